Background: an optimization exercise with open tools, aiming at small area. Do not read the settings as production practice. Only simulation tests tie the RTL to the original design; equivalence was not proved. Order is by start time. A run may have started before the one above it ended, and the first run may already hold edits. Some runs may be left out. An edit can pass the tests and still lose a function that they never use. The clock port is modelled as an ideal driver; clocking choices that lean on that would not hold on a real chip. Power is estimated from default activity; no workload was simulated.

### config.mk
export PLATFORM = sky130hd
export DESIGN_NAME = ebpf_data_mem
export DESIGN_NICKNAME = ebpf_data_mem
export VERILOG_FILES = /design/flow/design.v
export SDC_FILE = /design/flow/constraint.sdc
export NUM_CORES = 4
export LEC_CHECK = 0
export CAP_MARGIN = 40
export CORE_MARGIN = 2
export CORE_UTILIZATION = 35
export SLEW_MARGIN = 20
### constraint.sdc
create_clock -name core_clock -period 12.0 [get_ports {clk}]
set_input_delay 2.4000 -clock core_clock [delete_from_list [all_inputs] [get_ports {clk}]]
set_output_delay 2.4000 -clock core_clock [all_outputs]
set_load 0.01 [all_outputs]
### design.v
module ebpf_data_mem #(
    parameter int DEPTH_LOG2  = 5,
    parameter int BYTE_ADDR_W = 64
) (
    input  logic                   clk,
    input  logic                   rst,
    input  logic                   req_valid,
    output logic                   req_ready,
    input  logic                   req_write,
    input  logic                   req_xadd,
    input  logic [1:0]             req_size,
    input  logic [BYTE_ADDR_W-1:0] req_addr,
    input  logic [63:0]            req_wdata,
    output logic                   rsp_valid,
    output logic [63:0]            rsp_rdata,
    output logic                   rsp_err
);
    localparam int DEPTH = 1 << DEPTH_LOG2;
    localparam int TOP   = DEPTH_LOG2 + 3;   
    typedef enum logic [0:0] {IDLE, XADD} state_t;
    function automatic logic [7:0] size_be(input logic [1:0] size);
        case (size)
            2'd0:    size_be = 8'h01;
            2'd1:    size_be = 8'h03;
            2'd2:    size_be = 8'h0F;
            default: size_be = 8'hFF;
        endcase
    endfunction
    function automatic logic [63:0] size_mask(input logic [1:0] size);
        case (size)
            2'd0:    size_mask = 64'h0000_0000_0000_00FF;
            2'd1:    size_mask = 64'h0000_0000_0000_FFFF;
            2'd2:    size_mask = 64'h0000_0000_FFFF_FFFF;
            default: size_mask = 64'hFFFF_FFFF_FFFF_FFFF;
        endcase
    endfunction
    logic [63:0]           mem [DEPTH];
    state_t                state_q;
    state_t                state_d;
    logic [DEPTH_LOG2-1:0] idx;
    logic [2:0]            lane;
    logic                  misaligned;
    logic                  out_of_range;
    logic                  xadd_size_ok;
    logic                  req_err;
    logic                  accept;
    logic                  go_xadd;
    logic [63:0]           rd_val;
    logic                  mem_we;
    logic [DEPTH_LOG2-1:0] mem_widx;
    logic [7:0]            mem_be;
    logic [63:0]           mem_wdata;
    assign idx  = req_addr[DEPTH_LOG2+2:3];
    assign lane = req_addr[2:0];
    always_comb begin
        case (req_size)
            2'd0:    misaligned = 1'b0;
            2'd1:    misaligned = lane[0];
            2'd2:    misaligned = |lane[1:0];
            default: misaligned = |lane;
        endcase
    end
    assign out_of_range = |req_addr[BYTE_ADDR_W-1:TOP];
    assign xadd_size_ok = req_size[1];   
    assign req_err   = misaligned | out_of_range | (req_xadd & ~xadd_size_ok);
    assign req_ready = (state_q == IDLE) & ~rst;
    assign accept    = req_valid & req_ready;
    assign go_xadd   = accept & req_xadd & ~req_err;
    assign rd_val = (mem[idx] >> {lane, 3'b000}) & size_mask(req_size);
    logic [DEPTH_LOG2-1:0] x_idx;
    logic [2:0]            x_lane;
    logic [1:0]            x_size;
    logic [63:0]           x_addend;
    logic [63:0]           x_old;
    logic [63:0]           x_sum;
    always_ff @(posedge clk) begin
        if (go_xadd) begin
            x_idx    <= idx;
            x_lane   <= lane;
            x_size   <= req_size;
            x_addend <= req_wdata;
        end
    end
    assign x_old = (mem[x_idx] >> {x_lane, 3'b000}) & size_mask(x_size);
    assign x_sum = (x_old + x_addend) & size_mask(x_size);
    always_ff @(posedge clk) begin
        if (rst) state_q <= IDLE;
        else     state_q <= state_d;
    end
    always_comb begin
        state_d = state_q;
        case (state_q)
            IDLE:    state_d = go_xadd ? XADD : IDLE;
            XADD:    state_d = IDLE;
            default: state_d = IDLE;
        endcase
    end
    always_comb begin
        mem_we    = 1'b0;
        mem_widx  = idx;
        mem_be    = 8'h00;
        mem_wdata = 64'h0;
        if (accept && req_write && !req_xadd && !req_err) begin
            mem_we    = 1'b1;
            mem_be    = size_be(req_size) << lane;
            mem_wdata = req_wdata << {lane, 3'b000};
        end
        if (state_q == XADD && !rst) begin
            mem_we    = 1'b1;
            mem_widx  = x_idx;
            mem_be    = size_be(x_size) << x_lane;
            mem_wdata = x_sum << {x_lane, 3'b000};
        end
    end
    always_ff @(posedge clk) begin
        if (mem_we) begin
            for (int b = 0; b < 8; b++) begin
                if (mem_be[b]) mem[mem_widx][8*b +: 8] <= mem_wdata[8*b +: 8];
            end
        end
    end
    always_ff @(posedge clk) begin
        if (rst) begin
            rsp_valid <= 1'b0;
            rsp_rdata <= 64'h0;
            rsp_err   <= 1'b0;
        end else begin
            rsp_valid <= 1'b0;
            if (accept && !go_xadd) begin
                rsp_valid <= 1'b1;
                rsp_err   <= req_err;
                rsp_rdata <= (req_err || req_write || req_xadd) ? 64'h0 : rd_val;
            end
            else if (state_q == XADD) begin
                rsp_valid <= 1'b1;
                rsp_err   <= 1'b0;
                rsp_rdata <= x_old;
            end
        end
    end
endmodule
### run.sh
#!/bin/bash
# synth_recipe.tcl (not shown) runs the flow's synth.tcl, then flattens the netlist and writes it again
# the make line also repeats each setting of config.mk as NAME=value (left out here)
make -C /OpenROAD-flow-scripts/flow DESIGN_CONFIG=/design/flow/config.mk WORK_HOME=/design/flow/orfs CLKGATE_MAP_FILE= SYNTH_SCRIPT=/design/flow/synth_recipe.tcl finish
==> reports/results.ini, run 1 <==
[synthesis]
synth-compound-area-share_pct=5.239
synthSimpleGateAreaFrac_pct=4.726
synth_area_sq_mm=0.1115
async_flop_share_pct=0
ys_types=88
yosysWarnings=1
muxShareOfSynthArea_pct=28.02
synth_edf_count=2122
yosys_most_used_dff=edfxtp_1
synth_comb_area_leader=multiplexers
synth-seq-area-share_pct=58.45
synth_xor_area_share_pct=0.4007
syn-instance-count=6539
ys_ff_latch=2194
synthAdderAreaFrac_pct=0.7250
avgSynthCellArea_sq_um=17.05

[place]
io_buffer_count=201
dp_worst_setup_slack_ns=2.837
gp_congestion=1.036
dp_hpwl_um=308000
place_area_sq_mm=0.1210

[pwr]
power_switching_mw=3.508
leakagePower_nw=34.78
seq_power_share_pct=51.7
pwr-share-comb_pct=3.9
ir_drop_v=0.0001353
swShare_pct=21.89
p_clk_share_pct=44.4
power.density_mw_per_mm2=124.5
intPower_mw=12.51

[global_routing]
grt_usage_pct=26.45
grt_pass1_wl_um=593700
grt_pass1_vias=70850
grt_max_degree=100
grt-ovfl-total=0
antenna_found_initial=39

[setup_path]
reg2reg_depth=20
critPathMaxFanout=77
end_kind=flop
crit_required_ns=12.73
cp-start-kind=flop
arrival_ns=10.03
path_class=reg -> reg

[die]
dieHeight_um=568.4
core_sq_mm=0.3175
start_util_pct=35.11
dieArea_sq_mm=0.3231
fp.dieW_um=568.4
ioPinCount=202
rows=207

[sta]
tightest_slew_ns=1.180
fin_tns_setup_ns=0
rsz0062_at_grt=false
timing.final.crit_period_ns=9.295
slew_headroom_pct=21.33
finalSetupViolations=0
skew_ns=0.08352
slew_viol_final=0
setup_slack_ns=2.705
hold_viol=0
max_freq_mhz=107.6
fin_crit_sh_pct=77.46

[routing]
wl_per_cell_um=38.47
drt_wl_total_um=436100
vias_per_cell=6.417
drcViolationCount=0
via_count=72750
ant_nets=0
drt_first_pass_iters=6
drt_iter0_drc=11010
met2WireLength_um=195900
wl_met3_um=48970
routed.top_layer=met5
wl_met1_um=170900

[layout]
n_fill_cell=28380
layout.area.seq_sq_mm=0.06518
syn2layout_area_growth_pct=15.46
drive_gt1_share_pct=33.04
nets=7163
design_area_sq_mm=0.1287
multi_input_area_sq_mm=0.04412

[min_path]
holdPathStages=2
hp-class=reg -> reg

[clock_network]
cts_max_level=4
post_cts_buffers=0
cts_tree=done
cts_root_buffer=clkbuf_16
postCtsHoldBufs=0
cts.sinks=2194
cts_buffers=228
cts_resized=0
clk_transition_reported_paths_ns=0.06
clock_latency_ns=0.94
clockBufferDepth=4

[status]
status=complete, no violations

[job]
maxCapViolations=0

-- state kept, by name, indices dropped and copies added (netlist names), named ones only --
name / cells
mem: 2048
rsp_rdata: 64
x_addend: 64
x_idx: 5
x_lane: 3
x_size: 2
rsp_err: 1
rsp_valid: 1
state_q: 1
-- power groups by stage --
stage	registers (mW)	logic [mW]	clock network (mW)
finish	8.29	0.628	7.11
global route	8.28	0.637	7.45
CTS	8.29	0.607	7.19
detailed placement	8.45	0.605	0
global placement	8.45	0.599	0
floorplan	8.45	0.311	0
-- cell usage in the layout, fill, tap and decap left out, types with 65 or more instances in the layout --
cell type,synthesis,final
mux4_2,1264,1264
clkdlybuf4s50_1,0,192
buf_4,63,381
nand2_1,394,378
mux2_2,82,82
a21oi_1,208,205
edfxtp_1,2122,2122
clkbuf_16,0,230
o21ai_0,202,176
dfxtp_1,72,67
nor2_2,1,65
nor2_1,590,525
mux2i_1,182,178
-- worst max-delay path, stage by stage (launching register included) --
cell,delay [ns]
dfxtp_4,0.80
buf_12,0.46
mux4_2,0.42
mux4_2,0.49
mux2_2,0.40
mux2i_1,0.60
nor2_1,0.08
a31oi_1,0.69
mux2i_1,0.43
ha_1,0.49
a21oi_1,0.16
o211a_1,0.24
nor3_1,0.38
o211ai_1,0.36
a21oi_1,0.63
xor2_1,0.58
a22oi_1,0.29
a2bb2oi_1,0.28
a21oi_1,0.29
a2bb2oi_2,0.62
buf_6,0.26
-- cells in the mapped netlist, drive strengths merged (19+ instances only) --
library cell	n	area [sq um]
a211oi	57	427.9
a21o	45	337.8
a21oi	208	1041
a221oi	19	166.4
a22oi	28	210.2
a31oi	35	219.0
buf	270	1625
clkbuf	247	927.1
dfxtp	72	1441
edfxtp	2122	63720
ha	63	788.3
inv	41	153.9
mux2	82	923.4
mux2i	184	1849
mux4	1264	28470
nand2	394	1479
nand3	42	222.7
nand4	40	250.2
nor2	592	2232
nor3	64	320.3
o211ai	33	252.7
o21a	20	150.1
o21ai	219	1100
o221ai	28	245.2
o22ai	35	219.0
xnor2	31	271.5
xor2	20	175.2
-- per-stage QoR --
stage	instances	hold slack (ns)	power (mW)	util [%]
after detailed placement	10890	0.4847	9.055	38.10
after global placement	10730	0.4792	9.049	37.59
after CTS	11300	0.4935	16.08	40.40
after floorplan	6539	0.4656	8.764	-
after global routing	11320	0.5096	16.37	40.53
final	11340	0.4864	16.02	40.54
-- cell type report --
type	instances	area share, %
Sequential cell	2194	50.64
Multi-Input combinational cell	3784	34.27
Tap cell	4180	4.063
Inverter	44	0.1332
Timing Repair Buffer	712	5.190
Clock inverter	142	1.075
Clock buffer	267	4.602
Antenna cell	14	0.02722
-- metal layers --
layer	vias up	GRT usage, %
met4	28	10.76
li1	28230	-
met3	844	6.636
met5	-	0
met1	38730	36.38
met2	4930	40.13
-- cells by family (layout without fill, tap and decap cells) --
logic type,after synthesis,after routing
fa+ha+maj,64,64
compound gates,893,893
xor+xnor,51,51
other cells,0,14
simple gates,1246,1246
mux,1530,1530
flops,2194,2194
buf+inv,561,1165
-- final timing paths --
path                                   end  slack (ns)  startpoint
worst max-delay path            mem[0][51]        2.70        flop
worst min register to register     rsp_err        0.49     rsp_err
worst min-delay path               rsp_err        0.49     rsp_err
worst max register to register  mem[0][51]        2.70        flop
==> inputs of run 2 (changes only) <==
==> design.v (replaced) <==
module ebpf_data_mem #(
    parameter int DEPTH_LOG2  = 5,
    parameter int BYTE_ADDR_W = 64
) (
    input  logic                   clk,
    input  logic                   rst,
    input  logic                   req_valid,
    output logic                   req_ready,
    input  logic                   req_write,
    input  logic                   req_xadd,
    input  logic [1:0]             req_size,
    input  logic [BYTE_ADDR_W-1:0] req_addr,
    input  logic [63:0]            req_wdata,
    output logic                   rsp_valid,
    output logic [63:0]            rsp_rdata,
    output logic                   rsp_err
);
    localparam int DEPTH = 1 << DEPTH_LOG2;
    localparam int TOP   = DEPTH_LOG2 + 3;
    logic [63:0] mem_q [DEPTH];
    logic [DEPTH_LOG2-1:0] idx;
    logic [2:0]            lane;
    logic                  misaligned;
    logic                  out_of_range;
    logic                  req_err;
    logic                  accept;
    logic                  go_xadd;
    logic                  xc;           
    assign idx  = req_addr[DEPTH_LOG2+2:3];
    assign lane = req_addr[2:0];
    always_comb begin
        case (req_size)
            2'd0:    misaligned = 1'b0;
            2'd1:    misaligned = lane[0];
            2'd2:    misaligned = |lane[1:0];
            default: misaligned = |lane;
        endcase
    end
    assign out_of_range = |req_addr[BYTE_ADDR_W-1:TOP];
    assign req_err   = misaligned | out_of_range | (req_xadd & ~req_size[1]);
    assign req_ready = ~xc & ~rst;
    assign accept    = req_valid & req_ready;
    assign go_xadd   = accept & req_xadd & ~req_err;
    logic [63:0] wd_al;
    always_comb begin
        for (int j = 0; j < 8; j++) begin
            case (req_size)
                2'd0:    wd_al[8*j +: 8] = req_wdata[8*(j & 0) +: 8];
                2'd1:    wd_al[8*j +: 8] = req_wdata[8*(j & 1) +: 8];
                2'd2:    wd_al[8*j +: 8] = req_wdata[8*(j & 3) +: 8];
                default: wd_al[8*j +: 8] = req_wdata[8*(j & 7) +: 8];
            endcase
        end
    end
    logic [DEPTH_LOG2-1:0] x_idx;
    logic                  x_hi;         
    logic                  x_dw;         
    logic [63:0]           x_add;
    always_ff @(posedge clk) begin
        x_idx <= idx;
        x_hi  <= lane[2];
        x_dw  <= req_size[0];
        x_add <= wd_al;
    end
    always_ff @(posedge clk) begin
        if (rst) xc <= 1'b0;
        else     xc <= go_xadd;
    end
    logic [DEPTH_LOG2-1:0] a_idx;
    logic [2:0]            a_lane;
    logic [1:0]            a_size;
    logic                  rd_en;
    logic                  wr_en;
    assign a_idx  = xc ? x_idx : idx;
    assign a_lane = xc ? {x_hi, 2'b00} : lane;
    assign a_size = xc ? {1'b1, x_dw} : req_size;
    assign rd_en = (xc & ~rst) | (accept & ~req_write & ~req_xadd & ~req_err);
    assign wr_en = (xc & ~rst) | (accept &  req_write & ~req_xadd & ~req_err);
    logic [7:0] be;
    always_comb begin
        for (int j = 0; j < 8; j++) begin
            case (a_size)
                2'd0:    be[j] = (a_lane == 3'(j));
                2'd1:    be[j] = (a_lane[2:1] == 2'(j >> 1));
                2'd2:    be[j] = (a_lane[2] == 1'(j >> 2));
                default: be[j] = 1'b1;
            endcase
        end
    end
    logic [DEPTH-1:0] dec;
    always_comb begin
        for (int w = 0; w < DEPTH; w++) dec[w] = (a_idx == DEPTH_LOG2'(w));
    end
    logic [63:0] port;
    always_comb begin
        port = 64'h0;
        for (int w = 0; w < DEPTH; w++)
            port = port | (mem_q[w] & {64{dec[w] & rd_en}});
    end
    logic [32:0] sum_lo;
    logic [31:0] sum_hi;
    assign sum_lo = {1'b0, port[31:0]} + {1'b0, x_add[31:0]};
    assign sum_hi = port[63:32] + x_add[63:32] + {31'b0, sum_lo[32] & x_dw};
    logic [63:0] col;
    assign col = xc ? {sum_hi, sum_lo[31:0]} : wd_al;
    always_ff @(posedge clk) begin
        for (int w = 0; w < DEPTH; w++)
            for (int b = 0; b < 8; b++)
                if (wr_en && dec[w] && be[b]) mem_q[w][8*b +: 8] <= col[8*b +: 8];
    end
    logic [7:0]  rd_b0;
    logic [7:0]  rd_b1;
    logic [63:0] rd_al;
    always_comb begin
        rd_b0 = 8'h0;
        for (int l = 0; l < 8; l++)
            rd_b0 = rd_b0 | (port[8*l +: 8] & {8{a_lane == 3'(l)}});
    end
    always_comb begin
        rd_b1 = 8'h0;
        for (int l = 0; l < 4; l++)
            rd_b1 = rd_b1 | (port[16*l + 8 +: 8] & {8{a_lane[2:1] == 2'(l)}});
    end
    assign rd_al[7:0]   = rd_b0;
    assign rd_al[15:8]  = rd_b1 & {8{a_size != 2'd0}};
    assign rd_al[31:16] = ((port[31:16] & {16{~a_lane[2]}}) | (port[63:48] & {16{a_lane[2]}}))
                          & {16{a_size[1]}};
    assign rd_al[63:32] = port[63:32] & {32{a_size == 2'd3}};
    logic resp;
    assign resp = (accept & ~go_xadd) | (xc & ~rst);
    always_ff @(posedge clk) begin
        rsp_valid <= resp;
        if (rst | resp) begin
            rsp_rdata <= rd_al;
            rsp_err   <= accept & req_err;
        end
    end
endmodule
==> run 2 against run 1 <==
  * Flip-flop and latch count is 8 lower
  * Combinational power is 33% higher
  * Non-clock buffer count is 91 higher
  * Critical path type is now in -> reg
  * First-iteration DRC count is 1.8% lower
  * Sequential share of layout area is 13 points higher
  * Die area is 24% lower
  * Global-route usage is 0.21 points lower
  * Utilization is 1.9 points higher
  * Final cell count is 17% lower
  * Largest cell class unchanged
  * Clock-buffer cell count is 9 lower
  * Still clean
  * Power is 0.43% higher
==> reports/results.ini, run 2 <==
[status]
status=complete, no violations

[synthesis]
yosysMostFrequentCell=edfxtp_1
ys_ff_latch=2186
yosys.area.top_type=edfxtp_1
async_flop_share_pct=0
synth-seq-area-share_pct=76.51
synthTopCellsByCount=edfxtp_1, a22oi_1, nor2_1
synth.top_cell.area_share_pct=74.79
syn-instance-count=5333
synth_area_sq_mm=0.08484
yosysWarnings=2
avgSynthCellArea_sq_um=15.91
ys_types=84
synthTopCellsByArea=edfxtp_1, a22oi_1, nor2_1
synth_edf_count=2113
yosys_most_used_dff=edfxtp_1

[global_routing]
grt-ovfl-total=0
antenna_found_initial=17
grt_pass1_vias=54780
grt_max_degree=66
grt_usage_pct=26.25
grt_pass1_wl_um=451300

[setup_path]
cp-start-kind=input port
path_delay_family=compound AO/OA/AOI/OAI gates
crit_required_ns=12.62
critPathBufInv=7
rr_endpoint=mem_q[11][56]
end_kind=flop
cp_slowest_stage_delay_ns=0.74
arrival_ns=12.15
path_class=in -> reg
slowest_stage=nor2_1
reg2reg_from=xc
reg2reg_depth=36
critPathMaxFanout=32
r2r_setup_slack_ns=1.82

[pwr]
swShare_pct=22.53
power_mw=16.09
power.density_mw_per_mm2=157.3
seq_power_share_pct=52.8
leakagePower_nw=33.49
ir_drop_v=0.0001541
pwr-share-comb_pct=5.2
intPower_mw=12.47
power_switching_mw=3.625
p_clk_share_pct=42.0

[routing]
drcViolationCount=0
drt_iter0_drc=10810
via_count=58660
drt_first_pass_iters=8
wl_per_cell_um=35.26
ant_nets=0
vias_per_cell=6.236
drt_wl_total_um=331700

[clock_network]
postCtsHoldBufs=0
clock_latency_ns=0.91
cts_max_level=4
cts.sinks=2186
clockBufferDepth=3
cts_tree=done
post_cts_buffers=0
clk_transition_reported_paths_ns=0.06
cts_root_buffer=clkbuf_16
cts_resized=0
cts_buffers=212

[layout]
reg_top3=mem_q (2048), rsp_rdata (64), x_add (64)
layout_commonest_cell=edfxtp_1
top_register=mem_q
design_area_sq_mm=0.1023
syn2layout_area_growth_pct=20.57
n_fill_cell=21220
fin_util_pct=42.49
largest_register_ffs=2048
drive_gt1_share_pct=18.19
nets=6230
most-common-layout-cells=edfxtp_1, a22oi_1, buf_4

[die]
dieHeight_um=496.3
fp.dieW_um=496.3
core_sq_mm=0.2408
dieArea_sq_mm=0.2464
start_util_pct=35.24
rows=180
ioPinCount=202

[min_path]
worstHoldStart=mem_q[8][60]
holdPathStages=2
hold_end=rsp_rdata[60]
hp-class=reg -> reg

[place]
place_area_sq_mm=0.09509
dp_hpwl_um=229100
gp_congestion=0.9871
io_buffer_count=201

[sta]
slew_headroom_pct=32.81
finalSetupViolations=0
tightest_slew_ns=1.008
fin_tns_setup_ns=0
rsz0062_at_grt=false
slew_viol_final=0
fin_crit_sh_pct=96.10
skew_ns=0.08091
max_freq_mhz=86.72
timing.final.crit_period_ns=11.53
hold_viol=0

[job]
maxCapViolations=0

[run 2: cell types whose count changed in the layout (fill, tap and decap cells not counted), sizes merged, moves of 65 or more]
| cell | change |
|---|---|
| mux2i | -174 |
| a222oi | +107 |
| buf | +83 |
| a21oi | -97 |
| o21ai | -127 |
| and3 | +65 |
| a22oi | +653 |
| mux4 | -1264 |
| nand3 | +66 |
| nor2 | -162 |
| nand2 | -134 |
| a22o | +89 |
[run 2: worst min-delay path, delay by kind of cell, from the launching register on]
kind / cells / cell delay [ns]
AO/OA/AOI/OAI: 2 / 0.35
flip-flops: 1 / 0.32
[run 2: cell type report]
| type | instances | area (sq um) | area share [%] |
|---|---|---|---|
| Sequential cell | 2186 | 64920 | 63.46 |
| Multi-Input combinational cell | 2775 | 19020 | 18.59 |
| Timing Repair Buffer | 803 | 7139 | 6.980 |
| Clock buffer | 258 | 5539 | 5.415 |
| Tap cell | 3185 | 3985 | 3.896 |
| Clock inverter | 141 | 1483 | 1.450 |
| Inverter | 48 | 180.2 | 0.1761 |
| Antenna cell | 11 | 27.53 | 0.02691 |
[run 2: worst max-delay path by stage]
stage / from / endpoint / depth (start not counted)
floorplan: req_size[0] / mem_q[0][44] / 34
global placement: req_addr[3] / mem_q[15][56] / 37
detailed placement: rst / mem_q[4][56] / 35
CTS: rst / mem_q[14][56] / 35
global route: rst / mem_q[10][56] / 35
finish: req_addr[6] / mem_q[11][56] / 37
[run 2: power groups by stage]
stage	clock network (mW)	registers, mW	logic (mW)
detailed placement	0	8.66	0.802
global route	7.07	8.50	0.862
finish	6.76	8.50	0.836
global placement	0	8.66	0.785
CTS	6.78	8.50	0.804
floorplan	0	8.67	0.334
[run 2: cell families (layout without fill, tap and decap cells)]
group	count (synthesis)	in the layout	synth area share [%]
muxes	56	56	0.7286
AOI/OAI and AO/OA	1455	1455	12.98
xor gates and xnor gates	42	42	0.4336
adders and majority gates	69	69	1.044
and+or+nand+nor	1153	1153	6.467
DFF	2186	2186	76.51
buffers and inverters	372	1250	1.830
other	0	11	0
[run 2: layer usage]
metal  vias up  part of all wire, %  track usage [%]
li1      23240                    -                -
met1     29650                   38            36.78
met2      5020                   43            38.72
met3       748                   15            6.906
met4         6                  4.7            10.66
met5         -                0.012                0
[run 2: metrics by stage]
step                      setup slack (ns)  hold WS [ns]  std cells
after floorplan                     0.9292        0.6012       5333
after global placement             -0.1257        0.7955       8807
after CTS                           0.8430        0.8216       9383
final                               0.4680        0.8450       9407
after detailed placement          -0.02563        0.8131       8984
after global routing                0.3525        0.8957       9405
==> inputs of run 3 (changes only) <==
--- a/config.mk
+++ b/config.mk
@@ -5,7 +5,7 @@
 export SDC_FILE = /design/flow/constraint.sdc
 export NUM_CORES = 4
 export LEC_CHECK = 0
-export CAP_MARGIN = 40
+export CAP_MARGIN = 10
 export CORE_MARGIN = 2
-export CORE_UTILIZATION = 35
-export SLEW_MARGIN = 20
+export CORE_UTILIZATION = 50
+export SLEW_MARGIN = 10
==> run 3 against run 2 <==
  * The layout now fails its checks (max-capacitance violations, max-slew violations)
  * Critical path depth stayed put
  * Critical endpoint is now mem_q[12][56]
  * Synthesized cell count stayed put
  * Critical path type unchanged
  * Area after synthesis stayed put
==> reports/results.ini, run 3 <==
[global_routing]
antenna_found_initial=20
grt_pass1_vias=53790
grt_max_degree=66
grt_usage_pct=37.63
grt-ovfl-total=0
grt_pass1_wl_um=447300

[setup_path]
cp_slowest_stage_delay_ns=0.74
cpMostUsedCell=o21ai_0
reg2reg_depth=33
slowest_stage=nor3_1
critPathMaxFanout=32
cp-start-kind=input port
end_kind=flop
path_class=in -> reg
crit_required_ns=12.63
arrival_ns=11.72

[routing]
drt_first_pass_iters=11
drt_wl_total_um=329700
via_count=57910
vias_per_cell=7.023
drcViolationCount=0
ant_nets=0
wl_per_cell_um=39.98
drt_iter0_drc=10530

[synthesis]
yosys_most_used_dff=edfxtp_1
muxShareOfSynthArea_pct=0.7285
synthTopCellsByCount=edfxtp_1, a22oi_1, nor2_1
synthSimpleGateAreaFrac_pct=6.467
ys_ff_latch=2186
synthAdderAreaFrac_pct=1.044
synth_xor_area_share_pct=0.4336
synth.top_cell.area_share_pct=74.79
ys_types=84
synth_edf_count=2113
yosysMostFrequentCell=edfxtp_1
avgSynthCellArea_sq_um=15.91
synth_comb_area_leader=compound AO/OA/AOI/OAI gates
syn-instance-count=5333
yosysWarnings=2
synth-seq-area-share_pct=76.51
synth-compound-area-share_pct=12.98
synthTopCellsByArea=edfxtp_1, a22oi_1, nor2_1
yosys.area.top_type=edfxtp_1
synth_area_sq_mm=0.08484
async_flop_share_pct=0

[die]
dieHeight_um=415.9
dieArea_sq_mm=0.1730
ioPinCount=202
start_util_pct=50.23
rows=151
fp.dieW_um=415.9
core_sq_mm=0.1689

[pwr]
pwr-share-comb_pct=5.2
p_clk_share_pct=41.8
swShare_pct=22.29
ir_drop_v=0.0001690
intPower_mw=12.47
seq_power_share_pct=53.0
leakagePower_nw=32.36
power.density_mw_per_mm2=161.9
power_switching_mw=3.576

[sta]
finalSetupViolations=0
slew_viol_final=1
max_freq_mhz=90.21
fin_crit_sh_pct=92.37
fin_tns_setup_ns=0
tightest_slew_ns=1.478
timing.final.crit_period_ns=11.08
rsz0062_at_grt=false
hold_viol=0
hold_ws_ns=0.7759
slew_headroom_pct=-1.092
skew_ns=0.05024

[clock_network]
cts_root_buffer=clkbuf_16
cts_resized=0
clk_transition_reported_paths_ns=0.06
cts.sinks=2186
clockBufferDepth=3
postCtsHoldBufs=0
cts_max_level=4
cts_tree=done
cts_buffers=215
post_cts_buffers=0
clock_latency_ns=0.90

[layout]
most-common-layout-cells=edfxtp_1, a22oi_1, buf_4
drive_gt1_share_pct=14.91
n_fill_cell=12910
design_area_sq_mm=0.09914
nets=6045
reg_top3=mem_q (2048), rsp_rdata (64), x_add (64)
layout_commonest_cell=edfxtp_1
layout.area.seq_sq_mm=0.06492
largest_register_ffs=2048
finalNonFillerCells=8246
syn2layout_area_growth_pct=16.85
multi_input_area_sq_mm=0.01897
top_register=mem_q

[job]
maxCapViolations=1

[place]
place_area_sq_mm=0.09219
gp_congestion=0.9725
dp_hpwl_um=222600
dp_cells=7838
io_buffer_count=201

[min_path]
hp-class=reg -> reg
holdPathStages=2

[status]
violations=max-capacitance violations, max-slew violations
status=failed layout checks

==> run 3: cell types whose count changed in the layout (fill, tap and decap cells not counted), sizes merged <==
cell / previous run / this run
clkbuf: 258 / 269
buf: 602 / 414
clkinv: 103 / 93
clkinvlp: 13 / 4
diode: 11 / 13
==> run 3: stage by stage <==
step	utilization [%]	worst slack, ns	total power [mW]
3_3_place_gp	54.56	0.03317	9.454
5_1_grt	58.68	0.4115	16.36
6_report	58.69	0.9150	16.05
4_1_cts	58.65	1.110	16.02
3_5_place_dp	54.58	0.2487	9.462
2_1_floorplan	-	0.9292	9.004
==> run 3: power groups by stage <==
stage	clock network [mW]	registers (mW)	logic [mW]
2_1_floorplan	0	8.67	0.334
3_3_place_gp	0	8.66	0.794
3_5_place_dp	0	8.66	0.801
4_1_cts	6.71	8.50	0.803
5_1_grt	7.00	8.50	0.855
6_report	6.71	8.50	0.833
==> run 3: critical path: cells and delay by family <==
family / cells / cell delay [ns]
compound gates: 18 / 3.70
xor+xnor: 1 / 0.16
fa+ha+maj: 4 / 1.46
buf+inv: 5 / 1.71
mux: 1 / 0.30
simple gates: 8 / 1.92
==> run 3: layout make-up <==
cell class	instances	area share [%]
Antenna cell	13	0.03281
Clock buffer	269	5.683
Clock inverter	122	1.242
Inverter	48	0.1817
Multi-Input combinational cell	2775	19.13
Sequential cell	2186	65.48
Tap cell	2218	2.799
Timing Repair Buffer	615	5.446
==> run 3: logic make-up (layout without fill, tap and decap cells) <==
logic type | Yosys count | after routing
AND/OR/NAND/NOR | 1153 | 1153
AO/OA/AOI/OAI | 1455 | 1455
XOR/XNOR | 42 | 42
multiplexers | 56 | 56
buffers and inverters | 372 | 1054
other | 0 | 13
flip-flops | 2186 | 2186
adder cells (fa/ha/maj) | 69 | 69
==> run 3: metal layers <==
metal | track usage (%) | vias up | routed length (um)
met2 | 54.81 | 4735 | 143500
met4 | 14.24 | 12 | 13990
met1 | 54.91 | 29590 | 127300
met5 | 0 | - | 82
met3 | 9.227 | 697 | 44810
li1 | - | 22880 | -
==> run 3: path summary, 6_finish.rpt <==
path	start	end	slack, ns
worst min-delay path	mem_q[26][47]	rsp_rdata[47]	0.78
worst max register to register	xc	mem_q[12][56]	2.37
worst min register to register	mem_q[26][47]	rsp_rdata[47]	0.78
worst max-delay path	req_size[1]	mem_q[12][56]	0.92
==> inputs of run 4 (changes only) <==
--- a/config.mk
+++ b/config.mk
@@ -5,7 +5,8 @@
 export SDC_FILE = /design/flow/constraint.sdc
 export NUM_CORES = 4
 export LEC_CHECK = 0
-export CAP_MARGIN = 10
+export CAP_MARGIN = 40
 export CORE_MARGIN = 2
-export CORE_UTILIZATION = 50
-export SLEW_MARGIN = 10
+export CORE_UTILIZATION = 35
+export CTS_BUF_LIST = sky130_fd_sc_hd__clkbuf_4 sky130_fd_sc_hd__clkbuf_8
+export SLEW_MARGIN = 20
==> run 4 against run 3 <==
  * The run now finishes clean
  * Area after synthesis did not move
  * Critical path depth fell by 2
  * Maximum frequency fell by 1.5%
  * Setup slack got worse by 0.17 ns
  * Non-clock buffer count rose by 189
  * Cell area rose by 3.3%
  * Sequential power barely moved
  * Synthesized cell count did not move
  * Flip-flop and latch count did not move
  * Hold slack improved by 0.079 ns
  * Critical endpoint is now mem_q[25][56]
==> reports/results.ini, run 4 <==
[status]
status=complete, no violations

[clock_network]
cts_tree=done
post_cts_buffers=0
cts.sinks=2186
cts_root_buffer=clkbuf_8
cts_resized=0
clock_latency_ns=1.12
clockBufferDepth=4
postCtsHoldBufs=0
cts_max_level=5
cts_buffers=361
clk_transition_reported_paths_ns=0.06

[pwr]
power_mw=15.97
power_switching_mw=3.603
leakagePower_nw=33.91
power.density_mw_per_mm2=155.9
intPower_mw=12.36
pwr-share-comb_pct=5.2
p_clk_share_pct=41.5
ir_drop_v=0.0001053
seq_power_share_pct=53.2
swShare_pct=22.56

[synthesis]
ys_types=84
ys_ff_latch=2186
syn-instance-count=5333
synthTopCellsByCount=edfxtp_1, a22oi_1, nor2_1
yosys_most_used_dff=edfxtp_1
async_flop_share_pct=0
synth-seq-area-share_pct=76.51
avgSynthCellArea_sq_um=15.91
yosysWarnings=2
synth.top_cell.area_share_pct=74.79
synth_area_sq_mm=0.08484
synth_edf_count=2113
yosysMostFrequentCell=edfxtp_1
yosys.area.top_type=edfxtp_1
synthTopCellsByArea=edfxtp_1, a22oi_1, nor2_1

[sta]
tightest_slew_ns=0.9700
fin_tns_setup_ns=0
rsz0062_at_grt=false
fin_crit_sh_pct=93.80
timing.final.crit_period_ns=11.26
slew_viol_final=0
finalSetupViolations=0
hold_viol=0
max_freq_mhz=88.84
skew_ns=0.1514
slew_headroom_pct=34.65

[setup_path]
cpMostUsedCell=o21ai_0
crit_required_ns=12.78
end_kind=flop
cp_slowest_stage_delay_ns=0.58
critPathMaxFanout=32
cp-start-kind=input port
arrival_ns=12.04
path_class=in -> reg
slowest_stage=or4b_1

[die]
ioPinCount=202
core_sq_mm=0.2408
start_util_pct=35.24
rows=180
dieArea_sq_mm=0.2464
fp.dieW_um=496.3
dieHeight_um=496.3

[job]
maxCapViolations=0

[routing]
drt_wl_total_um=333600
drt_first_pass_iters=9
vias_per_cell=6.182
ant_nets=0
drt_iter0_drc=10790
via_count=59630
wl_per_cell_um=34.59
drcViolationCount=0

[layout]
reg_top3=mem_q (2048), rsp_rdata (64), x_add (64)
top_register=mem_q
nets=6380
drive_gt1_share_pct=21.63
layout.area.seq_sq_mm=0.06492
multi_input_area_sq_mm=0.01902
most-common-layout-cells=edfxtp_1, a22oi_1, buf_4
syn2layout_area_growth_pct=20.75
layout_commonest_cell=edfxtp_1
largest_register_ffs=2048
n_fill_cell=21300

[global_routing]
antenna_found_initial=22
grt_usage_pct=26.38
grt_pass1_wl_um=454000
grt_pass1_vias=56120
grt_max_degree=66
grt-ovfl-total=0

[place]
io_buffer_count=201
gp_congestion=0.9871
dp_hpwl_um=229100

[min_path]
hp-class=reg -> reg

==> run 4: cell counts after synthesis <==
No cell type changed its count.
==> run 4: cell type report <==
cell class                 instances  area share [%]
sequential                      2186           63.37
multi-input combinational       2775           18.56
timing repair buffer             804           6.984
clock buffer                     503           5.994
tap                             3185           3.890
clock inverter                   130          0.9869
inverter                          48          0.1759
antenna                           15         0.03664
==> run 4: worst paths after layout <==
path                               startpoint             to  slack (ns)  cells after the start
worst max-delay path                      rst  mem_q[25][56]        0.74                     35
worst min-delay path            mem_q[25][60]  rsp_rdata[60]        0.85                      2
worst max register to register             xc  mem_q[25][56]        1.88                     36
worst min register to register  mem_q[25][60]  rsp_rdata[60]        0.85                      2
==> run 4: cells by family after synthesis <==
group / count (synthesis) / synth area share [%]
AO/OA/AOI/OAI: 1455 / 12.98
XOR/XNOR: 42 / 0.4336
adder cells (fa/ha/maj): 69 / 1.044
buffers and inverters: 372 / 1.830
flip-flops: 2186 / 76.51
multiplexers: 56 / 0.7286
AND/OR/NAND/NOR: 1153 / 6.467
==> run 4: power by group through the flow <==
stage | clock network (mW) | registers, mW | logic [mW]
final | 6.63 | 8.50 | 0.836
after global routing | 6.97 | 8.50 | 0.862
after CTS | 6.65 | 8.50 | 0.804
after detailed placement | 0 | 8.66 | 0.802
after global placement | 0 | 8.66 | 0.785
after floorplan | 0 | 8.67 | 0.334
==> run 4: worst max-delay path: cells and delay by family <==
kind            cells  cell delay (ns)
compound gates     19             4.26
xor+xnor            1             0.15
simple gates        6             2.33
mux                 1             0.36
buf+inv             5             1.30
fa+ha+maj           3             1.17
==> run 4: routing by layer <==
metal | vias up | track usage (%) | wire length, um
li1 | 23570 | - | -
met1 | 30130 | 36.50 | 126400
met2 | 5165 | 39.07 | 144600
met3 | 756 | 7.385 | 48240
met4 | 2 | 10.82 | 14420
met5 | - | 0 | 19
==> run 4: through the flow <==
stage          setup WS (ns)  cell area, sq um  util (%)  hold slack [ns]  instances
4_1_cts                1.045            102200     42.47           0.8068       9617
3_3_place_gp         -0.1257             93440     38.81           0.7955       8807
5_1_grt               0.5386            102400     42.54           0.8787       9634
2_1_floorplan         0.9292             84840         -           0.6012       5333
3_5_place_dp        -0.02563             95090     39.50           0.8131       8984
6_report              0.7438            102400     42.55           0.8546       9646
==> inputs of run 5 (changes only) <==
--- a/design.v
+++ b/design.v
@@ -87,15 +87,46 @@
             endcase
         end
     end
-    logic [DEPTH-1:0] dec;
+    logic [3:0]       pre_lo_r;
+    logic [3:0]       pre_lo_w;
+    logic [7:0]       pre_hi;
+    logic [DEPTH-1:0] rsel;      
+    logic [DEPTH-1:0] wsel_n;    
     always_comb begin
-        for (int w = 0; w < DEPTH; w++) dec[w] = (a_idx == DEPTH_LOG2'(w));
+        for (int i = 0; i < 4; i++) begin
+            pre_lo_r[i] = (a_idx[1:0] == 2'(i)) & rd_en;
+            pre_lo_w[i] = (a_idx[1:0] == 2'(i)) & wr_en;
+        end
+        for (int i = 0; i < 8; i++) pre_hi[i] = (a_idx[4:2] == 3'(i));
+        for (int w = 0; w < DEPTH; w++) begin
+            rsel[w]   =   pre_lo_r[w % 4] & pre_hi[w / 4];
+            wsel_n[w] = ~(pre_lo_w[w % 4] & pre_hi[w / 4]);
+        end
+    end
+    localparam int NG = (DEPTH + 2) / 3;
+    logic [63:0] grp_n [NG];
+    for (genvar g = 0; g < NG; g++) begin : g_rd
+        for (genvar i = 0; i < 64; i++) begin : g_bit
+            if (3*g + 2 < DEPTH) begin : g3
+                ebpf_dmem_aoi222 u_aoi (
+                    .a0(mem_q[3*g][i]),   .s0(rsel[3*g]),
+                    .a1(mem_q[3*g+1][i]), .s1(rsel[3*g+1]),
+                    .a2(mem_q[3*g+2][i]), .s2(rsel[3*g+2]),
+                    .y_n(grp_n[g][i])
+                );
+            end else begin : g2
+                ebpf_dmem_aoi22 u_aoi (
+                    .a0(mem_q[3*g][i]),   .s0(rsel[3*g]),
+                    .a1(mem_q[3*g+1][i]), .s1(rsel[3*g+1]),
+                    .y_n(grp_n[g][i])
+                );
+            end
+        end
     end
     logic [63:0] port;
     always_comb begin
         port = 64'h0;
-        for (int w = 0; w < DEPTH; w++)
-            port = port | (mem_q[w] & {64{dec[w] & rd_en}});
+        for (int g = 0; g < NG; g++) port = port | ~grp_n[g];
     end
     logic [32:0] sum_lo;
     logic [31:0] sum_hi;
@@ -103,10 +134,18 @@
     assign sum_hi = port[63:32] + x_add[63:32] + {31'b0, sum_lo[32] & x_dw};
     logic [63:0] col;
     assign col = xc ? {sum_hi, sum_lo[31:0]} : wd_al;
+    logic [7:0] be_n;
+    assign be_n = ~be;
+    logic [7:0] we [DEPTH];
+    for (genvar w = 0; w < DEPTH; w++) begin : g_we
+        for (genvar b = 0; b < 8; b++) begin : g_b
+            ebpf_dmem_nor2 u_we (.a(wsel_n[w]), .b(be_n[b]), .y(we[w][b]));
+        end
+    end
     always_ff @(posedge clk) begin
         for (int w = 0; w < DEPTH; w++)
             for (int b = 0; b < 8; b++)
-                if (wr_en && dec[w] && be[b]) mem_q[w][8*b +: 8] <= col[8*b +: 8];
+                if (we[w][b]) mem_q[w][8*b +: 8] <= col[8*b +: 8];
     end
     logic [7:0]  rd_b0;
     logic [7:0]  rd_b1;
@@ -136,3 +175,21 @@
         end
     end
 endmodule
+module ebpf_dmem_aoi222 (
+    input  logic a0, s0, a1, s1, a2, s2,
+    output logic y_n
+);
+    assign y_n = ~((a0 & s0) | (a1 & s1) | (a2 & s2));
+endmodule
+module ebpf_dmem_aoi22 (
+    input  logic a0, s0, a1, s1,
+    output logic y_n
+);
+    assign y_n = ~((a0 & s0) | (a1 & s1));
+endmodule
+module ebpf_dmem_nor2 (
+    input  logic a, b,
+    output logic y
+);
+    assign y = ~(a | b);
+endmodule
==> config.mk (replaced) <==
export PLATFORM = sky130hd
export DESIGN_NAME = ebpf_data_mem
export DESIGN_NICKNAME = ebpf_data_mem
export VERILOG_FILES = /design/flow/design.v
export SDC_FILE = /design/flow/constraint.sdc
export NUM_CORES = 4
export LEC_CHECK = 0
export CAP_MARGIN = 20
export CORE_MARGIN = 2
export CORE_UTILIZATION = 40
export CTS_CLUSTER_DIAMETER = 80
export CTS_CLUSTER_SIZE = 20
export SLEW_MARGIN = 20
export SYNTH_HIERARCHICAL = 1
==> run 5 against run 4 <==
  * Register-to-register slack improved by 1.0 ns
  * Maximum frequency increased by 1.6%
  * Power decreased by 15%
  * Flip-flop and latch count unchanged
  * Utilization rose by 3.7 points
  * Cell area fell by 8.5%
  * Synthesized cell count shrank 14%
  * Highest routed layer unchanged
  * Setup slack better by 0.18 ns
  * Critical path depth increased by 1
  * Hold slack worse by 0.0012 ns
  * Area after synthesis shrank 3.6%
  * Sequential power is essentially flat
==> reports/results.ini, run 5 <==
[status]
status=complete, no violations

[pwr]
leakagePower_nw=30.45
ir_drop_v=0.0001529
power_mw=13.59
power.density_mw_per_mm2=144.9

[synthesis]
synth_edf_count=2113
synth_area_sq_mm=0.08177
ys_types=78
synthAdderAreaFrac_pct=1.083
synthTopCellsByCount=edfxtp_1, a222oi_1, nor2_1
ys_ff_latch=2186
async_flop_share_pct=0
synth-seq-area-share_pct=79.38
avgSynthCellArea_sq_um=17.76
yosysWarnings=11
yosysMostFrequentCell=edfxtp_1
synthSimpleGateAreaFrac_pct=5.917
yosys_most_used_dff=edfxtp_1
muxShareOfSynthArea_pct=0.6931
synth-compound-area-share_pct=11.91
synthTopCellsByArea=edfxtp_1, a222oi_1, nor2_1
synth_comb_area_leader=compound AO/OA/AOI/OAI gates
syn-instance-count=4604
yosys.area.top_type=edfxtp_1
synth_xor_area_share_pct=0.4070
synth.top_cell.area_share_pct=77.60

[setup_path]
slowest_stage=clkdlybuf4s50_1
cp_slowest_stage_delay_ns=0.65
path_delay_family=simple AND/OR/NAND/NOR gates
critPathBufInv=9
path_class=in -> reg
arrival_ns=11.60
crit_required_ns=12.53
cp-start-kind=input port
cpMostUsedCell=buf_4
critPathMaxFanout=32
end_kind=flop

[global_routing]
antenna_found_initial=6
grt-ovfl-total=0
grt_max_degree=62
grt_pass1_wl_um=374400
grt_pass1_vias=49220
grt_usage_pct=25.18

[place]
dp_hpwl_um=189800
gp_congestion=1.106
io_buffer_count=201

[die]
dieArea_sq_mm=0.2081
fp.dieW_um=456.1
core_sq_mm=0.2027
dieHeight_um=456.1
rows=165
start_util_pct=40.33
ioPinCount=202

[layout]
top_register=mem_q
most-common-layout-cells=edfxtp_1, a222oi_1, nor2_1
layout_commonest_cell=edfxtp_1
nets=5394
reg_top3=mem_q (2048), rsp_rdata (64), x_add (64)
largest_register_ffs=2048
drive_gt1_share_pct=12.83
syn2layout_area_growth_pct=14.68

[clock_network]
post_cts_buffers=0
cts_resized=0
clk_transition_reported_paths_ns=0.08
clockBufferDepth=3
cts_tree=done
cts.sinks=2186
cts_max_level=4
cts_buffers=131
clock_latency_ns=0.83
cts_root_buffer=clkbuf_16
postCtsHoldBufs=0

[sta]
hold_viol=0
fin_tns_setup_ns=0
timing.final.crit_period_ns=11.08
slew_headroom_pct=18.79
rsz0062_at_grt=false
tightest_slew_ns=1.215
skew_ns=0.03794
slew_viol_final=0
max_freq_mhz=90.27
finalSetupViolations=0
fin_crit_sh_pct=92.31

[routing]
wl_per_cell_um=33.83
drt_wl_total_um=268300
vias_per_cell=6.345
drt_iter0_drc=8810
ant_nets=0
drt_first_pass_iters=13
drcViolationCount=0
via_count=50320

[min_path]
hp-class=reg -> reg

[job]
maxCapViolations=0

-- run 5: cell types whose count changed after synthesis, moves of 63 or more --
cell      before  now
a22oi_2        1   64
a221oi_1      79    5
nand4_1       78  166
a22o_1       104    2
and3_1        79   13
clkbuf_1     183   60
a22oi_1      680   31
a222oi_1     109  641
buf_2         95    0
nand2_1      260  190
-- run 5: layout make-up --
| class | count | area, sq um |
|---|---|---|
| diodes | 4 | 10.01 |
| clock buffers | 176 | 3521 |
| clock inverters | 22 | 246.5 |
| fillers | 17320 | 109000 |
| inverters | 61 | 229.0 |
| multi-input cells | 2287 | 16840 |
| flip-flops and latches | 2186 | 64920 |
| well taps | 2672 | 3343 |
| repair buffers | 523 | 4671 |
-- run 5: modules after synthesis, one instance, submodules excluded --
module | area (sq um) | cells inside
ebpf_data_mem | 73600 | 3644
ebpf_dmem_aoi22 | 12.51 | 1
ebpf_dmem_aoi222 | 10.01 | 1
ebpf_dmem_nor2 | 3.754 | 1
-- run 5: worst register-to-register path: cells and delay by family, from the launching register on --
| family | cells | cell delay [ns] |
|---|---|---|
| buffers and inverters | 7 | 1.46 |
| muxes | 1 | 0.55 |
| DFF | 1 | 0.46 |
| adders and majority gates | 3 | 0.86 |
| xor gates and xnor gates | 1 | 0.17 |
| and+or+nand+nor | 11 | 3.27 |
| AOI/OAI and AO/OA | 8 | 2.01 |
-- run 5: stage by stage --
step / hold WS [ns] / utilization, % / cell area (sq um) / setup slack, ns / cells
6_report: 0.8534 / 46.26 / 93780 / 0.9223 / 7931
5_1_grt: 0.9165 / 46.25 / 93770 / 0.3535 / 7927
4_1_cts: 0.8578 / 46.25 / 93760 / 1.091 / 7926
3_5_place_dp: 0.8507 / 44.39 / 89990 / 0.2937 / 7728
3_3_place_gp: 0.8467 / 44.38 / 89980 / 0.2763 / 7727
2_1_floorplan: 0.6529 / - / 81860 / 0.3747 / 4604
-- run 5: kinds of logic (layout without fill, tap and decap cells) --
kind of cell    Yosys count  in the layout
fa+ha+maj                69             69
buf+inv                 131            782
mux                      51             51
compound gates         1084           1084
flops                  2186           2186
other cells               0              4
simple gates           1045           1045
xor+xnor                 38             38
-- run 5: layer usage --
layer	track usage [%]	wire length (um)	vias to the layer above
met2	41.22	129300	2828
met1	30.90	96600	25730
met4	15.91	19300	12
met3	4.601	23030	591
met5	0	80	-
li1	-	-	21160
-- run 5: where the power goes --
part	switching (mW)	internal [mW]	leakage [nW]
clock	2.44	2.09	1.82
combinational	0.424	0.159	8.43
sequential	0.0139	8.47	20.2
total	2.87	10.7	30.4
-- run 5: path summary, 6_finish.rpt --
kind / start / endpoint / slack (ns) / depth (start not counted)
worst min register to register: mem_q[22][35] / rsp_rdata[35] / 0.85 / 5
worst max-delay path: req_size[1] / mem_q[19][60] / 0.92 / 36
worst min-delay path: mem_q[22][35] / rsp_rdata[35] / 0.85 / 5
worst max register to register: xc / mem_q[19][60] / 2.90 / 31
==> inputs of run 6 (changes only) <==
--- a/config.mk
+++ b/config.mk
@@ -5,7 +5,7 @@
 export SDC_FILE = /design/flow/constraint.sdc
 export NUM_CORES = 4
 export LEC_CHECK = 0
-export CAP_MARGIN = 20
+export CAP_MARGIN = 40
 export CORE_MARGIN = 2
 export CORE_UTILIZATION = 40
 export CTS_CLUSTER_DIAMETER = 80
==> run 6 against run 5 <==
  * Clock-buffer cell count decreased by 9
  * Final cell count grew 1.2%
  * Clock skew fell by 0.0030 ns
  * Via count is 0.73% higher
  * Setup slack got worse by 0.035 ns
  * First-iteration DRC count increased by 1.6%
  * Critical path depth did not move
  * Die area stayed put
  * Flip-flop and latch count did not move
  * Routed wire length is 0.47% higher
  * Combinational power rose by 1%
  * Highest routed layer unchanged
  * Area after synthesis did not move
  * Critical endpoint is now mem_q[18][60]
==> reports/results.ini, run 6 <==
[global_routing]
grt_max_degree=62
grt_usage_pct=25.22
grt_pass1_wl_um=375000
antenna_found_initial=5
grt-ovfl-total=0
grt_pass1_vias=49610

[sta]
skew_ns=0.03496
hold_viol=0
timing.final.crit_period_ns=11.11
slew_headroom_pct=25.36
slew_viol_final=0
tightest_slew_ns=1.120
max_freq_mhz=89.98
hold_ws_ns=0.8797
finalSetupViolations=0
fin_tns_setup_ns=0
rsz0062_at_grt=false
fin_crit_sh_pct=92.61

[setup_path]
cp-start-kind=input port
end_kind=flop
crit_required_ns=12.52
slowest_stage=clkdlybuf4s50_1
reg2reg_depth=31
cp_slowest_stage_delay_ns=0.65
worstSetupStartpoint=req_size[1]
arrival_ns=11.63
critPathBufInv=9
cp.depth=36
reg2reg_from=xc
cpMostUsedCell=buf_4
cp-endpoint=mem_q[18][60]
rr_endpoint=mem_q[18][60]
r2r_setup_slack_ns=2.81
path_class=in -> reg
path_delay_family=simple AND/OR/NAND/NOR gates
critPathMaxFanout=32

[layout]
syn2layout_area_growth_pct=15.67
largest_register_ffs=2048
nets=5495
n_fill_cell=17180
design_area_sq_mm=0.09458
top_register=mem_q
reg_top3=mem_q (2048), rsp_rdata (64), x_add (64)
drive_gt1_share_pct=14.51
layout_commonest_cell=edfxtp_1
most-common-layout-cells=edfxtp_1, a222oi_1, nor2_1

[synthesis]
avgSynthCellArea_sq_um=17.76
ys_ff_latch=2186
synthTopCellsByCount=edfxtp_1, a222oi_1, nor2_1
yosys.area.top_type=edfxtp_1
syn-instance-count=4604
yosysMostFrequentCell=edfxtp_1
synth_area_sq_mm=0.08177
yosys_most_used_dff=edfxtp_1
ys_types=78
async_flop_share_pct=0
synth-seq-area-share_pct=79.38
synth_edf_count=2113
synth.top_cell.area_share_pct=77.60
yosysWarnings=11
synthTopCellsByArea=edfxtp_1, a222oi_1, nor2_1

[routing]
via_count=50690
vias_per_cell=6.317
ant_nets=0
drt_wl_total_um=269600
wl_per_cell_um=33.59
drt_first_pass_iters=15
drt_iter0_drc=8949
drcViolationCount=0

[clock_network]
clk_transition_reported_paths_ns=0.08
cts_tree=done
cts_max_level=4
clock_latency_ns=0.82
post_cts_buffers=0
cts.sinks=2186
cts_root_buffer=clkbuf_16
postCtsHoldBufs=0
cts_resized=0
cts_buffers=131
clockBufferDepth=3

[die]
core_sq_mm=0.2027
dieArea_sq_mm=0.2081
start_util_pct=40.33
rows=165
ioPinCount=202
fp.dieW_um=456.1
dieHeight_um=456.1

[pwr]
leakagePower_nw=31.00
intPower_mw=10.69
power_switching_mw=2.876
ir_drop_v=0.0001543
pwr-share-comb_pct=4.4
seq_power_share_pct=62.5
p_clk_share_pct=33.1
power_mw=13.57
power.density_mw_per_mm2=143.5
swShare_pct=21.19

[status]
status=complete, no violations

[place]
dp_hpwl_um=192500
place_area_sq_mm=0.09042
io_buffer_count=201
gp_congestion=1.106

[min_path]
hp-class=reg -> reg

[job]
maxCapViolations=0

run 6: worst min path at each step:
stage	to	cells past startpoint	startpoint
2_1_floorplan	rsp_rdata[32]	4	mem_q[22][32]
3_3_place_gp	rsp_rdata[32]	5	mem_q[22][32]
4_1_cts	rsp_rdata[33]	5	mem_q[25][33]
3_5_place_dp	rsp_rdata[49]	3	mem_q[22][49]
5_1_grt	rsp_rdata[49]	3	mem_q[22][49]
6_report	rsp_rdata[33]	5	mem_q[25][33]
run 6: Yosys stat by module (local to each module, per instance):
module,flops+latches,cells,area [sq um],copies in the design
ebpf_dmem_aoi222,0,1,10.01,640
ebpf_dmem_nor2,0,1,3.754,256
ebpf_dmem_aoi22,0,1,12.51,64
ebpf_data_mem,2186,3644,73600,1
run 6: final cells by class:
| type | instances | area (sq um) | share of cell area (%) |
|---|---|---|---|
| Timing Repair Buffer | 624 | 5539 | 5.856 |
| Inverter | 61 | 229.0 | 0.2421 |
| Sequential cell | 2186 | 64920 | 68.63 |
| Antenna cell | 4 | 10.01 | 0.01058 |
| Clock inverter | 24 | 251.5 | 0.2659 |
| Tap cell | 2672 | 3343 | 3.535 |
| Multi-Input combinational cell | 2287 | 16840 | 17.80 |
| Clock buffer | 167 | 3456 | 3.654 |
run 6: per-layer routing:
metal | track usage, % | vias up | part of all wire, %
met4 | 16.34 | 4 | 7.4
met5 | 0.4133 | - | 0.046
met3 | 4.896 | 600 | 8.4
met2 | 41.14 | 2772 | 48
met1 | 30.69 | 25950 | 36
li1 | - | 21370 | -
run 6: logic make-up after synthesis:
family / after synthesis / synth area share [%]
DFF: 2186 / 79.38
xor gates and xnor gates: 38 / 0.4070
adders and majority gates: 69 / 1.083
and+or+nand+nor: 1045 / 5.917
muxes: 51 / 0.6932
buffers and inverters: 131 / 0.6029
AOI/OAI and AO/OA: 1084 / 11.91
run 6: worst register-to-register path, delay by kind of cell (launching register included):
kind | cells | cell delay, ns
compound gates | 8 | 1.99
xor+xnor | 1 | 0.17
fa+ha+maj | 3 | 0.88
buf+inv | 7 | 1.47
flops | 1 | 0.46
mux | 1 | 0.55
simple gates | 11 | 3.36
run 6: power by group through the flow:
stage          combinational (mW)  clock, mW  sequential [mW]
2_1_floorplan               0.237          0             8.67
3_3_place_gp                0.561          0             8.66
3_5_place_dp                0.577          0             8.66
4_1_cts                     0.579       4.57             8.48
5_1_grt                     0.623       4.81             8.49
6_report                    0.591       4.50             8.48
run 6: per-stage QoR:
step                util (%)  std cells  setup WS [ns]
floorplan                  -       4604         0.3747
global placement       44.38       7727         0.2763
detailed placement     44.60       7777         0.2891
CTS                    46.43       7968          1.065
global route           46.65       8021         0.4440
finish                 46.65       8025         0.8870
==> inputs of run 7 (changes only) <==
==> flow/run.sh (new file) <==
#!/bin/bash
# Standard layout with two changes: the port buffers use the smallest
# buffer cell, and clock tree synthesis clusters at most 20 sinks within
# 80 um per leaf buffer without inserting dummy loads.
set -euo pipefail
bash standard.sh \
  BUFFER_PORTS_ARGS="-buffer_cell sky130_fd_sc_hd__buf_1" \
  CTS_ARGS="-sink_clustering_enable -repair_clock_nets -dont_use_dummy_load -sink_clustering_size 20 -sink_clustering_max_diameter 80" \
  finish > standard.log 2>&1
==> standard.sh (new file) <==
#!/bin/bash
# synth_recipe.tcl (not shown) runs the flow's synth.tcl, then flattens the netlist and writes it again
# the make line also repeats each setting of config.mk as NAME=value (left out here)
make -C /OpenROAD-flow-scripts/flow DESIGN_CONFIG=/design/flow/config.mk WORK_HOME=/design/flow/orfs CLKGATE_MAP_FILE= SYNTH_SCRIPT=/design/flow/synth_recipe.tcl "${@:-finish}"
--- a/config.mk
+++ b/config.mk
@@ -8,7 +8,5 @@
 export CAP_MARGIN = 40
 export CORE_MARGIN = 2
 export CORE_UTILIZATION = 40
-export CTS_CLUSTER_DIAMETER = 80
-export CTS_CLUSTER_SIZE = 20
 export SLEW_MARGIN = 20
 export SYNTH_HIERARCHICAL = 1
removed: run.sh
==> run 7 against run 6 <==
  * First-iteration DRC count shrank 5.1%
  * Hold slack lost 0.068 ns
  * Clock-buffer cell count shrank 32
  * Critical path type unchanged
  * Critical endpoint is now mem_q[2][60]
==> reports/results.ini, run 7 <==
[layout]
n_fill_cell=17390
nets=5458
drive_gt1_share_pct=13.65
design_area_sq_mm=0.09277
syn2layout_area_growth_pct=13.45
largest_register_ffs=2048
top_register=mem_q
most-common-layout-cells=edfxtp_1, a222oi_1, nor2_1
finalNonFillerCells=7934
reg_top3=mem_q (2048), rsp_rdata (64), x_add (64)
layout_commonest_cell=edfxtp_1

[setup_path]
crit_required_ns=12.53
cp_slowest_stage_delay_ns=0.80
cpMostUsedCell=buf_4
critPathMaxFanout=32
end_kind=flop
cp-start-kind=input port
slowest_stage=nor2_4
path_class=in -> reg
arrival_ns=11.34

[sta]
hold_viol=0
fin_tns_setup_ns=0
slew_viol_final=0
slew_headroom_pct=23.48
rsz0062_at_grt=false
fin_crit_sh_pct=90.10
timing.final.crit_period_ns=10.81
max_freq_mhz=92.49
finalSetupViolations=0
skew_ns=0.1043
tightest_slew_ns=1.148

[synthesis]
syn-instance-count=4604
ys_ff_latch=2186
avgSynthCellArea_sq_um=17.76
synthTopCellsByCount=edfxtp_1, a222oi_1, nor2_1
synth-seq-area-share_pct=79.38
ys_types=78
synth.top_cell.area_share_pct=77.60
async_flop_share_pct=0
synth_area_sq_mm=0.08177
synthTopCellsByArea=edfxtp_1, a222oi_1, nor2_1
yosysWarnings=11
yosys_most_used_dff=edfxtp_1
synth_edf_count=2113
yosys.area.top_type=edfxtp_1
yosysMostFrequentCell=edfxtp_1

[place]
dp_hpwl_um=191700
place_area_sq_mm=0.08904
gp_congestion=1.078
dp_cells=7745
io_buffer_count=201

[die]
dieArea_sq_mm=0.2081
ioPinCount=202
rows=165
fp.dieW_um=456.1
core_sq_mm=0.2027
dieHeight_um=456.1
start_util_pct=40.33

[global_routing]
grt_pass1_vias=49270
grt_usage_pct=25.19
grt_use_met2_pct=41.97
busiest_layer=met2
antenna_found_initial=12
grt_util_met1_pct=30.90
grt_pass1_wl_um=372300
grt-ovfl-total=0
grt_max_degree=49
grt_util_met3_pct=4.367

[status]
status=complete, no violations

[pwr]
power_mw=13.34
power.density_mw_per_mm2=143.8
leakagePower_nw=30.14
ir_drop_v=0.0001551

[routing]
via_count=50430
vias_per_cell=6.356
wl_per_cell_um=33.84
ant_nets=0
drt_wl_total_um=268500
drt_first_pass_iters=11
drcViolationCount=0
drt_iter0_drc=8489

[clock_network]
postCtsHoldBufs=0
cts_root_buffer=clkbuf_16
post_cts_buffers=0
clk_transition_reported_paths_ns=0.08
cts_buffers=135
cts_resized=0
clockBufferDepth=3
cts_tree=done
cts.sinks=2186
cts_max_level=4
clock_latency_ns=0.84

[min_path]
hp-class=reg -> reg

[job]
maxCapViolations=0

[run 7: critical path, delay by kind of cell]
kind	cells	cell delay [ns]
mux	1	0.56
simple gates	12	3.12
compound gates	11	2.59
buf+inv	7	1.15
xor+xnor	1	0.16
fa+ha+maj	5	1.30
[run 7: logic make-up (layout without fill, tap and decap cells)]
| logic type | after synthesis | in the layout | share of synthesized area [%] |
|---|---|---|---|
| adder cells (fa/ha/maj) | 69 | 69 | 1.083 |
| AND/OR/NAND/NOR | 1045 | 1045 | 5.917 |
| buffers and inverters | 131 | 779 | 0.6029 |
| XOR/XNOR | 38 | 38 | 0.4070 |
| multiplexers | 51 | 51 | 0.6932 |
| other | 0 | 10 | 0 |
| AO/OA/AOI/OAI | 1084 | 1084 | 11.91 |
| flip-flops | 2186 | 2186 | 79.38 |
[run 7: area by class of cell]
class | count | area, sq um | area share (%)
Sequential cell | 2186 | 64920 | 69.97
Multi-Input combinational cell | 2287 | 16860 | 18.17
Timing Repair Buffer | 583 | 4025 | 4.339
Clock buffer | 135 | 3378 | 3.641
Tap cell | 2672 | 3343 | 3.604
Inverter | 61 | 229.0 | 0.2468
Antenna cell | 10 | 25.02 | 0.02697
[run 7: report_power, final]
part	internal [mW]	switching (mW)
clock	2.00	2.32
sequential	8.47	0.0162
combinational	0.115	0.426
total	10.6	2.76
[run 7: stage by stage]
stage	worst slack, ns	util [%]	hold WS, ns
finish	1.188	45.76	0.8118
global route	0.5190	45.75	0.8528
CTS	1.234	45.59	0.8065
detailed placement	0.4465	43.92	0.7882
global placement	0.5237	43.65	0.7619
floorplan	0.3747	-	0.6529
[run 7: worst paths after layout]
path,startpoint,cells past startpoint,endpoint,slack [ns]
worst max-delay path,req_size[0],37,mem_q[2][60],1.19
worst min-delay path,xc,2,rsp_valid,0.81
worst max register to register,xc,28,mem_q[2][60],2.60
worst min register to register,xc,2,rsp_valid,0.81
[run 7: metal layers]
layer / wire [um] / share of wire (%)
met3: 21870 / 8.1
met4: 18420 / 6.9
met2: 130900 / 49
met5: 48 / 0.018
met1: 97270 / 36
[run 7: Yosys stat by module, one instance, submodules excluded]
module / cells inside / flops+latches
ebpf_dmem_aoi222: 1 / 0
ebpf_dmem_aoi22: 1 / 0
ebpf_data_mem: 3644 / 2186
ebpf_dmem_nor2: 1 / 0
==> inputs of run 8 (changes only) <==
==> flow/run.sh (replaced) <==
#!/bin/bash
# Standard layout with these changes:
#  - port buffers use the smallest buffer cell;
#  - clock tree synthesis clusters at most 20 sinks within 80 um per leaf
#    buffer, without dummy loads;
#  - after CTS, clock buffers are downsized where the clock-pin slew stays
#    low (flow/clkdown.tcl);
#  - power recovery (gate downsizing off the critical paths) after global
#    routing.
set -euo pipefail
ARGS=(
  BUFFER_PORTS_ARGS="-buffer_cell sky130_fd_sc_hd__buf_1"
  CTS_ARGS="-sink_clustering_enable -repair_clock_nets -dont_use_dummy_load -sink_clustering_size 20 -sink_clustering_max_diameter 80"
  RECOVER_POWER=100
)
bash standard.sh "${ARGS[@]}" cts > standard_cts.log 2>&1
R=orfs/results/sky130hd/ebpf_data_mem/base
IN=$R/4_cts.odb OUT=$R/4_cts.odb SDC=$R/4_cts.sdc LIM=0.094 \
  openroad -no_init -exit flow/clkdown.tcl > clkdown.log 2>&1
bash standard.sh "${ARGS[@]}" finish > standard_finish.log 2>&1
==> flow/clkdown.tcl (new file) <==
# Downsize clock tree buffers (clkbuf_16 -> 8 -> 4) one at a time, keeping
# each change only while the worst flip-flop clock-pin slew, estimated from
# placement, stays under LIM (ns).
set plat $::env(FLOW_HOME)/platforms/sky130hd
read_db $::env(IN)
read_liberty $plat/lib/sky130_fd_sc_hd__tt_025C_1v80.lib
read_sdc $::env(SDC)
source $plat/setRC.tcl
estimate_parasitics -placement
set_propagated_clock [all_clocks]
estimate_parasitics -placement
set lim $::env(LIM)
proc maxslew {} {
  set mx 0
  foreach p [all_registers -clock_pins -edge_triggered] {
    foreach e {rise fall} { set s [get_property $p slew_max_$e]; if {$s > $mx} {set mx $s} }
  }
  return $mx
}
puts "start max [maxslew]"
set n 0
foreach {from to} {16 8 8 4} {
  foreach inst [get_cells -filter "ref_name == sky130_fd_sc_hd__clkbuf_$from"] {
    replace_cell $inst sky130_fd_sc_hd__clkbuf_$to
    estimate_parasitics -placement
    if {[maxslew] > $lim} {
      replace_cell $inst sky130_fd_sc_hd__clkbuf_$from
      estimate_parasitics -placement
    } else { incr n }
  }
}
puts "downsized $n final max [maxslew]"
write_db $::env(OUT)
--- a/config.mk
+++ b/config.mk
@@ -5,7 +5,7 @@
 export SDC_FILE = /design/flow/constraint.sdc
 export NUM_CORES = 4
 export LEC_CHECK = 0
-export CAP_MARGIN = 40
+export CAP_MARGIN = 20
 export CORE_MARGIN = 2
 export CORE_UTILIZATION = 40
 export SLEW_MARGIN = 20
==> run 8 against run 7 <==
  * Cell area fell by 2.0%
  * Now fails the layout checks on max-capacitance violations, max-slew violations
  * Register-to-register slack got worse by 0.43 ns
  * Critical endpoint is now mem_q[1][62]
  * Global-route usage about the same
  * Setup slack worse by 0.44 ns
  * First-iteration DRC count shrank 1.3%
==> reports/results.ini, run 8 <==
[status]
status=failed layout checks
violations=max-capacitance violations, max-slew violations

[setup_path]
critPathMaxFanout=32
path_class=in -> reg
cp_slowest_stage_delay_ns=0.72
cp-start-kind=input port
arrival_ns=12.25
cpMostUsedCell=clkbuf_1
end_kind=flop
reg2reg_depth=31
crit_required_ns=13.00
slowest_stage=nor2_4

[routing]
vias_per_cell=6.399
ant_nets=0
via_count=50180
drt_first_pass_iters=14
drcViolationCount=0
drt_iter0_drc=8378
drt_wl_total_um=269200
wl_per_cell_um=34.33

[synthesis]
synth_edf_count=2113
synth-seq-area-share_pct=79.38
ys_types=78
ys_ff_latch=2186
syn-instance-count=4604
synthTopCellsByArea=edfxtp_1, a222oi_1, nor2_1
synthTopCellsByCount=edfxtp_1, a222oi_1, nor2_1
yosysMostFrequentCell=edfxtp_1
yosys.area.top_type=edfxtp_1
avgSynthCellArea_sq_um=17.76
yosysWarnings=11
synth.top_cell.area_share_pct=77.60
synth_area_sq_mm=0.08177
yosys_most_used_dff=edfxtp_1
async_flop_share_pct=0

[job]
maxCapViolations=32

[global_routing]
grt_max_degree=49
grt-ovfl-total=0
antenna_found_initial=18
grt_pass1_wl_um=371800
grt_usage_pct=25.18
grt_pass1_vias=48760

[die]
dieHeight_um=456.1
core_sq_mm=0.2027
start_util_pct=40.33
dieArea_sq_mm=0.2081
fp.dieW_um=456.1
ioPinCount=202
rows=165

[pwr]
ir_drop_v=0.00009536
power.density_mw_per_mm2=142.6
leakagePower_nw=28.98

[sta]
max_freq_mhz=88.85
slew_headroom_pct=-129.9
slew_viol_final=964
rsz0062_at_grt=false
hold_viol=0
finalSetupViolations=0
skew_ns=0.1886
timing.final.crit_period_ns=11.25
setup_slack_ns=0.7456
fin_tns_setup_ns=0
fin_crit_sh_pct=93.79
tightest_slew_ns=3.413

[clock_network]
cts_max_level=4
cts_tree=done
post_cts_buffers=0
clock_latency_ns=1.37
cts_resized=0
postCtsHoldBufs=0
clk_transition_reported_paths_ns=0.09
cts_buffers=132
clockBufferDepth=3
cts_root_buffer=clkbuf_16
cts.sinks=2186

[place]
dp_worst_setup_slack_ns=0.4246
gp_congestion=1.078
dp_hpwl_um=189300
io_buffer_count=201

[layout]
most-common-layout-cells=edfxtp_1, a222oi_1, nor2_1
layout_commonest_cell=edfxtp_1
syn2layout_area_growth_pct=11.24
nets=5355
drive_gt1_share_pct=8.856
reg_top3=mem_q (2048), rsp_rdata (64), x_add (64)
largest_register_ffs=2048
top_register=mem_q

[min_path]
hp-class=reg -> reg
holdPathStages=2

-- run 8: cell counts after synthesis --
Identical to the previous run, type by type.
-- run 8: critical path, delay by kind of cell --
| kind | cells | cell delay, ns |
|---|---|---|
| compound gates | 11 | 2.28 |
| fa+ha+maj | 4 | 1.42 |
| buf+inv | 10 | 2.78 |
| simple gates | 11 | 3.32 |
-- run 8: final timing paths --
check / from / to / slack (ns)
worst max-delay path: req_size[1] / mem_q[1][62] / 0.75
worst min-delay path: xc / rsp_valid / 0.79
worst max register to register: xc / mem_q[1][62] / 2.17
worst min register to register: xc / rsp_valid / 0.79
-- run 8: power breakdown --
part | leakage, nW | internal (mW) | switching (mW)
combinational | 7.33 | 0.0980 | 0.426
sequential | 20.2 | 8.48 | 0.0163
clock | 1.45 | 1.68 | 2.27
total | 29.0 | 10.3 | 2.71
-- run 8: layout make-up --
cell class | count | area, sq um
fillers | 17570 | 111800
clock buffers | 132 | 2914
well taps | 2672 | 3343
multi-input cells | 2287 | 16760
flip-flops and latches | 2186 | 64920
repair buffers | 483 | 2748
inverters | 61 | 229.0
diodes | 21 | 52.55
-- run 8: modules after synthesis (local to each module, per instance) --
module / cell area [sq um] / times used / flip-flops and latches
ebpf_data_mem: 73600 / 1 / 2186
ebpf_dmem_aoi22: 12.51 / 64 / 0
ebpf_dmem_aoi222: 10.01 / 640 / 0
ebpf_dmem_nor2: 3.754 / 256 / 0
-- run 8: through the flow --
step / power (mW) / instance area [sq um] / std cells / hold slack [ns] / utilization [%]
after global routing: 13.33 / 90930 / 7828 / 0.8353 / 44.85
after CTS: 13.35 / 91810 / 7821 / 0.7937 / 45.29
final: 12.97 / 90960 / 7842 / 0.7883 / 44.87
after global placement: 9.178 / 88490 / 7688 / 0.7619 / 43.65
after floorplan: 8.904 / 81860 / 4604 / 0.6529 / -
after detailed placement: 9.191 / 88510 / 7689 / 0.7778 / 43.66
-- run 8: cells by family (layout without fill, tap and decap cells) --
family	Yosys count	count (layout)	synth area share, %
DFF	2186	2186	79.38
AOI/OAI and AO/OA	1084	1084	11.91
and+or+nand+nor	1045	1045	5.917
buffers and inverters	131	676	0.6029
adders and majority gates	69	69	1.083
muxes	51	51	0.6932
xor gates and xnor gates	38	38	0.4070
other	0	21	0
-- run 8: routing by layer --
| metal | GRT usage [%] | wire length [um] | vias up |
|---|---|---|---|
| met4 | 14.12 | 17180 | 6 |
| li1 | - | - | 21030 |
| met3 | 4.475 | 21550 | 542 |
| met5 | 0 | 34 | - |
| met2 | 42.13 | 131600 | 2624 |
| met1 | 30.90 | 98820 | 25980 |
==> inputs of run 9 (changes only) <==
--- a/design.v
+++ b/design.v
@@ -56,11 +56,16 @@
     logic                  x_hi;         
     logic                  x_dw;         
     logic [63:0]           x_add;
+    logic                  x_c;          
+    logic [31:0]           sum_a;        
+    logic                  cy_a;
+    logic [31:0]           sum_b;        
     always_ff @(posedge clk) begin
         x_idx <= idx;
         x_hi  <= lane[2];
         x_dw  <= req_size[0];
-        x_add <= wd_al;
+        x_c   <= cy_a & req_size[0];
+        x_add <= {wd_al[63:32], sum_a};
     end
     always_ff @(posedge clk) begin
         if (rst) xc <= 1'b0;
@@ -74,7 +79,7 @@
     assign a_idx  = xc ? x_idx : idx;
     assign a_lane = xc ? {x_hi, 2'b00} : lane;
     assign a_size = xc ? {1'b1, x_dw} : req_size;
-    assign rd_en = (xc & ~rst) | (accept & ~req_write & ~req_xadd & ~req_err);
+    assign rd_en = (xc & ~rst) | (accept & (~req_write | req_xadd) & ~req_err);
     assign wr_en = (xc & ~rst) | (accept &  req_write & ~req_xadd & ~req_err);
     logic [7:0] be;
     always_comb begin
@@ -128,12 +133,14 @@
         port = 64'h0;
         for (int g = 0; g < NG; g++) port = port | ~grp_n[g];
     end
-    logic [32:0] sum_lo;
-    logic [31:0] sum_hi;
-    assign sum_lo = {1'b0, port[31:0]} + {1'b0, x_add[31:0]};
-    assign sum_hi = port[63:32] + x_add[63:32] + {31'b0, sum_lo[32] & x_dw};
+    ebpf_dmem_add32 u_add_a (
+        .a(port[31:0]), .b(wd_al[31:0]), .ci(1'b0), .s(sum_a), .co(cy_a)
+    );
+    ebpf_dmem_add32 u_add_b (
+        .a(port[63:32]), .b(x_add[63:32]), .ci(x_c), .s(sum_b), .co()
+    );
     logic [63:0] col;
-    assign col = xc ? {sum_hi, sum_lo[31:0]} : wd_al;
+    assign col = xc ? {sum_b, x_add[31:0]} : wd_al;
     logic [7:0] be_n;
     assign be_n = ~be;
     logic [7:0] we [DEPTH];
@@ -193,3 +200,58 @@
 );
     assign y = ~(a | b);
 endmodule
+module ebpf_dmem_add32 (
+    input  logic [31:0] a, b,
+    input  logic        ci,
+    output logic [31:0] s,
+    output logic        co
+);
+    logic [31:0] g, p, c;
+    logic [8:0]  bc;     
+    logic [7:0]  bg, bp;
+    assign bc[0] = ci;
+    for (genvar k = 0; k < 8; k++) begin : g_blk
+        logic [2:0] gg;   
+        for (genvar i = 0; i < 4; i++) begin : g_bit
+            ebpf_dmem_ha u_ha (.a(a[4*k+i]), .b(b[4*k+i]), .g(g[4*k+i]), .p(p[4*k+i]));
+            if (i == 0) begin : g_c0
+                assign c[4*k] = bc[k];
+            end else begin : g_ci
+                ebpf_dmem_ao21 u_c (.g(g[4*k+i-1]), .p(p[4*k+i-1]), .c(c[4*k+i-1]), .y(c[4*k+i]));
+            end
+            ebpf_dmem_xor2 u_s (.a(p[4*k+i]), .b(c[4*k+i]), .y(s[4*k+i]));
+        end
+        ebpf_dmem_ao21 u_g1 (.g(g[4*k+1]), .p(p[4*k+1]), .c(g[4*k]), .y(gg[0]));
+        ebpf_dmem_ao21 u_g2 (.g(g[4*k+2]), .p(p[4*k+2]), .c(gg[0]),  .y(gg[1]));
+        ebpf_dmem_ao21 u_g3 (.g(g[4*k+3]), .p(p[4*k+3]), .c(gg[1]),  .y(gg[2]));
+        assign bg[k] = gg[2];
+        ebpf_dmem_and4 u_p (.a(p[4*k]), .b(p[4*k+1]), .c(p[4*k+2]), .d(p[4*k+3]), .y(bp[k]));
+        ebpf_dmem_ao21 u_bc (.g(bg[k]), .p(bp[k]), .c(bc[k]), .y(bc[k+1]));
+    end
+    assign co = bc[8];
+endmodule
+module ebpf_dmem_ha (
+    input  logic a, b,
+    output logic g, p
+);
+    assign g = a & b;
+    assign p = a ^ b;
+endmodule
+module ebpf_dmem_ao21 (
+    input  logic g, p, c,
+    output logic y
+);
+    assign y = g | (p & c);
+endmodule
+module ebpf_dmem_xor2 (
+    input  logic a, b,
+    output logic y
+);
+    assign y = a ^ b;
+endmodule
+module ebpf_dmem_and4 (
+    input  logic a, b, c, d,
+    output logic y
+);
+    assign y = a & b & c & d;
+endmodule
==> flow/run.sh (replaced) <==
#!/bin/bash
# Standard layout with these changes:
#  - port buffers use the smallest buffer cell;
#  - clock tree synthesis clusters at most 20 sinks within 80 um per leaf
#    buffer, without dummy loads;
#  - after CTS, clock buffers are downsized where the clock-pin slew stays
#    low (flow/clkdown.tcl).
set -euo pipefail
ARGS=(
  BUFFER_PORTS_ARGS="-buffer_cell sky130_fd_sc_hd__buf_1"
  CTS_ARGS="-sink_clustering_enable -repair_clock_nets -dont_use_dummy_load -sink_clustering_size 20 -sink_clustering_max_diameter 80"
)
bash standard.sh "${ARGS[@]}" cts > standard_cts.log 2>&1
R=orfs/results/sky130hd/ebpf_data_mem/base
IN=$R/4_cts.odb OUT=$R/4_cts.odb SDC=$R/4_cts.sdc LIM=0.105 \
  openroad -no_init -exit flow/clkdown.tcl > clkdown.log 2>&1
bash standard.sh "${ARGS[@]}" finish > standard_finish.log 2>&1
==> run 9 against run 8 <==
  * Now clean on timing, DRC and antenna
  * Maximum frequency up 19%
  * Combinational power is about 10% lower
  * Non-clock buffer count is 141 lower
==> reports/results.ini, run 9 <==
[die]
dieArea_sq_mm=0.2054
dieHeight_um=453.2
core_sq_mm=0.2001
ioPinCount=202
fp.dieW_um=453.2
start_util_pct=40.35
rows=164

[layout]
most-common-layout-cells=edfxtp_1, a222oi_1, nor2_1
finalNonFillerCells=7383
largest_register_ffs=2048
nets=4911
layout_commonest_cell=edfxtp_1
syn2layout_area_growth_pct=10.16
top_register=mem_q
fin_util_pct=44.44
drive_gt1_share_pct=10.56
reg_top3=mem_q (2048), rsp_rdata (64), x_add (64)

[global_routing]
grt_max_degree=53
grt_util_met1_pct=30.04
grt_usage_pct=24.25
grt_pass1_vias=45190
grt_util_met3_pct=5.389
grt_use_met2_pct=39.52
antenna_found_initial=16
grt-ovfl-total=0
busiest_layer=met2
grt_pass1_wl_um=350600

[pwr]
intPower_mw=10.19
pwr-share-comb_pct=3.7
p_clk_share_pct=30.4
swShare_pct=20.80
power_mw=12.87
power_switching_mw=2.676
ir_drop_v=0.00008911
leakagePower_nw=29.42
power.density_mw_per_mm2=144.7
seq_power_share_pct=66.0

[sta]
timing.final.crit_period_ns=9.437
tightest_slew_ns=1.283
fin_crit_sh_pct=78.65
finalSetupViolations=0
slew_viol_final=0
setup_slack_ns=2.563
max_freq_mhz=106.0
fin_tns_setup_ns=0
hold_viol=0
skew_ns=0.1054
slew_headroom_pct=13.15
rsz0062_at_grt=false

[synthesis]
yosysWarnings=11
avgSynthCellArea_sq_um=18.85
synth_area_sq_mm=0.08072
syn-instance-count=4282

[place]
gp_congestion=1.018
io_buffer_count=201
dp_cells=7227
dp_worst_setup_slack_ns=1.258
dp_hpwl_um=175700

[routing]
drt_iter0_drc=8029
drt_wl_total_um=254900
ant_nets=0
drt_first_pass_iters=14
via_count=47020
wl_per_cell_um=34.52
drcViolationCount=0
vias_per_cell=6.369

[job]
maxCapViolations=0

[setup_path]
path_class=in -> reg
critPathMaxFanout=32
arrival_ns=10.46
path_delay_family=compound AO/OA/AOI/OAI gates
slowest_stage=ha_1
end_kind=flop
cpMostUsedCell=a21o_1
cp_slowest_stage_delay_ns=0.71
cp-start-kind=input port
critPathBufInv=5
crit_required_ns=13.02

[clock_network]
postCtsHoldBufs=0
clock_latency_ns=1.39
post_cts_buffers=0
clk_transition_reported_paths_ns=0.09
clockBufferDepth=3
cts_max_level=4
cts_tree=done
cts_root_buffer=clkbuf_16
cts.sinks=2187
cts_resized=0
cts_buffers=132

[status]
status=complete, no violations

[min_path]
hp-class=reg -> reg

run 9: worst reg2reg max path, cell delays in order, from the launching register on:
cell and delay [ns]:
dfxtp_2 0.32, buf_4 0.28, inv_2 0.30, buf_4 0.69, nand2_1 0.18, o22ai_1 0.45
nand2_1 0.35, nor3_2 0.20, buf_4 0.66, a222oi_1 0.29, nand4_1 0.16, or3_1 0.26
ha_1 0.32, a21o_1 0.20, a21o_1 0.15, a21o_1 0.15, a21o_1 0.20, a21o_1 0.22
a21o_1 0.21, a21o_1 0.20, a21o_1 0.20, a21o_1 0.29, a21o_1 0.24, a21o_1 0.19
a21o_1 0.18, a21o_1 0.18, xor2_1 0.16, mux2_2 0.47
run 9: power groups by stage:
| stage | sequential [mW] | combinational (mW) | clock, mW |
|---|---|---|---|
| 5_1_grt | 8.49 | 0.502 | 4.23 |
| 3_5_place_dp | 8.66 | 0.462 | 0 |
| 4_1_cts | 8.49 | 0.463 | 4.33 |
| 6_report | 8.49 | 0.471 | 3.91 |
| 3_3_place_gp | 8.66 | 0.448 | 0 |
| 2_1_floorplan | 8.66 | 0.217 | 0 |
run 9: area by class of cell:
| type | instances | area, sq um |
|---|---|---|
| multi-input cells | 2011 | 15810 |
| clock buffers | 132 | 2845 |
| inverters | 34 | 127.6 |
| diodes | 21 | 52.55 |
| well taps | 2656 | 3323 |
| fillers | 17130 | 111200 |
| repair buffers | 342 | 1827 |
| flip-flops and latches | 2187 | 64930 |
run 9: stage by stage:
stage / instance area (sq um) / hold WS, ns
4_1_cts: 89290 / 0.8151
5_1_grt: 88890 / 0.8401
2_1_floorplan: 80730 / 0.6290
6_report: 88920 / 0.7826
3_3_place_gp: 85990 / 0.7540
3_5_place_dp: 85990 / 0.7744
run 9: final timing paths:
check / depth (start not counted) / from / endpoint / slack, ns
hold / removal: 4 / mem_q[22][1] / x_add[1] / 0.78
setup / recovery: 28 / req_size[0] / mem_q[28][63] / 2.56
setup reg to reg: 27 / xc / mem_q[28][63] / 3.92
hold reg to reg: 4 / mem_q[22][1] / x_add[1] / 0.78
run 9: per-layer routing:
metal	vias up	part of all wire (%)	routed length, um
li1	19640	-	-
met1	24460	37	93740
met2	2450	49	123600
met3	470	8.7	22120
met4	5	6.0	15300
met5	-	0.034	87
==> inputs of run 10 (changes only) <==
==> design.v: back to that of run 5 <==
==> run 10 against run 9 <==
  * Still clean on timing, DRC and antenna
  * Critical path depth increased by 8
  * Clock power about the same
  * Hold slack gained 0.0032 ns
  * Sequential share of layout area fell by 2.0 points
  * Routed wire length grew 5.5%
  * Synthesized cell count up 7.5%
  * Clock-buffer cell count unchanged
  * Critical path type unchanged
  * Largest cell class unchanged
==> reports/results.ini, run 10 <==
[status]
status=complete, no violations

[sta]
timing.final.crit_period_ns=10.41
hold_viol=0
fin_crit_sh_pct=86.78
slew_headroom_pct=15.28
max_freq_mhz=96.03
slew_viol_final=0
hold_ws_ns=0.7858
finalSetupViolations=0
rsz0062_at_grt=false
skew_ns=0.1882
fin_tns_setup_ns=0
tightest_slew_ns=1.254

[clock_network]
cts_root_buffer=clkbuf_16
post_cts_buffers=0
clk_transition_reported_paths_ns=0.08
cts_tree=done
cts_buffers=132
clockBufferDepth=3
postCtsHoldBufs=0
cts.sinks=2186
clock_latency_ns=1.38
cts_max_level=4
cts_resized=0

[setup_path]
path_class=in -> reg
crit_required_ns=13.00
r2r_setup_slack_ns=2.54
critPathBufInv=10
slowest_stage=nor3_1
cp_slowest_stage_delay_ns=0.63
end_kind=flop
cpMostUsedCell=buf_4
path_delay_family=simple AND/OR/NAND/NOR gates
arrival_ns=11.42
cp-start-kind=input port
critPathMaxFanout=32

[routing]
drcViolationCount=0
via_count=50040
drt_first_pass_iters=10
ant_nets=0
drt_wl_total_um=268900
wl_per_cell_um=34.31
drt_iter0_drc=8236
vias_per_cell=6.386

[synthesis]
syn-instance-count=4604
avgSynthCellArea_sq_um=17.76
async_flop_share_pct=0
synthTopCellsByArea=edfxtp_1, a222oi_1, nor2_1
ys_types=78
synth.top_cell.area_share_pct=77.60
yosys_most_used_dff=edfxtp_1
synth-seq-area-share_pct=79.38
synth_area_sq_mm=0.08177
yosysWarnings=11
ys_ff_latch=2186
synth_edf_count=2113
yosysMostFrequentCell=edfxtp_1
synthTopCellsByCount=edfxtp_1, a222oi_1, nor2_1
yosys.area.top_type=edfxtp_1

[place]
dp_hpwl_um=189300
io_buffer_count=201
gp_congestion=1.078

[global_routing]
grt-ovfl-total=0
grt_pass1_vias=48760
antenna_found_initial=16
grt_pass1_wl_um=371800
grt_use_met2_pct=42.13
grt_usage_pct=25.18
busiest_layer=met2
grt_util_met3_pct=4.475
grt_max_degree=49
grt_util_met1_pct=30.90

[die]
start_util_pct=40.33
dieHeight_um=456.1
ioPinCount=202
fp.dieW_um=456.1
rows=165
dieArea_sq_mm=0.2081
core_sq_mm=0.2027

[min_path]
hp-class=reg -> reg

[pwr]
seq_power_share_pct=65.6
pwr-share-comb_pct=4.2
ir_drop_v=0.00009570
p_clk_share_pct=30.2
swShare_pct=20.97
power_switching_mw=2.711
intPower_mw=10.22
power.density_mw_per_mm2=141.4
leakagePower_nw=29.33

[layout]
drive_gt1_share_pct=12.00
top_register=mem_q
nets=5355
largest_register_ffs=2048
most-common-layout-cells=edfxtp_1, a222oi_1, nor2_1
reg_top3=mem_q (2048), rsp_rdata (64), x_add (64)
layout_commonest_cell=edfxtp_1
syn2layout_area_growth_pct=11.79

[job]
maxCapViolations=0

run 10: routing by layer:
| metal | vias up | part of all wire, % |
|---|---|---|
| li1 | 21020 | - |
| met5 | - | 0.020 |
| met4 | 8 | 6.2 |
| met3 | 509 | 8.3 |
| met2 | 2706 | 49 |
| met1 | 25800 | 36 |
run 10: final cells by class:
type,instances,area [sq um]
antenna,15,37.54
sequential,2186,64920
timing repair buffer,483,3163
tap,2672,3343
fill,17470,111300
inverter,61,229.0
clock buffer,132,2845
multi-input combinational,2287,16880
run 10: worst paths after layout:
check | from | end | depth (start not counted)
setup / recovery | req_size[1] | mem_q[1][58] | 36
hold / removal | mem_q[22][32] | rsp_rdata[32] | 4
setup reg to reg | xc | mem_q[1][58] | 31
hold reg to reg | mem_q[22][32] | rsp_rdata[32] | 4
run 10: cells by family (layout without fill, tap and decap cells):
| family | count (synthesis) | count (layout) | synth area share [%] |
|---|---|---|---|
| flops | 2186 | 2186 | 79.38 |
| fa+ha+maj | 69 | 69 | 1.083 |
| compound gates | 1084 | 1084 | 11.91 |
| mux | 51 | 51 | 0.6932 |
| xor+xnor | 38 | 38 | 0.4070 |
| simple gates | 1045 | 1045 | 5.917 |
| other cells | 0 | 15 | 0 |
| buf+inv | 131 | 676 | 0.6029 |
run 10: through the flow:
| step | util (%) | instances | worst slack [ns] | cell area (sq um) | power, mW |
|---|---|---|---|---|---|
| 2_1_floorplan | - | 4604 | 0.3747 | 81860 | 8.904 |
| 3_3_place_gp | 43.65 | 7688 | 0.5237 | 88490 | 9.178 |
| 3_5_place_dp | 43.66 | 7689 | 0.4246 | 88510 | 9.191 |
| 4_1_cts | 45.29 | 7821 | 1.200 | 91810 | 13.35 |
| 5_1_grt | 45.08 | 7828 | 0.9220 | 91390 | 13.28 |
| 6_report | 45.09 | 7836 | 1.586 | 91410 | 12.93 |
run 10: Yosys stat by module (local to each module, per instance):
module / area [sq um] / cells
ebpf_data_mem: 73600 / 3644
ebpf_dmem_aoi22: 12.51 / 1
ebpf_dmem_aoi222: 10.01 / 1
ebpf_dmem_nor2: 3.754 / 1
run 10: worst reg2reg max path, delay by kind of cell (launching register included):
kind	cells	cell delay (ns)
AO/OA/AOI/OAI	9	2.10
AND/OR/NAND/NOR	10	3.13
adder cells (fa/ha/maj)	3	0.93
multiplexers	1	0.34
flip-flops	1	0.75
buffers and inverters	8	1.86
run 10: power groups by stage:
| stage | logic (mW) | clock network, mW | registers (mW) |
|---|---|---|---|
| 3_5_place_dp | 0.530 | 0 | 8.66 |
| 3_3_place_gp | 0.518 | 0 | 8.66 |
| 2_1_floorplan | 0.237 | 0 | 8.67 |
| 4_1_cts | 0.531 | 4.33 | 8.49 |
| 6_report | 0.538 | 3.90 | 8.49 |
| 5_1_grt | 0.570 | 4.22 | 8.49 |
==> inputs of run 11 (changes only) <==
==> design.v: back to that of run 9 <==
--- a/config.mk
+++ b/config.mk
@@ -7,6 +7,6 @@
 export LEC_CHECK = 0
 export CAP_MARGIN = 20
 export CORE_MARGIN = 2
-export CORE_UTILIZATION = 40
+export CORE_UTILIZATION = 55
 export SLEW_MARGIN = 20
 export SYNTH_HIERARCHICAL = 1
==> run 11 against run 10 <==
  * Largest power group unchanged
  * Non-clock buffer count shrank 134
  * Critical path depth down 8
  * Utilization increased by 15 points
  * Sequential share of layout area is 2.7 points higher
  * Still clean
  * Register-to-register slack better by 1.4 ns
  * Critical path type unchanged
  * Area after synthesis decreased by 1.3%
  * Hold slack got worse by 0.15 ns
  * Clock-buffer cell count decreased by 2
  * Flip-flop and latch count up 1
  * Clock power about the same
==> reports/results.ini, run 11 <==
[layout]
layout_commonest_cell=edfxtp_1
n_fill_cell=10700
syn2layout_area_growth_pct=9.118
reg_top3=mem_q (2048), rsp_rdata (64), x_add (64)
largest_register_ffs=2048
nets=4916
drive_gt1_share_pct=10.51
most-common-layout-cells=edfxtp_1, a222oi_1, nor2_1
top_register=mem_q
finalNonFillerCells=6651
fin_util_pct=60.43

[setup_path]
crit_required_ns=12.94
path_class=in -> reg
cp-start-kind=input port
arrival_ns=10.80
end_kind=flop
critPathMaxFanout=32

[routing]
drt_wl_total_um=255000
ant_nets=0
drt_iter0_drc=9676
vias_per_cell=7.269
via_count=48350
wl_per_cell_um=38.33
drt_first_pass_iters=12
drcViolationCount=0

[sta]
finalSetupViolations=0
hold_viol=0
slew_headroom_pct=17.38
fin_tns_setup_ns=0
skew_ns=0.1067
slew_viol_final=0
rsz0062_at_grt=false
max_freq_mhz=101.5
timing.final.crit_period_ns=9.857
hold_ws_ns=0.6318
tightest_slew_ns=1.230
fin_crit_sh_pct=82.14

[min_path]
hp-class=reg -> reg

[pwr]
power_mw=12.87
leakagePower_nw=29.50
ir_drop_v=0.0001342
power.density_mw_per_mm2=146.2

[global_routing]
grt_max_degree=65
grt_pass1_vias=44700
grt_pass1_wl_um=350900
antenna_found_initial=17
grt_usage_pct=33.63
grt-ovfl-total=0

[place]
dp_cells=6497
gp_congestion=0.9927
dp_hpwl_um=173100
io_buffer_count=201

[clock_network]
cts_root_buffer=clkbuf_16
clk_transition_reported_paths_ns=0.10
clock_latency_ns=1.35
cts_buffers=130
clockBufferDepth=3
cts_resized=0
postCtsHoldBufs=0
post_cts_buffers=0
cts_max_level=4
cts.sinks=2187
cts_tree=done

[die]
dieArea_sq_mm=0.1498
dieHeight_um=387.1
core_sq_mm=0.1457
ioPinCount=202
fp.dieW_um=387.1
start_util_pct=55.38
rows=140

[synthesis]
syn-instance-count=4282
avgSynthCellArea_sq_um=18.85
synth_area_sq_mm=0.08072
yosysWarnings=11

[job]
maxCapViolations=0

[status]
status=complete, no violations

[run 11: critical path, stage by stage]
cell and delay [ns]:
buf_1 0.38, inv_1 0.24, ha_1 0.63, nor2_1 0.15, o2111ai_1 0.52, o41a_2 0.68, buf_4 0.43, nor3_2 0.10
buf_4 0.29, buf_4 0.34, a222oi_1 0.40, nand4_1 0.14, nor3_1 0.48, inv_1 0.12, ha_1 0.36, and4_1 0.20
a21o_1 0.22, a21o_1 0.24, a21o_1 0.23, a21o_1 0.20, a21o_1 0.22, a21o_1 0.29, a21o_1 0.23, a21o_1 0.18
a21o_1 0.18, a21o_1 0.17, xor2_1 0.16, mux2_2 0.48
[run 11: report_power, final]
| part | switching (mW) | internal [mW] | leakage, nW |
|---|---|---|---|
| Sequential | 0.0164 | 8.47 | 20.6 |
| Clock | 2.27 | 1.65 | 1.43 |
| Combinational | 0.385 | 0.0802 | 7.50 |
| Total | 2.67 | 10.2 | 29.5 |
[run 11: path summary, 6_finish.rpt]
kind	from	to	slack (ns)	depth (start not counted)
worst max-delay path	req_size[0]	mem_q[27][63]	2.14	28
worst min-delay path	xc	rsp_valid	0.63	2
worst max register to register	xc	mem_q[27][63]	3.90	26
worst min register to register	xc	rsp_valid	0.63	2
[run 11: cell type report]
class	instances	area, sq um	share of cell area, %
repair buffers	349	1896	2.152
flip-flops and latches	2187	64930	73.72
diodes	23	57.56	0.06535
clock buffers	130	2870	3.259
inverters	34	127.6	0.1449
well taps	1917	2399	2.723
multi-input cells	2011	15790	17.93
[run 11: per-stage QoR]
step	area [sq um]	setup slack, ns
2_1_floorplan	80730	0.8874
3_3_place_gp	85090	1.375
3_5_place_dp	85110	1.156
4_1_cts	88370	1.961
5_1_grt	88040	1.967
6_report	88080	2.143
[run 11: metal layers]
layer | share of wire [%] | track usage [%] | up-vias
met5 | 0.030 | 0 | -
met3 | 13 | 8.626 | 324
met4 | 2.7 | 8.821 | 14
li1 | - | - | 19670
met1 | 40 | 50.18 | 25090
met2 | 45 | 49.75 | 3247
==> inputs of run 12 (changes only) <==
--- a/flow/run.sh
+++ b/flow/run.sh
@@ -4,7 +4,9 @@
 #  - clock tree synthesis clusters at most 20 sinks within 80 um per leaf
 #    buffer, without dummy loads;
 #  - after CTS, clock buffers are downsized where the clock-pin slew stays
-#    low (flow/clkdown.tcl).
+#    low (flow/clkdown.tcl);
+#  - then gates off the critical paths are downsized and any slew or
+#    capacitance violation repaired (flow/recover.tcl).
 set -euo pipefail
 ARGS=(
   BUFFER_PORTS_ARGS="-buffer_cell sky130_fd_sc_hd__buf_1"
@@ -14,4 +16,6 @@
 R=orfs/results/sky130hd/ebpf_data_mem/base
 IN=$R/4_cts.odb OUT=$R/4_cts.odb SDC=$R/4_cts.sdc LIM=0.105 \
   openroad -no_init -exit flow/clkdown.tcl > clkdown.log 2>&1
+IN=$R/4_cts.odb OUT=$R/4_cts.odb SDC=$R/4_cts.sdc \
+  openroad -no_init -exit flow/recover.tcl > recover.log 2>&1
 bash standard.sh "${ARGS[@]}" finish > standard_finish.log 2>&1
==> flow/recover.tcl (new file) <==
# Area recovery after CTS: downsize gates off the critical paths, then
# repair any slew or capacitance violation this leaves.
set plat $::env(FLOW_HOME)/platforms/sky130hd
read_db $::env(IN)
read_liberty $plat/lib/sky130_fd_sc_hd__tt_025C_1v80.lib
read_sdc $::env(SDC)
source $plat/setRC.tcl
set_propagated_clock [all_clocks]
estimate_parasitics -placement
puts "area before [rsz::design_area]"
repair_timing -recover_power 100 -match_cell_footprint
estimate_parasitics -placement
repair_design -cap_margin 20 -slew_margin 20 -match_cell_footprint
estimate_parasitics -placement
detailed_placement
check_placement
estimate_parasitics -placement
puts "area after [rsz::design_area]"
report_check_types -max_slew -max_capacitance -violators
report_worst_slack -max
report_worst_slack -min
write_db $::env(OUT)
--- a/config.mk
+++ b/config.mk
@@ -7,6 +7,6 @@
 export LEC_CHECK = 0
 export CAP_MARGIN = 20
 export CORE_MARGIN = 2
-export CORE_UTILIZATION = 55
+export CORE_UTILIZATION = 40
 export SLEW_MARGIN = 20
 export SYNTH_HIERARCHICAL = 1
==> run 12 against run 11 <==
  * Critical endpoint is now mem_q[8][59]
  * Sequential share of layout area down 0.87 points
  * Routed wire length down 0.23%
  * Critical path depth down 1
  * Setup slack worse by 0.068 ns
  * Hold slack better by 0.16 ns
  * Still clean
  * Sequential power about the same
  * Register-to-register slack worse by 0.39 ns
  * First-iteration DRC count down 16%
  * Synthesized cell count unchanged
  * Area after synthesis unchanged
  * Clock skew up 0.020 ns
==> reports/results.ini, run 12 <==
[layout]
largest_register_ffs=2048
reg_top3=mem_q (2048), rsp_rdata (64), x_add (64)
most-common-layout-cells=edfxtp_1, a222oi_1, nor2_1
finalNonFillerCells=7392
fin_util_pct=44.55
nets=4928
syn2layout_area_growth_pct=10.42
layout_commonest_cell=edfxtp_1
drive_gt1_share_pct=9.295
top_register=mem_q

[sta]
hold_viol=0
tightest_slew_ns=1.225
fin_tns_setup_ns=0
setup_slack_ns=2.075
fin_crit_sh_pct=82.71
timing.final.crit_period_ns=9.925
slew_viol_final=0
max_freq_mhz=100.8
slew_headroom_pct=16.01
finalSetupViolations=0
skew_ns=0.1272
rsz0062_at_grt=false

[routing]
wl_per_cell_um=34.41
drt_iter0_drc=8147
vias_per_cell=6.347
drt_first_pass_iters=14
drt_wl_total_um=254400
drcViolationCount=0
ant_nets=0
via_count=46920

[global_routing]
grt_max_degree=53
grt_pass1_wl_um=350600
antenna_found_initial=14
grt-ovfl-total=0
grt_usage_pct=24.22
grt_pass1_vias=45330

[pwr]
power.density_mw_per_mm2=144.3
leakagePower_nw=29.51
ir_drop_v=0.00008925
power_mw=12.86

[setup_path]
path_delay_family=compound AO/OA/AOI/OAI gates
reg2reg_from=xc
path_class=in -> reg
cpMostUsedCell=a21o_1
critPathMaxFanout=32
end_kind=flop
cp_slowest_stage_delay_ns=0.78
rr_endpoint=mem_q[8][59]
slowest_stage=mux2_1
critPathBufInv=4
arrival_ns=10.91
r2r_setup_slack_ns=3.51
crit_required_ns=12.99
reg2reg_depth=26
cp-start-kind=input port

[clock_network]
clk_transition_reported_paths_ns=0.09
cts_tree=done
cts_buffers=132
postCtsHoldBufs=0
cts_max_level=4
cts.sinks=2187
post_cts_buffers=0
clock_latency_ns=1.33
cts_resized=0
clockBufferDepth=3
cts_root_buffer=clkbuf_16

[synthesis]
syn-instance-count=4282
avgSynthCellArea_sq_um=18.85
synth_area_sq_mm=0.08072
yosysWarnings=11

[min_path]
worstHoldStart=mem_q[22][1]
hp-class=reg -> reg
hold_end=x_add[1]
holdPathStages=4

[die]
fp.dieW_um=453.2
start_util_pct=40.35
dieArea_sq_mm=0.2054
rows=164
ioPinCount=202
core_sq_mm=0.2001
dieHeight_um=453.2

[status]
status=complete, no violations

[job]
maxCapViolations=0

[place]
gp_congestion=1.018
dp_worst_setup_slack_ns=1.258
dp_cells=7227
io_buffer_count=201
dp_hpwl_um=175700

==> run 12: worst max-delay path by stage <==
stage	cells after the start	from	endpoint	slack, ns
floorplan	28	req_size[0]	mem_q[0][63]	0.89
detailed placement	28	req_size[0]	mem_q[0][63]	1.26
CTS	28	req_size[0]	mem_q[18][63]	2.10
finish	27	req_size[0]	mem_q[8][59]	2.07
global placement	28	req_size[0]	mem_q[0][63]	1.41
global route	27	req_size[0]	mem_q[22][59]	1.69
==> run 12: final cells by class <==
type / instances / area (sq um)
fillers: 17120 / 110900
flip-flops and latches: 2187 / 64930
multi-input cells: 2011 / 15780
well taps: 2656 / 3323
clock buffers: 132 / 2845
repair buffers: 359 / 2085
inverters: 34 / 127.6
diodes: 13 / 32.53
==> run 12: metrics by stage <==
stage,area (sq um),hold slack (ns)
after CTS,89290,0.8151
after detailed placement,85990,0.7744
after global placement,85990,0.7540
final,89130,0.7923
after global routing,89110,0.8414
after floorplan,80730,0.6290
==> run 12: worst reg2reg max path: cells and delay by family (launching register included) <==
kind	cells	cell delay, ns
AO/OA/AOI/OAI	14	3.09
XOR/XNOR	1	0.13
adder cells (fa/ha/maj)	1	0.33
buffers and inverters	4	2.01
flip-flops	1	0.32
multiplexers	1	0.78
AND/OR/NAND/NOR	5	1.49
==> run 12: power breakdown <==
part / switching, mW / total, mW / leakage, nW / internal [mW]
registers: 0.0131 / 8.49 / 20.6 / 8.48
logic: 0.389 / 0.469 / 7.52 / 0.0797
clock network: 2.27 / 3.91 / 1.42 / 1.64
total: 2.67 / 12.9 / 29.5 / 10.2
==> run 12: routing by layer <==
layer  vias up  global-route usage [%]  wire length (um)
met4         2                   13.85             16160
met1     24300                   30.01             93500
li1      19680                       -                 -
met5         -                       0                 7
met3       476                   5.288             21850
met2      2457                   39.29            122900
==> inputs of run 13 (changes only) <==
==> flow/run.sh (replaced) <==
#!/bin/bash
# Standard layout with these changes:
#  - port buffers use the smallest buffer cell;
#  - clock tree synthesis clusters at most 16 sinks within 60 um per leaf
#    buffer, without dummy loads;
#  - after CTS, clock buffers are downsized where the clock-pin slew stays
#    low (flow/clkdown.tcl).
set -euo pipefail
ARGS=(
  BUFFER_PORTS_ARGS="-buffer_cell sky130_fd_sc_hd__buf_1"
  CTS_ARGS="-sink_clustering_enable -repair_clock_nets -dont_use_dummy_load -sink_clustering_size 16 -sink_clustering_max_diameter 60"
)
bash standard.sh "${ARGS[@]}" cts > standard_cts.log 2>&1
R=orfs/results/sky130hd/ebpf_data_mem/base
IN=$R/4_cts.odb OUT=$R/4_cts.odb SDC=$R/4_cts.sdc LIM=0.105 STEPS="16 8 8 4 4 2" \
  openroad -no_init -exit flow/clkdown.tcl > clkdown.log 2>&1
bash standard.sh "${ARGS[@]}" finish > standard_finish.log 2>&1
--- a/flow/clkdown.tcl
+++ b/flow/clkdown.tcl
@@ -19,7 +19,9 @@
 }
 puts "start max [maxslew]"
 set n 0
-foreach {from to} {16 8 8 4} {
+set steps {16 8 8 4}
+if {[info exists ::env(STEPS)]} { set steps $::env(STEPS) }
+foreach {from to} $steps {
   foreach inst [get_cells -filter "ref_name == sky130_fd_sc_hd__clkbuf_$from"] {
     replace_cell $inst sky130_fd_sc_hd__clkbuf_$to
     estimate_parasitics -placement
removed: flow/recover.tcl
==> run 13 against run 12 <==
  * Still clean
  * Clock-buffer cell count up 34
  * Hold slack better by 0.023 ns
  * Utilization down 0.50 points
  * Via count up 0.51%
  * Critical path type unchanged
==> reports/results.ini, run 13 <==
[pwr]
swShare_pct=21.36
leakagePower_nw=29.11
p_clk_share_pct=27.1
ir_drop_v=0.00009031
power.density_mw_per_mm2=139.5
intPower_mw=9.666
pwr-share-comb_pct=3.8
power_switching_mw=2.626
power_mw=12.29
seq_power_share_pct=69.1

[setup_path]
end_kind=flop
cp-start-kind=input port
path_class=in -> reg
cpMostUsedCell=a21o_1
path_delay_family=compound AO/OA/AOI/OAI gates
critPathMaxFanout=32
cp_slowest_stage_delay_ns=0.71
slowest_stage=ha_1
critPathBufInv=5
arrival_ns=10.47
crit_required_ns=13.33

[sta]
slew_headroom_pct=14.15
finalSetupViolations=0
fin_tns_setup_ns=0
rsz0062_at_grt=false
timing.final.crit_period_ns=9.138
slew_viol_final=0
tightest_slew_ns=1.284
skew_ns=0.2100
fin_crit_sh_pct=76.15
hold_viol=0
max_freq_mhz=109.4

[place]
io_buffer_count=201
dp_hpwl_um=175700
gp_congestion=1.018

[clock_network]
cts_resized=0
clk_transition_reported_paths_ns=0.10
clock_latency_ns=1.76
cts_root_buffer=clkbuf_16
cts_max_level=4
postCtsHoldBufs=0
cts_tree=done
cts.sinks=2187
cts_buffers=166
post_cts_buffers=0
clockBufferDepth=3

[global_routing]
grt-ovfl-total=0
grt_pass1_wl_um=351200
grt_max_degree=53
grt_pass1_vias=45520
grt_usage_pct=24.24
antenna_found_initial=13

[min_path]
hp-class=reg -> reg

[die]
ioPinCount=202
dieHeight_um=453.2
fp.dieW_um=453.2
core_sq_mm=0.2001
rows=164
start_util_pct=40.35
dieArea_sq_mm=0.2054

[routing]
ant_nets=0
drcViolationCount=0
drt_iter0_drc=7670
wl_per_cell_um=34.45
vias_per_cell=6.370
drt_wl_total_um=255100
drt_first_pass_iters=15
via_count=47160

[job]
maxCapViolations=0

[layout]
reg_top3=mem_q (2048), rsp_rdata (64), x_add (64)
nets=4944
most-common-layout-cells=edfxtp_1, a222oi_1, nor2_1
fin_util_pct=44.05
syn2layout_area_growth_pct=9.175
drive_gt1_share_pct=11.18
top_register=mem_q
largest_register_ffs=2048
layout_commonest_cell=edfxtp_1

[synthesis]
syn-instance-count=4282
yosysWarnings=11
synth_area_sq_mm=0.08072
avgSynthCellArea_sq_um=18.85

[status]
status=complete, no violations

[run 13: area by class of cell]
| class | instances | area (sq um) |
|---|---|---|
| fillers | 17250 | 111900 |
| flip-flops and latches | 2187 | 64930 |
| multi-input cells | 2011 | 15810 |
| well taps | 2656 | 3323 |
| clock buffers | 166 | 2091 |
| repair buffers | 341 | 1819 |
| inverters | 34 | 127.6 |
| diodes | 9 | 22.52 |
[run 13: final timing paths]
| kind | startpoint | end | slack, ns | cells past startpoint |
|---|---|---|---|---|
| setup / recovery | req_size[0] | mem_q[28][63] | 2.86 | 28 |
| hold / removal | mem_q[1][55] | rsp_rdata[55] | 0.82 | 4 |
| hold reg to reg | mem_q[1][55] | rsp_rdata[55] | 0.82 | 4 |
| setup reg to reg | xc | mem_q[28][63] | 3.99 | 27 |
[run 13: tightest hold or removal path: cells and delay by family (launching register included)]
kind / cells / cell delay [ns]
AND/OR/NAND/NOR: 3 / 0.27
flip-flops: 1 / 0.35
AO/OA/AOI/OAI: 1 / 0.07
[run 13: power by group through the flow]
stage,sequential [mW],clock [mW],combinational [mW]
4_1_cts,8.49,4.91,0.463
3_3_place_gp,8.66,0,0.448
5_1_grt,8.49,3.66,0.501
3_5_place_dp,8.66,0,0.462
2_1_floorplan,8.66,0,0.217
6_report,8.49,3.33,0.470
[run 13: routing by layer]
layer / vias to the layer above / share of wire (%) / track usage [%] / wire length [um]
met5: - / 0.15 / 1.306 / 391
met4: 5 / 6.0 / 13.23 / 15340
met3: 468 / 8.5 / 5.184 / 21610
met2: 2443 / 48 / 39.60 / 123300
met1: 24580 / 37 / 29.99 / 94420
li1: 19660 / - / - / -
[run 13: metrics by stage]
stage               area [sq um]  std cells  worst slack, ns  hold WS [ns]
finish                     88120       7404            2.862        0.8150
global route               88120       7401            2.595        0.6527
CTS                        90140       7393            2.112        0.7967
detailed placement         85990       7227            1.258        0.7744
global placement           85990       7227            1.408        0.7540
floorplan                  80730       4284           0.8874        0.6290
==> inputs of run 14 (changes only) <==
--- a/config.mk
+++ b/config.mk
@@ -8,5 +8,6 @@
 export CAP_MARGIN = 20
 export CORE_MARGIN = 2
 export CORE_UTILIZATION = 40
+export GPL_TIMING_DRIVEN = 0
 export SLEW_MARGIN = 20
 export SYNTH_HIERARCHICAL = 1
==> run 14 against run 13 <==
  * Routed wire length decreased by 0.89%
  * Sequential share of layout area down 1.6 points
  * First-iteration DRC count grew 4.5%
  * Largest power group unchanged
  * Maximum frequency shrank 10%
  * Critical endpoint is now mem_q[19][63]
  * Register-to-register slack got worse by 0.86 ns
  * Non-clock buffer count is 173 higher
  * Combinational power up 0.9%
  * Final cell count rose by 2.4%
  * Global-route usage fell by 0.19 points
  * Clock skew down 0.051 ns
  * Hold slack got worse by 0.032 ns
  * Clock-buffer cell count stayed put
  * Still clean
==> reports/results.ini, run 14 <==
[pwr]
pwr-share-comb_pct=3.9
intPower_mw=9.670
power.density_mw_per_mm2=136.4
p_clk_share_pct=27.1
power_switching_mw=2.614
ir_drop_v=0.00009190
seq_power_share_pct=69.1
power_mw=12.28
leakagePower_nw=30.15
swShare_pct=21.28

[sta]
tightest_slew_ns=1.307
fin_crit_sh_pct=85.07
skew_ns=0.1595
rsz0062_at_grt=false
hold_viol=0
slew_headroom_pct=12.22
slew_viol_final=0
timing.final.crit_period_ns=10.21
finalSetupViolations=0
max_freq_mhz=97.96
hold_ws_ns=0.7834

[die]
dieHeight_um=453.2
rows=164
core_sq_mm=0.2001
ioPinCount=202
start_util_pct=40.35
dieArea_sq_mm=0.2054
fp.dieW_um=453.2

[synthesis]
synth_area_sq_mm=0.08072
avgSynthCellArea_sq_um=18.85
yosysWarnings=11
syn-instance-count=4282

[layout]
syn2layout_area_growth_pct=11.54
top_register=mem_q
design_area_sq_mm=0.09003
layout_commonest_cell=edfxtp_1
drive_gt1_share_pct=13.97
largest_register_ffs=2048
most-common-layout-cells=edfxtp_1, a222oi_1, nor2_1
nets=5117
reg_top3=mem_q (2048), rsp_rdata (64), x_add (64)

[routing]
ant_nets=0
drt_wl_total_um=252800
drcViolationCount=0
wl_per_cell_um=33.35
drt_iter0_drc=8012
drt_first_pass_iters=11
vias_per_cell=6.263
via_count=47480

[min_path]
holdPathStages=4
hp-class=reg -> reg
worstHoldStart=mem_q[25][55]
hold_end=rsp_rdata[55]

[clock_network]
cts_max_level=4
cts_resized=0
postCtsHoldBufs=0
cts_root_buffer=clkbuf_16
clock_latency_ns=1.81
clk_transition_reported_paths_ns=0.10
cts.sinks=2187
clockBufferDepth=3
cts_tree=done
cts_buffers=166
post_cts_buffers=0

[global_routing]
grt_max_degree=33
grt-ovfl-total=0
antenna_found_initial=7
grt_pass1_wl_um=347300
grt_usage_pct=24.05
grt_pass1_vias=45970

[setup_path]
cp-start-kind=input port
slowest_stage=a222oi_1
arrival_ns=11.66
r2r_setup_slack_ns=3.13
path_class=in -> reg
crit_required_ns=13.46
rr_endpoint=mem_q[19][63]
critPathMaxFanout=32
cp_slowest_stage_delay_ns=0.98
reg2reg_from=xc
cpMostUsedCell=a21o_1
reg2reg_depth=28
end_kind=flop

[place]
dp_hpwl_um=179000
io_buffer_count=200
gp_congestion=1.037
place_area_sq_mm=0.08790

[job]
maxCapViolations=0

[status]
status=complete, no violations

==> run 14: worst max-delay path: cells and delay by family <==
family / cells / cell delay (ns)
AO/OA/AOI/OAI: 16 / 4.48
buffers and inverters: 7 / 1.76
AND/OR/NAND/NOR: 4 / 1.72
adder cells (fa/ha/maj): 2 / 0.56
multiplexers: 1 / 0.55
XOR/XNOR: 1 / 0.15
==> run 14: metal layers <==
| layer | track usage, % | share of wire [%] |
|---|---|---|
| met1 | 28.44 | 35 |
| met2 | 39.69 | 49 |
| met3 | 4.210 | 8.0 |
| met4 | 17.32 | 8.3 |
| met5 | 0 | 0.013 |
==> run 14: worst max-delay path by stage <==
stage                                to  cells after the start         from
after floorplan            mem_q[0][63]                     28  req_size[0]
after global placement     mem_q[7][63]                     28  req_size[1]
final                     mem_q[19][63]                     31  req_size[1]
after CTS                 mem_q[19][63]                     31  req_size[1]
after detailed placement   mem_q[7][63]                     31  req_size[1]
after global routing      mem_q[19][63]                     31  req_size[1]
==> run 14: cell type report <==
type	instances	area, sq um
Multi-Input combinational cell	2011	15990
Inverter	34	127.6
Buffer	52	209.0
Tap cell	2656	3323
Fill cell	17130	110000
Clock buffer	166	2086
Timing Repair Buffer	462	3331
Sequential cell	2187	64930
Antenna cell	13	32.53
==> run 14: power by group through the flow <==
stage | Sequential (mW) | Combinational [mW] | Clock [mW]
global route | 8.49 | 0.506 | 3.66
detailed placement | 8.66 | 0.466 | 0
finish | 8.49 | 0.474 | 3.32
global placement | 8.66 | 0.422 | 0
floorplan | 8.66 | 0.217 | 0
CTS | 8.49 | 0.467 | 4.91
==> run 14: through the flow <==
stage | TNS [ns] | std cells | utilization (%) | setup slack (ns)
final | 0 | 7581 | 45.00 | 1.792
after global routing | 0 | 7578 | 45.00 | 1.916
after floorplan | 0 | 4284 | - | 0.8874
after global placement | -7430.13 | 7140 | 42.39 | -7.947
after detailed placement | 0 | 7400 | 43.94 | 0.2644
after CTS | 0 | 7566 | 46.01 | 1.102
==> inputs of run 15 (changes only) <==
--- a/config.mk
+++ b/config.mk
@@ -8,6 +8,6 @@
 export CAP_MARGIN = 20
 export CORE_MARGIN = 2
 export CORE_UTILIZATION = 40
-export GPL_TIMING_DRIVEN = 0
+export PLACE_DENSITY = 0.5
 export SLEW_MARGIN = 20
 export SYNTH_HIERARCHICAL = 1
==> run 15 against run 14 <==
  * Combinational power is 1% higher
  * Sequential share of layout area up 1.3 points
  * Flip-flop and latch count did not move
  * Clock power rose by 5%
==> reports/results.ini, run 15 <==
[routing]
drcViolationCount=0
drt_iter0_drc=7633
via_count=47100
wl_per_cell_um=36.73
drt_first_pass_iters=12
drt_wl_total_um=272600
ant_nets=0
vias_per_cell=6.346

[job]
maxCapViolations=0

[setup_path]
cp_slowest_stage_delay_ns=0.80
crit_required_ns=13.47
slowest_stage=nor3_2
cpMostUsedCell=a21o_1
end_kind=flop
path_class=in -> reg
arrival_ns=10.20
critPathMaxFanout=32
cp-start-kind=input port

[global_routing]
grt_pass1_vias=45480
grt_max_degree=66
antenna_found_initial=14
grt-ovfl-total=0
grt_usage_pct=26.05
grt_pass1_wl_um=371800

[place]
gp_congestion=0.9417
dp_cells=7228
dp_hpwl_um=184900
io_buffer_count=201

[layout]
top_register=mem_q
drive_gt1_share_pct=11.38
finalNonFillerCells=7421
largest_register_ffs=2048
most-common-layout-cells=edfxtp_1, a222oi_1, nor2_1
layout_commonest_cell=edfxtp_1
reg_top3=mem_q (2048), rsp_rdata (64), x_add (64)
nets=4952
syn2layout_area_growth_pct=9.572

[sta]
tightest_slew_ns=1.312
slew_headroom_pct=12.55
max_freq_mhz=114.5
skew_ns=0.2103
rsz0062_at_grt=false
finalSetupViolations=0
hold_viol=0
fin_crit_sh_pct=72.80
fin_tns_setup_ns=0
timing.final.crit_period_ns=8.736
slew_viol_final=0

[clock_network]
cts_max_level=4
cts_buffers=175
postCtsHoldBufs=0
cts_root_buffer=clkbuf_16
cts_resized=0
cts.sinks=2187
clockBufferDepth=3
post_cts_buffers=0
cts_tree=done
clock_latency_ns=1.80
clk_transition_reported_paths_ns=0.09

[synthesis]
syn-instance-count=4282
avgSynthCellArea_sq_um=18.85
yosysWarnings=11
synth_area_sq_mm=0.08072

[min_path]
hp-class=reg -> reg

[pwr]
leakagePower_nw=29.21
ir_drop_v=0.00009152
power.density_mw_per_mm2=140.7

[die]
dieHeight_um=453.2
fp.dieW_um=453.2
ioPinCount=202
start_util_pct=40.35
dieArea_sq_mm=0.2054
rows=164
core_sq_mm=0.2001

[status]
status=complete, no violations

## run 15: report_power, final
group	leakage (nW)	switching, mW	internal (mW)
combinational	7.46	0.396	0.0827
clock	1.19	2.29	1.19
sequential	20.6	0.0118	8.48
## run 15: stage by stage
stage	setup WS, ns	hold slack (ns)	total power [mW]	cell area, sq um	util (%)
after floorplan	0.8874	0.6290	8.879	80730	-
after global placement	1.707	0.6841	9.135	86120	43.04
after detailed placement	1.588	0.6937	9.144	86160	43.07
after CTS	2.406	0.7026	14.12	90540	45.25
after global routing	3.031	0.7339	12.85	88430	44.20
final	3.264	0.7088	12.45	88440	44.21
## run 15: critical path: cells and delay by family
family	cells	cell delay, ns
multiplexers	1	0.55
AND/OR/NAND/NOR	4	1.27
buffers and inverters	6	1.62
XOR/XNOR	1	0.15
adder cells (fa/ha/maj)	2	0.50
AO/OA/AOI/OAI	15	3.59
## run 15: per-layer routing
metal  up-vias  track usage (%)  part of all wire [%]
li1      19690                -                     -
met1     24960            32.88                    38
met2      2005            43.59                    50
met3       443            3.902                   6.3
met4         0            13.48                   5.7
met5         -                0                     0
## run 15: final timing paths
kind	slack [ns]	to	cells past startpoint	start
worst max-delay path	3.26	mem_q[16][63]	29	req_size[0]
worst min-delay path	0.71	xc	2	xc
worst max register to register	4.08	mem_q[16][63]	25	xc
worst min register to register	0.71	xc	2	xc
## run 15: layout make-up
cell class	instances	area [sq um]
Antenna cell	18	45.04
Clock buffer	175	2238
Fill cell	17390	111600
Inverter	34	127.6
Multi-Input combinational cell	2011	15830
Sequential cell	2187	64930
Tap cell	2656	3323
Timing Repair Buffer	340	1944
==> inputs of run 16 (changes only) <==
--- a/config.mk
+++ b/config.mk
@@ -8,6 +8,6 @@
 export CAP_MARGIN = 20
 export CORE_MARGIN = 2
 export CORE_UTILIZATION = 40
-export PLACE_DENSITY = 0.5
+export PLACE_DENSITY = 0.75
 export SLEW_MARGIN = 20
 export SYNTH_HIERARCHICAL = 1
==> run 16 against run 15 <==
  * Synthesized cell count unchanged
  * Hold slack improved by 0.14 ns
  * Setup slack lost 0.71 ns
  * Clock power down 5%
  * Die area unchanged
  * Combinational power grew 4%
  * Utilization shrank 0.19 points
  * Routed wire length decreased by 5.5%
  * Via count grew 4.2%
  * Largest cell class unchanged
  * Still clean on timing, DRC and antenna
==> reports/results.ini, run 16 <==
[status]
status=complete, no violations

[job]
maxCapViolations=0

[pwr]
leakagePower_nw=29.08
power.density_mw_per_mm2=139.5
power_mw=12.29
ir_drop_v=0.0001043

[routing]
drcViolationCount=0
via_count=49080
vias_per_cell=6.628
drt_iter0_drc=9955
drt_wl_total_um=257600
ant_nets=0
wl_per_cell_um=34.79
drt_first_pass_iters=12

[layout]
top_register=mem_q
drive_gt1_share_pct=10.94
reg_top3=mem_q (2048), rsp_rdata (64), x_add (64)
n_fill_cell=16900
layout.area.seq_sq_mm=0.06493
most-common-layout-cells=edfxtp_1, a222oi_1, nor2_1
largest_register_ffs=2048
nets=4939
multi_input_area_sq_mm=0.01576
design_area_sq_mm=0.08807
syn2layout_area_growth_pct=9.105
fin_util_pct=44.02
layout_commonest_cell=edfxtp_1

[sta]
hold_viol=0
slew_headroom_pct=15.11
skew_ns=0.2360
tightest_slew_ns=1.264
slew_viol_final=0
finalSetupViolations=0
fin_crit_sh_pct=78.68
fin_tns_setup_ns=0
max_freq_mhz=105.9
rsz0062_at_grt=false
timing.final.crit_period_ns=9.442
setup_slack_ns=2.558

[place]
place_area_sq_mm=0.08591
io_buffer_count=201
dp_hpwl_um=172500
dp_worst_setup_slack_ns=1.143
gp_congestion=1.046

[clock_network]
cts_buffers=164
postCtsHoldBufs=0
cts_root_buffer=clkbuf_16
cts.sinks=2187
cts_tree=done
clk_transition_reported_paths_ns=0.09
clockBufferDepth=3
clock_latency_ns=1.87
cts_max_level=4
cts_resized=0
post_cts_buffers=0

[die]
dieArea_sq_mm=0.2054
core_sq_mm=0.2001
start_util_pct=40.35
rows=164
dieHeight_um=453.2
fp.dieW_um=453.2
ioPinCount=202

[global_routing]
grt_max_degree=58
antenna_found_initial=22
grt_pass1_wl_um=354700
grt_pass1_vias=46770
grt-ovfl-total=0
grt_usage_pct=24.47

[setup_path]
path_class=in -> reg
cpMostUsedCell=a21o_1
cp-start-kind=input port
crit_required_ns=13.45
slowest_stage=nor3_1
end_kind=flop
critPathMaxFanout=33
arrival_ns=10.89
cp_slowest_stage_delay_ns=0.94

[synthesis]
yosysWarnings=11
syn-instance-count=4282
synth_area_sq_mm=0.08072
avgSynthCellArea_sq_um=18.85

[min_path]
hp-class=reg -> reg

## run 16: cell types whose count changed in the layout (fill, tap and decap cells not counted), sizes merged
cell	before	now
clkbuf	176	167
buf	339	335
diode	18	15
## run 16: through the flow
step,hold slack (ns),cells
after detailed placement,0.8073,7224
final,0.8507,7405
after CTS,0.8259,7388
after floorplan,0.6290,4284
after global placement,0.8130,7223
after global routing,0.7646,7395
## run 16: layout make-up
class / count / area share, %
well taps: 2656 / 3.773
repair buffers: 338 / 2.066
inverters: 34 / 0.1449
multi-input cells: 2011 / 17.90
clock buffers: 164 / 2.341
flip-flops and latches: 2187 / 73.73
diodes: 15 / 0.04262
## run 16: path summary, 6_finish.rpt
check               start            to  slack, ns  cells after the start
min          mem_q[22][6]      x_add[6]       0.85                      4
min reg2reg  mem_q[22][6]      x_add[6]       0.85                      4
max reg2reg            xc  mem_q[9][63]       3.45                     24
max           req_size[0]  mem_q[9][63]       2.56                     25
## run 16: power by group
| part | internal [mW] | total, mW | switching, mW | leakage (nW) |
|---|---|---|---|---|
| logic | 0.0823 | 0.498 | 0.415 | 7.41 |
| registers | 8.48 | 8.49 | 0.0129 | 20.6 |
| clock network | 1.09 | 3.30 | 2.21 | 1.11 |
## run 16: metal layers
metal	part of all wire (%)	up-vias	routed length, um	global-route usage (%)
li1	-	19650	-	-
met1	33	24650	83770	28.71
met2	45	3981	116300	37.42
met3	13	797	32290	7.089
met4	9.8	16	25150	20.03
met5	0.038	-	97	0
## run 16: critical path, delay by kind of cell
kind,cells,cell delay (ns)
compound gates,13,3.76
simple gates,4,1.46
buf+inv,4,1.40
fa+ha+maj,2,1.08
mux,1,0.55
xor+xnor,1,0.15
==> inputs of run 17 (changes only) <==
--- a/flow/run.sh
+++ b/flow/run.sh
@@ -4,7 +4,9 @@
 #  - clock tree synthesis clusters at most 16 sinks within 60 um per leaf
 #    buffer, without dummy loads;
 #  - after CTS, clock buffers are downsized where the clock-pin slew stays
-#    low (flow/clkdown.tcl).
+#    low (flow/clkdown.tcl), and so are the buffers that repair inserted,
+#    where the slews on their nets stay under 1 ns and no violation or
+#    setup slack under 1 ns results (flow/bufdown.tcl).
 set -euo pipefail
 ARGS=(
   BUFFER_PORTS_ARGS="-buffer_cell sky130_fd_sc_hd__buf_1"
@@ -14,4 +16,6 @@
 R=orfs/results/sky130hd/ebpf_data_mem/base
 IN=$R/4_cts.odb OUT=$R/4_cts.odb SDC=$R/4_cts.sdc LIM=0.105 STEPS="16 8 8 4 4 2" \
   openroad -no_init -exit flow/clkdown.tcl > clkdown.log 2>&1
+IN=$R/4_cts.odb OUT=$R/4_cts.odb SDC=$R/4_cts.sdc SLEWLIM=1.0 \
+  openroad -no_init -exit flow/bufdown.tcl > bufdown.log 2>&1
 bash standard.sh "${ARGS[@]}" finish > standard_finish.log 2>&1
==> flow/bufdown.tcl (new file) <==
# Downsize repair buffers one at a time; keep a change only if the slews on
# the buffer's output net stay under SLEWLIM (ns), no max-slew or max-cap
# violation is added, and the worst setup slack stays above 1 ns.
set plat $::env(FLOW_HOME)/platforms/sky130hd
read_db $::env(IN)
read_liberty $plat/lib/sky130_fd_sc_hd__tt_025C_1v80.lib
read_sdc $::env(SDC)
source $plat/setRC.tcl
set_propagated_clock [all_clocks]
estimate_parasitics -placement
set a0 [rsz::design_area]
set lim [expr {$::env(SLEWLIM) * 1e-9}]
set ::s0 [sta::max_slew_violation_count]
set ::c0 [sta::max_capacitance_violation_count]
proc netslew {inst} {
  set mx 0
  foreach op [get_pins -of_objects $inst -filter "direction == output"] {
    foreach p [concat $op [get_pins -of_objects [get_nets -of_objects $op] -filter "direction == input"]] {
      foreach e {rise fall} { set s [get_property $p slew_max_$e]; if {$s > $mx} {set mx $s} }
    }
  }
  return [sta::time_ui_sta $mx]
}
proc ok {inst} {
  if {[sta::max_slew_violation_count] > $::s0} { return 0 }
  if {[sta::max_capacitance_violation_count] > $::c0} { return 0 }
  if {[sta::worst_slack_cmd max] < 1.0e-9} { return 0 }
  if {[netslew $inst] > $::lim} { return 0 }
  return 1
}
puts "base viol slew $::s0 cap $::c0"
set n 0
foreach {from to} {buf_12 buf_8 buf_8 buf_6 buf_6 buf_4 buf_4 buf_2 buf_2 buf_1} {
  foreach inst [get_cells -filter "ref_name == sky130_fd_sc_hd__$from"] {
    set nm [get_full_name $inst]
    if {![string match "place*" $nm] && ![string match "wire*" $nm] && ![string match "max_cap*" $nm] && ![string match "load_slew*" $nm]} continue
    replace_cell $inst sky130_fd_sc_hd__$to
    estimate_parasitics -placement
    if {![ok $inst]} {
      replace_cell $inst sky130_fd_sc_hd__$from
      estimate_parasitics -placement
    } else { incr n }
  }
}
puts "downsized $n area [expr {$a0*1e12}] -> [expr {[rsz::design_area]*1e12}]"
puts "viol slew [sta::max_slew_violation_count] cap [sta::max_capacitance_violation_count] slack [sta::worst_slack_cmd max]"
write_db $::env(OUT)
--- a/flow/clkdown.tcl
+++ b/flow/clkdown.tcl
@@ -1,6 +1,6 @@
-# Downsize clock tree buffers (clkbuf_16 -> 8 -> 4) one at a time, keeping
-# each change only while the worst flip-flop clock-pin slew, estimated from
-# placement, stays under LIM (ns).
+# Downsize clock tree buffers one at a time (by default clkbuf_16 -> 8 -> 4;
+# STEPS lists the from/to sizes), keeping each change only while the worst
+# flip-flop clock-pin slew, estimated from placement, stays under LIM (ns).
 set plat $::env(FLOW_HOME)/platforms/sky130hd
 read_db $::env(IN)
 read_liberty $plat/lib/sky130_fd_sc_hd__tt_025C_1v80.lib
--- a/config.mk
+++ b/config.mk
@@ -8,6 +8,5 @@
 export CAP_MARGIN = 20
 export CORE_MARGIN = 2
 export CORE_UTILIZATION = 40
-export PLACE_DENSITY = 0.75
 export SLEW_MARGIN = 20
 export SYNTH_HIERARCHICAL = 1
==> run 17 against run 16 <==
  * Synthesized cell count did not move
  * First-iteration DRC count fell by 18%
  * Sequential power barely moved
  * Global-route usage fell by 0.23 points
  * Combinational power fell by 6.4%
  * Still clean on timing, DRC and antenna
  * Cell area fell by 0.35%
  * Largest power group unchanged
  * Sequential share of layout area rose by 0.26 points
  * Area after synthesis did not move
  * Routed wire length fell by 1.1%
  * Via count fell by 4.1%
  * Maximum frequency fell by 2.4%
  * Die area did not move
==> reports/results.ini, run 17 <==
[global_routing]
antenna_found_initial=14
grt_usage_pct=24.24
grt_max_degree=53
grt-ovfl-total=0
grt_pass1_vias=45530
grt_pass1_wl_um=351200

[sta]
max_freq_mhz=103.4
fin_tns_setup_ns=0
skew_ns=0.2056
setup_slack_ns=2.324
slew_headroom_pct=13.48
rsz0062_at_grt=false
timing.final.crit_period_ns=9.676
finalSetupViolations=0
slew_viol_final=0
fin_crit_sh_pct=80.63
tightest_slew_ns=1.262
hold_viol=0
hold_ws_ns=0.8047

[pwr]
power.density_mw_per_mm2=140.0
power_switching_mw=2.621
seq_power_share_pct=69.1
pwr-share-comb_pct=3.8
leakagePower_nw=28.92
power_mw=12.28
swShare_pct=21.34
intPower_mw=9.663
ir_drop_v=0.00009045
p_clk_share_pct=27.1

[setup_path]
critPathMaxFanout=32
arrival_ns=11.01
cpMostUsedCell=a21o_1
end_kind=flop
crit_required_ns=13.33
cp-endpoint=mem_q[28][63]
path_delay_family=compound AO/OA/AOI/OAI gates
r2r_setup_slack_ns=3.35
reg2reg_from=xc
critPathBufInv=5
cp-start-kind=input port
path_class=in -> reg
worstSetupStartpoint=req_size[0]
cp.depth=28
rr_endpoint=mem_q[28][63]
slowest_stage=buf_1
reg2reg_depth=26
cp_slowest_stage_delay_ns=0.82

[layout]
layout_commonest_cell=edfxtp_1
largest_register_ffs=2048
design_area_sq_mm=0.08776
top_register=mem_q
finalNonFillerCells=7409
nets=4944
fin_util_pct=43.87
most-common-layout-cells=edfxtp_1, a222oi_1, nor2_1
drive_gt1_share_pct=10.07
reg_top3=mem_q (2048), rsp_rdata (64), x_add (64)
syn2layout_area_growth_pct=8.727

[die]
dieHeight_um=453.2
dieArea_sq_mm=0.2054
core_sq_mm=0.2001
rows=164
start_util_pct=40.35
fp.dieW_um=453.2
ioPinCount=202

[place]
place_area_sq_mm=0.08599
dp_hpwl_um=175700
dp_worst_setup_slack_ns=1.258
gp_congestion=1.018
io_buffer_count=201
dp_cells=7227

[routing]
drt_first_pass_iters=14
drt_wl_total_um=254700
drt_iter0_drc=8119
wl_per_cell_um=34.37
via_count=47070
drcViolationCount=0
routed.top_layer=met5
ant_nets=0
wl_met1_um=92950
met2WireLength_um=123800
vias_per_cell=6.354
wl_met3_um=22500

[min_path]
hp-class=reg -> reg

[job]
maxCapViolations=0

[clock_network]
cts_buffers=166
cts_root_buffer=clkbuf_16
cts.sinks=2187
post_cts_buffers=0
postCtsHoldBufs=0
cts_max_level=4
cts_resized=0
clockBufferDepth=3
clk_transition_reported_paths_ns=0.10
cts_tree=done
clock_latency_ns=1.77

[synthesis]
syn-instance-count=4282
avgSynthCellArea_sq_um=18.85
synth_area_sq_mm=0.08072
yosysWarnings=11

[status]
status=complete, no violations

[run 17: power groups by stage]
stage,clock [mW],sequential [mW],combinational [mW]
floorplan,0,8.66,0.217
global placement,0,8.66,0.448
global route,3.66,8.49,0.497
finish,3.33,8.49,0.466
detailed placement,0,8.66,0.462
CTS,4.91,8.49,0.463
[run 17: metal layers]
layer	up-vias	GRT usage, %
li1	19670	-
met1	24410	29.93
met2	2521	39.60
met3	464	5.250
met4	7	13.24
met5	-	1.306
[run 17: worst min-delay path by stage]
stage,from,to,slack [ns],depth (start not counted)
floorplan,mem_q[22][62],rsp_rdata[62],0.63,2
global placement,mem_q[25][55],rsp_rdata[55],0.75,4
detailed placement,mem_q[1][55],rsp_rdata[55],0.77,4
CTS,mem_q[1][55],rsp_rdata[55],0.80,4
global route,req_addr[6],x_idx[3],0.65,1
finish,mem_q[22][1],x_add[1],0.80,4
[run 17: worst min-delay path: stages, from the launching register on]
cell	delay, ns
edfxtp_1	0.33
a222oi_1	0.10
nand4_1	0.10
ha_1	0.20
xor2_1	0.08
[run 17: area by class of cell]
| cell class | count | area (sq um) |
|---|---|---|
| diodes | 14 | 35.03 |
| clock buffers | 166 | 2091 |
| fillers | 17330 | 112300 |
| inverters | 34 | 127.6 |
| multi-input cells | 2011 | 15810 |
| flip-flops and latches | 2187 | 64930 |
| well taps | 2656 | 3323 |
| repair buffers | 341 | 1445 |
==> inputs of run 18 (changes only) <==
==> flow/run.sh (replaced) <==
#!/bin/bash
# Standard layout with these changes:
#  - port buffers use the smallest buffer cell;
#  - clock tree synthesis clusters at most 16 sinks within 60 um per leaf
#    buffer, without dummy loads;
#  - after CTS, clock buffers are downsized where the clock-pin slew stays
#    low (flow/clkdown.tcl), and combinational cells are downsized to the
#    next smaller drive where the slews on their nets stay under 1 ns and
#    no violation, setup slack under 1 ns or hold slack under 0.1 ns
#    results (flow/gatedown.tcl).
set -euo pipefail
ARGS=(
  BUFFER_PORTS_ARGS="-buffer_cell sky130_fd_sc_hd__buf_1"
  CTS_ARGS="-sink_clustering_enable -repair_clock_nets -dont_use_dummy_load -sink_clustering_size 16 -sink_clustering_max_diameter 60"
)
bash standard.sh "${ARGS[@]}" cts > standard_cts.log 2>&1
R=orfs/results/sky130hd/ebpf_data_mem/base
IN=$R/4_cts.odb OUT=$R/4_cts.odb SDC=$R/4_cts.sdc LIM=0.105 STEPS="16 8 8 4 4 2" \
  openroad -no_init -exit flow/clkdown.tcl > clkdown.log 2>&1
IN=$R/4_cts.odb OUT=$R/4_cts.odb SDC=$R/4_cts.sdc SLEWLIM=1.0 \
  openroad -no_init -exit flow/gatedown.tcl > gatedown.log 2>&1
bash standard.sh "${ARGS[@]}" finish > standard_finish.log 2>&1
==> flow/gatedown.tcl (new file) <==
# Downsize combinational cells one at a time to the next smaller drive
# strength of the same function; keep a change only if the slews on the
# cell's output net stay under SLEWLIM (ns), no max-slew or max-cap
# violation is added, and the worst setup slack stays above 1 ns.
# Hold slack may not fall under 0.1 ns. Flip-flops, latches, delay cells and
# clock-tree cells are not touched.
set plat $::env(FLOW_HOME)/platforms/sky130hd
read_db $::env(IN)
read_liberty $plat/lib/sky130_fd_sc_hd__tt_025C_1v80.lib
read_sdc $::env(SDC)
source $plat/setRC.tcl
set_propagated_clock [all_clocks]
estimate_parasitics -placement
set a0 [rsz::design_area]
set lim [expr {$::env(SLEWLIM) * 1e-9}]
set ::s0 [sta::max_slew_violation_count]
set ::c0 [sta::max_capacitance_violation_count]
set ::h0 [expr {min([sta::worst_slack_cmd min], 0.1e-9)}]
set dont {}
# sizes available per function
set sizes [dict create]
foreach lc [get_lib_cells sky130_fd_sc_hd__tt_025C_1v80/*] {
  set nm [get_name $lc]
  if {[regexp {^sky130_fd_sc_hd__(.+)_(\d+)$} $nm -> base sz]} {
    if {[lsearch $dont $nm] >= 0} continue
    dict lappend sizes $base $sz
  }
}
proc netslew {inst} {
  set mx 0
  foreach op [get_pins -of_objects $inst -filter "direction == output"] {
    foreach p [concat $op [get_pins -of_objects [get_nets -of_objects $op] -filter "direction == input"]] {
      foreach e {rise fall} { set s [get_property $p slew_max_$e]; if {$s > $mx} {set mx $s} }
    }
  }
  return [sta::time_ui_sta $mx]
}
proc ok {inst} {
  if {[sta::max_slew_violation_count] > $::s0} { return 0 }
  if {[sta::max_capacitance_violation_count] > $::c0} { return 0 }
  if {[sta::worst_slack_cmd max] < 1.0e-9} { return 0 }
  if {[sta::worst_slack_cmd min] < $::h0} { return 0 }
  if {[netslew $inst] > $::lim} { return 0 }
  return 1
}
puts "base viol slew $::s0 cap $::c0"
set n 0
for {set pass 0} {$pass < 3} {incr pass} {
  foreach inst [get_cells *] {
    set ref [get_property $inst ref_name]
    if {![regexp {^sky130_fd_sc_hd__(.+)_(\d+)$} $ref -> base sz]} continue
    if {[regexp {^(df|edf|sdf|sedf|dl|clk|tap|fill|decap|conb|diode|lpflow|probe)} $base]} continue
    if {![dict exists $sizes $base]} continue
    set smaller {}
    foreach s [dict get $sizes $base] { if {$s < $sz} { lappend smaller $s } }
    if {$smaller eq {}} continue
    set to [lindex [lsort -integer -decreasing $smaller] 0]
    replace_cell $inst sky130_fd_sc_hd__${base}_$to
    estimate_parasitics -placement
    if {![ok $inst]} {
      replace_cell $inst $ref
      estimate_parasitics -placement
    } else { incr n }
  }
}
puts "downsized $n area [expr {$a0*1e12}] -> [expr {[rsz::design_area]*1e12}]"
puts "viol slew [sta::max_slew_violation_count] cap [sta::max_capacitance_violation_count] slack [sta::worst_slack_cmd max]"
write_db $::env(OUT)
removed: flow/bufdown.tcl
==> run 18 against run 17 <==
  * Global-route usage about the same
  * Largest power group unchanged
  * Routed wire length about the same
  * Still clean on timing, DRC and antenna
  * Critical path depth unchanged
  * Non-clock buffer count decreased by 1
  * Sequential power about the same
  * Hold slack got worse by 0.045 ns
  * Utilization decreased by 0.28 points
==> reports/results.ini, run 18 <==
[status]
status=complete, no violations

[setup_path]
end_kind=flop
path_class=in -> reg
reg2reg_depth=26
path_delay_family=compound AO/OA/AOI/OAI gates
cp-start-kind=input port
cp_slowest_stage_delay_ns=0.79
critPathBufInv=5
cpMostUsedCell=a21o_1
crit_required_ns=13.42
critPathMaxFanout=32
arrival_ns=10.95
slowest_stage=mux2_1
cp.depth=28

[synthesis]
synth_area_sq_mm=0.08072
syn-instance-count=4282
avgSynthCellArea_sq_um=18.85
yosysWarnings=11

[layout]
most-common-layout-cells=edfxtp_1, a222oi_1, nor2_1
syn2layout_area_growth_pct=8.022
drive_gt1_share_pct=6.733
layout.area.seq_sq_mm=0.06493
layout_commonest_cell=edfxtp_1
n_fill_cell=17420
fin_util_pct=43.58
multi_input_area_sq_mm=0.01523
nets=4943
largest_register_ffs=2048
top_register=mem_q
reg_top3=mem_q (2048), rsp_rdata (64), x_add (64)

[pwr]
ir_drop_v=0.00009146
seq_power_share_pct=69.1
pwr-share-comb_pct=3.7
p_clk_share_pct=27.2
power_mw=12.29
power.density_mw_per_mm2=141.0
leakagePower_nw=28.85
power_switching_mw=2.630
swShare_pct=21.40
intPower_mw=9.660

[routing]
drt_wl_total_um=254700
drt_first_pass_iters=13
via_count=47130
drt_iter0_drc=7840
ant_nets=0
wl_per_cell_um=34.35
vias_per_cell=6.355
drcViolationCount=0

[sta]
tightest_slew_ns=1.289
slew_headroom_pct=12.70
skew_ns=0.1905
rsz0062_at_grt=false
slew_viol_final=0
finalSetupViolations=0
max_freq_mhz=104.9
setup_slack_ns=2.463
fin_tns_setup_ns=0
timing.final.crit_period_ns=9.537
hold_ws_ns=0.7600
fin_crit_sh_pct=79.47
hold_viol=0

[min_path]
holdPathStages=1
hp-class=in -> reg

[global_routing]
grt_pass1_wl_um=351300
antenna_found_initial=15
grt_max_degree=53
grt_pass1_vias=45500
grt_usage_pct=24.23
grt-ovfl-total=0

[die]
ioPinCount=202
start_util_pct=40.35
rows=164
fp.dieW_um=453.2
core_sq_mm=0.2001
dieArea_sq_mm=0.2054
dieHeight_um=453.2

[clock_network]
cts_root_buffer=clkbuf_16
cts.sinks=2187
post_cts_buffers=0
cts_max_level=4
clk_transition_reported_paths_ns=0.10
cts_resized=0
cts_buffers=166
clock_latency_ns=1.82
cts_tree=done
postCtsHoldBufs=0
clockBufferDepth=3

[job]
maxCapViolations=0

[place]
gp_congestion=1.018
dp_hpwl_um=175700
dp_worst_setup_slack_ns=1.258
io_buffer_count=201

run 18: power groups by stage:
stage | Combinational, mW | Sequential (mW) | Clock (mW)
global route | 0.489 | 8.49 | 3.66
finish | 0.459 | 8.49 | 3.34
detailed placement | 0.462 | 8.66 | 0
global placement | 0.448 | 8.66 | 0
floorplan | 0.217 | 8.66 | 0
CTS | 0.463 | 8.49 | 4.91
run 18: final timing paths:
kind | slack [ns] | start | end
max reg2reg | 2.58 | xc | mem_q[19][63]
min reg2reg | 0.81 | mem_q[1][55] | rsp_rdata[55]
max | 2.46 | req_size[0] | mem_q[19][63]
min | 0.76 | req_addr[6] | x_idx[3]
run 18: area by class of cell:
type                    instances  share of cell area, %
repair buffers                340                  1.637
multi-input cells            2011                  17.47
flip-flops and latches       2187                  74.47
clock buffers                 166                  2.398
well taps                    2656                  3.811
diodes                         22                0.06314
inverters                      34                 0.1464
run 18: through the flow:
| stage | instances | area (sq um) |
|---|---|---|
| 2_1_floorplan | 4284 | 80730 |
| 3_3_place_gp | 7227 | 85990 |
| 3_5_place_dp | 7227 | 85990 |
| 4_1_cts | 7393 | 90140 |
| 5_1_grt | 7412 | 87180 |
| 6_report | 7416 | 87190 |
run 18: metal layers:
metal	global-route usage, %	wire, um	vias to the layer above	share of wire [%]
met5	0.8629	276	-	0.11
met4	12.77	15100	7	5.9
met3	5.514	22580	467	8.9
met2	39.70	123500	2509	48
met1	29.89	93270	24470	37
li1	-	-	19680	-
==> inputs of run 19 (changes only) <==
--- a/design.v
+++ b/design.v
@@ -154,24 +154,33 @@
             for (int b = 0; b < 8; b++)
                 if (we[w][b]) mem_q[w][8*b +: 8] <= col[8*b +: 8];
     end
-    logic [7:0]  rd_b0;
-    logic [7:0]  rd_b1;
+    logic [7:0] ls0;     
+    logic [3:0] ls1;     
+    logic [1:0] ls2;     
+    logic       ls4;     
+    always_comb begin
+        for (int l = 0; l < 8; l++) ls0[l] = (a_lane == 3'(l));
+        for (int l = 0; l < 4; l++) ls1[l] = (a_lane[2:1] == 2'(l)) & (a_size != 2'd0);
+        ls2[0] = ~a_lane[2] & a_size[1];
+        ls2[1] =  a_lane[2] & a_size[1];
+        ls4    = (a_size == 2'd3);
+    end
     logic [63:0] rd_al;
-    always_comb begin
-        rd_b0 = 8'h0;
-        for (int l = 0; l < 8; l++)
-            rd_b0 = rd_b0 | (port[8*l +: 8] & {8{a_lane == 3'(l)}});
-    end
-    always_comb begin
-        rd_b1 = 8'h0;
-        for (int l = 0; l < 4; l++)
-            rd_b1 = rd_b1 | (port[16*l + 8 +: 8] & {8{a_lane[2:1] == 2'(l)}});
-    end
-    assign rd_al[7:0]   = rd_b0;
-    assign rd_al[15:8]  = rd_b1 & {8{a_size != 2'd0}};
-    assign rd_al[31:16] = ((port[31:16] & {16{~a_lane[2]}}) | (port[63:48] & {16{a_lane[2]}}))
-                          & {16{a_size[1]}};
-    assign rd_al[63:32] = port[63:32] & {32{a_size == 2'd3}};
+    for (genvar j = 0; j < 8; j++) begin : g_al0
+        ebpf_dmem_sel8 u_s (
+            .d({port[56+j], port[48+j], port[40+j], port[32+j],
+                port[24+j], port[16+j], port[8+j],  port[j]}),
+            .s(ls0), .y(rd_al[j])
+        );
+        ebpf_dmem_sel4 u_s1 (
+            .d({port[56+j], port[40+j], port[24+j], port[8+j]}),
+            .s(ls1), .y(rd_al[8+j])
+        );
+    end
+    for (genvar j = 0; j < 16; j++) begin : g_al2
+        ebpf_dmem_sel2 u_s (.d({port[48+j], port[16+j]}), .s(ls2), .y(rd_al[16+j]));
+    end
+    assign rd_al[63:32] = port[63:32] & {32{ls4}};
     logic resp;
     assign resp = (accept & ~go_xadd) | (xc & ~rst);
     always_ff @(posedge clk) begin
@@ -255,3 +264,21 @@
 );
     assign y = a & b & c & d;
 endmodule
+module ebpf_dmem_sel8 (
+    input  logic [7:0] d, s,
+    output logic       y
+);
+    assign y = |(d & s);
+endmodule
+module ebpf_dmem_sel4 (
+    input  logic [3:0] d, s,
+    output logic       y
+);
+    assign y = |(d & s);
+endmodule
+module ebpf_dmem_sel2 (
+    input  logic [1:0] d, s,
+    output logic       y
+);
+    assign y = |(d & s);
+endmodule
--- a/flow/gatedown.tcl
+++ b/flow/gatedown.tcl
@@ -55,6 +55,9 @@
     foreach s [dict get $sizes $base] { if {$s < $sz} { lappend smaller $s } }
     if {$smaller eq {}} continue
     set to [lindex [lsort -integer -decreasing $smaller] 0]
+    set a_from [get_property [get_lib_cells */$ref] area]
+    set a_to [get_property [get_lib_cells */sky130_fd_sc_hd__${base}_$to] area]
+    if {$a_to >= $a_from} continue
     replace_cell $inst sky130_fd_sc_hd__${base}_$to
     estimate_parasitics -placement
     if {![ok $inst]} {
==> run 19 against run 18 <==
  * Still clean on timing, DRC and antenna
  * Routed wire length fell by 2.6%
  * Maximum frequency fell by 3.6%
  * Sequential share of layout area rose by 0.23 points
  * Die area fell by 0.31%
  * Clock skew rose by 0.074 ns
  * Clock power barely moved
  * Combinational power fell by 4.8%
  * Non-clock buffer count fell by 26
  * Area after synthesis fell by 0.31%
  * First-iteration DRC count rose by 0.77%
  * Largest power group unchanged
==> reports/results.ini, run 19 <==
[routing]
via_count=46690
drcViolationCount=0
drt_first_pass_iters=13
drt_iter0_drc=7900
ant_nets=0
wl_per_cell_um=33.87
drt_wl_total_um=248100
vias_per_cell=6.375

[sta]
fin_crit_sh_pct=82.42
hold_viol=0
setup_slack_ns=2.110
max_freq_mhz=101.1
tightest_slew_ns=1.280
slew_viol_final=0
fin_tns_setup_ns=0
hold_ws_ns=0.8048
finalSetupViolations=0
timing.final.crit_period_ns=9.890
rsz0062_at_grt=false
slew_headroom_pct=14.41
skew_ns=0.2644

[clock_network]
cts_buffers=166
clk_transition_reported_paths_ns=0.10
cts.sinks=2187
cts_tree=done
clock_latency_ns=1.81
cts_max_level=4
post_cts_buffers=0
cts_resized=0
postCtsHoldBufs=0
cts_root_buffer=clkbuf_16
clockBufferDepth=3

[layout]
layout.area.seq_sq_mm=0.06493
drive_gt1_share_pct=7.629
top_register=mem_q
most-common-layout-cells=edfxtp_1, a222oi_1, nor2_1
largest_register_ffs=2048
reg_top3=mem_q (2048), rsp_rdata (64), x_add (64)
nets=4858
design_area_sq_mm=0.08692
n_fill_cell=17490
syn2layout_area_growth_pct=8.021
multi_input_area_sq_mm=0.01515
layout_commonest_cell=edfxtp_1

[setup_path]
cp_slowest_stage_delay_ns=0.86
arrival_ns=11.18
critPathMaxFanout=32
reg2reg_depth=23
reg2reg_from=xc
slowest_stage=o41a_2
r2r_setup_slack_ns=3.36
crit_required_ns=13.29
path_delay_family=compound AO/OA/AOI/OAI gates
rr_endpoint=mem_q[3][63]
cpMostUsedCell=a21o_1
end_kind=flop
cp-start-kind=input port
critPathBufInv=3
path_class=in -> reg

[pwr]
power.density_mw_per_mm2=141.2
ir_drop_v=0.00009276
p_clk_share_pct=27.3
pwr-share-comb_pct=3.6
swShare_pct=21.16
power_switching_mw=2.596
seq_power_share_pct=69.2
intPower_mw=9.674
leakagePower_nw=28.51

[global_routing]
grt_pass1_wl_um=344400
grt_util_met3_pct=4.154
grt-ovfl-total=0
grt_usage_pct=23.68
antenna_found_initial=21
grt_max_degree=66
grt_use_met2_pct=38.57
grt_pass1_vias=45370
busiest_layer=met2
grt_util_met1_pct=28.58

[synthesis]
yosysWarnings=11
syn-instance-count=4212
synth_area_sq_mm=0.08046
avgSynthCellArea_sq_um=19.10

[place]
dp_worst_setup_slack_ns=1.388
gp_congestion=0.9844
io_buffer_count=201
place_area_sq_mm=0.08564
dp_hpwl_um=167900

[die]
fp.dieW_um=452.5
start_util_pct=40.26
ioPinCount=202
rows=164
dieHeight_um=452.5
core_sq_mm=0.1999
dieArea_sq_mm=0.2048

[min_path]
worstHoldStart=mem_q[28][15]
holdPathStages=4
hold_end=x_add[15]
hp-class=reg -> reg

[job]
maxCapViolations=0

[status]
status=complete, no violations

## run 19: cell type report
| cell class | count | area share, % |
|---|---|---|
| diodes | 16 | 0.04606 |
| clock buffers | 166 | 2.433 |
| inverters | 3 | 0.01296 |
| multi-input cells | 1983 | 17.43 |
| flip-flops and latches | 2187 | 74.71 |
| well taps | 2656 | 3.823 |
| repair buffers | 314 | 1.549 |
## run 19: how the worst max path moves through the flow
stage | start | end | slack [ns] | depth (start not counted)
floorplan | req_size[1] | mem_q[0][63] | 0.55 | 28
global placement | req_size[0] | mem_q[30][63] | 1.49 | 28
detailed placement | req_size[0] | mem_q[10][63] | 1.39 | 28
CTS | req_size[0] | mem_q[9][63] | 2.15 | 28
global route | req_size[0] | mem_q[3][63] | 2.03 | 25
finish | req_size[0] | mem_q[3][63] | 2.11 | 25
## run 19: stage by stage
stage / utilization [%] / power (mW) / std cells
floorplan: - / 8.872 / 4214
global placement: 42.84 / 9.085 / 7140
detailed placement: 42.85 / 9.102 / 7142
CTS: 44.93 / 13.84 / 7308
global route: 43.48 / 12.63 / 7319
finish: 43.49 / 12.27 / 7325
## run 19: worst min-delay path, stage by stage (launching register included)
cell and delay [ns]:
edfxtp_1 0.33, a222oi_1 0.06, nand4_1 0.23, ha_1 0.23, xor2_1 0.08
## run 19: metal layers
layer / vias to the layer above / part of all wire [%]
met1: 24240 / 36
met5: - / 0.011
li1: 19440 / -
met3: 546 / 8.1
met2: 2473 / 48
met4: 4 / 7.9
## run 19: power by group through the flow
stage	logic, mW	registers (mW)	clock network, mW
after floorplan	0.212	8.66	0
after global routing	0.470	8.49	3.68
after global placement	0.425	8.66	0
final	0.437	8.48	3.35
after detailed placement	0.441	8.66	0
after CTS	0.442	8.49	4.91

re-timing with driven ports:
The results above use ideal ports. As a check the final layouts listed here were re-extracted and re-timed, cells and wires unchanged. Step 1 assumes that a clkbuf_16 drives the clock port and a buf_2 every other input. Step 2 times the ports against the registers' clock, not the clock port: input delays grow and output delays shrink by t, the midpoint of the rising clock arrivals with the driver on. Three values: ideal ports, drivers, drivers and shift; two values: the first two.
| run | shift t [ns] | slack for setup (ns) | worst setup path after step 2 | worst register clock-pin slew, ns | worst slew at a driven data input, ns |
|---|---|---|---|---|---|
| run 1 | 0.996 | 2.705 / 2.705 / 2.705 | register to register | 0.08 / 0.08 | 0.07 |
| run 2 | 0.972 | 0.468 / 0.500 / -0.471 | input to register | 0.07 / 0.07 | 0.12 |
| run 3 | 0.968 | 0.915 / 0.965 / -0.003 | input to register | 0.07 / 0.07 | 0.07 |
| run 4 | 1.140 | 0.744 / 0.765 / -0.375 | input to register | 0.07 / 0.07 | 0.12 |
| run 5 | 0.899 | 0.922 / 0.977 / 0.078 | input to register | 0.09 / 0.09 | 0.17 |
| run 6 | 0.891 | 0.887 / 0.929 / 0.039 | input to register | 0.09 / 0.09 | 0.17 |
| run 7 | 0.879 | 1.188 / 1.251 / 0.372 | input to register | 0.09 / 0.09 | 0.14 |
| run 8 | 1.355 | 0.746 / 0.797 / -0.557 | input to register | 0.09 / 0.09 | 0.16 |
| run 9 | 1.421 | 2.563 / 2.600 / 1.180 | input to register | 0.10 / 0.10 | 0.17 |
| run 10 | 1.364 | 1.586 / 1.634 / 0.270 | input to register | 0.11 / 0.11 | 0.15 |
| run 11 | 1.370 | 2.143 / 2.196 / 0.826 | input to register | 0.11 / 0.11 | 0.17 |
| run 12 | 1.354 | 2.075 / 2.111 / 0.757 | input to register | 0.11 / 0.11 | 0.18 |
| run 13 | 1.736 | 2.862 / 2.895 / 1.158 | input to register | 0.11 / 0.11 | 0.19 |
| run 14 | 1.807 | 1.792 / 1.745 / -0.062 | input to register | 0.11 / 0.11 | 0.21 |
| run 15 | 1.781 | 3.264 / 3.225 / 1.444 | input to register | 0.11 / 0.11 | 0.24 |
| run 16 | 1.825 | 2.558 / 2.613 / 0.788 | input to register | 0.11 / 0.11 | 0.22 |
| run 17 | 1.745 | 2.324 / 2.361 / 0.615 | input to register | 0.11 / 0.11 | 0.19 |
| run 18 | 1.806 | 2.463 / 2.494 / 0.688 | input to register | 0.11 / 0.11 | 0.18 |
| run 19 | 1.773 | 2.110 / 2.150 / 0.377 | input to register | 0.11 / 0.11 | 0.24 |
For run 14, which loses most, drivers alone change the setup slack by -0.047 ns; drivers and shift together by -1.854 ns.
